Background: an optimization exercise with open tools, aiming at small area, a short achievable clock period and few clock cycles per item. Do not read the settings as production practice.
Where RTL was checked, it was by simulation tests only, not by an equivalence proof against the original.
Runs are listed by start time; runs that overlapped did not see each other's results, and the first one shown may already differ from the original design.
The series may have gaps, and a smaller design here may also do less where the tests do not look.
Function not checked in runs 2, 3, 7 to 12 and 14 to 17: the RTL went through the layout flow alone.

[flow/run.sh]
#!/bin/bash
# synth_recipe.tcl (not shown) runs the flow's synth.tcl, then flattens the netlist and writes it again
# the make line also repeats each setting of config.mk as NAME=value (left out here)
make -C /OpenROAD-flow-scripts/flow DESIGN_CONFIG=/design/flow/config.mk WORK_HOME=/design/flow/orfs CLKGATE_MAP_FILE= SYNTH_SCRIPT=/design/flow/synth_recipe.tcl finish
[flow/config.mk]
export PLATFORM = sky130hd
export DESIGN_NAME = minmax_two_level_quantizer_core
export DESIGN_NICKNAME = minmax_two_level_quantizer_core
export VERILOG_FILES = /design/flow/design.v
export SDC_FILE = /design/flow/constraint.sdc
export NUM_CORES = 4
export LEC_CHECK = 0
export CAP_MARGIN = 20
export CORE_MARGIN = 2
export CORE_UTILIZATION = 40
export SLEW_MARGIN = 20
[flow/constraint.sdc]
create_clock -name core_clock -period 8.5 [get_ports {aclk}]
set_input_delay 1.7000 -clock core_clock [delete_from_list [all_inputs] [get_ports {aclk}]]
set_output_delay 1.7000 -clock core_clock [all_outputs]
set_load 0.01 [all_outputs]
[flow/design.v]
package mmq_pkg;
    localparam logic [1:0] MODE_LEARN  = 2'd0;
    localparam logic [1:0] MODE_ENCODE = 2'd1;
    localparam logic [1:0] MODE_DECODE = 2'd2;
    localparam logic [15:0] STEPS    = 16'd65025;
    localparam logic [7:0]  LEVELS   = 8'd255;
    localparam logic [7:0]  CODE_MAX = 8'd254;
    localparam logic [7:0]  CODE_BAD = 8'd255;
    localparam logic [5:0] ENC_STEPS   = 6'd17;
    localparam logic [5:0] DEC_STEPS   = 6'd32;
    localparam logic [5:0] SPLIT_STEPS = 6'd8;
    typedef struct packed {
        logic        start;
        logic [5:0]  steps;
        logic [31:0] rem_init;
        logic [31:0] num_init;
        logic [31:0] divisor;
    } mmq_div_req_t;
    typedef struct packed {
        logic        busy;
        logic        done;
        logic [31:0] quotient;
        logic [31:0] remainder;
    } mmq_div_sts_t;
endpackage
import mmq_pkg::*;
module mmq_divider (
    input  logic         aclk,
    input  logic         aresetn,
    input  mmq_pkg::mmq_div_req_t req,
    output mmq_pkg::mmq_div_sts_t sts
);
    logic        busy_reg, busy_next;
    logic        done_reg, done_next;
    logic [5:0]  cnt_reg, cnt_next;
    logic [31:0] rem_reg, rem_next;
    logic [31:0] num_reg, num_next;
    logic [31:0] quo_reg, quo_next;
    logic [31:0] div_reg, div_next;
    logic [32:0] trial;
    logic [32:0] diff;
    logic        fits;
    assign trial = {rem_reg, num_reg[31]};
    assign diff  = trial - {1'b0, div_reg};
    assign fits  = trial >= {1'b0, div_reg};
    always_comb begin
        busy_next = busy_reg;
        done_next = 1'b0;
        cnt_next  = cnt_reg;
        rem_next  = rem_reg;
        num_next  = num_reg;
        quo_next  = quo_reg;
        div_next  = div_reg;
        if (req.start) begin
            busy_next = 1'b1;
            cnt_next  = req.steps;
            rem_next  = req.rem_init;
            num_next  = req.num_init;
            quo_next  = '0;
            div_next  = req.divisor;
        end else if (busy_reg) begin
            rem_next = fits ? diff[31:0] : trial[31:0];
            quo_next = {quo_reg[30:0], fits};
            num_next = {num_reg[30:0], 1'b0};
            cnt_next = cnt_reg - 6'd1;
            if (cnt_reg == 6'd1) begin
                busy_next = 1'b0;
                done_next = 1'b1;
            end
        end
    end
    always_ff @(posedge aclk) begin
        if (!aresetn) begin
            busy_reg <= 1'b0;
            done_reg <= 1'b0;
            cnt_reg  <= '0;
        end else begin
            busy_reg <= busy_next;
            done_reg <= done_next;
            cnt_reg  <= cnt_next;
        end
        rem_reg <= rem_next;
        num_reg <= num_next;
        quo_reg <= quo_next;
        div_reg <= div_next;
    end
    assign sts.busy      = busy_reg;
    assign sts.done      = done_reg;
    assign sts.quotient  = quo_reg;
    assign sts.remainder = rem_reg;
endmodule
import mmq_pkg::*;
module minmax_two_level_quantizer_core (
    input  logic               aclk,
    input  logic               aresetn,
    input  logic               s_valid,
    output logic               s_ready,
    input  logic [1:0]         s_mode,
    input  logic               s_first,
    input  logic signed [31:0] s_sample,
    input  logic [7:0]         s_coarse_in,
    input  logic [7:0]         s_fine_in,
    output logic               m_valid,
    input  logic               m_ready,
    output logic [7:0]         m_coarse_code,
    output logic [7:0]         m_fine_code,
    output logic signed [31:0] m_value,
    output logic               m_error
);
    typedef enum logic [4:0] {
        ST_IDLE   = 5'b00001,
        ST_MUL    = 5'b00010,
        ST_DIV1   = 5'b00100,
        ST_DIV2   = 5'b01000,
        ST_FINISH = 5'b10000
    } state_t;
    state_t             state_reg, state_next;
    logic signed [31:0] lowest_reg, lowest_next;
    logic signed [31:0] highest_reg, highest_next;
    logic               enc_reg, enc_next;
    logic [31:0]        fa_reg, fa_next;
    logic [15:0]        fb_reg, fb_next;
    logic [7:0]         res_coarse_reg, res_coarse_next;
    logic [7:0]         res_fine_reg, res_fine_next;
    logic [31:0]        res_value_reg, res_value_next;
    logic               res_error_reg, res_error_next;
    logic               m_valid_reg, m_valid_next;
    logic [7:0]         m_coarse_reg, m_coarse_next;
    logic [7:0]         m_fine_reg, m_fine_next;
    logic [31:0]        m_value_reg, m_value_next;
    logic               m_error_reg, m_error_next;
    logic               accept;
    logic [31:0]        range;
    logic [31:0]        offset;
    logic [15:0]        pair;
    logic [47:0]        prod;
    logic [7:0]         quo8;
    mmq_pkg::mmq_div_req_t div_req;
    mmq_pkg::mmq_div_sts_t div_sts;
    assign accept = s_valid && s_ready;
    assign range  = 32'(highest_reg - lowest_reg);
    assign offset = 32'(s_sample - lowest_reg);
    assign pair   = ({s_coarse_in, 8'b0} - {8'b0, s_coarse_in}) + {8'b0, s_fine_in};
    assign prod   = {16'b0, fa_reg} * {32'b0, fb_reg};
    assign quo8   = div_sts.quotient[7:0];
    mmq_divider u_div (
        .aclk    (aclk),
        .aresetn (aresetn),
        .req     (div_req),
        .sts     (div_sts)
    );
    always_comb begin
        div_req = '0;
        if (state_reg == ST_MUL) begin
            div_req.start = 1'b1;
            if (enc_reg) begin
                div_req.steps    = ENC_STEPS;
                div_req.rem_init = {1'b0, prod[47:17]};
                div_req.num_init = {prod[16:0], 15'b0};
                div_req.divisor  = range;
            end else begin
                div_req.steps    = DEC_STEPS;
                div_req.rem_init = {16'b0, prod[47:32]};
                div_req.num_init = prod[31:0];
                div_req.divisor  = {16'b0, STEPS};
            end
        end else if (state_reg == ST_DIV1 && div_sts.done && enc_reg) begin
            div_req.start    = 1'b1;
            div_req.steps    = SPLIT_STEPS;
            div_req.rem_init = {23'b0, div_sts.quotient[16:8]};
            div_req.num_init = {div_sts.quotient[7:0], 24'b0};
            div_req.divisor  = {24'b0, LEVELS};
        end
    end
    always_comb begin
        state_next      = state_reg;
        lowest_next     = lowest_reg;
        highest_next    = highest_reg;
        enc_next        = enc_reg;
        fa_next         = fa_reg;
        fb_next         = fb_reg;
        res_coarse_next = res_coarse_reg;
        res_fine_next   = res_fine_reg;
        res_value_next  = res_value_reg;
        res_error_next  = res_error_reg;
        m_valid_next    = m_valid_reg && !m_ready;
        m_coarse_next   = m_coarse_reg;
        m_fine_next     = m_fine_reg;
        m_value_next    = m_value_reg;
        m_error_next    = m_error_reg;
        case (state_reg)
            ST_IDLE: begin
                if (accept) begin
                    res_coarse_next = '0;
                    res_fine_next   = '0;
                    res_value_next  = '0;
                    res_error_next  = 1'b0;
                    state_next      = ST_FINISH;
                    case (s_mode)
                        MODE_LEARN: begin
                            if (s_first) begin
                                lowest_next  = s_sample;
                                highest_next = s_sample;
                            end else begin
                                if (s_sample < lowest_reg) begin
                                    lowest_next = s_sample;
                                end
                                if (s_sample > highest_reg) begin
                                    highest_next = s_sample;
                                end
                            end
                        end
                        MODE_ENCODE: begin
                            if (s_sample < lowest_reg || s_sample > highest_reg) begin
                                res_error_next = 1'b1;
                            end else if (range != 32'd0) begin
                                enc_next   = 1'b1;
                                fa_next    = offset;
                                fb_next    = STEPS;
                                state_next = ST_MUL;
                            end
                        end
                        MODE_DECODE: begin
                            if (s_coarse_in == CODE_BAD) begin
                                res_error_next = 1'b1;
                            end else begin
                                enc_next   = 1'b0;
                                fa_next    = range;
                                fb_next    = pair;
                                state_next = ST_MUL;
                            end
                        end
                        default: begin
                            res_error_next = 1'b1;
                        end
                    endcase
                end
            end
            ST_MUL: begin
                state_next = ST_DIV1;
            end
            ST_DIV1: begin
                if (div_sts.done) begin
                    if (enc_reg) begin
                        state_next = ST_DIV2;
                    end else begin
                        res_value_next = 32'(lowest_reg) + div_sts.quotient;
                        state_next     = ST_FINISH;
                    end
                end
            end
            ST_DIV2: begin
                if (div_sts.done) begin
                    res_coarse_next = (quo8 == CODE_BAD) ? CODE_MAX : quo8;
                    res_fine_next   = div_sts.remainder[7:0];
                    state_next      = ST_FINISH;
                end
            end
            ST_FINISH: begin
                if (!m_valid_reg || m_ready) begin
                    m_valid_next  = 1'b1;
                    m_coarse_next = res_coarse_reg;
                    m_fine_next   = res_fine_reg;
                    m_value_next  = res_value_reg;
                    m_error_next  = res_error_reg;
                    state_next    = ST_IDLE;
                end
            end
            default: begin
                state_next = ST_IDLE;
            end
        endcase
    end
    always_ff @(posedge aclk) begin
        if (!aresetn) begin
            state_reg   <= ST_IDLE;
            lowest_reg  <= '0;
            highest_reg <= '0;
            m_valid_reg <= 1'b0;
        end else begin
            state_reg   <= state_next;
            lowest_reg  <= lowest_next;
            highest_reg <= highest_next;
            m_valid_reg <= m_valid_next;
        end
        enc_reg        <= enc_next;
        fa_reg         <= fa_next;
        fb_reg         <= fb_next;
        res_coarse_reg <= res_coarse_next;
        res_fine_reg   <= res_fine_next;
        res_value_reg  <= res_value_next;
        res_error_reg  <= res_error_next;
        m_coarse_reg   <= m_coarse_next;
        m_fine_reg     <= m_fine_next;
        m_value_reg    <= m_value_next;
        m_error_reg    <= m_error_next;
    end
    assign s_ready       = (state_reg == ST_IDLE);
    assign m_valid       = m_valid_reg;
    assign m_coarse_code = m_coarse_reg;
    assign m_fine_code   = m_fine_reg;
    assign m_value       = m_value_reg;
    assign m_error       = m_error_reg;
endmodule
==> out/metrics.csv, run 1 <==
stage,metric,value,unit
placed_design,RePlAce Congestion,0.9010,
routing,post-route ant nets,0,
clocking,CTS resizes,0,
sta,setup_tns,0,ns
sta,setup violators final,0,
synthesis,top-area cell type share of the netlist area,22.53,%
job,Max Cap Viol,0,
cells_and_area,synth-to-layout area growth,10.26,%
grt,pin count of the biggest net entering global routing,77,
routing,initial DRC count,1910,
clocking,"Clk pin slew, worst setup/hold paths",0.06,ns
synthesis,Yosys warnings,2,
floorplan,CORE AREA,93190,um2
synthesis,main combinational cell family by area after synthesis,adder cells,
worst_setup_path,FF-to-FF End,u_div.rem_reg[15]$_DFFE_PP_,
worst_setup_path,Required @ worst endpoint,8.82,ns
routing,wire per inst,19.73,um
routing,DRT Pass-1 Iters,6,
synthesis,Yosys cell types,90,
clocking,CTS H-Tree Depth,2,
sta,Final Cycle Share,95.88,%
hold_path,worst min-delay path endpoint,m_value_reg[5]$_DFFE_PP_,
sta,worst slew pin tran,1.179,ns
worst_setup_path,CP max FO,28,
synthesis,simple logic cell fraction of the synthesized area,16.37,%
floorplan,Ports,106,
worst_setup_path,CP max stage delay,1.10,ns
cells_and_area,most frequent cells in the layout,"578 x inv_1, 434 x nand2_1, 423 x fa_1",
routing,final wirelength,105500,um
clocking,CTS tree,built,
worst_setup_path,Reg-to-Reg Start,fb_reg[3]$_SDFFCE_PN0P_,
sta,RSZ-0062 raised after global routing,no,
worst_setup_path,Crit path top cell by count,fa_1,
worst_setup_path,Crit-path slowest cell,edfxtp_1,
sta,worst clock skew,0.03415,ns
synthesis,area share of xor/xnor cells in the synthesized design,3.496,%
grt,antenna violations before repair,4,
worst_setup_path,CP Class,flop to flop,
sta,"Hold Violations, Final",0,
synthesis,average size of a mapped cell,9.339,um2
hold_path,HP Class,flop to flop,
clocking,hold-fix buffers at CTS,0,
cells_and_area,ratio of cells with drive above 1 in the final layout,3.884,%
routing,vias per cell,5.329,
grt,first-pass GRT wire length,167500,um
worst_setup_path,Startpoint Class,flop,
synthesis,mux cell area share after synthesis,3.126,%
cells_and_area,Layout Nets,4833,
floorplan,Die Area,96420,um2
routing,drt drc,0,
grt,GRT Total Usage,21.92,%
sta,"Slew Viols, Final",0,
routing,DR vias,28510,
clocking,"Clk Latency, worst-skew pair",0.60,ns
synthesis,Mapped Area,37580,um2
hold_path,hold depth,0,
worst_setup_path,Critical Path End Type,flop,
synthesis,Compound-Gate Fraction of Synth Area,11.98,%
floorplan,Initial Util,40.33,%
worst_setup_path,reg2reg path depth,22,
floorplan,Die Span Y,310.5,um
floorplan,Die W,310.5,um
clocking,Clock Path Buffers,3,
status,status,"complete, no violations",
placed_design,IO buf count,105,
synthesis,synth top area cells,"fa_1 23%, edfxtp_1 19%, ha_1 9.7%",
clocking,CTS Root Cell,clkbuf_16,
worst_setup_path,Arrival @ worst endpoint,8.47,ns
placed_design,DP HPWL,82810,um
synthesis,Syn Inst Count,4024,
synthesis,Yosys reg bits,353,
synthesis,post-synthesis adder-cell area fraction,32.25,%
clocking,CTS sink cnt,353,
grt,grt total ovfl,0,
grt,vias in the first global route,29820,
sta,FMAX,122.7,MHz
hold_path,hold wc startpoint,res_value_reg[5]$_SDFFCE_PP0P_,
cells_and_area,"most common cell after layout, fill and taps aside",inv_1,
sta,min Tclk post-route,8.150,ns
sta,Max transition margin,20.87,%
worst_setup_path,"Critical Path, Cell by Cell",nand2_1 -> fa_1 -> fa_1 -> fa_1 -> fa_1 -> inv_1 -> fa_1 -> inv_1 -> fa_1 -> inv_1 -> ha_1 -> o21ai_0 -> o22ai_1 -> a211oi_1 -> nand4_1 -> a21oi_1 -> o21ai_1 -> a32o_1 -> o41a_1 -> mux2i_1 -> a21oi_1 -> a311o_1,
synthesis,main flop type after synthesis,edfxtp_1,
synthesis,largest area contributor in the netlist,fa_1,
synthesis,register area share after synthesis,25.28,%
worst_setup_path,R2R setup slack,0.35,ns
synthesis,Post-synth EDFFs,243,
floorplan,Cell Rows,112,
clocking,Num CTS Buffers,39,
synthesis,fraction of registers with async set/reset,0,%
synthesis,Post-Syn Nets,4794,
-- logic make-up after synthesis --
kind of cell | after synthesis
and+or+nand+nor | 1256
buffers and inverters | 747
adders and majority gates | 715
AOI/OAI and AO/OA | 686
DFF | 353
xor gates and xnor gates | 150
muxes | 117
-- worst max-delay path by stage --
stage                                  end               startpoint  depth (start not counted)  slack (ns)
2_1_floorplan            enc_reg$_DFFE_PP_              s_sample[0]                         14        0.29
3_3_place_gp   u_div.rem_reg[15]$_DFFE_PP_  fb_reg[1]$_SDFFCE_PN0P_                         22        0.55
3_5_place_dp   u_div.rem_reg[15]$_DFFE_PP_  fb_reg[1]$_SDFFCE_PN0P_                         22        0.40
4_1_cts        u_div.rem_reg[15]$_DFFE_PP_  fb_reg[1]$_SDFFCE_PN0P_                         22        0.39
5_1_grt        u_div.rem_reg[15]$_DFFE_PP_  fb_reg[3]$_SDFFCE_PN0P_                         22        0.02
6_report       u_div.rem_reg[15]$_DFFE_PP_  fb_reg[3]$_SDFFCE_PN0P_                         22        0.35
-- through the flow --
step	instances	cell area, um2	setup slack [ns]	utilization (%)	hold WS, ns
CTS	5345	41400	0.3907	44.42	0.4196
detailed placement	5273	40070	0.4039	43.00	0.4045
global placement	5273	40070	0.5467	43.00	0.4039
finish	5349	41440	0.3501	44.47	0.4181
global route	5348	41440	0.02338	44.46	0.4261
floorplan	4024	37580	0.2853	-	0.4003
-- layer usage --
metal,track usage (%),share of wire [%],up-vias
met1,28.14,43,14170
met5,0,0.020,-
li1,-,-,13400
met4,7.800,3.8,4
met3,3.257,5.3,186
met2,37.49,48,749
-- critical path: cells and delay by family, from the launching register on --
kind | cells | cell delay (ns)
multiplexers | 1 | 0.29
AO/OA/AOI/OAI | 9 | 2.55
AND/OR/NAND/NOR | 2 | 0.35
adder cells (fa/ha/maj) | 7 | 3.44
buffers and inverters | 3 | 0.15
flip-flops | 1 | 1.10
-- repair_timing --
| action | 4_1_cts | 5_1_grt |
|---|---|---|
| setup buffers | 0 | 2 |
| endpoints found under the setup margin | 0 | 1 |
| hold endpoints to repair | 0 | 0 |
-- Yosys cell counts (all sizes together) (31+ instances only) --
library cell	instances
a21o	99
nand4	31
fa	423
a21oi	189
nor2	236
nor3	46
inv	581
nand2b	34
nor2b	101
ha	292
and2	246
o21ai	147
xor2	52
nand3	36
mux2i	114
a211oi	31
nand2	434
clkbuf	148
dfxtp	110
edfxtp	243
xnor2	98
-- final cells by class --
cell class / instances / area [um2]
multi-input cells: 2924 / 25310
flip-flops and latches: 353 / 9500
clock buffers: 49 / 1077
inverters: 582 / 2185
diodes: 1 / 2.502
clock inverters: 23 / 251.5
repair buffers: 163 / 1546
well taps: 1254 / 1569
fillers: 9035 / 51750
Testbench counts, summed over its fixed seeds: cycles 82,174, items 3,840.
Power of run 1 is not shown: default switching activity piles up to over one toggle a cycle in this logic, so the estimate is an artifact.
==> inputs of run 2 (changes only) <==
==> flow/design.v (replaced) <==
package mmq_pkg;
    localparam logic [1:0] MODE_LEARN  = 2'd0;
    localparam logic [1:0] MODE_ENCODE = 2'd1;
    localparam logic [1:0] MODE_DECODE = 2'd2;
    localparam logic [7:0]  CODE_MAX = 8'd254;
    localparam logic [7:0]  CODE_BAD = 8'd255;
endpackage
import mmq_pkg::*;
module minmax_two_level_quantizer_core (
    input  logic               aclk,
    input  logic               aresetn,
    input  logic               s_valid,
    output logic               s_ready,
    input  logic [1:0]         s_mode,
    input  logic               s_first,
    input  logic signed [31:0] s_sample,
    input  logic [7:0]         s_coarse_in,
    input  logic [7:0]         s_fine_in,
    output logic               m_valid,
    input  logic               m_ready,
    output logic [7:0]         m_coarse_code,
    output logic [7:0]         m_fine_code,
    output logic signed [31:0] m_value,
    output logic               m_error
);
    localparam logic [1:0] ST_IDLE = 2'd0;
    localparam logic [1:0] ST_ENC  = 2'd1;
    localparam logic [1:0] ST_DEC  = 2'd2;
    localparam logic [1:0] ST_DFIN = 2'd3;
    localparam logic [16:0] D1 = 17'd65025;
    localparam logic [17:0] D2 = 18'd130050;
    logic [1:0]         st_reg;
    logic [5:0]         cnt_reg;
    logic signed [31:0] lo_reg, hi_reg;
    logic [31:0]        rem_reg;
    logic [31:0]        x_reg;
    logic [15:0]        p_reg;
    logic               err_reg;
    logic               mv_reg;
    logic [1:0]         st_next;
    logic [5:0]         cnt_next;
    logic signed [31:0] lo_next, hi_next;
    logic [31:0]        rem_next;
    logic [31:0]        x_next;
    logic [15:0]        p_next;
    logic               err_next;
    logic               mv_next;
    logic               idle, accept;
    logic               below, above;
    logic [32:0]        off_w;
    logic [15:0]        pair_w;
    assign idle    = (st_reg == ST_IDLE);
    assign s_ready = idle && (!mv_reg || m_ready);
    assign accept  = s_valid && s_ready;
    assign off_w   = {s_sample[31], s_sample} - {lo_reg[31], lo_reg};
    assign below   = off_w[32];
    assign above   = s_sample > hi_reg;
    assign pair_w  = ({s_coarse_in, 8'b0} - {8'b0, s_coarse_in}) + {8'b0, s_fine_in};
    logic        fin;
    logic [31:0] ra_w, rs_w;
    assign fin  = (st_reg == ST_DFIN);
    assign ra_w = fin ? ~x_reg : hi_reg;
    assign rs_w = ra_w - lo_reg;
    logic        einit;
    logic        enb;
    logic        enz;
    logic [32:0] ea_w, eb_w;
    logic [33:0] es_w;
    logic        efit;
    logic [31:0] estep_w;
    assign einit   = (cnt_reg == 6'd0) || (cnt_reg == 6'd9);
    assign enb     = p_reg[7];
    assign enz     = |rem_reg[7:0];
    assign ea_w    = einit ? {1'b0, rem_reg} : {rem_reg, enb};
    assign eb_w    = einit ? {9'b0, rem_reg[31:8]} : {1'b0, x_reg};
    assign es_w    = {1'b0, ea_w} - {1'b0, eb_w} - {33'b0, einit & enz};
    assign efit    = !es_w[33];
    assign estep_w = efit ? es_w[31:0] : ea_w[31:0];
    logic [17:0] dt_w, dt1_w, dt2_w;
    logic [1:0]  dd_w;
    logic [15:0] drem_w;
    logic        dskip;
    assign dt_w  = {1'b0, rem_reg[15:0], 1'b0} + (x_reg[31] ? {2'b0, p_reg} : 18'd0);
    assign dt1_w = dt_w - {1'b0, D1};
    assign dt2_w = dt_w - D2;
    always_comb begin
        if (!dt2_w[17])      begin dd_w = 2'd2; drem_w = dt2_w[15:0]; end
        else if (!dt1_w[17]) begin dd_w = 2'd1; drem_w = dt1_w[15:0]; end
        else                 begin dd_w = 2'd0; drem_w = dt_w[15:0]; end
    end
    assign dskip = (rem_reg[15:0] == 16'd0) && (x_reg[31:24] == 8'd0) && (cnt_reg <= 6'd24);
    always_comb begin
        st_next  = st_reg;
        cnt_next = cnt_reg;
        lo_next  = lo_reg;
        hi_next  = hi_reg;
        rem_next = rem_reg;
        x_next   = x_reg;
        p_next   = p_reg;
        err_next = err_reg;
        mv_next  = mv_reg && !m_ready;
        case (st_reg)
            ST_IDLE: begin
                cnt_next = '0;
                if (accept) begin
                    x_next   = '0;
                    p_next   = '0;
                    err_next = 1'b0;
                    mv_next  = 1'b1;
                    case (s_mode)
                        MODE_LEARN: begin
                            if (s_first) begin
                                lo_next = s_sample;
                                hi_next = s_sample;
                            end else begin
                                if (below) lo_next = s_sample;
                                if (above) hi_next = s_sample;
                            end
                        end
                        MODE_ENCODE: begin
                            if (below || above) begin
                                err_next = 1'b1;
                            end else if (hi_reg != lo_reg) begin
                                rem_next = off_w[31:0];
                                x_next   = rs_w;
                                mv_next  = 1'b0;
                                st_next  = ST_ENC;
                            end
                        end
                        MODE_DECODE: begin
                            if (s_coarse_in == CODE_BAD) begin
                                err_next = 1'b1;
                            end else begin
                                rem_next = '0;
                                x_next   = rs_w;
                                p_next   = pair_w;
                                mv_next  = 1'b0;
                                st_next  = ST_DEC;
                            end
                        end
                        default: begin
                            err_next = 1'b1;
                        end
                    endcase
                end
            end
            ST_ENC: begin
                cnt_next = cnt_reg + 6'd1;
                rem_next = einit ? es_w[31:0] : estep_w;
                if (cnt_reg == 6'd0) begin
                    p_next = {p_reg[15:8], 8'(-rem_reg[7:0])};
                end else if (cnt_reg == 6'd9) begin
                    p_next = {(p_reg[7:0] == CODE_BAD) ? CODE_MAX : p_reg[7:0], 8'(-rem_reg[7:0])};
                end else begin
                    p_next = {p_reg[15:8], p_reg[6:0], efit};
                end
                if (cnt_reg == 6'd17) begin
                    x_next  = '0;
                    mv_next = 1'b1;
                    st_next = ST_IDLE;
                end
            end
            ST_DEC: begin
                if (dskip) begin
                    cnt_next = cnt_reg + 6'd8;
                    x_next   = {x_reg[23:0], 8'b0};
                end else begin
                    cnt_next = cnt_reg + 6'd1;
                    rem_next = {16'b0, drem_w};
                    x_next   = {dd_w[1] ? 31'(x_reg[30:0] + 31'd1) : x_reg[30:0], dd_w[0]};
                end
                if (cnt_next == 6'd32) st_next = ST_DFIN;
            end
            default: begin  
                x_next  = ~rs_w;
                p_next  = '0;
                mv_next = 1'b1;
                st_next = ST_IDLE;
            end
        endcase
    end
    always_ff @(posedge aclk) begin
        if (!aresetn) begin
            st_reg <= ST_IDLE;
            lo_reg <= '0;
            hi_reg <= '0;
            mv_reg <= 1'b0;
        end else begin
            st_reg <= st_next;
            lo_reg <= lo_next;
            hi_reg <= hi_next;
            mv_reg <= mv_next;
        end
        cnt_reg <= cnt_next;
        rem_reg <= rem_next;
        x_reg   <= x_next;
        p_reg   <= p_next;
        err_reg <= err_next;
    end
    assign m_valid       = mv_reg;
    assign m_coarse_code = p_reg[15:8];
    assign m_fine_code   = p_reg[7:0];
    assign m_value       = x_reg;
    assign m_error       = err_reg;
endmodule
--- a/flow/config.mk
+++ b/flow/config.mk
@@ -8,4 +8,6 @@
 export CAP_MARGIN = 20
 export CORE_MARGIN = 2
 export CORE_UTILIZATION = 40
+export SETUP_SLACK_MARGIN = 4.0
 export SLEW_MARGIN = 20
+export TNS_END_PERCENT = 100
==> run 2 against run 1 <==
Effect of this change:
- critical path depth fell by 3
- worst setup slack improved by 3.6 ns
- wire length fell by 33%
- final area fell by 46%
- first-iteration DRC count fell by 11%
- clock skew fell by 0.024 ns
==> out/metrics.csv, run 2 <==
stage,metric,value,unit
status,status,"complete, no violations",
routing,drt drc,0,
placed_design,DP HPWL,52270,um
floorplan,CORE AREA,44030,um2
synthesis,Commonest cells post-synth,"260 x nor2_1, 233 x a21oi_1, 196 x inv_1, 195 x ha_1, 189 x nand2_1",
sta,Max transition margin,32.92,%
synthesis,average size of a mapped cell,7.682,um2
clocking,CTS Root Cell,clkbuf_16,
grt,antenna violations before repair,1,
routing,initial DRC count,1704,
synthesis,Post-Syn Nets,2570,
worst_setup_path,R2R setup slack,3.98,ns
grt,vias in the first global route,17320,
sta,worst clock skew,0.01053,ns
synthesis,Post-synth EDFFs,87,
grt,first-pass GRT wire length,105500,um
grt,GRT Total Usage,29.69,%
worst_setup_path,Crit. Startpoint,rem_reg[0]$_DFFE_PP_,
placed_design,IO buf count,105,
synthesis,main combinational cell family by area after synthesis,compound AO/OA/AOI/OAI gates,
floorplan,Initial Util,40.38,%
sta,Final Cycle Share,53.22,%
sta,FMAX,221.1,MHz
floorplan,Cell Rows,77,
synthesis,Yosys cell types,92,
grt,pin count of the biggest net entering global routing,66,
sta,worst slew pin tran,1.006,ns
sta,"Hold Violations, Final",0,
grt,grt total ovfl,0,
routing,final wirelength,70800,um
routing,DR vias,18410,
placed_design,RePlAce Congestion,0.9589,
synthesis,fraction of registers with async set/reset,0,%
routing,wire per inst,23.04,um
worst_setup_path,Required @ worst endpoint,8.71,ns
synthesis,register area share after synthesis,22.24,%
clocking,"Clk Latency, worst-skew pair",0.47,ns
worst_setup_path,Startpoint Class,flop,
synthesis,Mapped Area,17780,um2
synthesis,Yosys reg bits,154,
cells_and_area,most frequent cells in the layout,"258 x nor2_1, 220 x a21oi_1, 187 x inv_1",
worst_setup_path,CP Class,flop to flop,
synthesis,most common cell in the netlist,nor2_1,
routing,vias per cell,5.992,
worst_setup_path,Reg-to-Reg Start,rem_reg[0]$_DFFE_PP_,
synthesis,post-synthesis adder-cell area fraction,14.40,%
sta,RSZ-0062 raised after global routing,yes,
cells_and_area,"most common cell after layout, fill and taps aside",nor2_1,
cells_and_area,synth-to-layout area growth,25.11,%
cells_and_area,ratio of cells with drive above 1 in the final layout,15.73,%
synthesis,Compound-Gate Fraction of Synth Area,24.92,%
job,Max Cap Viol,0,
clocking,"Clk pin slew, worst setup/hold paths",0.07,ns
routing,DRT Pass-1 Iters,5,
sta,setup violators final,0,
hold_path,hold wc startpoint,hi_reg[0]$_SDFFE_PN0P_,
synthesis,Yosys warnings,1,
clocking,CTS tree,built,
floorplan,Ports,106,
clocking,hold-fix buffers at CTS,0,
clocking,CTS sink cnt,154,
synthesis,synth top area cells,"edfxtp_1 15%, ha_1 14%, dfxtp_1 7.5%",
worst_setup_path,CP max FO,5,
sta,min Tclk post-route,4.524,ns
floorplan,Die Area,46150,um2
clocking,CTS H-Tree Depth,4,
clocking,Clock Path Buffers,2,
floorplan,Die W,214.8,um
hold_path,HP Class,flop to flop,
clocking,Num CTS Buffers,17,
synthesis,area share of xor/xnor cells in the synthesized design,8.129,%
cells_and_area,Layout Nets,2723,
synthesis,mux cell area share after synthesis,3.041,%
synthesis,simple logic cell fraction of the synthesized area,20.93,%
floorplan,Die Span Y,214.8,um
routing,post-route ant nets,0,
synthesis,main flop type after synthesis,edfxtp_1,
synthesis,top-area cell type share of the netlist area,14.70,%
sta,setup_tns,0,ns
synthesis,largest area contributor in the netlist,edfxtp_1,
sta,"Slew Viols, Final",0,
worst_setup_path,Critical Path End Type,flop,
worst_setup_path,Arrival @ worst endpoint,4.73,ns
synthesis,Syn Inst Count,2314,
[run 2: changes by cell type after synthesis, sizes merged, moves of 83 or more]
cell,change
and2,-197
edfxtp,-156
fa,-417
ha,-97
inv,-385
nand2,-245
nor2b,-83
[run 2: layer usage]
layer	part of all wire (%)	global-route usage [%]	vias up
met5	0	0	-
met4	5.9	16.13	0
met3	7.4	4.430	191
met2	45	47.29	750
met1	42	38.67	8798
li1	-	-	8673
[run 2: cells by family (layout without fill, tap and decap cells)]
group | Yosys count | after routing
buf+inv | 291 | 451
fa+ha+maj | 201 | 201
flops | 154 | 154
mux | 53 | 53
other cells | 0 | 1
xor+xnor | 165 | 165
compound gates | 682 | 684
simple gates | 768 | 772
[run 2: layout make-up]
class	instances	area (um2)
tap	592	740.7
antenna	1	2.502
clock inverter	7	53.80
fill	4297	21790
timing repair buffer	223	2111
sequential	154	3954
clock buffer	25	506.7
multi-input combinational	1875	14120
inverter	196	748.2
[run 2: per-stage QoR]
step	hold slack, ns	instances	cell area, um2	util [%]	worst slack, ns
floorplan	0.5255	2314	17960	-	3.643
global placement	0.5981	2935	19530	44.36	2.457
detailed placement	0.6128	2935	19530	44.36	2.276
CTS	0.6225	3035	21410	48.62	3.968
global route	0.6539	3072	22240	50.51	3.804
finish	0.6209	3073	22240	50.52	3.976
[run 2: critical path: stages (launching register included)]
cell	delay (ns)
edfxtp_1	0.47
inv_2	0.12
ha_4	0.15
nand2_4	0.05
or3_4	0.33
or3_4	0.34
and2_4	0.15
fa_2	0.35
inv_2	0.10
ha_4	0.13
nand2b_4	0.13
a311oi_2	0.05
a21oi_2	0.28
a21oi_4	0.12
nor3_4	0.22
nor2_2	0.08
o211ai_1	0.31
a21o_4	0.25
mux2_4	0.31
a221o_1	0.31
[run 2: repair_timing]
item	4_1_cts	5_1_grt
pin swaps	57	68
resized for setup	211	147
hold endpoints to repair	0	0
setup endpoints to repair	168	139
cloned	9	2
setup buffers	59	35
[run 2: final timing paths]
kind / to / depth (start not counted)
max reg2reg: rem_reg[1]$_DFFE_PP_ / 19
min reg2reg: hi_reg[0]$_SDFFE_PN0P_ / 2
min: hi_reg[0]$_SDFFE_PN0P_ / 2
max: rem_reg[1]$_DFFE_PP_ / 19
Power of run 2 is not shown: the default activity estimate is doubtful for this run.
==> inputs of run 3 (changes only) <==
--- a/flow/config.mk
+++ b/flow/config.mk
@@ -8,6 +8,4 @@
 export CAP_MARGIN = 20
 export CORE_MARGIN = 2
 export CORE_UTILIZATION = 40
-export SETUP_SLACK_MARGIN = 4.0
 export SLEW_MARGIN = 20
-export TNS_END_PERCENT = 100
==> run 3 against run 2 <==
Effect of this change:
- final area fell by 10%
- critical path type unchanged
- register-to-register slack got worse by 1.8 ns
- sequential share of layout area rose by 2.1 points
- critical path depth did not move
==> out/metrics.csv, run 3 <==
stage,metric,value,unit
synthesis,Commonest cells post-synth,"260 x nor2_1, 233 x a21oi_1, 196 x inv_1, 195 x ha_1, 189 x nand2_1",
clocking,CTS sink cnt,154,
routing,DRT Pass-1 Iters,8,
routing,DR vias,17450,
sta,Max transition margin,23.67,%
clocking,"Clk pin slew, worst setup/hold paths",0.07,ns
clocking,CTS H-Tree Depth,4,
sta,worst slew pin tran,1.145,ns
routing,drt drc,0,
synthesis,average size of a mapped cell,7.682,um2
placed_design,IO buf count,105,
clocking,"Clk Latency, worst-skew pair",0.47,ns
cells_and_area,fillers,4500,
synthesis,Yosys cell types,92,
grt,grt total ovfl,0,
sta,min Tclk post-route,6.286,ns
routing,initial DRC count,1408,
worst_setup_path,reg2reg path depth,19,
floorplan,Cell Rows,77,
cells_and_area,"non-filler cells, final",2964,
sta,"Hold Violations, Final",0,
clocking,Num CTS Buffers,17,
worst_setup_path,Arrival @ worst endpoint,6.48,ns
sta,Final Cycle Share,73.96,%
floorplan,Die Area,46150,um2
job,Max Cap Viol,0,
sta,setup violators final,0,
grt,vias in the first global route,16390,
routing,wire per inst,21.78,um
sta,setup ws final,2.214,ns
worst_setup_path,Startpoint Class,flop,
placed_design,RePlAce Congestion,0.9828,
grt,antenna violations before repair,0,
cells_and_area,synth-to-layout area growth,12.08,%
floorplan,Die Span Y,214.8,um
placed_design,pre-CTS WS,2.059,ns
grt,pin count of the biggest net entering global routing,66,
sta,setup_tns,0,ns
synthesis,Mapped Area,17780,um2
placed_design,dpl cells,2932,
synthesis,Yosys reg bits,154,
clocking,CTS resizes,0,
sta,FMAX,159.1,MHz
worst_setup_path,CP Class,flop to flop,
hold_path,hold wc startpoint,hi_reg[31]$_SDFFE_PN0P_,
cells_and_area,"most common cell after layout, fill and taps aside",nor2_1,
clocking,CTS tree,built,
floorplan,Die W,214.8,um
clocking,Clock Path Buffers,2,
grt,GRT Total Usage,27.27,%
placed_design,DP HPWL,50450,um
sta,RSZ-0062 raised after global routing,no,
cells_and_area,n_diodes,0,
sta,"Slew Viols, Final",0,
synthesis,synth top area cells,"edfxtp_1 15%, ha_1 14%, dfxtp_1 7.5%",
hold_path,HP Class,flop to flop,
cells_and_area,most frequent cells in the layout,"260 x nor2_1, 230 x a21oi_1, 195 x inv_1",
synthesis,largest area contributor in the netlist,edfxtp_1,
synthesis,fraction of registers with async set/reset,0,%
status,status,"complete, no violations",
synthesis,Post-Syn Nets,2570,
routing,vias per cell,5.887,
clocking,CTS Root Cell,clkbuf_16,
routing,final wirelength,64570,um
routing,post-route ant nets,0,
cells_and_area,Reg area,3954,um2
synthesis,register area share after synthesis,22.24,%
clocking,hold-fix buffers at CTS,0,
worst_setup_path,Reg-to-Reg Start,cnt_reg[2]$_DFFE_PN_,
sta,worst clock skew,0.01151,ns
cells_and_area,ratio of cells with drive above 1 in the final layout,4.047,%
worst_setup_path,Required @ worst endpoint,8.69,ns
hold_path,worst min-delay path endpoint,hi_reg[31]$_SDFFE_PN0P_,
cells_and_area,Layout Nets,2615,
floorplan,CORE AREA,44030,um2
hold_path,hold depth,4,
cells_and_area,area of the multi-input gates,12760,um2
synthesis,Post-synth EDFFs,87,
synthesis,Syn Inst Count,2314,
synthesis,top-area cell type share of the netlist area,14.70,%
synthesis,main flop type after synthesis,edfxtp_1,
synthesis,most common cell in the netlist,nor2_1,
worst_setup_path,R2R setup slack,2.21,ns
clocking,Post-CTS Setup Repair Bufs,0,
worst_setup_path,CP max FO,41,
worst_setup_path,Critical Path End Type,flop,
floorplan,Initial Util,40.38,%
worst_setup_path,FF-to-FF End,rem_reg[16]$_DFFE_PP_,
synthesis,Yosys warnings,1,
floorplan,Ports,106,
grt,first-pass GRT wire length,97330,um
run 3: per-stage QoR:
step / hold slack, ns / instance area [um2] / utilization [%]
final: 0.6324 / 19920 / 45.25
after global routing: 0.6557 / 19920 / 45.25
after CTS: 0.6345 / 19920 / 45.25
after detailed placement: 0.6219 / 19360 / 43.98
after global placement: 0.6174 / 19360 / 43.98
after floorplan: 0.5255 / 17780 / -
run 3: layout make-up:
class	count	area share (%)
multi-input combinational	1869	64.06
clock buffer	24	2.531
tap	592	3.718
timing repair buffer	121	5.878
clock inverter	8	0.2763
sequential	154	19.84
inverter	196	3.693
run 3: routing by layer:
| layer | wire, um | vias to the layer above | GRT usage, % |
|---|---|---|---|
| li1 | - | 8438 | - |
| met3 | 4165 | 85 | 3.992 |
| met5 | 0 | - | 0 |
| met2 | 30540 | 642 | 45.38 |
| met1 | 27940 | 8285 | 35.89 |
| met4 | 1920 | 0 | 9.769 |
run 3: kinds of logic after synthesis:
kind of cell | synth area share (%)
DFF | 22.24
muxes | 3.041
xor gates and xnor gates | 8.129
and+or+nand+nor | 20.93
adders and majority gates | 14.40
buffers and inverters | 6.335
AOI/OAI and AO/OA | 24.92
run 3: worst max path at each step:
stage	slack, ns	endpoint	from	cells after the start
after floorplan	1.72	rem_reg[0]$_DFFE_PP_	s_sample[0]	14
after global placement	2.11	x_reg[28]$_DFFE_PP_	s_sample[31]	11
after detailed placement	2.06	x_reg[28]$_DFFE_PP_	s_sample[31]	11
after CTS	2.29	rem_reg[16]$_DFFE_PP_	cnt_reg[2]$_DFFE_PN_	19
after global routing	1.74	rem_reg[23]$_DFFE_PP_	cnt_reg[2]$_DFFE_PN_	19
final	2.21	rem_reg[16]$_DFFE_PP_	cnt_reg[2]$_DFFE_PN_	19
run 3: critical path, cell delays in order, from the launching register on:
cell and delay (ns):
edfxtp_1 0.54, nor3_1 0.71, nand2_2 0.60, buf_4 0.45, nand2_1 0.12, nand2_1 0.09
ha_1 0.28, inv_1 0.04, ha_1 0.38, a21oi_1 0.09, o21ai_0 0.25, a22oi_1 0.15
o2bb2ai_1 0.17, o2bb2ai_1 0.21, nor2_1 0.10, o211ai_1 0.35, a21o_1 0.68, buf_4 0.41
mux2i_1 0.26, o22ai_1 0.10
Power of run 3 is not shown: the default activity estimate is doubtful for this run.
==> inputs of run 4 (changes only) <==
--- a/flow/design.v
+++ b/flow/design.v
@@ -31,20 +31,26 @@
     localparam logic [17:0] D2 = 18'd130050;
     logic [1:0]         st_reg;
     logic [5:0]         cnt_reg;
+    logic               ei_reg;
     logic signed [31:0] lo_reg, hi_reg;
     logic [31:0]        rem_reg;
     logic [31:0]        x_reg;
     logic [15:0]        p_reg;
     logic               err_reg;
     logic               mv_reg;
+    logic               vsel_reg;
+    logic               csel_reg;
     logic [1:0]         st_next;
     logic [5:0]         cnt_next;
+    logic               ei_next;
     logic signed [31:0] lo_next, hi_next;
     logic [31:0]        rem_next;
     logic [31:0]        x_next;
     logic [15:0]        p_next;
     logic               err_next;
     logic               mv_next;
+    logic               vsel_next;
+    logic               csel_next;
     logic               idle, accept;
     logic               below, above;
     logic [32:0]        off_w;
@@ -61,25 +67,21 @@
     assign fin  = (st_reg == ST_DFIN);
     assign ra_w = fin ? ~x_reg : hi_reg;
     assign rs_w = ra_w - lo_reg;
-    logic        einit;
-    logic        enb;
     logic        enz;
     logic [32:0] ea_w, eb_w;
     logic [33:0] es_w;
     logic        efit;
     logic [31:0] estep_w;
-    assign einit   = (cnt_reg == 6'd0) || (cnt_reg == 6'd9);
-    assign enb     = p_reg[7];
     assign enz     = |rem_reg[7:0];
-    assign ea_w    = einit ? {1'b0, rem_reg} : {rem_reg, enb};
-    assign eb_w    = einit ? {9'b0, rem_reg[31:8]} : {1'b0, x_reg};
-    assign es_w    = {1'b0, ea_w} - {1'b0, eb_w} - {33'b0, einit & enz};
+    assign ea_w    = ei_reg ? {1'b0, rem_reg} : {rem_reg, p_reg[7]};
+    assign eb_w    = ei_reg ? {9'b0, rem_reg[31:8]} : {1'b0, x_reg};
+    assign es_w    = {1'b0, ea_w} - {1'b0, eb_w} - {33'b0, ei_reg & enz};
     assign efit    = !es_w[33];
-    assign estep_w = efit ? es_w[31:0] : ea_w[31:0];
+    assign estep_w = (efit || ei_reg) ? es_w[31:0] : ea_w[31:0];
     logic [17:0] dt_w, dt1_w, dt2_w;
     logic [1:0]  dd_w;
     logic [15:0] drem_w;
-    logic        dskip;
+    logic        dz, dskip8, dskip4;
     assign dt_w  = {1'b0, rem_reg[15:0], 1'b0} + (x_reg[31] ? {2'b0, p_reg} : 18'd0);
     assign dt1_w = dt_w - {1'b0, D1};
     assign dt2_w = dt_w - D2;
@@ -88,25 +90,36 @@
         else if (!dt1_w[17]) begin dd_w = 2'd1; drem_w = dt1_w[15:0]; end
         else                 begin dd_w = 2'd0; drem_w = dt_w[15:0]; end
     end
-    assign dskip = (rem_reg[15:0] == 16'd0) && (x_reg[31:24] == 8'd0) && (cnt_reg <= 6'd24);
+    assign dz     = (rem_reg[15:0] == 16'd0);
+    assign dskip8 = dz && (x_reg[31:24] == 8'd0) && !cnt_reg[5] && !(cnt_reg[4] && cnt_reg[3]);
+    assign dskip4 = dz && (x_reg[31:28] == 4'd0) && !cnt_reg[5] && !(cnt_reg[4] && cnt_reg[3] && cnt_reg[2]);
     always_comb begin
-        st_next  = st_reg;
-        cnt_next = cnt_reg;
-        lo_next  = lo_reg;
-        hi_next  = hi_reg;
-        rem_next = rem_reg;
-        x_next   = x_reg;
-        p_next   = p_reg;
-        err_next = err_reg;
-        mv_next  = mv_reg && !m_ready;
+        st_next   = st_reg;
+        cnt_next  = cnt_reg;
+        ei_next   = 1'b0;
+        lo_next   = lo_reg;
+        hi_next   = hi_reg;
+        rem_next  = rem_reg;
+        x_next    = x_reg;
+        p_next    = p_reg;
+        err_next  = err_reg;
+        mv_next   = mv_reg && !m_ready;
+        vsel_next = vsel_reg;
+        csel_next = csel_reg;
         case (st_reg)
             ST_IDLE: begin
                 cnt_next = '0;
+                ei_next  = 1'b1;
+                rem_next = s_mode[1] ? 32'd0 : off_w[31:0];
+                if (s_ready) begin
+                    x_next = rs_w;
+                    p_next = pair_w;
+                end
                 if (accept) begin
-                    x_next   = '0;
-                    p_next   = '0;
-                    err_next = 1'b0;
-                    mv_next  = 1'b1;
+                    err_next  = 1'b0;
+                    mv_next   = 1'b1;
+                    vsel_next = 1'b0;
+                    csel_next = 1'b0;
                     case (s_mode)
                         MODE_LEARN: begin
                             if (s_first) begin
@@ -121,8 +134,6 @@
                             if (below || above) begin
                                 err_next = 1'b1;
                             end else if (hi_reg != lo_reg) begin
-                                rem_next = off_w[31:0];
-                                x_next   = rs_w;
                                 mv_next  = 1'b0;
                                 st_next  = ST_ENC;
                             end
@@ -131,9 +142,6 @@
                             if (s_coarse_in == CODE_BAD) begin
                                 err_next = 1'b1;
                             end else begin
-                                rem_next = '0;
-                                x_next   = rs_w;
-                                p_next   = pair_w;
                                 mv_next  = 1'b0;
                                 st_next  = ST_DEC;
                             end
@@ -146,24 +154,27 @@
             end
             ST_ENC: begin
                 cnt_next = cnt_reg + 6'd1;
-                rem_next = einit ? es_w[31:0] : estep_w;
-                if (cnt_reg == 6'd0) begin
-                    p_next = {p_reg[15:8], 8'(-rem_reg[7:0])};
-                end else if (cnt_reg == 6'd9) begin
-                    p_next = {(p_reg[7:0] == CODE_BAD) ? CODE_MAX : p_reg[7:0], 8'(-rem_reg[7:0])};
+                ei_next  = (cnt_reg == 6'd8);
+                rem_next = estep_w;
+                if (ei_reg) begin
+                    p_next = {(cnt_reg[3] && p_reg[7:0] == CODE_BAD) ? CODE_MAX : p_reg[7:0],
+                              8'(-rem_reg[7:0])};
                 end else begin
                     p_next = {p_reg[15:8], p_reg[6:0], efit};
                 end
                 if (cnt_reg == 6'd17) begin
-                    x_next  = '0;
-                    mv_next = 1'b1;
-                    st_next = ST_IDLE;
+                    mv_next   = 1'b1;
+                    csel_next = 1'b1;
+                    st_next   = ST_IDLE;
                 end
             end
             ST_DEC: begin
-                if (dskip) begin
+                if (dskip8) begin
                     cnt_next = cnt_reg + 6'd8;
                     x_next   = {x_reg[23:0], 8'b0};
+                end else if (dskip4) begin
+                    cnt_next = cnt_reg + 6'd4;
+                    x_next   = {x_reg[27:0], 4'b0};
                 end else begin
                     cnt_next = cnt_reg + 6'd1;
                     rem_next = {16'b0, drem_w};
@@ -172,10 +183,10 @@
                 if (cnt_next == 6'd32) st_next = ST_DFIN;
             end
             default: begin  
-                x_next  = ~rs_w;
-                p_next  = '0;
-                mv_next = 1'b1;
-                st_next = ST_IDLE;
+                x_next    = ~rs_w;
+                mv_next   = 1'b1;
+                vsel_next = 1'b1;
+                st_next   = ST_IDLE;
             end
         endcase
     end
@@ -191,15 +202,18 @@
             hi_reg <= hi_next;
             mv_reg <= mv_next;
         end
-        cnt_reg <= cnt_next;
-        rem_reg <= rem_next;
-        x_reg   <= x_next;
-        p_reg   <= p_next;
-        err_reg <= err_next;
+        cnt_reg  <= cnt_next;
+        ei_reg   <= ei_next;
+        rem_reg  <= rem_next;
+        x_reg    <= x_next;
+        p_reg    <= p_next;
+        err_reg  <= err_next;
+        vsel_reg <= vsel_next;
+        csel_reg <= csel_next;
     end
     assign m_valid       = mv_reg;
-    assign m_coarse_code = p_reg[15:8];
-    assign m_fine_code   = p_reg[7:0];
-    assign m_value       = x_reg;
+    assign m_coarse_code = p_reg[15:8] & {8{csel_reg}};
+    assign m_fine_code   = p_reg[7:0] & {8{csel_reg}};
+    assign m_value       = x_reg & {32{vsel_reg}};
     assign m_error       = err_reg;
 endmodule
--- a/flow/config.mk
+++ b/flow/config.mk
@@ -8,4 +8,6 @@
 export CAP_MARGIN = 20
 export CORE_MARGIN = 2
 export CORE_UTILIZATION = 40
+export SETUP_SLACK_MARGIN = 4.5
 export SLEW_MARGIN = 20
+export TNS_END_PERCENT = 100
==> run 4 against run 3 <==
Effect of this change:
- worst setup slack gained 1.7 ns
- still clean on timing, DRC and antenna
- sequential share of layout area shrank 3.1 points
- hold slack worse by 0.078 ns
- critical path depth fell by 4
- synthesized cell count down 1.5%
- via count is 4.3% higher
- area after synthesis rose by 3.4%
- final cell count rose by 3.9%
- register-to-register slack gained 1.8 ns
- critical endpoint is now hi_reg[13]$_SDFFE_PN0P_
- sequential cell count increased by 3
- first-iteration DRC count increased by 31%
- count of clock-buffer cells in the layout increased by 4
==> out/metrics.csv, run 4 <==
stage,metric,value,unit
status,status,"complete, no violations",
routing,initial DRC count,1841,
cells_and_area,Layout Nets,2729,
synthesis,Yosys warnings,1,
grt,grt total ovfl,0,
routing,DRT Pass-1 Iters,6,
sta,setup ws final,3.946,ns
cells_and_area,synth-to-layout area growth,31.05,%
worst_setup_path,CP max stage delay,0.38,ns
worst_setup_path,Required @ worst endpoint,8.86,ns
sta,RSZ-0062 raised after global routing,yes,
cells_and_area,area of the multi-input gates,14870,um2
synthesis,largest area contributor in the netlist,edfxtp_1,
clocking,CTS sink cnt,157,
cells_and_area,"most common cell after layout, fill and taps aside",inv_1,
floorplan,Die W,218.4,um
clocking,Num CTS Buffers,17,
sta,worst slew pin tran,1.137,ns
synthesis,Yosys cell types,92,
routing,vias per cell,5.907,
clocking,CTS tree,built,
worst_setup_path,Arrival @ worst endpoint,4.91,ns
cells_and_area,fillers,4102,
synthesis,Yosys reg bits,157,
placed_design,IO buf count,105,
floorplan,Die Span Y,218.4,um
sta,min Tclk post-route,4.554,ns
routing,post-route ant nets,0,
floorplan,CORE AREA,45380,um2
worst_setup_path,cell family with the largest share of critical-path delay,compound AO/OA/AOI/OAI gates,
routing,final wirelength,67610,um
synthesis,Post-synth EDFFs,89,
worst_setup_path,reg2reg path depth,21,
synthesis,Post-Syn Nets,2540,
worst_setup_path,R2R setup slack,4.05,ns
cells_and_area,ratio of cells with drive above 1 in the final layout,19.92,%
job,Max Cap Viol,0,
grt,vias in the first global route,17230,
hold_path,hold depth,2,
worst_setup_path,CP max FO,8,
worst_setup_path,FF-to-FF End,rem_reg[10]$_DFFE_PP_,
clocking,hold-fix buffers at CTS,0,
synthesis,main flop type after synthesis,edfxtp_1,
synthesis,synth top area cells,"edfxtp_1 15%, ha_1 14%, dfxtp_1 7.4%",
hold_path,hold wc startpoint,hi_reg[28]$_SDFFE_PN0P_,
sta,Final Cycle Share,53.58,%
sta,FMAX,219.6,MHz
floorplan,Ports,106,
clocking,"Clk pin slew, worst setup/hold paths",0.06,ns
synthesis,fraction of registers with async set/reset,0,%
synthesis,most common cell in the netlist,ha_1,
synthesis,register area share after synthesis,21.94,%
worst_setup_path,Buf/Inv on CP,3,
clocking,Clock Path Buffers,2,
worst_setup_path,Critical Path End Type,flop,
sta,Hold Slack,0.5545,ns
synthesis,Mapped Area,18390,um2
placed_design,RePlAce Congestion,0.9314,
worst_setup_path,CP Class,primary input to flop,
sta,worst clock skew,0.01583,ns
cells_and_area,Reg area,4040,um2
sta,Max transition margin,23.47,%
sta,"Slew Viols, Final",0,
hold_path,worst min-delay path endpoint,hi_reg[28]$_SDFFE_PN0P_,
sta,setup violators final,0,
worst_setup_path,Reg-to-Reg Start,rem_reg[0]$_DFFE_PP_,
worst_setup_path,"Critical Path, Cell by Cell",buf_8 -> ha_4 -> a21o_1 -> a21o_1 -> a2111oi_4 -> o21ai_2 -> a221o_1 -> a2111oi_4 -> mux2_4 -> and2_4 -> o211a_4 -> buf_6 -> buf_16 -> mux2i_2 -> nor2b_1,
floorplan,Cell Rows,78,
hold_path,HP Class,flop to flop,
sta,"Hold Violations, Final",0,
clocking,"Clk Latency, worst-skew pair",0.48,ns
floorplan,Initial Util,40.52,%
placed_design,pre-CTS WS,2.704,ns
grt,GRT Total Usage,27.12,%
clocking,CTS Root Cell,clkbuf_16,
synthesis,Commonest cells post-synth,"200 x ha_1, 193 x inv_1, 161 x nor2_1, 157 x nand2_1, 146 x a21oi_1",
floorplan,Die Area,47700,um2
synthesis,Syn Inst Count,2279,
routing,wire per inst,21.95,um
worst_setup_path,Startpoint Class,primary input,
grt,first-pass GRT wire length,99420,um
grt,pin count of the biggest net entering global routing,67,
clocking,CTS H-Tree Depth,4,
worst_setup_path,Crit-path slowest cell,mux2_4,
placed_design,DP HPWL,46870,um
routing,DR vias,18200,
synthesis,top-area cell type share of the netlist area,14.53,%
cells_and_area,most frequent cells in the layout,"185 x inv_1, 172 x ha_1, 146 x nand2_1",
synthesis,average size of a mapped cell,8.069,um2
sta,setup_tns,0,ns
grt,antenna violations before repair,2,
routing,drt drc,0,
[run 4: changes by cell type after synthesis, sizes merged, moves of 9 or more]
cell,delta
a211o,-9
a21oi,-86
a221oi,-10
and2,+24
and3,-23
clkbuf,+10
mux2,+21
mux2i,+74
nand2,-32
nor2,-100
nor2b,+81
nor3,+14
o31ai,+15
[run 4: area by class of cell]
type	instances	area share, %
multi-input cells	1820	61.69
flip-flops and latches	157	16.77
repair buffers	279	12.88
well taps	600	3.115
inverters	193	3.089
clock buffers	28	2.378
clock inverters	3	0.06750
diodes	1	0.01038
[run 4: per-layer routing]
layer,track usage [%],up-vias,part of all wire [%]
li1,-,8558,-
met1,35.24,8787,43
met2,44.84,677,47
met3,3.062,176,5.9
met4,12.74,0,4.7
met5,0,-,0
[run 4: how the worst max path moves through the flow]
| stage | start | end | slack [ns] | cells after the start |
|---|---|---|---|---|
| final | s_sample[9] | hi_reg[13]$_SDFFE_PN0P_ | 3.95 | 15 |
| after detailed placement | s_sample[9] | hi_reg[9]$_SDFFE_PN0P_ | 2.70 | 14 |
| after floorplan | s_sample[9] | hi_reg[0]$_SDFFE_PN0P_ | 3.98 | 14 |
| after global placement | s_sample[9] | hi_reg[29]$_SDFFE_PN0P_ | 2.79 | 14 |
| after global routing | s_sample[12] | hi_reg[3]$_SDFFE_PN0P_ | 3.89 | 14 |
| after CTS | rem_reg[0]$_DFFE_PP_ | rem_reg[10]$_DFFE_PP_ | 3.81 | 21 |
[run 4: through the flow]
step / utilization, % / std cells / area, um2
6_report: 53.10 / 3081 / 24100
5_1_grt: 53.10 / 3080 / 24100
4_1_cts: 50.25 / 3032 / 22800
3_5_place_dp: 44.64 / 2895 / 20260
3_3_place_gp: 44.58 / 2894 / 20230
2_1_floorplan: - / 2279 / 18800
[run 4: tightest hold or removal path: cells and delay by family, from the launching register on]
kind	cells	cell delay, ns
DFF	1	0.33
and+or+nand+nor	1	0.05
muxes	1	0.12
[run 4: timing repair]
action / in CTS / in global routing
gates cloned: 13 / 3
gates resized for setup: 236 / 170
setup buffers: 93 / 44
endpoints found under the setup margin: 175 / 139
pin swaps: 104 / 109
[run 4: kinds of logic after synthesis]
group / after synthesis / synth area share (%)
simple gates: 718 / 19.83
mux: 148 / 8.253
xor+xnor: 172 / 8.233
fa+ha+maj: 206 / 14.26
buf+inv: 302 / 6.307
flops: 157 / 21.94
compound gates: 576 / 21.18
Testbench counts for the RTL of run 4, summed over its fixed seeds: cycles 48,680, items 3,840.
Power of run 4 is not shown: the default activity estimate is doubtful for this run.
==> inputs of run 5 (changes only) <==
--- a/flow/config.mk
+++ b/flow/config.mk
@@ -5,9 +5,10 @@
 export SDC_FILE = /design/flow/constraint.sdc
 export NUM_CORES = 4
 export LEC_CHECK = 0
+export ABC_AREA = 1
 export CAP_MARGIN = 20
 export CORE_MARGIN = 2
-export CORE_UTILIZATION = 40
-export SETUP_SLACK_MARGIN = 4.5
+export CORE_UTILIZATION = 55
+export SETUP_SLACK_MARGIN = 4.7
 export SLEW_MARGIN = 20
 export TNS_END_PERCENT = 100
==> run 5 against run 4 <==
Effect of this change:
- still clean on timing, DRC and antenna
- register-to-register slack better by 0.40 ns
- non-clock buffer count decreased by 53
- area after synthesis increased by 5.0%
- global-route usage is 16 points higher
- final area hardly changed
- wire length grew 27%
- critical path depth grew 9
- critical path type is now flop to flop
==> out/metrics.csv, run 5 <==
stage,metric,value,unit
floorplan,Ports,106,
grt,first-pass GRT wire length,120500,um
grt,vias in the first global route,21280,
clocking,CTS Root Cell,clkbuf_16,
hold_path,hold wc startpoint,hi_reg[1]$_SDFFE_PN0P_,
worst_setup_path,Startpoint Class,flop,
clocking,Clock Path Buffers,2,
floorplan,Die Area,36620,um2
sta,setup violators final,0,
synthesis,main flop type after synthesis,edfxtp_1,
routing,final wirelength,85760,um
synthesis,Yosys cell types,59,
clocking,"Clk Latency, worst-skew pair",0.48,ns
synthesis,register area share after synthesis,20.89,%
cells_and_area,ratio of cells with drive above 1 in the final layout,14.53,%
routing,initial DRC count,3236,
routing,drt drc,0,
sta,worst clock skew,0.02810,ns
synthesis,synth top area cells,"nand2_1 15%, edfxtp_1 14%, ha_1 13%",
job,Max Cap Viol,0,
clocking,CTS tree,built,
grt,grt total ovfl,0,
clocking,"Clk pin slew, worst setup/hold paths",0.09,ns
clocking,Num CTS Buffers,17,
worst_setup_path,Critical Path End Type,flop,
sta,Max transition margin,33.31,%
floorplan,Cell Rows,68,
synthesis,Syn Inst Count,3083,
routing,post-route ant nets,0,
worst_setup_path,R2R setup slack,4.45,ns
placed_design,DP HPWL,59220,um
cells_and_area,synth-to-layout area growth,24.79,%
sta,FMAX,246.9,MHz
synthesis,Mapped Area,19310,um2
placed_design,pre-CTS WS,2.935,ns
routing,wire per inst,23.07,um
sta,RSZ-0062 raised after global routing,yes,
sta,"Hold Violations, Final",0,
floorplan,Die W,191.4,um
placed_design,IO buf count,105,
synthesis,most common cell in the netlist,nand2_1,
sta,setup_tns,0,ns
synthesis,Yosys warnings,1,
worst_setup_path,Buf/Inv on CP,5,
worst_setup_path,Arrival @ worst endpoint,4.25,ns
worst_setup_path,cell family with the largest share of critical-path delay,simple AND/OR/NAND/NOR gates,
synthesis,Commonest cells post-synth,"783 x nand2_1, 505 x inv_1, 276 x a21oi_1, 267 x o21ai_0",
worst_setup_path,CP max FO,7,
routing,DR vias,23510,
synthesis,Post-synth EDFFs,89,
worst_setup_path,Reg-to-Reg Start,rem_reg[4]$_DFFE_PP_,
grt,antenna violations before repair,3,
floorplan,CORE AREA,34540,um2
hold_path,HP Class,flop to flop,
cells_and_area,Layout Nets,3511,
sta,"Slew Viols, Final",0,
synthesis,Yosys reg bits,157,
synthesis,fraction of registers with async set/reset,0,%
clocking,CTS H-Tree Depth,4,
worst_setup_path,CP max stage delay,0.55,ns
sta,min Tclk post-route,4.051,ns
synthesis,average size of a mapped cell,6.263,um2
synthesis,Post-Syn Nets,3344,
grt,GRT Total Usage,43.25,%
worst_setup_path,Required @ worst endpoint,8.70,ns
routing,vias per cell,6.324,
worst_setup_path,Crit-path slowest cell,edfxtp_1,
clocking,CTS sink cnt,157,
cells_and_area,most frequent cells in the layout,"735 x nand2_1, 488 x inv_1, 242 x a21oi_1",
sta,worst slew pin tran,1.000,ns
synthesis,top-area cell type share of the netlist area,15.22,%
sta,setup ws final,4.449,ns
placed_design,RePlAce Congestion,1.046,
floorplan,Initial Util,55.90,%
grt,pin count of the biggest net entering global routing,67,
worst_setup_path,Crit. Startpoint,rem_reg[4]$_DFFE_PP_,
worst_setup_path,"Critical Path, Cell by Cell",inv_1 -> nand4_1 -> nor2_1 -> nand2_1 -> nor2_2 -> nor2_2 -> fa_2 -> inv_2 -> ha_4 -> nand2_2 -> nand2_2 -> nand2_2 -> nand2_4 -> nand2_4 -> nand2_4 -> nand4_1 -> nand3_2 -> nand3_4 -> nand2_8 -> buf_12 -> clkinvlp_4 -> buf_6 -> nor3_4 -> o21ai_1,
worst_setup_path,CP Class,flop to flop,
routing,DRT Pass-1 Iters,8,
cells_and_area,"most common cell after layout, fill and taps aside",nand2_1,
synthesis,largest area contributor in the netlist,nand2_1,
cells_and_area,n_diodes,0,
floorplan,Die Span Y,191.4,um
sta,Hold Slack,0.5262,ns
sta,Final Cycle Share,47.66,%
status,status,"complete, no violations",
==> run 5: cell types whose count changed after synthesis, moves of 99 or more <==
cell and delta:
a21oi_1 +130, inv_1 +312, mux2i_1 -118, nand2_1 +626, nand3_1 +107, nor2b_1 -99, o21ai_0 +151
==> run 5: cell type report <==
cell class | count | area [um2]
Clock buffer | 20 | 479.2
Clock inverter | 11 | 92.59
Fill cell | 2882 | 10450
Inverter | 511 | 1962
Multi-Input combinational cell | 2336 | 14710
Sequential cell | 157 | 4040
Tap cell | 455 | 569.3
Timing Repair Buffer | 226 | 2232
Timing Repair inverter | 1 | 7.507
==> run 5: worst paths after layout <==
path | to | cells after the start
worst max-delay path | rem_reg[26]$_DFFE_PP_ | 24
worst min register to register | hi_reg[1]$_SDFFE_PN0P_ | 2
worst min-delay path | hi_reg[1]$_SDFFE_PN0P_ | 2
worst max register to register | rem_reg[26]$_DFFE_PP_ | 24
==> run 5: cells by family (layout without fill, tap and decap cells) <==
group / count (synthesis) / count (layout) / synth area share [%]
AND/OR/NAND/NOR: 1292 / 1309 / 28.15
buffers and inverters: 607 / 769 / 12.11
flip-flops: 157 / 157 / 20.89
multiplexers: 1 / 1 / 0.05184
XOR/XNOR: 91 / 91 / 4.167
adder cells (fa/ha/maj): 206 / 206 / 13.58
AO/OA/AOI/OAI: 729 / 729 / 21.05
==> run 5: per-layer routing <==
metal  track usage [%]  vias up  part of all wire [%]  wire [um]
li1                  -    10570                     -          -
met1             52.18    10660                    36      30460
met2             68.54     1749                    43      37140
met3             9.124      517                    12      10580
met4             30.50        4                   8.8       7552
met5                 0        -                 0.028         24
==> run 5: timing repair <==
item	CTS	global route
resized for setup	169	331
hold buffers	0	0
pin swaps	25	91
endpoints found under the setup margin	170	143
endpoints found under the hold margin	0	0
gates cloned	10	12
setup buffers	54	50
==> run 5: through the flow <==
stage,cell area [um2],cells,utilization (%)
2_1_floorplan,19350,3083,-
3_3_place_gp,20630,3560,59.72
3_5_place_dp,20630,3560,59.72
4_1_cts,22430,3655,64.92
5_1_grt,24100,3717,69.76
6_report,24100,3717,69.76
==> run 5: worst register-to-register path, stage by stage (launching register included) <==
cell and delay, ns:
edfxtp_1 0.55, inv_1 0.16, nand4_1 0.15, nor2_1 0.17, nand2_1 0.13, nor2_2 0.15
nor2_2 0.08, fa_2 0.42, inv_2 0.09, ha_4 0.12, nand2_2 0.05, nand2_2 0.10
nand2_2 0.07, nand2_4 0.09, nand2_4 0.06, nand2_4 0.09, nand4_1 0.10, nand3_2 0.13
nand3_4 0.11, nand2_8 0.11, buf_12 0.13, clkinvlp_4 0.22, buf_6 0.20, nor3_4 0.22
o21ai_1 0.08
Power of run 5 is not shown: the default activity estimate is doubtful for this run.
==> inputs of run 6 (changes only) <==
--- a/flow/design.v
+++ b/flow/design.v
@@ -61,12 +61,23 @@
     assign off_w   = {s_sample[31], s_sample} - {lo_reg[31], lo_reg};
     assign below   = off_w[32];
     assign above   = s_sample > hi_reg;
+    logic          eq_lo, eq_hi, rz;
+    assign eq_lo   = (s_sample == lo_reg);
+    assign eq_hi   = (s_sample == hi_reg);
+    assign rz      = (hi_reg == lo_reg);
     assign pair_w  = ({s_coarse_in, 8'b0} - {8'b0, s_coarse_in}) + {8'b0, s_fine_in};
-    logic        fin;
-    logic [31:0] ra_w, rs_w;
-    assign fin  = (st_reg == ST_DFIN);
-    assign ra_w = fin ? ~x_reg : hi_reg;
-    assign rs_w = ra_w - lo_reg;
+    logic        rinv;
+    logic [31:0] ra_w, rb_w;
+    logic [31:0] rs_w;
+    logic [31:0] rq_w;
+    assign rinv = (st_reg == ST_DFIN) || (st_reg == ST_DEC);
+    assign ra_w = rinv ? ~x_reg : hi_reg;
+    always_comb begin
+        if (st_reg == ST_DEC) rb_w = 32'd1;
+        else                  rb_w = lo_reg;
+    end
+    assign rs_w  = ra_w - rb_w;
+    assign rq_w  = rinv ? ~rs_w : rs_w;
     logic        enz;
     logic [32:0] ea_w, eb_w;
     logic [33:0] es_w;
@@ -112,8 +123,8 @@
                 ei_next  = 1'b1;
                 rem_next = s_mode[1] ? 32'd0 : off_w[31:0];
                 if (s_ready) begin
-                    x_next = rs_w;
-                    p_next = pair_w;
+                    x_next = rq_w;
+                    p_next = s_mode[1] ? pair_w : {CODE_MAX, 8'd0};
                 end
                 if (accept) begin
                     err_next  = 1'b0;
@@ -133,7 +144,9 @@
                         MODE_ENCODE: begin
                             if (below || above) begin
                                 err_next = 1'b1;
-                            end else if (hi_reg != lo_reg) begin
+                            end else if (eq_hi && !eq_lo) begin
+                                csel_next = 1'b1;
+                            end else if (!eq_lo) begin
                                 mv_next  = 1'b0;
                                 st_next  = ST_ENC;
                             end
@@ -143,7 +156,7 @@
                                 err_next = 1'b1;
                             end else begin
                                 mv_next  = 1'b0;
-                                st_next  = ST_DEC;
+                                st_next  = rz ? ST_DFIN : ST_DEC;
                             end
                         end
                         default: begin
@@ -178,12 +191,12 @@
                 end else begin
                     cnt_next = cnt_reg + 6'd1;
                     rem_next = {16'b0, drem_w};
-                    x_next   = {dd_w[1] ? 31'(x_reg[30:0] + 31'd1) : x_reg[30:0], dd_w[0]};
+                    x_next   = {dd_w[1] ? rq_w[30:0] : x_reg[30:0], dd_w[0]};
                 end
                 if (cnt_next == 6'd32) st_next = ST_DFIN;
             end
             default: begin  
-                x_next    = ~rs_w;
+                x_next    = rq_w;
                 mv_next   = 1'b1;
                 vsel_next = 1'b1;
                 st_next   = ST_IDLE;
==> run 6 against run 5 <==
Effect of this change:
- first-iteration DRC count shrank 24%
- wire length shrank 6.1%
- highest routed layer is now met4
- global-route usage shrank 0.26 points
==> out/metrics.csv, run 6 <==
stage,metric,value,unit
floorplan,Ports,106,
sta,worst clock skew,0.01808,ns
status,status,"complete, no violations",
cells_and_area,utilization after layout,68.50,%
routing,DR vias,21940,
clocking,Clock Path Buffers,2,
cells_and_area,"most common cell after layout, fill and taps aside",nand2_1,
clocking,Num CTS Buffers,17,
sta,"Hold Violations, Final",0,
worst_setup_path,CP Class,primary input to output port,
grt,vias in the first global route,20320,
synthesis,Mapped Area,18810,um2
sta,setup violators final,0,
routing,wire per inst,22.67,um
synthesis,largest area contributor in the netlist,edfxtp_1,
routing,drt drc,0,
sta,Hold Slack,0.5194,ns
clocking,"Clk Latency, worst-skew pair",0.47,ns
floorplan,Die Span Y,188.9,um
synthesis,most common cell in the netlist,nand2_1,
synthesis,Yosys warnings,1,
synthesis,register area share after synthesis,21.45,%
synthesis,top-area cell type share of the netlist area,14.21,%
floorplan,Die Area,35690,um2
worst_setup_path,Startpoint Class,primary input,
floorplan,Die W,188.9,um
worst_setup_path,Critical Path End Type,output port,
grt,antenna violations before repair,1,
grt,GRT Total Usage,42.99,%
synthesis,Post-Syn Nets,3197,
sta,FMAX,264.3,MHz
cells_and_area,Layout Nets,3349,
clocking,hold-fix buffers at CTS,0,
synthesis,synth top area cells,"edfxtp_1 14%, nand2_1 14%, ha_1 13%",
routing,initial DRC count,2463,
cells_and_area,ratio of cells with drive above 1 in the final layout,13.15,%
job,Max Cap Viol,0,
floorplan,Cell Rows,67,
sta,worst slew pin tran,0.9363,ns
placed_design,IO buf count,105,
floorplan,CORE AREA,33620,um2
routing,vias per cell,6.177,
grt,grt total ovfl,0,
synthesis,Post-synth EDFFs,89,
hold_path,HP Class,flop to flop,
placed_design,RePlAce Congestion,1.063,
clocking,CTS sink cnt,157,
sta,RSZ-0062 raised after global routing,yes,
grt,first-pass GRT wire length,116900,um
synthesis,Commonest cells post-synth,"691 x nand2_1, 452 x inv_1, 305 x a21oi_1, 304 x o21ai_0, 198 x ha_1",
worst_setup_path,Arrival @ worst endpoint,2.08,ns
synthesis,Yosys cell types,58,
grt,pin count of the biggest net entering global routing,66,
synthesis,fraction of registers with async set/reset,0,%
sta,"Slew Viols, Final",0,
synthesis,Syn Inst Count,2938,
placed_design,DP HPWL,57130,um
synthesis,main flop type after synthesis,edfxtp_1,
routing,post-route ant nets,0,
cells_and_area,most frequent cells in the layout,"664 x nand2_1, 437 x inv_1, 272 x a21oi_1",
clocking,"Clk pin slew, worst setup/hold paths",0.07,ns
worst_setup_path,CP max FO,2,
cells_and_area,synth-to-layout area growth,22.43,%
clocking,CTS H-Tree Depth,4,
worst_setup_path,Required @ worst endpoint,6.80,ns
sta,Max transition margin,37.35,%
clocking,CTS Root Cell,clkbuf_16,
synthesis,Yosys reg bits,157,
clocking,CTS tree,built,
routing,final wirelength,80510,um
synthesis,average size of a mapped cell,6.402,um2
sta,setup_tns,0,ns
sta,min Tclk post-route,3.783,ns
floorplan,Initial Util,55.95,%
sta,Final Cycle Share,44.51,%
routing,DRT Pass-1 Iters,7,
[run 6: final timing paths]
check / cells past startpoint / endpoint / slack [ns] / from
min reg2reg: 2 / hi_reg[28]$_SDFFE_PN0P_ / 0.52 / hi_reg[28]$_SDFFE_PN0P_
max: 4 / s_ready / 4.72 / m_ready
min: 2 / hi_reg[28]$_SDFFE_PN0P_ / 0.52 / hi_reg[28]$_SDFFE_PN0P_
max reg2reg: 17 / x_reg[26]$_DFFE_PP_ / 4.73 / st_reg[0]$_SDFFE_PN0P_
[run 6: cells by family after synthesis]
family / synth area share [%]
AO/OA/AOI/OAI: 21.94
XOR/XNOR: 5.528
flip-flops: 21.45
AND/OR/NAND/NOR: 25.92
buffers and inverters: 11.35
adder cells (fa/ha/maj): 13.81
[run 6: critical path: stages]
cell	delay, ns
buf_6	0.09
nor2_4	0.10
nor2_1	0.05
buf_2	0.14
[run 6: cell type report]
class / instances / area, um2
diodes: 1 / 2.502
clock buffers: 17 / 425.4
clock inverters: 15 / 176.4
fillers: 2932 / 10590
inverters: 460 / 1754
multi-input cells: 2241 / 14010
flip-flops and latches: 157 / 4039
well taps: 448 / 560.5
repair buffers: 211 / 2049
repair inverters: 2 / 15.01
[run 6: per-stage QoR]
stage / std cells / worst slack, ns / cell area (um2)
after floorplan: 2938 / 4.688 / 18850
after global placement: 3409 / 3.170 / 20140
after detailed placement: 3409 / 3.024 / 20140
after CTS: 3498 / 4.701 / 21940
after global routing: 3551 / 4.604 / 23030
final: 3552 / 4.717 / 23030
[run 6: routing by layer]
metal	vias to the layer above	global-route usage, %	wire (um)
li1	10110	-	-
met1	10070	49.74	28500
met2	1377	69.22	35640
met3	387	9.045	8718
met4	0	33.98	7654
met5	-	0	0
[run 6: what timing repair did]
| item | CTS | global route |
|---|---|---|
| cloned | 13 | 8 |
| resized for setup | 219 | 204 |
| setup buffers | 44 | 44 |
| pin swaps | 30 | 74 |
| setup endpoints to repair | 175 | 143 |
Testbench counts for the RTL of run 6, summed over its fixed seeds: cycles 43,540, items 3,840.
Power of run 6 is not shown: the default activity estimate is doubtful for this run.
==> inputs of run 7 (changes only) <==
--- a/flow/design.v
+++ b/flow/design.v
@@ -32,6 +32,7 @@
     logic [1:0]         st_reg;
     logic [5:0]         cnt_reg;
     logic               ei_reg;
+    logic               ecin_reg;
     logic signed [31:0] lo_reg, hi_reg;
     logic [31:0]        rem_reg;
     logic [31:0]        x_reg;
@@ -43,6 +44,7 @@
     logic [1:0]         st_next;
     logic [5:0]         cnt_next;
     logic               ei_next;
+    logic               ecin_next;
     logic signed [31:0] lo_next, hi_next;
     logic [31:0]        rem_next;
     logic [31:0]        x_next;
@@ -78,15 +80,13 @@
     end
     assign rs_w  = ra_w - rb_w;
     assign rq_w  = rinv ? ~rs_w : rs_w;
-    logic        enz;
     logic [32:0] ea_w, eb_w;
     logic [33:0] es_w;
     logic        efit;
     logic [31:0] estep_w;
-    assign enz     = |rem_reg[7:0];
     assign ea_w    = ei_reg ? {1'b0, rem_reg} : {rem_reg, p_reg[7]};
     assign eb_w    = ei_reg ? {9'b0, rem_reg[31:8]} : {1'b0, x_reg};
-    assign es_w    = {1'b0, ea_w} - {1'b0, eb_w} - {33'b0, ei_reg & enz};
+    assign es_w    = {1'b0, ea_w} + {1'b1, ~eb_w} + {33'b0, ecin_reg};
     assign efit    = !es_w[33];
     assign estep_w = (efit || ei_reg) ? es_w[31:0] : ea_w[31:0];
     logic [17:0] dt_w, dt1_w, dt2_w;
@@ -108,6 +108,7 @@
         st_next   = st_reg;
         cnt_next  = cnt_reg;
         ei_next   = 1'b0;
+        ecin_next = 1'b1;
         lo_next   = lo_reg;
         hi_next   = hi_reg;
         rem_next  = rem_reg;
@@ -121,6 +122,7 @@
             ST_IDLE: begin
                 cnt_next = '0;
                 ei_next  = 1'b1;
+                ecin_next = (s_sample[7:0] == lo_reg[7:0]);
                 rem_next = s_mode[1] ? 32'd0 : off_w[31:0];
                 if (s_ready) begin
                     x_next = rq_w;
@@ -168,6 +170,8 @@
             ST_ENC: begin
                 cnt_next = cnt_reg + 6'd1;
                 ei_next  = (cnt_reg == 6'd8);
+                if (cnt_reg == 6'd8)
+                    ecin_next = efit ? (es_w[7:0] == 8'd0) : (ea_w[7:0] == 8'd0);
                 rem_next = estep_w;
                 if (ei_reg) begin
                     p_next = {(cnt_reg[3] && p_reg[7:0] == CODE_BAD) ? CODE_MAX : p_reg[7:0],
@@ -217,6 +221,7 @@
         end
         cnt_reg  <= cnt_next;
         ei_reg   <= ei_next;
+        ecin_reg <= ecin_next;
         rem_reg  <= rem_next;
         x_reg    <= x_next;
         p_reg    <= p_next;
--- a/flow/config.mk
+++ b/flow/config.mk
@@ -8,7 +8,7 @@
 export ABC_AREA = 1
 export CAP_MARGIN = 20
 export CORE_MARGIN = 2
-export CORE_UTILIZATION = 55
-export SETUP_SLACK_MARGIN = 4.7
+export CORE_UTILIZATION = 45
+export SETUP_SLACK_MARGIN = 4.8
 export SLEW_MARGIN = 20
 export TNS_END_PERCENT = 100
==> run 7 against run 6 <==
Effect of this change:
- still clean on timing, DRC and antenna
- clock skew shrank 0.0017 ns
- critical path depth is the same
- final cell count grew 3.3%
- count of clock-buffer cells in the layout grew 1
- via count shrank 2.2%
- area after synthesis shrank 0.57%
- sequential cell count grew 1
- critical path type unchanged
- critical endpoint unchanged
- largest cell class unchanged
==> out/metrics.csv, run 7 <==
stage,metric,value,unit
status,status,"complete, no violations",
hold_path,HP Class,flop to flop,
routing,final wirelength,77650,um
cells_and_area,"most common cell after layout, fill and taps aside",nand2_1,
worst_setup_path,Buf/Inv on CP,2,
floorplan,Cell Rows,74,
clocking,CTS H-Tree Depth,4,
routing,vias per cell,5.851,
worst_setup_path,Arrival @ worst endpoint,2.08,ns
grt,antenna violations before repair,2,
sta,Final Cycle Share,44.47,%
worst_setup_path,"Critical Path, Cell by Cell",buf_6 -> nor2_4 -> nor2_2 -> buf_2,
synthesis,top-area cell type share of the netlist area,14.51,%
synthesis,Commonest cells post-synth,"723 x nand2_1, 441 x inv_1, 292 x a21oi_1, 264 x o21ai_0, 216 x nor2_1",
cells_and_area,Post-Layout Inst Area,23490,um2
clocking,CTS sink cnt,158,
worst_setup_path,Critical Path End Type,output port,
sta,min Tclk post-route,3.780,ns
floorplan,CORE AREA,40920,um2
sta,FMAX,264.6,MHz
clocking,CTS tree,built,
clocking,CTS Root Cell,clkbuf_16,
sta,setup violators final,0,
sta,"Hold Violations, Final",0,
job,Max Cap Viol,0,
worst_setup_path,Required @ worst endpoint,6.80,ns
cells_and_area,Layout Nets,3354,
worst_setup_path,CP Class,primary input to output port,
routing,initial DRC count,2172,
clocking,Clock Path Buffers,2,
grt,first-pass GRT wire length,114100,um
synthesis,Yosys warnings,1,
sta,setup_tns,0,ns
floorplan,Die W,207.9,um
synthesis,largest area contributor in the netlist,nand2_1,
clocking,hold-fix buffers at CTS,0,
synthesis,average size of a mapped cell,6.293,um2
cells_and_area,most frequent cells in the layout,"678 x nand2_1, 423 x inv_1, 257 x a21oi_1",
worst_setup_path,R2R setup slack,4.91,ns
synthesis,most common cell in the netlist,nand2_1,
synthesis,Yosys cell types,52,
clocking,"Clk pin slew, worst setup/hold paths",0.08,ns
placed_design,DP HPWL,56530,um
sta,"Slew Viols, Final",0,
sta,setup ws final,4.720,ns
worst_setup_path,Crit-path slowest cell,buf_2,
sta,Hold Slack,0.5193,ns
routing,post-route ant nets,0,
synthesis,Syn Inst Count,2972,
sta,worst clock skew,0.01634,ns
synthesis,synth top area cells,"nand2_1 15%, edfxtp_1 14%, ha_1 11%",
cells_and_area,synth-to-layout area growth,25.60,%
synthesis,Yosys reg bits,158,
grt,pin count of the biggest net entering global routing,68,
grt,GRT Total Usage,33.99,%
floorplan,Ports,106,
cells_and_area,fillers,4052,
placed_design,RePlAce Congestion,0.9728,
synthesis,main flop type after synthesis,edfxtp_1,
synthesis,Post-synth EDFFs,89,
sta,worst slew pin tran,0.8570,ns
routing,drt drc,0,
placed_design,pre-CTS WS,2.718,ns
synthesis,fraction of registers with async set/reset,0,%
floorplan,Initial Util,45.70,%
cells_and_area,n_diodes,0,
synthesis,Mapped Area,18700,um2
routing,DRT Pass-1 Iters,7,
routing,wire per inst,21.16,um
worst_setup_path,cell family with the largest share of critical-path delay,buffers and inverters,
synthesis,Post-Syn Nets,3202,
floorplan,Die Area,43210,um2
sta,RSZ-0062 raised after global routing,yes,
sta,Max transition margin,42.80,%
synthesis,register area share after synthesis,21.68,%
floorplan,Die Span Y,207.9,um
grt,vias in the first global route,19760,
routing,DR vias,21470,
placed_design,dpl cell area,20210,um2
worst_setup_path,CP max stage delay,0.14,ns
cells_and_area,ratio of cells with drive above 1 in the final layout,16.03,%
worst_setup_path,CP max FO,2,
grt,grt total ovfl,0,
placed_design,IO buf count,105,
clocking,"Clk Latency, worst-skew pair",0.48,ns
clocking,Num CTS Buffers,17,
worst_setup_path,Startpoint Class,primary input,
[run 7: cell families after synthesis]
family | count (synthesis) | synth area share [%]
and+or+nand+nor | 1254 | 28.35
AOI/OAI and AO/OA | 719 | 21.19
buffers and inverters | 549 | 11.35
adders and majority gates | 175 | 11.95
DFF | 158 | 21.68
xor gates and xnor gates | 117 | 5.479
[run 7: path summary, 6_finish.rpt]
kind,cells past startpoint,start,endpoint
max,4,m_ready,s_ready
max reg2reg,18,st_reg[0]$_SDFFE_PN0P_,x_reg[29]$_DFFE_PP_
min reg2reg,2,lo_reg[25]$_SDFFE_PN0P_,lo_reg[25]$_SDFFE_PN0P_
min,2,lo_reg[25]$_SDFFE_PN0P_,lo_reg[25]$_SDFFE_PN0P_
[run 7: cell type report]
type | instances | area [um2] | area share (%)
repair inverters | 4 | 33.78 | 0.1438
inverters | 454 | 1779 | 7.574
clock buffers | 18 | 439.2 | 1.870
flip-flops and latches | 158 | 4061 | 17.29
repair buffers | 207 | 2029 | 8.640
multi-input cells | 2282 | 14370 | 61.19
clock inverters | 14 | 107.6 | 0.4581
well taps | 532 | 665.6 | 2.834
[run 7: worst reg2reg max path, delay by kind of cell, from the launching register on]
kind / cells / cell delay, ns
AO/OA/AOI/OAI: 6 / 1.07
XOR/XNOR: 1 / 0.21
adder cells (fa/ha/maj): 2 / 0.57
buffers and inverters: 6 / 0.89
flip-flops: 1 / 0.37
AND/OR/NAND/NOR: 3 / 0.34
[run 7: metal layers]
layer	share of wire, %	vias to the layer above	wire length [um]	track usage (%)
met1	43	10100	33780	47.61
met2	44	980	34460	53.83
met3	8.2	162	6364	4.251
met4	3.9	2	3035	11.79
li1	-	10220	-	-
met5	0.015	-	12	0
[run 7: through the flow]
| step | cells | utilization, % |
|---|---|---|
| finish | 3669 | 57.40 |
| global route | 3669 | 57.40 |
| CTS | 3615 | 54.45 |
| detailed placement | 3527 | 49.37 |
| global placement | 3526 | 49.35 |
| floorplan | 2972 | - |
[run 7: what timing repair did]
action,in CTS,in global routing
setup endpoints to repair,145,143
setup buffers,36,43
pin swaps,45,104
cloned,20,10
resized for setup,336,217
Power of run 7 is not shown: the default activity estimate is doubtful for this run.
==> inputs of run 8 (changes only) <==
--- a/flow/design.v
+++ b/flow/design.v
@@ -23,32 +23,39 @@
     output logic signed [31:0] m_value,
     output logic               m_error
 );
-    localparam logic [1:0] ST_IDLE = 2'd0;
-    localparam logic [1:0] ST_ENC  = 2'd1;
-    localparam logic [1:0] ST_DEC  = 2'd2;
-    localparam logic [1:0] ST_DFIN = 2'd3;
-    localparam logic [16:0] D1 = 17'd65025;
-    localparam logic [17:0] D2 = 18'd130050;
-    logic [1:0]         st_reg;
+    localparam logic [2:0] ST_IDLE = 3'd0;
+    localparam logic [2:0] ST_ENC  = 3'd1;
+    localparam logic [2:0] ST_DEC  = 3'd2;
+    localparam logic [2:0] ST_DF0  = 3'd3;
+    localparam logic [2:0] ST_DFIN = 3'd4;
+    localparam logic [19:0] DIV = 20'd65025;
+    logic [2:0]         st_reg;
     logic [5:0]         cnt_reg;
     logic               ei_reg;
     logic               ecin_reg;
     logic signed [31:0] lo_reg, hi_reg;
-    logic [31:0]        rem_reg;
+    logic [39:0]        rem_reg;
     logic [31:0]        x_reg;
     logic [15:0]        p_reg;
+    logic [17:0]        p3_reg;
+    logic               dfst_reg;
+    logic               k_reg;
+    logic               fl_reg;
     logic               err_reg;
     logic               mv_reg;
     logic               vsel_reg;
     logic               csel_reg;
-    logic [1:0]         st_next;
+    logic [2:0]         st_next;
     logic [5:0]         cnt_next;
     logic               ei_next;
     logic               ecin_next;
     logic signed [31:0] lo_next, hi_next;
-    logic [31:0]        rem_next;
+    logic [39:0]        rem_next;
     logic [31:0]        x_next;
     logic [15:0]        p_next;
+    logic               dfst_next;
+    logic               k_next;
+    logic               fl_next;
     logic               err_next;
     logic               mv_next;
     logic               vsel_next;
@@ -70,40 +77,59 @@
     assign pair_w  = ({s_coarse_in, 8'b0} - {8'b0, s_coarse_in}) + {8'b0, s_fine_in};
     logic        rinv;
     logic [31:0] ra_w, rb_w;
+    logic        rcin;
     logic [31:0] rs_w;
     logic [31:0] rq_w;
-    assign rinv = (st_reg == ST_DFIN) || (st_reg == ST_DEC);
+    assign rinv = (st_reg == ST_DEC) || (st_reg == ST_DF0) || (st_reg == ST_DFIN);
     assign ra_w = rinv ? ~x_reg : hi_reg;
-    always_comb begin
-        if (st_reg == ST_DEC) rb_w = 32'd1;
-        else                  rb_w = lo_reg;
-    end
-    assign rs_w  = ra_w - rb_w;
-    assign rq_w  = rinv ? ~rs_w : rs_w;
+    assign rb_w = (st_reg == ST_DEC || st_reg == ST_DF0) ? {29'd0, k_reg, 2'b00} : lo_reg;
+    assign rcin = !((st_reg == ST_DFIN) && fl_reg);
+    assign rs_w = ra_w + ~rb_w + {31'd0, rcin};
+    assign rq_w = rinv ? ~rs_w : rs_w;
     logic [32:0] ea_w, eb_w;
     logic [33:0] es_w;
     logic        efit;
     logic [31:0] estep_w;
-    assign ea_w    = ei_reg ? {1'b0, rem_reg} : {rem_reg, p_reg[7]};
+    assign ea_w    = ei_reg ? {1'b0, rem_reg[31:0]} : {rem_reg[31:0], p_reg[7]};
     assign eb_w    = ei_reg ? {9'b0, rem_reg[31:8]} : {1'b0, x_reg};
     assign es_w    = {1'b0, ea_w} + {1'b1, ~eb_w} + {33'b0, ecin_reg};
     assign efit    = !es_w[33];
     assign estep_w = (efit || ei_reg) ? es_w[31:0] : ea_w[31:0];
-    logic [17:0] dt_w, dt1_w, dt2_w;
-    logic [1:0]  dd_w;
-    logic [15:0] drem_w;
+    logic [19:0] da0, da1, da2, ds1, dk1, dm, ds2, dk2;
+    logic [7:0]  de;
+    logic [2:0]  dd;
+    always_comb begin
+        da0 = {rem_reg[17:0], 2'b00};
+        da1 = {rem_reg[37:20], 2'b00};
+        case (x_reg[31:30])
+            2'd0: da2 = 20'd0;
+            2'd1: da2 = {4'd0, p_reg};
+            2'd2: da2 = {3'd0, p_reg, 1'b0};
+            default: da2 = {2'd0, p3_reg};
+        endcase
+        de  = da0[19:12] + da1[19:12] + da2[19:12];
+        dd  = de[7] ? 3'd0 : de[6:4];
+        ds1 = da0 ^ da1 ^ da2;
+        dk1 = {(da0[18:0] & da1[18:0]) | (da0[18:0] & da2[18:0]) | (da1[18:0] & da2[18:0]), 1'b0};
+        case (dd)
+            3'd0: dm = 20'd0;
+            3'd1: dm = 20'(-20'd65025);
+            3'd2: dm = 20'(-20'd130050);
+            3'd3: dm = 20'(-20'd195075);
+            3'd4: dm = 20'(-20'd260100);
+            3'd5: dm = 20'(-20'd325125);
+            3'd6: dm = 20'(-20'd390150);
+            default: dm = 20'(-20'd455175);
+        endcase
+        ds2 = ds1 ^ dk1 ^ dm;
+        dk2 = {(ds1[18:0] & dk1[18:0]) | (ds1[18:0] & dm[18:0]) | (dk1[18:0] & dm[18:0]), 1'b0};
+    end
+    logic [19:0] dr_w;
     logic        dz, dskip8, dskip4;
-    assign dt_w  = {1'b0, rem_reg[15:0], 1'b0} + (x_reg[31] ? {2'b0, p_reg} : 18'd0);
-    assign dt1_w = dt_w - {1'b0, D1};
-    assign dt2_w = dt_w - D2;
-    always_comb begin
-        if (!dt2_w[17])      begin dd_w = 2'd2; drem_w = dt2_w[15:0]; end
-        else if (!dt1_w[17]) begin dd_w = 2'd1; drem_w = dt1_w[15:0]; end
-        else                 begin dd_w = 2'd0; drem_w = dt_w[15:0]; end
-    end
-    assign dz     = (rem_reg[15:0] == 16'd0);
-    assign dskip8 = dz && (x_reg[31:24] == 8'd0) && !cnt_reg[5] && !(cnt_reg[4] && cnt_reg[3]);
-    assign dskip4 = dz && (x_reg[31:28] == 4'd0) && !cnt_reg[5] && !(cnt_reg[4] && cnt_reg[3] && cnt_reg[2]);
+    assign dr_w   = rem_reg[19:0] + rem_reg[39:20];
+    assign dz     = (rem_reg == 40'd0);
+    assign dskip8 = dz && (x_reg[31:24] == 8'd0) && (cnt_reg <= 6'd24);
+    assign dskip4 = dz && (x_reg[31:28] == 4'd0) && (cnt_reg <= 6'd28);
     always_comb begin
         st_next   = st_reg;
         cnt_next  = cnt_reg;
@@ -114,16 +140,22 @@
         rem_next  = rem_reg;
         x_next    = x_reg;
         p_next    = p_reg;
+        dfst_next = 1'b0;
+        k_next    = k_reg;
+        fl_next   = fl_reg;
         err_next  = err_reg;
         mv_next   = mv_reg && !m_ready;
         vsel_next = vsel_reg;
         csel_next = csel_reg;
         case (st_reg)
             ST_IDLE: begin
-                cnt_next = '0;
-                ei_next  = 1'b1;
+                cnt_next  = '0;
+                ei_next   = 1'b1;
                 ecin_next = (s_sample[7:0] == lo_reg[7:0]);
-                rem_next = s_mode[1] ? 32'd0 : off_w[31:0];
+                rem_next  = s_mode[1] ? 40'd0 : {8'd0, off_w[31:0]};
+                dfst_next = 1'b1;
+                k_next    = 1'b0;
+                fl_next   = 1'b0;
                 if (s_ready) begin
                     x_next = rq_w;
                     p_next = s_mode[1] ? pair_w : {CODE_MAX, 8'd0};
@@ -172,7 +204,7 @@
                 ei_next  = (cnt_reg == 6'd8);
                 if (cnt_reg == 6'd8)
                     ecin_next = efit ? (es_w[7:0] == 8'd0) : (ea_w[7:0] == 8'd0);
-                rem_next = estep_w;
+                rem_next = {8'd0, estep_w};
                 if (ei_reg) begin
                     p_next = {(cnt_reg[3] && p_reg[7:0] == CODE_BAD) ? CODE_MAX : p_reg[7:0],
                               8'(-rem_reg[7:0])};
@@ -188,16 +220,24 @@
             ST_DEC: begin
                 if (dskip8) begin
                     cnt_next = cnt_reg + 6'd8;
-                    x_next   = {x_reg[23:0], 8'b0};
+                    x_next   = {rq_w[23:0], 8'b0};
+                    k_next   = 1'b0;
                 end else if (dskip4) begin
                     cnt_next = cnt_reg + 6'd4;
-                    x_next   = {x_reg[27:0], 4'b0};
-                end else begin
-                    cnt_next = cnt_reg + 6'd1;
-                    rem_next = {16'b0, drem_w};
-                    x_next   = {dd_w[1] ? rq_w[30:0] : x_reg[30:0], dd_w[0]};
-                end
-                if (cnt_next == 6'd32) st_next = ST_DFIN;
+                    x_next   = {rq_w[27:0], 4'b0};
+                    k_next   = 1'b0;
+                end else if (!dfst_reg) begin
+                    cnt_next = cnt_reg + 6'd2;
+                    rem_next = {dk2, ds2};
+                    x_next   = {rq_w[29:0], dd[1:0]};
+                    k_next   = dd[2];
+                end
+                if (cnt_next == 6'd32) st_next = ST_DF0;
+            end
+            ST_DF0: begin
+                x_next  = rq_w;
+                fl_next = (dr_w >= DIV);
+                st_next = ST_DFIN;
             end
             default: begin  
                 x_next    = rq_w;
@@ -225,6 +265,10 @@
         rem_reg  <= rem_next;
         x_reg    <= x_next;
         p_reg    <= p_next;
+        p3_reg   <= {1'b0, p_reg, 1'b0} + {2'b0, p_reg};
+        dfst_reg <= dfst_next;
+        k_reg    <= k_next;
+        fl_reg   <= fl_next;
         err_reg  <= err_next;
         vsel_reg <= vsel_next;
         csel_reg <= csel_next;
==> run 8 against run 7 <==
Effect of this change:
- still clean on timing, DRC and antenna
- final area is 13% higher
- sequential cell count is 30 higher
- clock skew hardly changed
- register-to-register slack worse by 1.0 ns
- non-clock buffer count is 43 higher
- synthesized cell count is 7.0% higher
- sequential share of layout area is 0.71 points higher
- area after synthesis is 13% higher
- wire length is 25% higher
- final cell count is 8.8% higher
- critical path type is now flop to flop
==> out/metrics.csv, run 8 <==
stage,metric,value,unit
status,status,"complete, no violations",
cells_and_area,synth-to-layout area growth,25.46,%
routing,DRT Pass-1 Iters,6,
worst_setup_path,cell family with the largest share of critical-path delay,adder cells,
sta,"Hold Violations, Final",0,
clocking,CTS tree,built,
sta,Final Cycle Share,54.24,%
worst_setup_path,Required @ worst endpoint,8.71,ns
sta,setup_tns,0,ns
worst_setup_path,"Critical Path, Cell by Cell",buf_6 -> buf_12 -> nand2_8 -> clkinv_4 -> a22o_1 -> fa_1 -> ha_1 -> a21oi_1 -> o211ai_1 -> xor2_2 -> buf_6 -> nand3_4 -> inv_4 -> buf_6 -> ha_4 -> nor2_4 -> nand2_4 -> o22a_1 -> fa_2 -> or2_4 -> nand3_2,
floorplan,Ports,106,
worst_setup_path,Arrival @ worst endpoint,4.82,ns
floorplan,Die W,220.6,um
worst_setup_path,Startpoint Class,flop,
cells_and_area,"most common cell after layout, fill and taps aside",nand2_1,
floorplan,CORE AREA,46460,um2
synthesis,fraction of registers with async set/reset,0,%
placed_design,dpl cell area,22820,um2
synthesis,Commonest cells post-synth,"708 x nand2_1, 463 x inv_1, 320 x a21oi_1, 279 x o21ai_0, 262 x nor2_1",
sta,setup violators final,0,
cells_and_area,Reg area,4770,um2
grt,grt total ovfl,0,
grt,pin count of the biggest net entering global routing,67,
floorplan,Die Area,48680,um2
grt,vias in the first global route,22810,
synthesis,Yosys reg bits,188,
grt,first-pass GRT wire length,141200,um
routing,wire per inst,24.32,um
synthesis,largest area contributor in the netlist,edfxtp_1,
clocking,Num CTS Buffers,17,
synthesis,Yosys warnings,1,
sta,Max transition margin,28.46,%
cells_and_area,max reg flops,40,
synthesis,register area share after synthesis,22.51,%
floorplan,Die Span Y,220.6,um
sta,"Slew Viols, Final",0,
cells_and_area,fillers,4497,
sta,min Tclk post-route,4.610,ns
routing,initial DRC count,2500,
synthesis,Post-synth EDFFs,99,
cells_and_area,most frequent cells in the layout,"661 x nand2_1, 442 x inv_1, 283 x a21oi_1",
placed_design,IO buf count,105,
floorplan,Cell Rows,79,
hold_path,HP Class,flop to flop,
clocking,"Clk pin slew, worst setup/hold paths",0.08,ns
synthesis,Syn Inst Count,3181,
worst_setup_path,Buf/Inv on CP,6,
routing,drt drc,0,
placed_design,RePlAce Congestion,1.067,
synthesis,Yosys cell types,55,
sta,Hold Slack,0.4545,ns
sta,worst clock skew,0.01623,ns
placed_design,DP HPWL,73450,um
hold_path,hold depth,0,
grt,antenna violations before repair,1,
sta,FMAX,216.9,MHz
worst_setup_path,CP max stage delay,0.54,ns
routing,final wirelength,97060,um
routing,DR vias,23960,
cells_and_area,n_diodes,0,
worst_setup_path,reg2reg path depth,21,
cells_and_area,ratio of cells with drive above 1 in the final layout,15.19,%
worst_setup_path,Crit path depth,21,
worst_setup_path,Crit path top cell by count,buf_6,
floorplan,Initial Util,45.46,%
synthesis,most common cell in the netlist,nand2_1,
clocking,hold-fix buffers at CTS,0,
cells_and_area,area of the multi-input gates,15810,um2
sta,RSZ-0062 raised after global routing,yes,
synthesis,mux cell area share after synthesis,0,%
synthesis,Post-Syn Nets,3472,
sta,worst slew pin tran,1.062,ns
synthesis,synth top area cells,"edfxtp_1 14%, nand2_1 13%, ha_1 12%",
clocking,CTS Root Cell,clkbuf_16,
clocking,Clock Path Buffers,2,
worst_setup_path,Critical Path End Type,flop,
worst_setup_path,CP max FO,9,
synthesis,area share of xor/xnor cells in the synthesized design,5.433,%
job,Max Cap Viol,0,
clocking,CTS H-Tree Depth,4,
synthesis,Compound-Gate Fraction of Synth Area,21.16,%
synthesis,top-area cell type share of the netlist area,14.08,%
clocking,"Clk Latency, worst-skew pair",0.49,ns
worst_setup_path,Crit-path slowest cell,fa_2,
synthesis,main flop type after synthesis,edfxtp_1,
synthesis,average size of a mapped cell,6.639,um2
cells_and_area,Post-Layout Inst Area,26500,um2
worst_setup_path,CP Class,flop to flop,
synthesis,main combinational cell family by area after synthesis,simple AND/OR/NAND/NOR gates,
routing,post-route ant nets,0,
synthesis,Mapped Area,21120,um2
grt,GRT Total Usage,39.32,%
clocking,CTS sink cnt,188,
synthesis,post-synthesis adder-cell area fraction,15.30,%
synthesis,simple logic cell fraction of the synthesized area,25.25,%
cells_and_area,Layout Nets,3662,
routing,vias per cell,6.003,
## run 8: changes by cell type after synthesis, moves of 22 or more
cell and change:
nor2_1 +46, xnor2_1 +43, fa_1 +31, ha_1 +30, xor2_1 -29, a21oi_1 +28
inv_1 +22
## run 8: path summary, 6_finish.rpt
| check | start | slack [ns] | endpoint |
|---|---|---|---|
| hold / removal | p_reg[0]$_DFFE_PP_ | 0.45 | p3_reg[0]$_DFF_P_ |
| hold reg to reg | p_reg[0]$_DFFE_PP_ | 0.45 | p3_reg[0]$_DFF_P_ |
| setup reg to reg | x_reg[30]$_DFFE_PP_ | 3.89 | rem_reg[11]$_DFFE_PP_ |
| setup / recovery | x_reg[30]$_DFFE_PP_ | 3.89 | rem_reg[11]$_DFFE_PP_ |
## run 8: worst register-to-register path, stage by stage, from the launching register on
cell and delay (ns):
edfxtp_1 0.38, buf_6 0.17, buf_12 0.15, nand2_8 0.10, clkinv_4 0.07, a22o_1 0.25
fa_1 0.48, ha_1 0.39, a21oi_1 0.18, o211ai_1 0.16, xor2_2 0.20, buf_6 0.14
nand3_4 0.13, inv_4 0.06, buf_6 0.12, ha_4 0.16, nor2_4 0.18, nand2_4 0.11
o22a_1 0.20, fa_2 0.54, or2_4 0.11, nand3_2 0.06
## run 8: metal layers
metal | global-route usage, % | share of wire (%) | vias up
li1 | - | - | 11020
met1 | 47.76 | 38 | 11290
met2 | 63.40 | 45 | 1314
met3 | 8.399 | 9.0 | 337
met4 | 24.84 | 7.6 | 2
met5 | 0 | 0.013 | -
## run 8: cell type report
cell class | count | share of cell area [%]
repair buffers | 250 | 10.13
inverters | 476 | 6.904
clock buffers | 17 | 1.606
well taps | 607 | 2.866
repair inverters | 2 | 0.05195
clock inverters | 15 | 0.7650
flip-flops and latches | 188 | 18.00
multi-input cells | 2436 | 59.68
## run 8: cells by family after synthesis
family,count (synthesis)
adder cells (fa/ha/maj),236
buffers and inverters,558
flip-flops,188
XOR/XNOR,131
AND/OR/NAND/NOR,1271
AO/OA/AOI/OAI,797
## run 8: metrics by stage
| stage | utilization [%] | worst slack, ns | std cells |
|---|---|---|---|
| 6_report | 57.03 | 3.890 | 3991 |
| 5_1_grt | 57.03 | 3.728 | 3991 |
| 4_1_cts | 54.75 | 3.912 | 3941 |
| 3_5_place_dp | 49.11 | 2.906 | 3822 |
| 3_3_place_gp | 49.11 | 2.962 | 3822 |
| 2_1_floorplan | - | 4.289 | 3181 |
## run 8: timing repair
item / CTS / global route
endpoints found under the setup margin: 182 / 169
setup buffers: 73 / 46
cloned: 14 / 4
resized for setup: 286 / 179
pin swaps: 66 / 83
Power of run 8 is not shown: the default activity estimate is doubtful for this run.
==> inputs of run 9 (changes only) <==
==> flow/design.v: back to that of run 7 <==
--- a/flow/config.mk
+++ b/flow/config.mk
@@ -9,6 +9,7 @@
 export CAP_MARGIN = 20
 export CORE_MARGIN = 2
 export CORE_UTILIZATION = 45
-export SETUP_SLACK_MARGIN = 4.8
+export PLACE_DENSITY = 0.7
+export SETUP_SLACK_MARGIN = 5.0
 export SLEW_MARGIN = 20
 export TNS_END_PERCENT = 100
==> run 9 against run 8 <==
Effect of this change:
- first-iteration DRC count grew 1.8%
- utilization grew 5.1 points
- fmax grew 22%
- non-clock buffer count grew 36
- hold slack gained 0.078 ns
- synthesized cell count shrank 6.6%
- wire length shrank 18%
==> out/metrics.csv, run 9 <==
stage,metric,value,unit
status,status,"complete, no violations",
routing,post-route ant nets,0,
placed_design,RePlAce Congestion,0.9794,
hold_path,HP Class,flop to flop,
sta,Hold Slack,0.5327,ns
floorplan,CORE AREA,40920,um2
floorplan,Cell Rows,74,
clocking,hold-fix buffers at CTS,0,
placed_design,IO buf count,105,
synthesis,average size of a mapped cell,6.293,um2
routing,final wirelength,79720,um
synthesis,synth top area cells,"nand2_1 15%, edfxtp_1 14%, ha_1 11%",
sta,min Tclk post-route,3.781,ns
routing,vias per cell,5.945,
sta,FMAX,264.5,MHz
routing,drt drc,0,
cells_and_area,ratio of cells with drive above 1 in the final layout,24.72,%
floorplan,Ports,106,
clocking,CTS tree,built,
grt,grt total ovfl,0,
sta,Max transition margin,39.99,%
floorplan,Initial Util,45.70,%
clocking,Num CTS Buffers,17,
clocking,CTS H-Tree Depth,4,
sta,"Hold Violations, Final",0,
synthesis,most common cell in the netlist,nand2_1,
synthesis,Post-Syn Nets,3202,
synthesis,largest area contributor in the netlist,nand2_1,
floorplan,Die Span Y,207.9,um
synthesis,Yosys warnings,1,
synthesis,fraction of registers with async set/reset,0,%
worst_setup_path,Startpoint Class,primary input,
clocking,"Clk Latency, worst-skew pair",0.49,ns
clocking,"Clk pin slew, worst setup/hold paths",0.06,ns
routing,Met1 Wirelength,31320,um
worst_setup_path,"Critical Path, Cell by Cell",buf_8 -> inv_12 -> ha_4 -> inv_4 -> fa_2 -> nand3_2 -> nand3_2 -> nand2_2 -> nand2_2 -> a21oi_2 -> nor2_2 -> o21a_1 -> nor2_2 -> nand4_1 -> o21ai_1 -> nand2_1 -> o21ai_2 -> o21ai_1,
routing,DR vias,22330,
cells_and_area,most frequent cells in the layout,"639 x nand2_1, 411 x inv_1, 200 x a21oi_1",
routing,initial DRC count,2546,
synthesis,Yosys cell types,52,
sta,RSZ-0062 raised after global routing,yes,
worst_setup_path,CP max FO,4,
routing,wire per inst,21.23,um
synthesis,Commonest cells post-synth,"723 x nand2_1, 441 x inv_1, 292 x a21oi_1, 264 x o21ai_0, 216 x nor2_1",
synthesis,main flop type after synthesis,edfxtp_1,
synthesis,top-area cell type share of the netlist area,14.51,%
cells_and_area,synth-to-layout area growth,35.89,%
cells_and_area,Layout Nets,3441,
cells_and_area,"most common cell after layout, fill and taps aside",nand2_1,
routing,DRT Pass-1 Iters,6,
job,Max Cap Viol,0,
grt,vias in the first global route,20500,
sta,setup_tns,0,ns
routing,max layer used,met4,
clocking,CTS sink cnt,158,
grt,pin count of the biggest net entering global routing,69,
sta,"Slew Viols, Final",0,
sta,worst clock skew,0.01737,ns
grt,first-pass GRT wire length,115300,um
synthesis,Mapped Area,18700,um2
worst_setup_path,Critical Path End Type,flop,
grt,GRT Total Usage,33.99,%
synthesis,Post-synth EDFFs,89,
sta,Final Cycle Share,44.48,%
cells_and_area,n_diodes,0,
synthesis,Syn Inst Count,2972,
sta,setup violators final,0,
clocking,CTS Root Cell,clkbuf_16,
cells_and_area,Post-Layout Inst Area,25410,um2
cells_and_area,fillers,3649,
sta,worst slew pin tran,0.8908,ns
worst_setup_path,Crit-path slowest cell,fa_2,
clocking,Clock Path Buffers,2,
grt,antenna violations before repair,0,
worst_setup_path,CP max stage delay,0.36,ns
worst_setup_path,Required @ worst endpoint,8.72,ns
floorplan,Die Area,43210,um2
floorplan,Die W,207.9,um
worst_setup_path,CP Class,primary input to flop,
placed_design,DP HPWL,53760,um
synthesis,register area share after synthesis,21.68,%
routing,met3 WL,6945,um
synthesis,Yosys reg bits,158,
routing,met2 wire len,36380,um
worst_setup_path,Arrival @ worst endpoint,4.00,ns
placed_design,dpl cell area,20320,um2
-- run 9: path summary, 6_finish.rpt --
path,from,endpoint,slack [ns],cells past startpoint
hold reg to reg,lo_reg[30]$_SDFFE_PN0P_,lo_reg[30]$_SDFFE_PN0P_,0.53,2
setup reg to reg,st_reg[0]$_SDFFE_PN0P_,x_reg[29]$_DFFE_PP_,5.06,18
setup / recovery,s_fine_in[0],p_reg[12]$_DFFE_PP_,4.72,18
hold / removal,lo_reg[30]$_SDFFE_PN0P_,lo_reg[30]$_SDFFE_PN0P_,0.53,2
-- run 9: repair_timing --
item,in CTS,in global routing
endpoints found under the setup margin,226,144
gates cloned,26,9
gates resized for setup,476,398
pin swaps,84,156
setup buffers,73,90
-- run 9: routing by layer --
metal | GRT usage, % | up-vias
met4 | 17.83 | 0
met5 | 0 | -
met3 | 5.068 | 277
met1 | 43.27 | 10480
met2 | 55.67 | 1149
li1 | - | 10420
-- run 9: through the flow --
step           cells  worst slack, ns  util, %
2_1_floorplan   2972            4.755        -
3_3_place_gp    3524            3.138    49.66
3_5_place_dp    3524            3.027    49.66
4_1_cts         3655            4.728    56.73
5_1_grt         3756            4.601    62.10
6_report        3756            4.719    62.10
-- run 9: worst max-delay path, delay by kind of cell --
family | cells | cell delay, ns
AOI/OAI and AO/OA | 5 | 0.85
and+or+nand+nor | 8 | 0.77
adders and majority gates | 2 | 0.48
buffers and inverters | 3 | 0.18
-- run 9: cell families after synthesis --
| logic type | share of synthesized area (%) |
|---|---|
| xor gates and xnor gates | 5.479 |
| adders and majority gates | 11.95 |
| and+or+nand+nor | 28.35 |
| DFF | 21.68 |
| AOI/OAI and AO/OA | 21.19 |
| buffers and inverters | 11.35 |
-- run 9: cell type report --
cell class | count | area (um2) | share of cell area (%)
Clock buffer | 19 | 442.9 | 1.743
Clock inverter | 13 | 141.4 | 0.5564
Inverter | 454 | 1804 | 7.100
Multi-Input combinational cell | 2285 | 15470 | 60.89
Sequential cell | 158 | 4063 | 15.99
Tap cell | 532 | 665.6 | 2.619
Timing Repair Buffer | 286 | 2733 | 10.75
Timing Repair inverter | 9 | 90.09 | 0.3545
Power of run 9 is not shown: the default activity estimate is doubtful for this run.
==> inputs of run 10 (changes only) <==
--- a/flow/design.v
+++ b/flow/design.v
@@ -23,32 +23,43 @@
     output logic signed [31:0] m_value,
     output logic               m_error
 );
-    localparam logic [1:0] ST_IDLE = 2'd0;
-    localparam logic [1:0] ST_ENC  = 2'd1;
-    localparam logic [1:0] ST_DEC  = 2'd2;
-    localparam logic [1:0] ST_DFIN = 2'd3;
-    localparam logic [16:0] D1 = 17'd65025;
-    localparam logic [17:0] D2 = 18'd130050;
-    logic [1:0]         st_reg;
+    localparam logic [2:0] ST_IDLE = 3'd0;
+    localparam logic [2:0] ST_ENC  = 3'd1;
+    localparam logic [2:0] ST_DEC  = 3'd2;
+    localparam logic [2:0] ST_DF0  = 3'd3;
+    localparam logic [2:0] ST_DFIN = 3'd4;
+    localparam logic [19:0] DIV = 20'd65025;
+    logic [2:0]         st_reg;
     logic [5:0]         cnt_reg;
     logic               ei_reg;
     logic               ecin_reg;
     logic signed [31:0] lo_reg, hi_reg;
-    logic [31:0]        rem_reg;
+    logic [39:0]        rem_reg;
     logic [31:0]        x_reg;
     logic [15:0]        p_reg;
+    logic [17:0]        p3_reg;
+    logic               dfst_reg;
+    logic [3:0]         vo_reg;
+    logic [7:0]         est_reg;
+    logic               k_reg;
+    logic               fl_reg;
     logic               err_reg;
     logic               mv_reg;
     logic               vsel_reg;
     logic               csel_reg;
-    logic [1:0]         st_next;
+    logic [2:0]         st_next;
     logic [5:0]         cnt_next;
     logic               ei_next;
     logic               ecin_next;
     logic signed [31:0] lo_next, hi_next;
-    logic [31:0]        rem_next;
+    logic [39:0]        rem_next;
     logic [31:0]        x_next;
     logic [15:0]        p_next;
+    logic               dfst_next;
+    logic [3:0]         vo_next;
+    logic [7:0]         est_next;
+    logic               k_next;
+    logic               fl_next;
     logic               err_next;
     logic               mv_next;
     logic               vsel_next;
@@ -70,40 +81,69 @@
     assign pair_w  = ({s_coarse_in, 8'b0} - {8'b0, s_coarse_in}) + {8'b0, s_fine_in};
     logic        rinv;
     logic [31:0] ra_w, rb_w;
+    logic        rcin;
     logic [31:0] rs_w;
     logic [31:0] rq_w;
-    assign rinv = (st_reg == ST_DFIN) || (st_reg == ST_DEC);
+    assign rinv = (st_reg == ST_DEC) || (st_reg == ST_DF0) || (st_reg == ST_DFIN);
     assign ra_w = rinv ? ~x_reg : hi_reg;
-    always_comb begin
-        if (st_reg == ST_DEC) rb_w = 32'd1;
-        else                  rb_w = lo_reg;
-    end
-    assign rs_w  = ra_w - rb_w;
-    assign rq_w  = rinv ? ~rs_w : rs_w;
+    assign rb_w = (st_reg == ST_DEC || st_reg == ST_DF0) ? {29'd0, k_reg, 2'b00} : lo_reg;
+    assign rcin = !((st_reg == ST_DFIN) && fl_reg);
+    assign rs_w = ra_w + ~rb_w + {31'd0, rcin};
+    assign rq_w = rinv ? ~rs_w : rs_w;
     logic [32:0] ea_w, eb_w;
     logic [33:0] es_w;
     logic        efit;
     logic [31:0] estep_w;
-    assign ea_w    = ei_reg ? {1'b0, rem_reg} : {rem_reg, p_reg[7]};
+    assign ea_w    = ei_reg ? {1'b0, rem_reg[31:0]} : {rem_reg[31:0], p_reg[7]};
     assign eb_w    = ei_reg ? {9'b0, rem_reg[31:8]} : {1'b0, x_reg};
     assign es_w    = {1'b0, ea_w} + {1'b1, ~eb_w} + {33'b0, ecin_reg};
     assign efit    = !es_w[33];
     assign estep_w = (efit || ei_reg) ? es_w[31:0] : ea_w[31:0];
-    logic [17:0] dt_w, dt1_w, dt2_w;
-    logic [1:0]  dd_w;
-    logic [15:0] drem_w;
+    logic [19:0] da0, da1, da2, ds1, dk1, dm, ds2, dk2;
+    logic [2:0]  dd;
+    logic [17:0] p3_w;
+    assign p3_w = {1'b0, p_reg, 1'b0} + {2'b0, p_reg};
+    always_comb begin
+        da0 = {rem_reg[17:0], 2'b00};
+        da1 = {rem_reg[37:20], 2'b00};
+        da2 = ({20{vo_reg[1]}} & {4'd0, p_reg})
+            | ({20{vo_reg[2]}} & {3'd0, p_reg, 1'b0})
+            | ({20{vo_reg[3]}} & {2'd0, p3_reg});
+        dd  = est_reg[7] ? 3'd0 : est_reg[6:4];
+        ds1 = da0 ^ da1 ^ da2;
+        dk1 = {(da0[18:0] & da1[18:0]) | (da0[18:0] & da2[18:0]) | (da1[18:0] & da2[18:0]), 1'b0};
+        case (dd)
+            3'd0: dm = 20'd0;
+            3'd1: dm = 20'(-20'd65025);
+            3'd2: dm = 20'(-20'd130050);
+            3'd3: dm = 20'(-20'd195075);
+            3'd4: dm = 20'(-20'd260100);
+            3'd5: dm = 20'(-20'd325125);
+            3'd6: dm = 20'(-20'd390150);
+            default: dm = 20'(-20'd455175);
+        endcase
+        ds2 = ds1 ^ dk1 ^ dm;
+        dk2 = {(ds1[18:0] & dk1[18:0]) | (ds1[18:0] & dm[18:0]) | (dk1[18:0] & dm[18:0]), 1'b0};
+    end
+    logic [1:0]  dvs_w, dvn_w;
+    logic [7:0]  dev_w, dest_w;
+    assign dvs_w  = x_reg[29:28] + {1'b0, k_reg && (&x_reg[27:2])};
+    function automatic logic [7:0] vtop(input logic [1:0] v, input logic [15:0] p,
+                                        input logic [17:0] p3);
+        case (v)
+            2'd0: vtop = 8'd0;
+            2'd1: vtop = {4'd0, p[15:12]};
+            2'd2: vtop = {3'd0, p[15:11]};
+            default: vtop = {2'd0, p3[17:12]};
+        endcase
+    endfunction
+    assign dest_w = {ds2[17:10]} + {dk2[17:10]} + vtop(dvs_w, p_reg, p3_reg);
+    logic [19:0] dr_w;
     logic        dz, dskip8, dskip4;
-    assign dt_w  = {1'b0, rem_reg[15:0], 1'b0} + (x_reg[31] ? {2'b0, p_reg} : 18'd0);
-    assign dt1_w = dt_w - {1'b0, D1};
-    assign dt2_w = dt_w - D2;
-    always_comb begin
-        if (!dt2_w[17])      begin dd_w = 2'd2; drem_w = dt2_w[15:0]; end
-        else if (!dt1_w[17]) begin dd_w = 2'd1; drem_w = dt1_w[15:0]; end
-        else                 begin dd_w = 2'd0; drem_w = dt_w[15:0]; end
-    end
-    assign dz     = (rem_reg[15:0] == 16'd0);
-    assign dskip8 = dz && (x_reg[31:24] == 8'd0) && !cnt_reg[5] && !(cnt_reg[4] && cnt_reg[3]);
-    assign dskip4 = dz && (x_reg[31:28] == 4'd0) && !cnt_reg[5] && !(cnt_reg[4] && cnt_reg[3] && cnt_reg[2]);
+    assign dr_w   = rem_reg[19:0] + rem_reg[39:20];
+    assign dz     = (rem_reg == 40'd0);
+    assign dskip8 = dz && !k_reg && (x_reg[31:24] == 8'd0) && (cnt_reg <= 6'd24);
+    assign dskip4 = dz && !k_reg && (x_reg[31:28] == 4'd0) && (cnt_reg <= 6'd28);
     always_comb begin
         st_next   = st_reg;
         cnt_next  = cnt_reg;
@@ -114,16 +154,25 @@
         rem_next  = rem_reg;
         x_next    = x_reg;
         p_next    = p_reg;
+        dfst_next = 1'b0;
+        vo_next   = vo_reg;
+        est_next  = est_reg;
+        dvn_w     = 2'd0;
+        k_next    = k_reg;
+        fl_next   = fl_reg;
         err_next  = err_reg;
         mv_next   = mv_reg && !m_ready;
         vsel_next = vsel_reg;
         csel_next = csel_reg;
         case (st_reg)
             ST_IDLE: begin
-                cnt_next = '0;
-                ei_next  = 1'b1;
+                cnt_next  = '0;
+                ei_next   = 1'b1;
                 ecin_next = (s_sample[7:0] == lo_reg[7:0]);
-                rem_next = s_mode[1] ? 32'd0 : off_w[31:0];
+                rem_next  = s_mode[1] ? 40'd0 : {8'd0, off_w[31:0]};
+                dfst_next = 1'b1;
+                k_next    = 1'b0;
+                fl_next   = 1'b0;
                 if (s_ready) begin
                     x_next = rq_w;
                     p_next = s_mode[1] ? pair_w : {CODE_MAX, 8'd0};
@@ -172,7 +221,7 @@
                 ei_next  = (cnt_reg == 6'd8);
                 if (cnt_reg == 6'd8)
                     ecin_next = efit ? (es_w[7:0] == 8'd0) : (ea_w[7:0] == 8'd0);
-                rem_next = estep_w;
+                rem_next = {8'd0, estep_w};
                 if (ei_reg) begin
                     p_next = {(cnt_reg[3] && p_reg[7:0] == CODE_BAD) ? CODE_MAX : p_reg[7:0],
                               8'(-rem_reg[7:0])};
@@ -189,15 +238,29 @@
                 if (dskip8) begin
                     cnt_next = cnt_reg + 6'd8;
                     x_next   = {x_reg[23:0], 8'b0};
+                    dvn_w    = x_reg[23:22];
                 end else if (dskip4) begin
                     cnt_next = cnt_reg + 6'd4;
                     x_next   = {x_reg[27:0], 4'b0};
+                    dvn_w    = x_reg[27:26];
+                end else if (!dfst_reg) begin
+                    cnt_next = cnt_reg + 6'd2;
+                    rem_next = {dk2, ds2};
+                    x_next   = {rq_w[29:0], dd[1:0]};
+                    k_next   = dd[2];
+                    dvn_w    = dvs_w;
                 end else begin
-                    cnt_next = cnt_reg + 6'd1;
-                    rem_next = {16'b0, drem_w};
-                    x_next   = {dd_w[1] ? rq_w[30:0] : x_reg[30:0], dd_w[0]};
-                end
-                if (cnt_next == 6'd32) st_next = ST_DFIN;
+                    dvn_w    = x_reg[31:30];
+                end
+                vo_next = 4'b0001 << dvn_w;
+                if (!dskip8 && !dskip4 && !dfst_reg) est_next = dest_w;
+                else est_next = vtop(dvn_w, p_reg, p3_w);
+                if (cnt_next == 6'd32) st_next = ST_DF0;
+            end
+            ST_DF0: begin
+                x_next  = rq_w;
+                fl_next = (dr_w >= DIV);
+                st_next = ST_DFIN;
             end
             default: begin  
                 x_next    = rq_w;
@@ -225,6 +288,12 @@
         rem_reg  <= rem_next;
         x_reg    <= x_next;
         p_reg    <= p_next;
+        p3_reg   <= p3_w;
+        dfst_reg <= dfst_next;
+        vo_reg   <= vo_next;
+        est_reg  <= est_next;
+        k_reg    <= k_next;
+        fl_reg   <= fl_next;
         err_reg  <= err_next;
         vsel_reg <= vsel_next;
         csel_reg <= csel_next;
--- a/flow/config.mk
+++ b/flow/config.mk
@@ -9,7 +9,6 @@
 export CAP_MARGIN = 20
 export CORE_MARGIN = 2
 export CORE_UTILIZATION = 45
-export PLACE_DENSITY = 0.7
-export SETUP_SLACK_MARGIN = 5.0
+export SETUP_SLACK_MARGIN = 4.8
 export SLEW_MARGIN = 20
 export TNS_END_PERCENT = 100
==> run 10 against run 9 <==
Effect of this change:
- final cell count rose by 7.6%
- area after synthesis is 17% higher
- die area grew 17%
- sequential share of layout area up 3.0 points
- via count up 9.1%
- synthesized cell count increased by 10%
- non-clock buffer count down 91
- count of clock-buffer cells in the layout fell by 1
- critical path depth up 3
- sequential cell count increased by 37
==> out/metrics.csv, run 10 <==
stage,metric,value,unit
cells_and_area,Layout Nets,3710,
grt,GRT busiest layer,met1,
cells_and_area,area of the multi-input gates,16200,um2
routing,wire per inst,23.95,um
sta,setup_tns,0,ns
routing,drt drc,0,
worst_setup_path,Critical Path End Type,flop,
routing,vias per cell,6.026,
sta,worst clock skew,0.02147,ns
cells_and_area,ratio of cells with drive above 1 in the final layout,12.88,%
synthesis,top-area cell type share of the netlist area,14.50,%
cells_and_area,max reg flops,40,
worst_setup_path,Crit-path slowest cell,fa_1,
sta,"Hold Violations, Final",0,
worst_setup_path,Required @ worst endpoint,8.76,ns
sta,setup violators final,0,
floorplan,CORE AREA,47950,um2
placed_design,IO buf count,105,
grt,antenna violations before repair,3,
worst_setup_path,CP max stage delay,0.50,ns
sta,Final Cycle Share,44.57,%
floorplan,Cell Rows,80,
synthesis,fraction of registers with async set/reset,0,%
clocking,"Clk Latency, worst-skew pair",0.52,ns
grt,pin count of the biggest net entering global routing,68,
synthesis,average size of a mapped cell,6.705,um2
grt,vias in the first global route,22210,
synthesis,largest area contributor in the netlist,edfxtp_1,
synthesis,most common cell in the netlist,nand2_1,
routing,final wirelength,96820,um
synthesis,Mapped Area,21950,um2
cells_and_area,most frequent cells in the layout,"725 x nand2_1, 414 x inv_1, 311 x a21oi_1",
synthesis,synth top area cells,"edfxtp_1 15%, nand2_1 13%, ha_1 11%",
worst_setup_path,Buf/Inv on CP,5,
grt,grt met1 use,53.73,%
worst_setup_path,"Critical Path, Cell by Cell",clkinvlp_4 -> nor4_2 -> nand4_1 -> nor4_4 -> ha_2 -> inv_2 -> nand2_2 -> nand2_4 -> nor2_4 -> inv_2 -> o22ai_2 -> inv_2 -> fa_1 -> inv_2 -> ha_4 -> a21oi_4 -> nor2_2 -> a211oi_2 -> nand2_1 -> nand2_1 -> a21oi_1,
floorplan,Die W,224.9,um
synthesis,main flop type after synthesis,edfxtp_1,
floorplan,Initial Util,45.78,%
routing,initial DRC count,2851,
routing,DRT Pass-1 Iters,6,
status,status,"complete, no violations",
floorplan,Die Area,50560,um2
synthesis,Yosys warnings,1,
floorplan,Die Span Y,224.9,um
sta,worst slew pin tran,0.8237,ns
worst_setup_path,cell family with the largest share of critical-path delay,simple AND/OR/NAND/NOR gates,
floorplan,Ports,106,
worst_setup_path,CP Class,flop to flop,
placed_design,RePlAce Congestion,1.045,
worst_setup_path,Crit path top cell by count,inv_2,
clocking,"Clk pin slew, worst setup/hold paths",0.09,ns
grt,met3 Usage GRT,8.465,%
clocking,Clock Path Buffers,2,
clocking,CTS sink cnt,195,
clocking,Num CTS Buffers,17,
synthesis,Yosys reg bits,195,
hold_path,hold wc startpoint,p_reg[0]$_DFFE_PP_,
job,Max Cap Viol,0,
grt,first-pass GRT wire length,139600,um
routing,DR vias,24360,
sta,FMAX,264.0,MHz
grt,GRT Total Usage,37.42,%
synthesis,Post-Syn Nets,3572,
worst_setup_path,Arrival @ worst endpoint,4.05,ns
clocking,CTS Root Cell,clkbuf_16,
cells_and_area,"most common cell after layout, fill and taps aside",nand2_1,
synthesis,Post-synth EDFFs,106,
cells_and_area,fillers,4796,
worst_setup_path,Crit. Startpoint,x_reg[17]$_DFFE_PP_,
synthesis,register area share after synthesis,22.62,%
placed_design,DP HPWL,74390,um
worst_setup_path,Reg-to-Reg Start,x_reg[17]$_DFFE_PP_,
grt,grt met2 use,53.70,%
cells_and_area,synth-to-layout area growth,19.66,%
hold_path,HP Class,flop to flop,
clocking,CTS H-Tree Depth,4,
routing,post-route ant nets,0,
cells_and_area,Reg area,4975,um2
clocking,CTS tree,built,
worst_setup_path,CP max FO,4,
synthesis,Syn Inst Count,3274,
synthesis,Yosys cell types,63,
sta,RSZ-0062 raised after global routing,yes,
sta,Max transition margin,45.01,%
worst_setup_path,Startpoint Class,flop,
synthesis,Commonest cells post-synth,"759 x nand2_1, 443 x inv_1, 335 x a21oi_1, 257 x nor2_1, 247 x o21ai_0",
sta,"Slew Viols, Final",0,
sta,min Tclk post-route,3.788,ns
grt,grt total ovfl,0,
run 10: final cells by class:
cell class	instances	share of cell area [%]
timing repair buffer	195	7.354
sequential	195	18.94
antenna	3	0.02858
clock buffer	18	1.634
clock inverter	14	0.6287
multi-input combinational	2538	61.67
inverter	464	6.802
timing repair inverter	1	0.01429
tap	615	2.929
run 10: worst paths after layout:
kind	slack, ns	cells after the start	end
hold reg to reg	0.49	0	p3_reg[0]$_DFF_P_
hold / removal	0.49	0	p3_reg[0]$_DFF_P_
setup reg to reg	4.71	21	est_reg[7]$_SDFFCE_PN0N_
setup / recovery	4.71	21	est_reg[7]$_SDFFCE_PN0N_
run 10: metal layers:
layer	up-vias	routed length, um
li1	11250	-
met1	11520	42270
met2	1384	39860
met3	211	10780
met4	2	3903
met5	-	13
run 10: through the flow:
stage	hold slack [ns]	cells	worst slack, ns	cell area (um2)	utilization [%]
2_1_floorplan	0.4158	3274	4.822	21960	-
3_3_place_gp	0.4589	3919	3.131	23470	48.94
3_5_place_dp	0.4646	3919	2.970	23470	48.94
4_1_cts	0.4793	3993	4.660	25350	52.87
5_1_grt	0.5127	4040	4.593	26260	54.77
6_report	0.4856	4043	4.712	26270	54.79
run 10: repair_timing:
action,CTS,global route
gates resized for setup,271,154
pin swaps,34,50
setup buffers,29,44
endpoints found under the setup margin,144,156
hold buffers,0,0
gates cloned,13,3
run 10: cell families (layout without fill, tap and decap cells):
family                   after synthesis  count (layout)  share of synthesized area [%]
AND/OR/NAND/NOR                     1335            1344                          25.84
AO/OA/AOI/OAI                        813             813                          20.80
XOR/XNOR                             138             138                          5.609
adder cells (fa/ha/maj)              243             243                          15.29
flip-flops                           195             195                          22.62
buffers and inverters                550             692                          9.838
other                                  0               3                              0
Power of run 10 is not shown: the default activity estimate is doubtful for this run.
==> inputs of run 11 (changes only) <==
--- a/flow/design.v
+++ b/flow/design.v
@@ -26,7 +26,6 @@
     localparam logic [2:0] ST_IDLE = 3'd0;
     localparam logic [2:0] ST_ENC  = 3'd1;
     localparam logic [2:0] ST_DEC  = 3'd2;
-    localparam logic [2:0] ST_DF0  = 3'd3;
     localparam logic [2:0] ST_DFIN = 3'd4;
     localparam logic [19:0] DIV = 20'd65025;
     logic [2:0]         st_reg;
@@ -41,7 +40,6 @@
     logic               dfst_reg;
     logic [3:0]         vo_reg;
     logic [7:0]         est_reg;
-    logic               k_reg;
     logic               fl_reg;
     logic               err_reg;
     logic               mv_reg;
@@ -58,7 +56,6 @@
     logic               dfst_next;
     logic [3:0]         vo_next;
     logic [7:0]         est_next;
-    logic               k_next;
     logic               fl_next;
     logic               err_next;
     logic               mv_next;
@@ -84,9 +81,9 @@
     logic        rcin;
     logic [31:0] rs_w;
     logic [31:0] rq_w;
-    assign rinv = (st_reg == ST_DEC) || (st_reg == ST_DF0) || (st_reg == ST_DFIN);
+    assign rinv = (st_reg == ST_DEC) || (st_reg == ST_DFIN);
     assign ra_w = rinv ? ~x_reg : hi_reg;
-    assign rb_w = (st_reg == ST_DEC || st_reg == ST_DF0) ? {29'd0, k_reg, 2'b00} : lo_reg;
+    assign rb_w = (st_reg == ST_DEC) ? 32'd1 : lo_reg;
     assign rcin = !((st_reg == ST_DFIN) && fl_reg);
     assign rs_w = ra_w + ~rb_w + {31'd0, rcin};
     assign rq_w = rinv ? ~rs_w : rs_w;
@@ -127,7 +124,7 @@
     end
     logic [1:0]  dvs_w, dvn_w;
     logic [7:0]  dev_w, dest_w;
-    assign dvs_w  = x_reg[29:28] + {1'b0, k_reg && (&x_reg[27:2])};
+    assign dvs_w  = x_reg[29:28] + {1'b0, dd[2] && (&x_reg[27:0])};
     function automatic logic [7:0] vtop(input logic [1:0] v, input logic [15:0] p,
                                         input logic [17:0] p3);
         case (v)
@@ -140,10 +137,10 @@
     assign dest_w = {ds2[17:10]} + {dk2[17:10]} + vtop(dvs_w, p_reg, p3_reg);
     logic [19:0] dr_w;
     logic        dz, dskip8, dskip4;
-    assign dr_w   = rem_reg[19:0] + rem_reg[39:20];
+    assign dr_w   = ds2 + dk2 + 20'(-20'd65025);
     assign dz     = (rem_reg == 40'd0);
-    assign dskip8 = dz && !k_reg && (x_reg[31:24] == 8'd0) && (cnt_reg <= 6'd24);
-    assign dskip4 = dz && !k_reg && (x_reg[31:28] == 4'd0) && (cnt_reg <= 6'd28);
+    assign dskip8 = dz && (x_reg[31:24] == 8'd0) && (cnt_reg <= 6'd24);
+    assign dskip4 = dz && (x_reg[31:28] == 4'd0) && (cnt_reg <= 6'd28);
     always_comb begin
         st_next   = st_reg;
         cnt_next  = cnt_reg;
@@ -158,7 +155,6 @@
         vo_next   = vo_reg;
         est_next  = est_reg;
         dvn_w     = 2'd0;
-        k_next    = k_reg;
         fl_next   = fl_reg;
         err_next  = err_reg;
         mv_next   = mv_reg && !m_ready;
@@ -171,7 +167,6 @@
                 ecin_next = (s_sample[7:0] == lo_reg[7:0]);
                 rem_next  = s_mode[1] ? 40'd0 : {8'd0, off_w[31:0]};
                 dfst_next = 1'b1;
-                k_next    = 1'b0;
                 fl_next   = 1'b0;
                 if (s_ready) begin
                     x_next = rq_w;
@@ -246,8 +241,8 @@
                 end else if (!dfst_reg) begin
                     cnt_next = cnt_reg + 6'd2;
                     rem_next = {dk2, ds2};
-                    x_next   = {rq_w[29:0], dd[1:0]};
-                    k_next   = dd[2];
+                    x_next   = {dd[2] ? rq_w[29:0] : x_reg[29:0], dd[1:0]};
+                    fl_next  = !dr_w[19];
                     dvn_w    = dvs_w;
                 end else begin
                     dvn_w    = x_reg[31:30];
@@ -255,12 +250,7 @@
                 vo_next = 4'b0001 << dvn_w;
                 if (!dskip8 && !dskip4 && !dfst_reg) est_next = dest_w;
                 else est_next = vtop(dvn_w, p_reg, p3_w);
-                if (cnt_next == 6'd32) st_next = ST_DF0;
-            end
-            ST_DF0: begin
-                x_next  = rq_w;
-                fl_next = (dr_w >= DIV);
-                st_next = ST_DFIN;
+                if (cnt_next == 6'd32) st_next = ST_DFIN;
             end
             default: begin  
                 x_next    = rq_w;
@@ -292,7 +282,6 @@
         dfst_reg <= dfst_next;
         vo_reg   <= vo_next;
         est_reg  <= est_next;
-        k_reg    <= k_next;
         fl_reg   <= fl_next;
         err_reg  <= err_next;
         vsel_reg <= vsel_next;
==> run 11 against run 10 <==
Effect of this change:
- fmax down 5.2%
- sequential share of layout area down 0.81 points
- critical path depth down 8
- worst setup slack worse by 0.21 ns
- wire length up 3.6%
- count of clock-buffer cells in the layout unchanged
- register-to-register slack worse by 0.21 ns
- area after synthesis down 0.28%
- clock skew down 0.0061 ns
- global-route usage up 1.1 points
- largest cell class unchanged
==> out/metrics.csv, run 11 <==
stage,metric,value,unit
worst_setup_path,Arrival @ worst endpoint,4.35,ns
floorplan,Die Span Y,224.6,um
cells_and_area,synth-to-layout area growth,24.65,%
cells_and_area,fillers,4626,
synthesis,largest area contributor in the netlist,edfxtp_1,
job,Max Cap Viol,0,
worst_setup_path,"Critical Path, Cell by Cell",buf_6 -> a22o_1 -> fa_1 -> fa_1 -> ha_4 -> inv_1 -> ha_1 -> nand4_1 -> nor3_4 -> o2111ai_2 -> o2111ai_2 -> o21ai_1 -> a21oi_1,
hold_path,worst min-delay path endpoint,p3_reg[0]$_DFF_P_,
placed_design,IO buf count,105,
synthesis,Post-synth EDFFs,105,
sta,setup violators final,0,
sta,worst slew pin tran,1.199,ns
hold_path,hold depth,0,
grt,grt total ovfl,0,
worst_setup_path,CP Class,flop to flop,
clocking,Clock Path Buffers,2,
worst_setup_path,CP max stage delay,0.52,ns
synthesis,register area share after synthesis,22.54,%
clocking,CTS Root Cell,clkbuf_16,
clocking,hold-fix buffers at CTS,0,
sta,"Hold Violations, Final",0,
worst_setup_path,reg2reg path depth,13,
grt,vias in the first global route,22740,
synthesis,Post-Syn Nets,3564,
routing,wire per inst,24.64,um
placed_design,pre-CTS WS,3.201,ns
floorplan,Ports,106,
cells_and_area,"most common cell after layout, fill and taps aside",nand2_1,
worst_setup_path,Reg-to-Reg Start,vo_reg[2]$_SDFFCE_PP0P_,
floorplan,Initial Util,45.75,%
worst_setup_path,cell family with the largest share of critical-path delay,adder cells,
synthesis,Yosys warnings,1,
worst_setup_path,Required @ worst endpoint,8.86,ns
synthesis,top-area cell type share of the netlist area,14.40,%
synthesis,Syn Inst Count,3251,
floorplan,Die W,224.6,um
routing,post-route ant nets,0,
cells_and_area,area of the multi-input gates,16520,um2
synthesis,average size of a mapped cell,6.733,um2
sta,worst clock skew,0.01540,ns
cells_and_area,Reg area,4947,um2
cells_and_area,ratio of cells with drive above 1 in the final layout,15.72,%
synthesis,synth top area cells,"edfxtp_1 14%, ha_1 12%, nand2_1 12%",
grt,pin count of the biggest net entering global routing,68,
worst_setup_path,Critical Path End Type,flop,
placed_design,DP HPWL,74520,um
synthesis,Yosys cell types,66,
clocking,CTS tree,built,
sta,Max transition margin,19.42,%
routing,initial DRC count,3085,
sta,Final Cycle Share,47.01,%
clocking,CTS H-Tree Depth,4,
sta,min Tclk post-route,3.996,ns
synthesis,Mapped Area,21890,um2
sta,FMAX,250.3,MHz
worst_setup_path,R2R setup slack,4.50,ns
routing,drt drc,0,
worst_setup_path,CP max FO,5,
sta,"Slew Viols, Final",0,
floorplan,CORE AREA,47850,um2
grt,first-pass GRT wire length,143900,um
hold_path,HP Class,flop to flop,
routing,DR vias,24810,
sta,Hold Slack,0.4815,ns
synthesis,most common cell in the netlist,nand2_1,
placed_design,RePlAce Congestion,1.025,
worst_setup_path,FF-to-FF End,fl_reg$_DFFE_PP_,
cells_and_area,max reg flops,40,
worst_setup_path,Startpoint Class,flop,
worst_setup_path,Crit-path slowest cell,fa_1,
synthesis,fraction of registers with async set/reset,0,%
sta,setup_tns,0,ns
routing,DRT Pass-1 Iters,8,
cells_and_area,most frequent cells in the layout,"675 x nand2_1, 463 x inv_1, 267 x a21oi_1",
grt,GRT Total Usage,38.50,%
clocking,"Clk pin slew, worst setup/hold paths",0.09,ns
routing,vias per cell,6.093,
routing,final wirelength,100300,um
status,status,"complete, no violations",
sta,setup ws final,4.504,ns
clocking,Num CTS Buffers,17,
hold_path,hold wc startpoint,p_reg[0]$_DFFE_PP_,
floorplan,Die Area,50420,um2
cells_and_area,Layout Nets,3755,
synthesis,Yosys reg bits,194,
worst_setup_path,Buf/Inv on CP,2,
grt,antenna violations before repair,4,
sta,RSZ-0062 raised after global routing,yes,
synthesis,Commonest cells post-synth,"717 x nand2_1, 497 x inv_1, 301 x a21oi_1, 287 x o21ai_0, 239 x nor2_1",
clocking,"Clk Latency, worst-skew pair",0.52,ns
clocking,CTS sink cnt,194,
synthesis,main flop type after synthesis,edfxtp_1,
floorplan,Cell Rows,80,
run 11: changes by cell type after synthesis, sizes merged, moves of 13 or more:
cell | before | now
xor2 | 77 | 57
nand2 | 769 | 729
o21ai | 297 | 310
inv | 461 | 514
o21bai | 13 | 28
nand3 | 165 | 150
a21oi | 337 | 303
ha | 201 | 218
nor2 | 267 | 253
run 11: per-layer routing:
| metal | track usage, % | share of wire, % | vias to the layer above |
|---|---|---|---|
| met5 | 0 | 0.018 | - |
| met1 | 52.48 | 41 | 11820 |
| li1 | - | - | 11240 |
| met3 | 9.419 | 12 | 233 |
| met4 | 15.66 | 4.4 | 4 |
| met2 | 58.32 | 43 | 1503 |
run 11: timing repair:
| action | 4_1_cts | 5_1_grt |
|---|---|---|
| setup buffers | 84 | 47 |
| setup endpoints to repair | 182 | 133 |
| pin swaps | 71 | 84 |
| gates cloned | 14 | 5 |
| gates resized for setup | 304 | 221 |
run 11: logic make-up after synthesis:
family	after synthesis	share of synthesized area [%]
buf+inv	610	10.72
xor+xnor	124	4.961
compound gates	821	21.44
simple gates	1244	24.21
fa+ha+maj	258	16.12
flops	194	22.54
run 11: worst max-delay path by stage:
stage | start | to | slack, ns | cells after the start
2_1_floorplan | s_sample[0] | rem_reg[30]$_DFFE_PP_ | 4.72 | 17
3_3_place_gp | s_sample[0] | lo_reg[17]$_SDFFE_PN0P_ | 3.29 | 19
3_5_place_dp | s_sample[0] | lo_reg[17]$_SDFFE_PN0P_ | 3.20 | 19
4_1_cts | est_reg[7]$_SDFFCE_PN0P_ | fl_reg$_DFFE_PP_ | 4.66 | 20
5_1_grt | vo_reg[2]$_SDFFCE_PP0P_ | fl_reg$_DFFE_PP_ | 4.50 | 13
6_report | vo_reg[2]$_SDFFCE_PP0P_ | fl_reg$_DFFE_PP_ | 4.50 | 13
run 11: cell type report:
type / count / share of cell area (%)
Multi-Input combinational cell: 2460 / 60.56
Clock buffer: 18 / 1.651
Timing Repair Buffer: 253 / 8.850
Sequential cell: 194 / 18.13
Tap cell: 615 / 2.820
Clock inverter: 14 / 0.6328
Antenna cell: 1 / 0.009171
Inverter: 516 / 7.346
run 11: per-stage QoR:
stage	instances	utilization (%)	cell area (um2)
after global placement	3887	49.08	23480
after CTS	4018	54.49	26070
final	4071	57.03	27280
after floorplan	3251	-	21980
after global routing	4070	57.02	27280
after detailed placement	3888	49.10	23490
Power of run 11 is not shown: default switching activity piles up to over one toggle a cycle in this logic, so the estimate is an artifact.
==> inputs of run 12 (changes only) <==
--- a/flow/config.mk
+++ b/flow/config.mk
@@ -6,9 +6,9 @@
 export NUM_CORES = 4
 export LEC_CHECK = 0
 export ABC_AREA = 1
-export CAP_MARGIN = 20
+export CAP_MARGIN = 5
 export CORE_MARGIN = 2
 export CORE_UTILIZATION = 45
 export SETUP_SLACK_MARGIN = 4.8
-export SLEW_MARGIN = 20
+export SLEW_MARGIN = 5
 export TNS_END_PERCENT = 100
==> run 12 against run 11 <==
Effect of this change:
- wire length is 0.53% lower
- hold slack better by 0.015 ns
- critical endpoint is now est_reg[7]$_SDFFCE_PN0P_
- synthesized cell count is the same
- clock skew decreased by 0.0028 ns
- count of clock-buffer cells in the layout unchanged
- still clean on timing, DRC and antenna
- fmax grew 2.6%
- highest routed layer unchanged
- critical path depth grew 8
- final area decreased by 0.72%
- sequential share of layout area rose by 0.13 points
- global-route usage shrank 0.18 points
- register-to-register slack improved by 0.10 ns
==> out/metrics.csv, run 12 <==
stage,metric,value,unit
worst_setup_path,R2R setup slack,4.60,ns
sta,setup ws final,4.605,ns
synthesis,simple logic cell fraction of the synthesized area,24.21,%
routing,wire per inst,24.52,um
worst_setup_path,Arrival @ worst endpoint,4.17,ns
worst_setup_path,Buf/Inv on CP,1,
sta,RSZ-0062 raised after global routing,yes,
sta,"Slew Viols, Final",0,
synthesis,largest area contributor in the netlist,edfxtp_1,
routing,initial DRC count,3061,
synthesis,fraction of registers with async set/reset,0,%
worst_setup_path,cell family with the largest share of critical-path delay,simple AND/OR/NAND/NOR gates,
clocking,Clock Path Buffers,2,
synthesis,main flop type after synthesis,edfxtp_1,
synthesis,Yosys cell types,66,
worst_setup_path,CP max FO,4,
worst_setup_path,Startpoint Class,flop,
synthesis,Syn Inst Count,3251,
cells_and_area,"most common cell after layout, fill and taps aside",nand2_1,
cells_and_area,area of the multi-input gates,16460,um2
synthesis,Yosys reg bits,194,
cells_and_area,max reg flops,40,
grt,vias in the first global route,22580,
synthesis,post-synthesis adder-cell area fraction,16.12,%
floorplan,Initial Util,45.75,%
grt,grt total ovfl,0,
sta,"Hold Violations, Final",0,
worst_setup_path,Crit-path slowest cell,edfxtp_1,
synthesis,Post-Syn Nets,3564,
job,Max Cap Viol,0,
floorplan,Die W,224.6,um
synthesis,main combinational cell family by area after synthesis,simple AND/OR/NAND/NOR gates,
routing,vias per cell,6.037,
grt,GRT Total Usage,38.32,%
synthesis,mux cell area share after synthesis,0,%
cells_and_area,ratio of cells with drive above 1 in the final layout,15.23,%
worst_setup_path,FF-to-FF End,est_reg[7]$_SDFFCE_PN0P_,
hold_path,hold depth,0,
floorplan,Die Area,50420,um2
sta,Final Cycle Share,45.83,%
grt,antenna violations before repair,3,
clocking,CTS H-Tree Depth,4,
synthesis,Compound-Gate Fraction of Synth Area,21.44,%
routing,DR vias,24570,
sta,setup_tns,0,ns
routing,post-route ant nets,0,
synthesis,register area share after synthesis,22.54,%
routing,DRT Pass-1 Iters,8,
sta,setup violators final,0,
worst_setup_path,CP Class,flop to flop,
grt,grt met2 use,58.90,%
worst_setup_path,Crit path top cell by count,nand2_2,
worst_setup_path,Required @ worst endpoint,8.78,ns
worst_setup_path,CP max stage delay,0.49,ns
synthesis,Post-synth EDFFs,105,
clocking,CTS sink cnt,194,
placed_design,DP HPWL,74500,um
cells_and_area,most frequent cells in the layout,"677 x nand2_1, 467 x inv_1, 269 x a21oi_1",
clocking,"Clk Latency, worst-skew pair",0.52,ns
clocking,Num CTS Buffers,17,
worst_setup_path,Critical Path End Type,flop,
sta,worst clock skew,0.01258,ns
grt,first-pass GRT wire length,143400,um
routing,final wirelength,99780,um
cells_and_area,"non-filler cells, final",4070,
routing,drt drc,0,
placed_design,dpl cell area,23480,um2
cells_and_area,Post-Layout Inst Area,27090,um2
cells_and_area,synth-to-layout area growth,23.74,%
synthesis,Commonest cells post-synth,"717 x nand2_1, 497 x inv_1, 301 x a21oi_1, 287 x o21ai_0, 239 x nor2_1",
sta,worst slew pin tran,1.236,ns
worst_setup_path,"Critical Path, Cell by Cell",inv_1 -> nor4_1 -> nand4_1 -> nor2_2 -> ha_2 -> or2_4 -> nand2_4 -> nor2_4 -> nand2_1 -> nand3_2 -> fa_1 -> ha_1 -> nand2_2 -> o21bai_4 -> nand2_2 -> nand2_2 -> nand2_2 -> nand2_2 -> nand2_4 -> a21oi_2 -> nor2_1,
grt,pin count of the biggest net entering global routing,68,
sta,min Tclk post-route,3.895,ns
clocking,CTS tree,built,
synthesis,area share of xor/xnor cells in the synthesized design,4.961,%
sta,FMAX,256.7,MHz
floorplan,Cell Rows,80,
worst_setup_path,reg2reg path depth,21,
synthesis,top-area cell type share of the netlist area,14.40,%
sta,Max transition margin,16.95,%
placed_design,RePlAce Congestion,1.025,
placed_design,dpl cells,3887,
hold_path,worst min-delay path endpoint,p3_reg[0]$_DFF_P_,
floorplan,CORE AREA,47850,um2
hold_path,HP Class,flop to flop,
synthesis,Mapped Area,21890,um2
grt,met3 Usage GRT,9.092,%
grt,GRT busiest layer,met2,
grt,grt met1 use,52.28,%
synthesis,synth top area cells,"edfxtp_1 14%, ha_1 12%, nand2_1 12%",
synthesis,Yosys warnings,1,
placed_design,IO buf count,105,
floorplan,Ports,106,
floorplan,Die Span Y,224.6,um
clocking,"Clk pin slew, worst setup/hold paths",0.09,ns
synthesis,average size of a mapped cell,6.733,um2
cells_and_area,fillers,4706,
cells_and_area,Layout Nets,3754,
synthesis,most common cell in the netlist,nand2_1,
hold_path,hold wc startpoint,p_reg[0]$_DFFE_PP_,
status,status,"complete, no violations",
placed_design,pre-CTS WS,3.217,ns
worst_setup_path,Reg-to-Reg Start,x_reg[1]$_DFFE_PP_,
clocking,CTS Root Cell,clkbuf_16,
cells_and_area,Reg area,4947,um2
==> run 12: cell families after synthesis <==
| family | after synthesis |
|---|---|
| compound gates | 821 |
| xor+xnor | 124 |
| fa+ha+maj | 258 |
| buf+inv | 610 |
| flops | 194 |
| simple gates | 1244 |
==> run 12: cell type report <==
| cell class | count | share of cell area, % |
|---|---|---|
| repair buffers | 251 | 8.490 |
| diodes | 1 | 0.009238 |
| inverters | 516 | 7.386 |
| clock inverters | 14 | 0.5959 |
| flip-flops and latches | 194 | 18.26 |
| clock buffers | 18 | 1.663 |
| well taps | 615 | 2.841 |
| multi-input cells | 2461 | 60.75 |
==> run 12: worst max-delay path by stage <==
stage                                   from                  endpoint  slack (ns)  cells after the start
finish                    x_reg[1]$_DFFE_PP_  est_reg[7]$_SDFFCE_PN0P_        4.60                     21
global route        est_reg[7]$_SDFFCE_PN0P_          fl_reg$_DFFE_PP_        4.51                     20
CTS                 est_reg[7]$_SDFFCE_PN0P_  est_reg[7]$_SDFFCE_PN0P_        4.60                     26
detailed placement               s_sample[0]   lo_reg[17]$_SDFFE_PN0P_        3.22                     19
global placement                 s_sample[0]   lo_reg[17]$_SDFFE_PN0P_        3.29                     19
floorplan                        s_sample[0]     rem_reg[30]$_DFFE_PP_        4.72                     17
==> run 12: stage by stage <==
step           hold WS, ns  util [%]
2_1_floorplan       0.4158         -
3_3_place_gp        0.4680     49.08
5_1_grt             0.5050     56.61
4_1_cts             0.4869     54.36
3_5_place_dp        0.4670     49.08
6_report            0.4964     56.61
==> run 12: layer usage <==
| metal | vias to the layer above | wire, um |
|---|---|---|
| met3 | 230 | 11440 |
| met4 | 6 | 4095 |
| met2 | 1420 | 42950 |
| li1 | 11270 | - |
| met1 | 11650 | 41230 |
| met5 | - | 66 |
==> run 12: repair_timing <==
action,4_1_cts,5_1_grt
cloned,12,6
pin swaps,78,91
gates resized for setup,308,188
hold buffers,0,0
setup endpoints to repair,181,136
setup buffers,82,50
Power of run 12 is left out for the same reason.
==> inputs of run 13 (changes only) <==
--- a/flow/design.v
+++ b/flow/design.v
@@ -26,6 +26,7 @@
     localparam logic [2:0] ST_IDLE = 3'd0;
     localparam logic [2:0] ST_ENC  = 3'd1;
     localparam logic [2:0] ST_DEC  = 3'd2;
+    localparam logic [2:0] ST_DF0  = 3'd3;
     localparam logic [2:0] ST_DFIN = 3'd4;
     localparam logic [19:0] DIV = 20'd65025;
     logic [2:0]         st_reg;
@@ -40,6 +41,7 @@
     logic               dfst_reg;
     logic [3:0]         vo_reg;
     logic [7:0]         est_reg;
+    logic               k_reg;
     logic               fl_reg;
     logic               err_reg;
     logic               mv_reg;
@@ -56,6 +58,7 @@
     logic               dfst_next;
     logic [3:0]         vo_next;
     logic [7:0]         est_next;
+    logic               k_next;
     logic               fl_next;
     logic               err_next;
     logic               mv_next;
@@ -81,9 +84,9 @@
     logic        rcin;
     logic [31:0] rs_w;
     logic [31:0] rq_w;
-    assign rinv = (st_reg == ST_DEC) || (st_reg == ST_DFIN);
+    assign rinv = (st_reg == ST_DEC) || (st_reg == ST_DF0) || (st_reg == ST_DFIN);
     assign ra_w = rinv ? ~x_reg : hi_reg;
-    assign rb_w = (st_reg == ST_DEC) ? 32'd1 : lo_reg;
+    assign rb_w = (st_reg == ST_DEC || st_reg == ST_DF0) ? {29'd0, k_reg, 2'b00} : lo_reg;
     assign rcin = !((st_reg == ST_DFIN) && fl_reg);
     assign rs_w = ra_w + ~rb_w + {31'd0, rcin};
     assign rq_w = rinv ? ~rs_w : rs_w;
@@ -124,7 +127,7 @@
     end
     logic [1:0]  dvs_w, dvn_w;
     logic [7:0]  dev_w, dest_w;
-    assign dvs_w  = x_reg[29:28] + {1'b0, dd[2] && (&x_reg[27:0])};
+    assign dvs_w  = x_reg[29:28] + {1'b0, k_reg && (&x_reg[27:2])};
     function automatic logic [7:0] vtop(input logic [1:0] v, input logic [15:0] p,
                                         input logic [17:0] p3);
         case (v)
@@ -137,10 +140,10 @@
     assign dest_w = {ds2[17:10]} + {dk2[17:10]} + vtop(dvs_w, p_reg, p3_reg);
     logic [19:0] dr_w;
     logic        dz, dskip8, dskip4;
-    assign dr_w   = ds2 + dk2 + 20'(-20'd65025);
+    assign dr_w   = rem_reg[19:0] + rem_reg[39:20] + 20'(-20'd65025);
     assign dz     = (rem_reg == 40'd0);
-    assign dskip8 = dz && (x_reg[31:24] == 8'd0) && (cnt_reg <= 6'd24);
-    assign dskip4 = dz && (x_reg[31:28] == 4'd0) && (cnt_reg <= 6'd28);
+    assign dskip8 = dz && !k_reg && (x_reg[31:24] == 8'd0) && (cnt_reg <= 6'd24);
+    assign dskip4 = dz && !k_reg && (x_reg[31:28] == 4'd0) && (cnt_reg <= 6'd28);
     always_comb begin
         st_next   = st_reg;
         cnt_next  = cnt_reg;
@@ -155,6 +158,7 @@
         vo_next   = vo_reg;
         est_next  = est_reg;
         dvn_w     = 2'd0;
+        k_next    = k_reg;
         fl_next   = fl_reg;
         err_next  = err_reg;
         mv_next   = mv_reg && !m_ready;
@@ -167,6 +171,7 @@
                 ecin_next = (s_sample[7:0] == lo_reg[7:0]);
                 rem_next  = s_mode[1] ? 40'd0 : {8'd0, off_w[31:0]};
                 dfst_next = 1'b1;
+                k_next    = 1'b0;
                 fl_next   = 1'b0;
                 if (s_ready) begin
                     x_next = rq_w;
@@ -241,8 +246,8 @@
                 end else if (!dfst_reg) begin
                     cnt_next = cnt_reg + 6'd2;
                     rem_next = {dk2, ds2};
-                    x_next   = {dd[2] ? rq_w[29:0] : x_reg[29:0], dd[1:0]};
-                    fl_next  = !dr_w[19];
+                    x_next   = {rq_w[29:0], dd[1:0]};
+                    k_next   = dd[2];
                     dvn_w    = dvs_w;
                 end else begin
                     dvn_w    = x_reg[31:30];
@@ -250,7 +255,12 @@
                 vo_next = 4'b0001 << dvn_w;
                 if (!dskip8 && !dskip4 && !dfst_reg) est_next = dest_w;
                 else est_next = vtop(dvn_w, p_reg, p3_w);
-                if (cnt_next == 6'd32) st_next = ST_DFIN;
+                if (cnt_next == 6'd32) st_next = ST_DF0;
+            end
+            ST_DF0: begin
+                x_next  = rq_w;
+                fl_next = !dr_w[19];
+                st_next = ST_DFIN;
             end
             default: begin  
                 x_next    = rq_w;
@@ -282,6 +292,7 @@
         dfst_reg <= dfst_next;
         vo_reg   <= vo_next;
         est_reg  <= est_next;
+        k_reg    <= k_next;
         fl_reg   <= fl_next;
         err_reg  <= err_next;
         vsel_reg <= vsel_next;
--- a/flow/config.mk
+++ b/flow/config.mk
@@ -6,9 +6,9 @@
 export NUM_CORES = 4
 export LEC_CHECK = 0
 export ABC_AREA = 1
-export CAP_MARGIN = 5
+export CAP_MARGIN = 20
 export CORE_MARGIN = 2
 export CORE_UTILIZATION = 45
 export SETUP_SLACK_MARGIN = 4.8
-export SLEW_MARGIN = 5
+export SLEW_MARGIN = 20
 export TNS_END_PERCENT = 100
==> run 13 against run 12 <==
Effect of this change:
- still clean on timing, DRC and antenna
- sequential share of layout area increased by 0.47 points
- non-clock buffer count increased by 11
- sequential cell count increased by 1
- area after synthesis decreased by 1.8%
- register-to-register slack improved by 0.11 ns
- via count decreased by 3.5%
- fmax increased by 2.9%
- critical path type unchanged
- critical endpoint is now est_reg[4]$_DFFE_PP_
==> out/metrics.csv, run 13 <==
stage,metric,value,unit
floorplan,CORE AREA,47450,um2
worst_setup_path,Reg-to-Reg Start,x_reg[27]$_DFFE_PP_,
worst_setup_path,Arrival @ worst endpoint,4.05,ns
routing,final wirelength,95760,um
synthesis,main flop type after synthesis,edfxtp_1,
floorplan,Cell Rows,80,
worst_setup_path,CP max FO,6,
routing,Met1 Wirelength,42000,um
clocking,CTS tree,built,
sta,worst slew pin tran,0.8770,ns
worst_setup_path,Critical Path End Type,flop,
synthesis,largest area contributor in the netlist,edfxtp_1,
grt,pin count of the biggest net entering global routing,82,
synthesis,Post-synth EDFFs,106,
floorplan,Ports,106,
synthesis,top-area cell type share of the netlist area,14.81,%
sta,FMAX,264.0,MHz
status,status,"complete, no violations",
clocking,CTS H-Tree Depth,4,
synthesis,register area share after synthesis,23.10,%
cells_and_area,Layout Nets,3660,
worst_setup_path,Startpoint Class,flop,
clocking,CTS Root Cell,clkbuf_16,
synthesis,Commonest cells post-synth,"701 x nand2_1, 451 x inv_1, 315 x a21oi_1, 241 x nor2_1, 229 x o21ai_0",
cells_and_area,max reg flops,40,
synthesis,fraction of registers with async set/reset,0,%
synthesis,most common cell in the netlist,nand2_1,
clocking,CTS sink cnt,195,
clocking,"Clk Latency, worst-skew pair",0.51,ns
job,Max Cap Viol,0,
sta,setup violators final,0,
synthesis,Yosys warnings,1,
routing,met3 WL,9769,um
hold_path,HP Class,flop to flop,
grt,first-pass GRT wire length,137800,um
synthesis,Yosys cell types,67,
cells_and_area,"most common cell after layout, fill and taps aside",nand2_1,
cells_and_area,n_diodes,0,
grt,GRT Total Usage,37.35,%
routing,drt drc,0,
routing,DR vias,23700,
synthesis,average size of a mapped cell,6.823,um2
routing,max layer used,met5,
routing,post-route ant nets,0,
routing,DRT Pass-1 Iters,6,
synthesis,synth top area cells,"edfxtp_1 15%, ha_1 13%, nand2_1 12%",
cells_and_area,most frequent cells in the layout,"655 x nand2_1, 425 x inv_1, 264 x a21oi_1",
sta,"Hold Violations, Final",0,
clocking,hold-fix buffers at CTS,0,
sta,RSZ-0062 raised after global routing,yes,
synthesis,Yosys reg bits,195,
floorplan,Die Span Y,222.5,um
grt,antenna violations before repair,3,
sta,worst clock skew,0.01784,ns
worst_setup_path,R2R setup slack,4.71,ns
sta,min Tclk post-route,3.787,ns
floorplan,Die Area,49530,um2
sta,"Slew Viols, Final",0,
routing,met2 wire len,40350,um
worst_setup_path,CP Class,flop to flop,
cells_and_area,synth-to-layout area growth,23.66,%
cells_and_area,fillers,4532,
sta,Final Cycle Share,44.56,%
placed_design,IO buf count,105,
worst_setup_path,Crit. Startpoint,x_reg[27]$_DFFE_PP_,
floorplan,Die W,222.5,um
worst_setup_path,Required @ worst endpoint,8.77,ns
synthesis,Mapped Area,21490,um2
worst_setup_path,FF-to-FF End,est_reg[4]$_DFFE_PP_,
synthesis,Post-Syn Nets,3464,
sta,Max transition margin,41.54,%
sta,setup_tns,0,ns
routing,initial DRC count,2956,
clocking,"Clk pin slew, worst setup/hold paths",0.08,ns
grt,vias in the first global route,21880,
clocking,Clock Path Buffers,2,
placed_design,RePlAce Congestion,1.032,
synthesis,Syn Inst Count,3150,
grt,grt total ovfl,0,
placed_design,DP HPWL,72240,um
hold_path,hold depth,0,
routing,vias per cell,5.964,
cells_and_area,ratio of cells with drive above 1 in the final layout,17.03,%
worst_setup_path,crit path capture,est_reg[4]$_DFFE_PP_,
worst_setup_path,reg2reg path depth,20,
clocking,Num CTS Buffers,17,
floorplan,Initial Util,45.30,%
routing,wire per inst,24.10,um
-- run 13: final cells by class --
type | instances | area [um2] | area share [%]
inverters | 473 | 1802 | 6.779
repair inverters | 1 | 5.005 | 0.01883
clock buffers | 19 | 454.2 | 1.709
multi-input cells | 2396 | 15870 | 59.70
well taps | 615 | 769.5 | 2.895
clock inverters | 13 | 110.1 | 0.4143
flip-flops and latches | 195 | 4980 | 18.74
repair buffers | 262 | 2590 | 9.745
-- run 13: worst min path at each step --
| stage | startpoint | endpoint | slack (ns) |
|---|---|---|---|
| 2_1_floorplan | p_reg[0]$_DFFE_PP_ | p3_reg[0]$_DFF_P_ | 0.40 |
| 3_3_place_gp | p_reg[0]$_DFFE_PP_ | p3_reg[0]$_DFF_P_ | 0.44 |
| 3_5_place_dp | p_reg[0]$_DFFE_PP_ | p3_reg[0]$_DFF_P_ | 0.44 |
| 4_1_cts | p_reg[0]$_DFFE_PP_ | p3_reg[0]$_DFF_P_ | 0.45 |
| 5_1_grt | p_reg[0]$_DFFE_PP_ | p3_reg[0]$_DFF_P_ | 0.49 |
| 6_report | p_reg[0]$_DFFE_PP_ | p3_reg[0]$_DFF_P_ | 0.45 |
-- run 13: metrics by stage --
step                hold slack (ns)  cell area (um2)  std cells  util (%)  setup slack, ns
floorplan                    0.3957            21550       3150         -            4.805
global placement             0.4432            23060       3795     48.60            3.533
detailed placement           0.4382            23060       3795     48.60            3.516
CTS                          0.4507            25420       3921     53.58            4.732
global route                 0.4877            26580       3974     56.02            4.542
finish                       0.4523            26580       3974     56.02            4.713
-- run 13: critical path, cell delays in order, from the launching register on --
cell and delay, ns:
edfxtp_1 0.52, nand2_2 0.11, nor3_4 0.21, nand4_1 0.15, nor4_2 0.18, ha_2 0.24, nand2_2 0.07, nand2_4 0.19
nor2_4 0.07, buf_6 0.13, a221oi_4 0.31, fa_1 0.48, inv_2 0.08, ha_4 0.19, nand2_2 0.06, nand2_2 0.07
nand2_1 0.07, nand2_1 0.06, or2_0 0.19, nand3b_1 0.08, nand2_1 0.06
-- run 13: kinds of logic (layout without fill, tap and decap cells) --
| group | after synthesis | after routing | share of synthesized area [%] |
|---|---|---|---|
| AND/OR/NAND/NOR | 1226 | 1226 | 24.56 |
| AO/OA/AOI/OAI | 791 | 791 | 20.77 |
| buffers and inverters | 559 | 768 | 10.14 |
| adder cells (fa/ha/maj) | 259 | 259 | 16.47 |
| flip-flops | 195 | 195 | 23.10 |
| XOR/XNOR | 120 | 120 | 4.960 |
-- run 13: routing by layer --
metal  vias up  GRT usage, %
met5         -             0
met4         4         13.25
met3       200         7.855
met2      1252         55.42
met1     11310         53.36
li1      10940             -
-- run 13: timing repair --
action / 4_1_cts / 5_1_grt
setup endpoints to repair: 178 / 132
gates resized for setup: 242 / 240
cloned: 9 / 6
setup buffers: 85 / 47
pin swaps: 37 / 73
hold endpoints to repair: 0 / 0
Testbench counts for the RTL of run 13, summed over its fixed seeds: cycles 36,113, items 3,840.
Power of run 13 is not shown: the default activity estimate is doubtful for this run.
==> inputs of run 14 (changes only) <==
--- a/flow/design.v
+++ b/flow/design.v
@@ -6,6 +6,44 @@
     localparam logic [7:0]  CODE_BAD = 8'd255;
 endpackage
 import mmq_pkg::*;
+module mmq_add #(parameter int N = 32) (
+    input  logic [N-1:0] a,
+    input  logic [N-1:0] b,
+    input  logic         cin,
+    output logic [N-1:0] s
+);
+    localparam int L = $clog2(N);
+    logic [N-1:0] g [0:2*L];
+    logic [N-1:0] p [0:2*L];
+    logic [N:0]   c;
+    always_comb begin
+        g[0] = a & b;
+        p[0] = a ^ b;
+        for (int l = 0; l < L; l++) begin
+            g[l+1] = g[l];
+            p[l+1] = p[l];
+            for (int i = 0; i < N; i++) begin
+                if (((i + 1) % (2 << l)) == 0) begin
+                    g[l+1][i] = g[l][i] | (p[l][i] & g[l][i - (1 << l)]);
+                    p[l+1][i] = p[l][i] & p[l][i - (1 << l)];
+                end
+            end
+        end
+        for (int l = L - 1; l >= 1; l--) begin
+            g[2*L-l] = g[2*L-l-1];
+            p[2*L-l] = p[2*L-l-1];
+            for (int i = 0; i < N; i++) begin
+                if (((i + 1) % (1 << l)) == (1 << (l - 1)) && i >= (1 << l)) begin
+                    g[2*L-l][i] = g[2*L-l-1][i] | (p[2*L-l-1][i] & g[2*L-l-1][i - (1 << (l - 1))]);
+                    p[2*L-l][i] = p[2*L-l-1][i] & p[2*L-l-1][i - (1 << (l - 1))];
+                end
+            end
+        end
+        c[0] = cin;
+        for (int i = 0; i < N; i++) c[i+1] = g[2*L-1][i] | (p[2*L-1][i] & cin);
+        s = p[0] ^ c[N-1:0];
+    end
+endmodule
 module minmax_two_level_quantizer_core (
     input  logic               aclk,
     input  logic               aresetn,
@@ -26,7 +64,6 @@
     localparam logic [2:0] ST_IDLE = 3'd0;
     localparam logic [2:0] ST_ENC  = 3'd1;
     localparam logic [2:0] ST_DEC  = 3'd2;
-    localparam logic [2:0] ST_DF0  = 3'd3;
     localparam logic [2:0] ST_DFIN = 3'd4;
     localparam logic [19:0] DIV = 20'd65025;
     logic [2:0]         st_reg;
@@ -41,8 +78,6 @@
     logic               dfst_reg;
     logic [3:0]         vo_reg;
     logic [7:0]         est_reg;
-    logic               k_reg;
-    logic               fl_reg;
     logic               err_reg;
     logic               mv_reg;
     logic               vsel_reg;
@@ -58,13 +93,12 @@
     logic               dfst_next;
     logic [3:0]         vo_next;
     logic [7:0]         est_next;
-    logic               k_next;
-    logic               fl_next;
     logic               err_next;
     logic               mv_next;
     logic               vsel_next;
     logic               csel_next;
     logic               idle, accept;
+    logic [19:0]        dr_w;
     logic               below, above;
     logic [32:0]        off_w;
     logic [15:0]        pair_w;
@@ -84,11 +118,11 @@
     logic        rcin;
     logic [31:0] rs_w;
     logic [31:0] rq_w;
-    assign rinv = (st_reg == ST_DEC) || (st_reg == ST_DF0) || (st_reg == ST_DFIN);
+    assign rinv = (st_reg == ST_DEC) || (st_reg == ST_DFIN);
     assign ra_w = rinv ? ~x_reg : hi_reg;
-    assign rb_w = (st_reg == ST_DEC || st_reg == ST_DF0) ? {29'd0, k_reg, 2'b00} : lo_reg;
-    assign rcin = !((st_reg == ST_DFIN) && fl_reg);
-    assign rs_w = ra_w + ~rb_w + {31'd0, rcin};
+    assign rb_w = (st_reg == ST_DEC) ? 32'd1 : lo_reg;
+    assign rcin = !((st_reg == ST_DFIN) && !dr_w[19]);
+    mmq_add #(32) u_radd (.a(ra_w), .b(~rb_w), .cin(rcin), .s(rs_w));
     assign rq_w = rinv ? ~rs_w : rs_w;
     logic [32:0] ea_w, eb_w;
     logic [33:0] es_w;
@@ -127,7 +161,7 @@
     end
     logic [1:0]  dvs_w, dvn_w;
     logic [7:0]  dev_w, dest_w;
-    assign dvs_w  = x_reg[29:28] + {1'b0, k_reg && (&x_reg[27:2])};
+    assign dvs_w  = x_reg[29:28] + {1'b0, dd[2] && (&x_reg[27:0])};
     function automatic logic [7:0] vtop(input logic [1:0] v, input logic [15:0] p,
                                         input logic [17:0] p3);
         case (v)
@@ -138,12 +172,11 @@
         endcase
     endfunction
     assign dest_w = {ds2[17:10]} + {dk2[17:10]} + vtop(dvs_w, p_reg, p3_reg);
-    logic [19:0] dr_w;
     logic        dz, dskip8, dskip4;
     assign dr_w   = rem_reg[19:0] + rem_reg[39:20] + 20'(-20'd65025);
     assign dz     = (rem_reg == 40'd0);
-    assign dskip8 = dz && !k_reg && (x_reg[31:24] == 8'd0) && (cnt_reg <= 6'd24);
-    assign dskip4 = dz && !k_reg && (x_reg[31:28] == 4'd0) && (cnt_reg <= 6'd28);
+    assign dskip8 = dz && (x_reg[31:24] == 8'd0) && (cnt_reg <= 6'd24);
+    assign dskip4 = dz && (x_reg[31:28] == 4'd0) && (cnt_reg <= 6'd28);
     always_comb begin
         st_next   = st_reg;
         cnt_next  = cnt_reg;
@@ -158,8 +191,6 @@
         vo_next   = vo_reg;
         est_next  = est_reg;
         dvn_w     = 2'd0;
-        k_next    = k_reg;
-        fl_next   = fl_reg;
         err_next  = err_reg;
         mv_next   = mv_reg && !m_ready;
         vsel_next = vsel_reg;
@@ -171,8 +202,6 @@
                 ecin_next = (s_sample[7:0] == lo_reg[7:0]);
                 rem_next  = s_mode[1] ? 40'd0 : {8'd0, off_w[31:0]};
                 dfst_next = 1'b1;
-                k_next    = 1'b0;
-                fl_next   = 1'b0;
                 if (s_ready) begin
                     x_next = rq_w;
                     p_next = s_mode[1] ? pair_w : {CODE_MAX, 8'd0};
@@ -246,8 +275,7 @@
                 end else if (!dfst_reg) begin
                     cnt_next = cnt_reg + 6'd2;
                     rem_next = {dk2, ds2};
-                    x_next   = {rq_w[29:0], dd[1:0]};
-                    k_next   = dd[2];
+                    x_next   = {dd[2] ? rq_w[29:0] : x_reg[29:0], dd[1:0]};
                     dvn_w    = dvs_w;
                 end else begin
                     dvn_w    = x_reg[31:30];
@@ -255,12 +283,7 @@
                 vo_next = 4'b0001 << dvn_w;
                 if (!dskip8 && !dskip4 && !dfst_reg) est_next = dest_w;
                 else est_next = vtop(dvn_w, p_reg, p3_w);
-                if (cnt_next == 6'd32) st_next = ST_DF0;
-            end
-            ST_DF0: begin
-                x_next  = rq_w;
-                fl_next = !dr_w[19];
-                st_next = ST_DFIN;
+                if (cnt_next == 6'd32) st_next = ST_DFIN;
             end
             default: begin  
                 x_next    = rq_w;
@@ -292,8 +315,6 @@
         dfst_reg <= dfst_next;
         vo_reg   <= vo_next;
         est_reg  <= est_next;
-        k_reg    <= k_next;
-        fl_reg   <= fl_next;
         err_reg  <= err_next;
         vsel_reg <= vsel_next;
         csel_reg <= csel_next;
--- a/flow/config.mk
+++ b/flow/config.mk
@@ -6,9 +6,9 @@
 export NUM_CORES = 4
 export LEC_CHECK = 0
 export ABC_AREA = 1
-export CAP_MARGIN = 20
+export CAP_MARGIN = 5
 export CORE_MARGIN = 2
 export CORE_UTILIZATION = 45
 export SETUP_SLACK_MARGIN = 4.8
-export SLEW_MARGIN = 20
+export SLEW_MARGIN = 5
 export TNS_END_PERCENT = 100
==> run 14 against run 13 <==
Effect of this change:
- still clean
- first-iteration DRC count fell by 0.30%
- die area rose by 1.4%
- final area rose by 2.8%
- wire length rose by 3.3%
- hold slack improved by 0.078 ns
- critical path type unchanged
==> out/metrics.csv, run 14 <==
stage,metric,value,unit
routing,vias per cell,5.950,
grt,grt total ovfl,0,
grt,first-pass GRT wire length,141900,um
routing,wire per inst,24.05,um
synthesis,top-area cell type share of the netlist area,14.33,%
synthesis,Post-Syn Nets,3583,
placed_design,dpl cell area,23400,um2
floorplan,CORE AREA,47750,um2
routing,initial DRC count,2947,
sta,setup_tns,0,ns
clocking,Num CTS Buffers,17,
sta,Hold Slack,0.5299,ns
hold_path,hold wc startpoint,st_reg[1]$_SDFFE_PN0P_,
worst_setup_path,Required @ worst endpoint,8.87,ns
hold_path,HP Class,flop to flop,
synthesis,average size of a mapped cell,6.667,um2
worst_setup_path,FF-to-FF End,est_reg[7]$_SDFFCE_PN0P_,
clocking,CTS H-Tree Depth,4,
grt,GRT Total Usage,37.85,%
clocking,Clock Path Buffers,2,
cells_and_area,Layout Nets,3799,
synthesis,Post-synth EDFFs,104,
routing,final wirelength,98910,um
sta,setup violators final,0,
placed_design,IO buf count,105,
sta,Max transition margin,16.15,%
worst_setup_path,reg2reg path depth,17,
placed_design,RePlAce Congestion,1.000,
hold_path,hold depth,1,
cells_and_area,max reg flops,40,
floorplan,Cell Rows,80,
worst_setup_path,Arrival @ worst endpoint,4.15,ns
grt,pin count of the biggest net entering global routing,69,
sta,Final Cycle Share,44.53,%
routing,post-route ant nets,0,
worst_setup_path,CP Class,flop to flop,
worst_setup_path,cell family with the largest share of critical-path delay,simple AND/OR/NAND/NOR gates,
clocking,"Clk Latency, worst-skew pair",0.52,ns
cells_and_area,synth-to-layout area growth,25.38,%
synthesis,Commonest cells post-synth,"821 x nand2_1, 511 x inv_1, 285 x o21ai_0, 247 x a21oi_1, 220 x ha_1",
synthesis,main flop type after synthesis,edfxtp_1,
sta,worst clock skew,0.01816,ns
synthesis,Syn Inst Count,3269,
placed_design,DP HPWL,72530,um
worst_setup_path,Buf/Inv on CP,4,
routing,DR vias,24470,
hold_path,worst min-delay path endpoint,dfst_reg$_DFF_P_,
worst_setup_path,Startpoint Class,flop,
job,Max Cap Viol,0,
sta,"Hold Violations, Final",0,
synthesis,most common cell in the netlist,nand2_1,
worst_setup_path,"Critical Path, Cell by Cell",inv_2 -> nor4_4 -> nand2_2 -> nor4_4 -> ha_4 -> xnor2_4 -> nor2_4 -> buf_6 -> a221oi_4 -> fa_1 -> inv_2 -> ha_4 -> buf_4 -> nand4_1 -> o21ai_1 -> or2_4 -> a21oi_2,
clocking,CTS Root Cell,clkbuf_16,
worst_setup_path,Crit-path slowest cell,fa_1,
cells_and_area,"most common cell after layout, fill and taps aside",nand2_1,
cells_and_area,ratio of cells with drive above 1 in the final layout,17.30,%
cells_and_area,Post-Layout Inst Area,27330,um2
routing,drt drc,0,
routing,DRT Pass-1 Iters,6,
synthesis,largest area contributor in the netlist,edfxtp_1,
synthesis,register area share after synthesis,22.50,%
worst_setup_path,R2R setup slack,4.72,ns
worst_setup_path,CP max stage delay,0.48,ns
synthesis,Yosys reg bits,193,
sta,worst slew pin tran,1.258,ns
status,status,"complete, no violations",
worst_setup_path,CP max FO,5,
synthesis,fraction of registers with async set/reset,0,%
grt,vias in the first global route,22440,
worst_setup_path,Crit path depth,17,
grt,antenna violations before repair,3,
floorplan,Die Area,50210,um2
clocking,CTS tree,built,
sta,RSZ-0062 raised after global routing,yes,
sta,FMAX,264.2,MHz
sta,min Tclk post-route,3.785,ns
cells_and_area,most frequent cells in the layout,"774 x nand2_1, 468 x inv_1, 227 x o21ai_0",
sta,"Slew Viols, Final",0,
clocking,"Clk pin slew, worst setup/hold paths",0.08,ns
floorplan,Die Span Y,224.1,um
synthesis,Yosys warnings,4,
synthesis,Mapped Area,21800,um2
worst_setup_path,Reg-to-Reg Start,x_reg[14]$_DFFE_PP_,
synthesis,Yosys cell types,60,
clocking,CTS sink cnt,193,
floorplan,Initial Util,45.65,%
synthesis,synth top area cells,"edfxtp_1 14%, nand2_1 14%, ha_1 13%",
worst_setup_path,Critical Path End Type,flop,
cells_and_area,n_diodes,0,
floorplan,Ports,106,
floorplan,Die W,224.1,um
## run 14: changes by cell type in the layout (fill, tap and decap cells not counted), moves of 9 or more
cell	change
a21oi_1	-57
a21oi_2	+16
a21oi_4	-9
a22o_1	+13
buf_4	+20
inv_1	+43
nand2_1	+119
nand3_1	+42
nand4_1	+14
nor2_1	-66
o21ai_0	+26
o22ai_1	-10
## run 14: logic make-up (layout without fill, tap and decap cells)
family          after synthesis  count (layout)  share of synthesized area, %
compound gates              771             771                         20.46
flops                       193             193                         22.50
fa+ha+maj                   259             259                         16.21
xor+xnor                    101             101                         4.059
buf+inv                     624             849                         11.02
simple gates               1321            1325                         25.75
## run 14: worst max-delay path by stage
stage,endpoint,from,slack (ns)
2_1_floorplan,p_reg[14]$_DFFE_PP_,s_fine_in[0],4.79
3_3_place_gp,hi_reg[10]$_SDFFE_PN0P_,s_sample[31],3.35
3_5_place_dp,hi_reg[25]$_SDFFE_PN0P_,s_sample[31],3.26
4_1_cts,est_reg[7]$_SDFFCE_PN0P_,x_reg[11]$_DFFE_PP_,4.65
5_1_grt,est_reg[7]$_SDFFCE_PN0P_,x_reg[16]$_DFFE_PP_,4.57
6_report,est_reg[7]$_SDFFCE_PN0P_,x_reg[14]$_DFFE_PP_,4.72
## run 14: cell type report
cell class              count  area [um2]
clock inverters            12       113.9
multi-input cells        2456       16050
clock buffers              20       467.9
inverters                 524        2054
flip-flops and latches    193        4915
repair buffers            291        2945
well taps                 615       769.5
fillers                  4642       20420
repair inverters            2       16.27
## run 14: per-layer routing
layer	GRT usage (%)	share of wire, %
met5	0	0.052
met4	13.70	4.0
met3	8.854	10
met2	56.51	43
met1	53.06	43
## run 14: per-stage QoR
step,worst slack [ns],instances,utilization [%]
3_3_place_gp,3.353,3913,49.02
2_1_floorplan,4.789,3269,-
4_1_cts,4.648,4037,54.21
6_report,4.715,4113,57.24
3_5_place_dp,3.257,3913,49.02
5_1_grt,4.569,4113,57.24
## run 14: repair_timing
item | 4_1_cts | 5_1_grt
setup buffers | 81 | 64
endpoints found under the setup margin | 189 | 208
hold buffers | 0 | 0
pin swaps | 61 | 110
cloned | 11 | 12
resized for setup | 303 | 263
Power of run 14 is not shown: the default activity estimate is doubtful for this run.
==> inputs of run 15 (changes only) <==
--- a/flow/design.v
+++ b/flow/design.v
@@ -130,7 +130,7 @@
     logic [31:0] estep_w;
     assign ea_w    = ei_reg ? {1'b0, rem_reg[31:0]} : {rem_reg[31:0], p_reg[7]};
     assign eb_w    = ei_reg ? {9'b0, rem_reg[31:8]} : {1'b0, x_reg};
-    assign es_w    = {1'b0, ea_w} + {1'b1, ~eb_w} + {33'b0, ecin_reg};
+    mmq_add #(34) u_eadd (.a({1'b0, ea_w}), .b({1'b1, ~eb_w}), .cin(ecin_reg), .s(es_w));
     assign efit    = !es_w[33];
     assign estep_w = (efit || ei_reg) ? es_w[31:0] : ea_w[31:0];
     logic [19:0] da0, da1, da2, ds1, dk1, dm, ds2, dk2;
==> run 15 against run 14 <==
Effect of this change:
- sequential share of layout area rose by 1.2 points
- die area fell by 2.6%
- sequential cell count did not move
- first-iteration DRC count fell by 19%
- worst setup slack got worse by 0.0057 ns
- hold slack got worse by 0.055 ns
- critical path depth fell by 13
- synthesized cell count fell by 2.1%
- fmax fell by 0.15%
- utilization fell by 2.3 points
==> out/metrics.csv, run 15 <==
stage,metric,value,unit
status,status,"complete, no violations",
routing,initial DRC count,2400,
worst_setup_path,Required @ worst endpoint,6.80,ns
synthesis,average size of a mapped cell,6.630,um2
hold_path,hold depth,0,
synthesis,Syn Inst Count,3199,
sta,"Hold Violations, Final",0,
synthesis,fraction of registers with async set/reset,0,%
cells_and_area,area of the multi-input gates,15210,um2
cells_and_area,max reg flops,40,
synthesis,Yosys warnings,7,
synthesis,main flop type after synthesis,edfxtp_1,
clocking,"Clk Latency, worst-skew pair",0.52,ns
placed_design,IO buf count,105,
sta,Max transition margin,19.98,%
clocking,CTS Root Cell,clkbuf_16,
sta,setup violators final,0,
sta,"Slew Viols, Final",0,
synthesis,post-synthesis adder-cell area fraction,16.62,%
cells_and_area,synth-to-layout area growth,20.68,%
placed_design,RePlAce Congestion,1.007,
placed_design,dpl cell area,22760,um2
synthesis,Post-Syn Nets,3513,
routing,post-route ant nets,0,
synthesis,Yosys cell types,59,
sta,setup_tns,0,ns
cells_and_area,ratio of cells with drive above 1 in the final layout,13.14,%
synthesis,area share of xor/xnor cells in the synthesized design,3.840,%
floorplan,Die Span Y,221.1,um
cells_and_area,Layout Nets,3665,
synthesis,most common cell in the netlist,nand2_1,
worst_setup_path,Startpoint Class,primary input,
routing,DR vias,22960,
worst_setup_path,Arrival @ worst endpoint,2.09,ns
synthesis,main combinational cell family by area after synthesis,simple AND/OR/NAND/NOR gates,
routing,final wirelength,90210,um
grt,pin count of the biggest net entering global routing,70,
synthesis,largest area contributor in the netlist,nand2_1,
cells_and_area,fillers,4592,
floorplan,Initial Util,45.56,%
clocking,CTS sink cnt,193,
clocking,hold-fix buffers at CTS,0,
synthesis,Yosys reg bits,193,
worst_setup_path,reg2reg path depth,21,
synthesis,synth top area cells,"nand2_1 15%, edfxtp_1 15%, ha_1 13%",
hold_path,HP Class,flop to flop,
worst_setup_path,CP Class,primary input to output port,
cells_and_area,n_diodes,0,
sta,min Tclk post-route,3.791,ns
sta,worst clock skew,0.01517,ns
worst_setup_path,CP max FO,2,
clocking,CTS tree,built,
synthesis,Commonest cells post-synth,"843 x nand2_1, 471 x inv_1, 286 x a21oi_1, 266 x o21ai_0, 221 x ha_1",
grt,antenna violations before repair,2,
grt,vias in the first global route,20820,
sta,FMAX,263.8,MHz
routing,DRT Pass-1 Iters,6,
routing,vias per cell,5.781,
grt,first-pass GRT wire length,129700,um
synthesis,simple logic cell fraction of the synthesized area,26.72,%
grt,GRT Total Usage,35.03,%
floorplan,Cell Rows,79,
cells_and_area,Reg area,4911,um2
routing,drt drc,0,
clocking,Clock Path Buffers,2,
placed_design,DP HPWL,66700,um
cells_and_area,most frequent cells in the layout,"796 x nand2_1, 435 x inv_1, 269 x a21oi_1",
placed_design,pre-CTS WS,3.531,ns
floorplan,Die W,221.1,um
clocking,Num CTS Buffers,17,
floorplan,Die Area,48890,um2
synthesis,Post-synth EDFFs,104,
clocking,"Clk pin slew, worst setup/hold paths",0.08,ns
synthesis,mux cell area share after synthesis,0,%
sta,Hold Slack,0.4749,ns
synthesis,Mapped Area,21210,um2
sta,worst slew pin tran,1.200,ns
sta,RSZ-0062 raised after global routing,yes,
synthesis,Compound-Gate Fraction of Synth Area,18.82,%
sta,setup ws final,4.709,ns
cells_and_area,"most common cell after layout, fill and taps aside",nand2_1,
routing,wire per inst,22.72,um
cells_and_area,Post-Layout Inst Area,25600,um2
floorplan,CORE AREA,46560,um2
grt,grt total ovfl,0,
synthesis,register area share after synthesis,23.12,%
synthesis,top-area cell type share of the netlist area,14.92,%
worst_setup_path,Critical Path End Type,output port,
clocking,CTS H-Tree Depth,4,
sta,Final Cycle Share,44.59,%
floorplan,Ports,106,
job,Max Cap Viol,0,
## run 15: changes by cell type after synthesis, sizes merged, moves of 7 or more
cell / delta
a21oi: +13
nand4: -14
nand3: +18
a21boi: -8
buf: +15
o21bai: -10
o21ai: -30
nand2: +29
o22ai: +7
nor2: -19
xor2: -10
inv: -28
clkbuf: -17
a22o: -9
## run 15: worst paths after layout
| path | from | endpoint | slack, ns |
|---|---|---|---|
| setup / recovery | m_ready | s_ready | 4.71 |
| hold / removal | p_reg[0]$_DFFE_PP_ | p3_reg[0]$_DFF_P_ | 0.47 |
| setup reg to reg | x_reg[7]$_DFFE_PP_ | est_reg[7]$_SDFFCE_PN0P_ | 4.82 |
| hold reg to reg | p_reg[0]$_DFFE_PP_ | p3_reg[0]$_DFF_P_ | 0.47 |
## run 15: layout make-up
cell class	count	area share [%]
Sequential cell	193	19.19
Clock inverter	14	0.4644
Clock buffer	18	1.716
Multi-Input combinational cell	2416	59.43
Timing Repair Buffer	223	8.833
Inverter	500	7.401
Tap cell	607	2.967
## run 15: per-layer routing
metal	vias to the layer above	GRT usage, %	part of all wire (%)
met5	-	0	0.030
met4	4	13.29	3.7
met3	158	7.011	10
met2	1157	51.12	42
met1	10720	50.64	44
li1	10920	-	-
## run 15: per-stage QoR
step / utilization (%) / std cells
after floorplan: - / 3199
after global placement: 48.89 / 3829
after detailed placement: 48.89 / 3829
after CTS: 52.82 / 3924
after global routing: 54.98 / 3971
final: 54.98 / 3971
## run 15: worst max-delay path: stages
cell and delay [ns]:
buf_6 0.10, nor2_4 0.09, nor2_2 0.05, buf_2 0.15
## run 15: repair_timing
action,CTS,global route
setup buffers,55,39
pin swaps,31,69
gates cloned,8,8
setup endpoints to repair,148,149
resized for setup,200,203
## run 15: logic make-up (layout without fill, tap and decap cells)
logic type / count (synthesis) / count (layout)
simple gates: 1332 / 1340
flops: 193 / 193
fa+ha+maj: 259 / 259
buf+inv: 598 / 755
xor+xnor: 93 / 93
compound gates: 724 / 724
Power of run 15 is not shown: the default activity estimate is doubtful for this run.
==> inputs of run 16 (changes only) <==
--- a/flow/design.v
+++ b/flow/design.v
@@ -179,17 +179,17 @@
     assign dskip4 = dz && (x_reg[31:28] == 4'd0) && (cnt_reg <= 6'd28);
     always_comb begin
         st_next   = st_reg;
-        cnt_next  = cnt_reg;
+        cnt_next  = '0;
         ei_next   = 1'b0;
         ecin_next = 1'b1;
         lo_next   = lo_reg;
         hi_next   = hi_reg;
-        rem_next  = rem_reg;
+        rem_next  = '0;
         x_next    = x_reg;
         p_next    = p_reg;
         dfst_next = 1'b0;
-        vo_next   = vo_reg;
-        est_next  = est_reg;
+        vo_next   = '0;
+        est_next  = '0;
         dvn_w     = 2'd0;
         err_next  = err_reg;
         mv_next   = mv_reg && !m_ready;
==> run 16 against run 15 <==
Effect of this change:
- first-iteration DRC count decreased by 5.0%
- hold slack improved by 0.055 ns
- sequential cell count unchanged
- die area decreased by 2.1%
- sequential share of layout area decreased by 1.8 points
- final area decreased by 1.1%
- largest cell class unchanged
- highest routed layer unchanged
==> out/metrics.csv, run 16 <==
stage,metric,value,unit
sta,worst clock skew,0.01435,ns
grt,met3 Usage GRT,6.096,%
worst_setup_path,"Critical Path, Cell by Cell",buf_6 -> nor2_4 -> nor2_4 -> buf_6,
grt,pin count of the biggest net entering global routing,68,
routing,DR vias,22880,
clocking,CTS tree,built,
placed_design,IO buf count,105,
worst_setup_path,Required @ worst endpoint,6.80,ns
worst_setup_path,cell family with the largest share of critical-path delay,buffers and inverters,
synthesis,Commonest cells post-synth,"853 x nand2_1, 497 x inv_1, 271 x a21oi_1, 249 x o21ai_0, 221 x ha_1",
worst_setup_path,CP max stage delay,0.13,ns
cells_and_area,most frequent cells in the layout,"815 x nand2_1, 477 x inv_1, 245 x a21oi_1",
placed_design,DP HPWL,66690,um
routing,DRT Pass-1 Iters,6,
routing,vias per cell,5.773,
synthesis,average size of a mapped cell,6.487,um2
status,status,"complete, no violations",
floorplan,Die Area,47850,um2
grt,vias in the first global route,21010,
synthesis,Yosys cell types,56,
clocking,CTS Root Cell,clkbuf_16,
grt,antenna violations before repair,1,
worst_setup_path,Buf/Inv on CP,2,
clocking,Num CTS Buffers,17,
sta,setup violators final,0,
synthesis,Yosys warnings,7,
sta,worst slew pin tran,1.229,ns
synthesis,Syn Inst Count,3199,
synthesis,register area share after synthesis,21.08,%
clocking,"Clk Latency, worst-skew pair",0.52,ns
floorplan,CORE AREA,45480,um2
sta,FMAX,262.9,MHz
cells_and_area,ratio of cells with drive above 1 in the final layout,12.63,%
floorplan,Die Span Y,218.7,um
grt,grt total ovfl,0,
grt,GRT Total Usage,37.22,%
cells_and_area,"most common cell after layout, fill and taps aside",nand2_1,
cells_and_area,max reg flops,40,
synthesis,Post-Syn Nets,3513,
floorplan,Die W,218.7,um
sta,"Slew Viols, Final",0,
sta,"Hold Violations, Final",0,
grt,grt met1 use,52.75,%
hold_path,HP Class,flop to flop,
placed_design,RePlAce Congestion,1.016,
job,Max Cap Viol,0,
worst_setup_path,Arrival @ worst endpoint,2.10,ns
routing,wire per inst,23.06,um
clocking,"Clk pin slew, worst setup/hold paths",0.08,ns
grt,GRT busiest layer,met2,
worst_setup_path,Critical Path End Type,output port,
cells_and_area,Layout Nets,3665,
synthesis,largest area contributor in the netlist,nand2_1,
routing,drt drc,0,
routing,final wirelength,91390,um
synthesis,top-area cell type share of the netlist area,15.43,%
sta,Max transition margin,18.07,%
synthesis,Yosys reg bits,193,
sta,RSZ-0062 raised after global routing,yes,
floorplan,Cell Rows,78,
grt,first-pass GRT wire length,131600,um
clocking,Clock Path Buffers,2,
floorplan,Ports,106,
synthesis,synth top area cells,"nand2_1 15%, dfxtp_1 14%, ha_1 13%",
synthesis,Post-synth EDFFs,51,
cells_and_area,synth-to-layout area growth,21.95,%
worst_setup_path,CP max FO,2,
cells_and_area,n_diodes,0,
sta,Final Cycle Share,44.75,%
worst_setup_path,Startpoint Class,primary input,
sta,min Tclk post-route,3.804,ns
synthesis,Mapped Area,20750,um2
routing,initial DRC count,2281,
grt,grt met2 use,56.34,%
floorplan,Initial Util,45.63,%
routing,post-route ant nets,0,
clocking,CTS sink cnt,193,
synthesis,most common cell in the netlist,nand2_1,
sta,setup_tns,0,ns
synthesis,fraction of registers with async set/reset,0,%
clocking,CTS H-Tree Depth,4,
worst_setup_path,Crit-path slowest cell,buf_6,
synthesis,main flop type after synthesis,dfxtp_1,
clocking,hold-fix buffers at CTS,0,
worst_setup_path,CP Class,primary input to output port,
-- run 16: cell count changes in the layout (fill, tap and decap cells not counted), sizes merged, moves of 8 or more --
cell / before / now
a22o: 8 / 18
inv: 503 / 514
o21ai: 298 / 273
nand3: 192 / 163
nand2: 859 / 875
a21oi: 288 / 271
dfxtp: 89 / 142
xnor2: 29 / 51
a21boi: 2 / 12
nor2: 171 / 192
edfxtp: 104 / 51
o211ai: 29 / 17
a21o: 18 / 10
-- run 16: worst paths after layout --
kind                            slack (ns)  cells past startpoint                    from                     end
worst max-delay path                  4.70                      4                 m_ready                 s_ready
worst min-delay path                  0.53                      2  st_reg[0]$_SDFFE_PN0P_  st_reg[0]$_SDFFE_PN0P_
worst min register to register        0.53                      2  st_reg[0]$_SDFFE_PN0P_  st_reg[0]$_SDFFE_PN0P_
worst max register to register        4.87                     17     x_reg[20]$_DFFE_PP_   est_reg[5]$_SDFF_PN0_
-- run 16: layout make-up --
| type | count | area, um2 |
|---|---|---|
| fillers | 4514 | 20170 |
| multi-input cells | 2407 | 15350 |
| flip-flops and latches | 193 | 4397 |
| repair buffers | 222 | 2241 |
| inverters | 510 | 1934 |
| well taps | 600 | 750.7 |
| clock buffers | 18 | 450.4 |
| clock inverters | 14 | 181.4 |
-- run 16: routing by layer --
metal  part of all wire [%]  routed length [um]
met3                    9.4                8561
met5                  0.014                  13
met1                     44               40210
met4                    3.9                3598
met2                     43               39000
-- run 16: kinds of logic after synthesis --
logic type / after synthesis / share of synthesized area (%)
fa+ha+maj: 259 / 16.99
xor+xnor: 116 / 4.962
buf+inv: 610 / 11.28
simple gates: 1334 / 27.25
flops: 193 / 21.08
compound gates: 687 / 18.44
-- run 16: worst register-to-register path: cells and delay by family, from the launching register on --
family / cells / cell delay (ns)
buffers and inverters: 3 / 0.38
adders and majority gates: 3 / 0.93
DFF: 1 / 0.50
and+or+nand+nor: 8 / 1.12
xor gates and xnor gates: 1 / 0.19
AOI/OAI and AO/OA: 2 / 0.39
-- run 16: what timing repair did --
action	CTS	global route
endpoints found under the setup margin	184	142
gates resized for setup	229	173
cloned	13	5
setup buffers	50	44
pin swaps	40	70
-- run 16: metrics by stage --
step	std cells	hold WS [ns]	area (um2)	setup slack (ns)	utilization (%)
2_1_floorplan	3199	0.4367	20770	4.715	-
3_3_place_gp	3820	0.4980	22280	3.285	48.98
3_5_place_dp	3820	0.5097	22280	3.295	48.98
4_1_cts	3915	0.5348	24380	4.630	53.60
5_1_grt	3964	0.5584	25310	4.677	55.65
6_report	3964	0.5302	25310	4.696	55.65
Power of run 16 is not shown: the default activity estimate is doubtful for this run.
==> inputs of run 17 (changes only) <==
--- a/flow/design.v
+++ b/flow/design.v
@@ -105,7 +105,8 @@
     assign idle    = (st_reg == ST_IDLE);
     assign s_ready = idle && (!mv_reg || m_ready);
     assign accept  = s_valid && s_ready;
-    assign off_w   = {s_sample[31], s_sample} - {lo_reg[31], lo_reg};
+    mmq_add #(33) u_oadd (.a({s_sample[31], s_sample}), .b(~{lo_reg[31], lo_reg}), .cin(1'b1),
+                          .s(off_w));
     assign below   = off_w[32];
     assign above   = s_sample > hi_reg;
     logic          eq_lo, eq_hi, rz;
@@ -136,7 +137,7 @@
     logic [19:0] da0, da1, da2, ds1, dk1, dm, ds2, dk2;
     logic [2:0]  dd;
     logic [17:0] p3_w;
-    assign p3_w = {1'b0, p_reg, 1'b0} + {2'b0, p_reg};
+    mmq_add #(18) u_padd (.a({1'b0, p_reg, 1'b0}), .b({2'b0, p_reg}), .cin(1'b0), .s(p3_w));
     always_comb begin
         da0 = {rem_reg[17:0], 2'b00};
         da1 = {rem_reg[37:20], 2'b00};
==> run 17 against run 16 <==
Effect of this change:
- global-route usage fell by 1.5 points
- fmax barely moved
- hold slack got worse by 0.0011 ns
- utilization fell by 0.42 points
- critical path depth did not move
- synthesized cell count fell by 3.4%
- area after synthesis fell by 3.0%
==> out/metrics.csv, run 17 <==
stage,metric,value,unit
synthesis,Mapped Area,20140,um2
worst_setup_path,Required @ worst endpoint,6.80,ns
hold_path,HP Class,flop to flop,
synthesis,Yosys reg bits,193,
synthesis,Post-Syn Nets,3409,
synthesis,Yosys cell types,61,
clocking,CTS sink cnt,193,
worst_setup_path,CP Class,primary input to output port,
worst_setup_path,Arrival @ worst endpoint,2.10,ns
grt,pin count of the biggest net entering global routing,68,
routing,DRT Pass-1 Iters,6,
synthesis,top-area cell type share of the netlist area,16.05,%
clocking,hold-fix buffers at CTS,0,
sta,setup_tns,0,ns
cells_and_area,most frequent cells in the layout,"820 x nand2_1, 443 x inv_1, 238 x a21oi_1",
floorplan,Initial Util,45.54,%
grt,vias in the first global route,20230,
cells_and_area,max reg flops,40,
synthesis,average size of a mapped cell,6.517,um2
grt,grt total ovfl,0,
worst_setup_path,Crit path top cell by count,nor2_4,
placed_design,RePlAce Congestion,0.9617,
synthesis,Syn Inst Count,3090,
sta,worst clock skew,0.01152,ns
synthesis,Commonest cells post-synth,"861 x nand2_1, 476 x inv_1, 253 x a21oi_1, 223 x o21ai_0, 221 x ha_1",
synthesis,fraction of registers with async set/reset,0,%
routing,final wirelength,85130,um
synthesis,Post-synth EDFFs,51,
synthesis,Yosys warnings,13,
floorplan,CORE AREA,44220,um2
grt,first-pass GRT wire length,124600,um
routing,vias per cell,5.693,
sta,setup violators final,0,
sta,RSZ-0062 raised after global routing,yes,
floorplan,Die W,215.5,um
clocking,CTS tree,built,
sta,Final Cycle Share,44.74,%
cells_and_area,"most common cell after layout, fill and taps aside",nand2_1,
clocking,Clock Path Buffers,2,
clocking,CTS Root Cell,clkbuf_16,
worst_setup_path,"Critical Path, Cell by Cell",buf_8 -> nor2_4 -> nor2_4 -> buf_6,
cells_and_area,ratio of cells with drive above 1 in the final layout,12.12,%
routing,drt drc,0,
routing,wire per inst,22.24,um
sta,Max transition margin,23.75,%
synthesis,synth top area cells,"nand2_1 16%, dfxtp_1 14%, ha_1 14%",
routing,initial DRC count,2268,
routing,max layer used,met5,
cells_and_area,Layout Nets,3541,
floorplan,Ports,106,
routing,DR vias,21790,
floorplan,Cell Rows,77,
clocking,"Clk Latency, worst-skew pair",0.52,ns
sta,worst slew pin tran,1.144,ns
routing,post-route ant nets,0,
hold_path,hold wc startpoint,st_reg[1]$_SDFFE_PN0P_,
worst_setup_path,CP max FO,3,
sta,"Hold Violations, Final",0,
cells_and_area,synth-to-layout area growth,21.28,%
worst_setup_path,Critical Path End Type,output port,
sta,Hold Slack,0.5292,ns
synthesis,most common cell in the netlist,nand2_1,
status,status,"complete, no violations",
hold_path,hold depth,1,
synthesis,largest area contributor in the netlist,nand2_1,
sta,"Slew Viols, Final",0,
worst_setup_path,Reg-to-Reg Start,x_reg[15]$_DFFE_PP_,
cells_and_area,"non-filler cells, final",3827,
placed_design,IO buf count,105,
cells_and_area,utilization after layout,55.23,%
worst_setup_path,reg2reg path depth,20,
routing,met2 wire len,36810,um
hold_path,worst min-delay path endpoint,dfst_reg$_DFF_P_,
job,Max Cap Viol,0,
grt,antenna violations before repair,3,
grt,GRT Total Usage,35.70,%
worst_setup_path,R2R setup slack,4.73,ns
floorplan,Die Area,46460,um2
synthesis,main flop type after synthesis,dfxtp_1,
worst_setup_path,FF-to-FF End,est_reg[7]$_SDFF_PN0_,
routing,met3 WL,8609,um
worst_setup_path,Crit-path slowest cell,nor2_4,
placed_design,DP HPWL,63290,um
routing,Met1 Wirelength,37160,um
clocking,CTS H-Tree Depth,4,
sta,FMAX,262.9,MHz
sta,min Tclk post-route,3.803,ns
worst_setup_path,CP max stage delay,0.13,ns
clocking,"Clk pin slew, worst setup/hold paths",0.08,ns
floorplan,Die Span Y,215.5,um
placed_design,dpl cells,3703,
synthesis,register area share after synthesis,21.72,%
worst_setup_path,Startpoint Class,primary input,
clocking,Num CTS Buffers,17,
-- run 17: cell count changes after synthesis, sizes merged, moves of 10 or more --
cell    previous run  this run
nand3            162       175
xnor2             51        34
a21boi            12         2
nor2             192       164
o21ai            273       257
a21oi            271       254
inv              507       490
xor2              64        54
-- run 17: final cells by class --
cell class | instances | area [um2]
well taps | 592 | 740.7
fillers | 4385 | 19800
flip-flops and latches | 193 | 4383
repair buffers | 204 | 2151
multi-input cells | 2313 | 14720
inverters | 491 | 1886
repair inverters | 2 | 12.51
diodes | 1 | 2.502
clock buffers | 17 | 425.4
clock inverters | 14 | 105.1
-- run 17: per-stage QoR --
step	setup slack, ns	area, um2
after detailed placement	3.278	21630
after global routing	4.572	24420
after global placement	3.379	21630
after CTS	4.548	23540
final	4.697	24420
after floorplan	4.833	20140
-- run 17: repair_timing --
item	in CTS	in global routing
hold endpoints to repair	0	0
resized for setup	200	184
endpoints found under the setup margin	141	154
pin swaps	28	65
setup buffers	49	26
gates cloned	12	5
-- run 17: cell families after synthesis --
group                      count (synthesis)  synth area share, %
AOI/OAI and AO/OA                        641                17.69
xor gates and xnor gates                  89                3.939
adders and majority gates                264                18.01
buffers and inverters                    591                11.27
DFF                                      193                21.72
and+or+nand+nor                         1312                27.38
-- run 17: worst max path at each step --
| stage | start | cells after the start | end |
|---|---|---|---|
| floorplan | s_fine_in[0] | 16 | p_reg[12]$_DFFE_PP_ |
| global route | x_reg[15]$_DFFE_PP_ | 20 | est_reg[7]$_SDFF_PN0_ |
| detailed placement | s_sample[13] | 16 | lo_reg[3]$_SDFFE_PN0P_ |
| global placement | s_sample[13] | 16 | lo_reg[13]$_SDFFE_PN0P_ |
| CTS | m_ready | 4 | s_ready |
| finish | m_ready | 4 | s_ready |
-- run 17: worst max-delay path: cells and delay by family --
| family | cells | cell delay (ns) |
|---|---|---|
| simple gates | 2 | 0.18 |
| buf+inv | 2 | 0.22 |
-- run 17: routing by layer --
layer,vias up,track usage [%]
met4,2,11.31
met3,142,6.103
met2,1044,54.44
met5,-,0
met1,10220,51.18
li1,10380,-
Power of run 17 is not shown: the default activity estimate is doubtful for this run.
==> inputs of run 18 (changes only) <==
--- a/flow/design.v
+++ b/flow/design.v
@@ -12,7 +12,7 @@
     input  logic         cin,
     output logic [N-1:0] s
 );
-    localparam int L = $clog2(N);
+    localparam int L = (N <= 2) ? 1 : (N <= 4) ? 2 : (N <= 8) ? 3 : (N <= 16) ? 4 : (N <= 32) ? 5 : 6;
     logic [N-1:0] g [0:2*L];
     logic [N-1:0] p [0:2*L];
     logic [N:0]   c;
==> run 18 against run 17 <==
Effect of this change:
- still clean on timing, DRC and antenna
- sequential share of layout area did not move
- final area stayed put
- register-to-register slack hardly changed
- critical path depth did not move
- clock skew unchanged
- first-iteration DRC count unchanged
- non-clock buffer count is the same
- sequential cell count is the same
- critical path type unchanged
- critical endpoint unchanged
==> out/metrics.csv, run 18 <==
stage,metric,value,unit
status,status,"complete, no violations",
clocking,CTS tree,built,
cells_and_area,most frequent cells in the layout,"820 x nand2_1, 443 x inv_1, 238 x a21oi_1",
placed_design,IO buf count,105,
routing,final wirelength,85130,um
grt,GRT Total Usage,35.70,%
clocking,"Clk Latency, worst-skew pair",0.52,ns
placed_design,dpl cells,3703,
synthesis,synth top area cells,"nand2_1 16%, dfxtp_1 14%, ha_1 14%",
routing,DRT Pass-1 Iters,6,
worst_setup_path,Critical Path End Type,output port,
routing,post-route ant nets,0,
synthesis,main flop type after synthesis,dfxtp_1,
grt,pin count of the biggest net entering global routing,68,
cells_and_area,max reg flops,40,
floorplan,Die Span Y,215.5,um
synthesis,Mapped Area,20140,um2
worst_setup_path,CP Class,primary input to output port,
synthesis,Post-synth EDFFs,51,
cells_and_area,synth-to-layout area growth,21.28,%
sta,setup violators final,0,
grt,grt met2 use,54.44,%
worst_setup_path,Crit-path slowest cell,nor2_4,
synthesis,Post-Syn Nets,3409,
placed_design,RePlAce Congestion,0.9617,
sta,FMAX,262.9,MHz
synthesis,register area share after synthesis,21.72,%
sta,min Tclk post-route,3.803,ns
sta,Max transition margin,23.75,%
grt,vias in the first global route,20230,
grt,met3 Usage GRT,6.103,%
grt,grt total ovfl,0,
sta,Hold Slack,0.5292,ns
sta,worst slew pin tran,1.144,ns
cells_and_area,Layout Nets,3541,
clocking,CTS Root Cell,clkbuf_16,
floorplan,Ports,106,
grt,first-pass GRT wire length,124600,um
routing,DR vias,21790,
synthesis,simple logic cell fraction of the synthesized area,27.37,%
synthesis,largest area contributor in the netlist,nand2_1,
hold_path,HP Class,flop to flop,
clocking,CTS H-Tree Depth,4,
routing,wire per inst,22.24,um
job,Max Cap Viol,0,
worst_setup_path,Required @ worst endpoint,6.80,ns
cells_and_area,"non-filler cells, final",3827,
clocking,CTS sink cnt,193,
cells_and_area,Post-Layout Inst Area,24420,um2
synthesis,average size of a mapped cell,6.517,um2
worst_setup_path,CP max FO,3,
synthesis,Yosys warnings,13,
synthesis,area share of xor/xnor cells in the synthesized design,3.939,%
worst_setup_path,Buf/Inv on CP,2,
synthesis,Yosys cell types,61,
synthesis,fraction of registers with async set/reset,0,%
routing,vias per cell,5.693,
floorplan,Cell Rows,77,
cells_and_area,fillers,4385,
floorplan,Die Area,46460,um2
synthesis,most common cell in the netlist,nand2_1,
synthesis,Syn Inst Count,3090,
synthesis,Yosys reg bits,193,
placed_design,dpl cell area,21630,um2
clocking,Num CTS Buffers,17,
hold_path,hold wc startpoint,st_reg[1]$_SDFFE_PN0P_,
floorplan,Die W,215.5,um
worst_setup_path,"Critical Path, Cell by Cell",buf_8 -> nor2_4 -> nor2_4 -> buf_6,
synthesis,mux cell area share after synthesis,0,%
worst_setup_path,Crit. Startpoint,m_ready,
synthesis,top-area cell type share of the netlist area,16.05,%
floorplan,Initial Util,45.54,%
sta,RSZ-0062 raised after global routing,yes,
cells_and_area,ratio of cells with drive above 1 in the final layout,12.12,%
synthesis,Compound-Gate Fraction of Synth Area,17.69,%
grt,antenna violations before repair,3,
synthesis,Commonest cells post-synth,"861 x nand2_1, 476 x inv_1, 253 x a21oi_1, 223 x o21ai_0, 221 x ha_1",
worst_setup_path,cell family with the largest share of critical-path delay,buffers and inverters,
clocking,"Clk pin slew, worst setup/hold paths",0.08,ns
cells_and_area,"most common cell after layout, fill and taps aside",nand2_1,
routing,initial DRC count,2268,
placed_design,DP HPWL,63290,um
routing,drt drc,0,
clocking,hold-fix buffers at CTS,0,
synthesis,post-synthesis adder-cell area fraction,18.01,%
worst_setup_path,Startpoint Class,primary input,
sta,worst clock skew,0.01152,ns
clocking,Clock Path Buffers,2,
sta,Final Cycle Share,44.74,%
sta,"Hold Violations, Final",0,
grt,GRT busiest layer,met2,
grt,grt met1 use,51.18,%
worst_setup_path,CP max stage delay,0.13,ns
worst_setup_path,Crit path top cell by count,nor2_4,
sta,setup_tns,0,ns
sta,"Slew Viols, Final",0,
synthesis,main combinational cell family by area after synthesis,simple AND/OR/NAND/NOR gates,
floorplan,CORE AREA,44220,um2
worst_setup_path,Reg-to-Reg Start,x_reg[15]$_DFFE_PP_,
worst_setup_path,Arrival @ worst endpoint,2.10,ns
-- run 18: cell counts in the layout (fill, tap and decap cells not counted) --
No cell type changed its count.
-- run 18: per-stage QoR --
stage / util (%) / setup WS (ns)
final: 55.23 / 4.697
after global routing: 55.22 / 4.572
after CTS: 53.22 / 4.548
after detailed placement: 48.92 / 3.278
after global placement: 48.92 / 3.379
after floorplan: - / 4.833
-- run 18: cell type report --
cell class | count | area, um2 | share of cell area, %
timing repair inverter | 2 | 12.51 | 0.05123
timing repair buffer | 204 | 2151 | 8.806
clock buffer | 17 | 425.4 | 1.742
inverter | 491 | 1886 | 7.720
multi-input combinational | 2313 | 14720 | 60.26
clock inverter | 14 | 105.1 | 0.4303
tap | 592 | 740.7 | 3.033
sequential | 193 | 4383 | 17.95
antenna | 1 | 2.502 | 0.01025
-- run 18: layer usage --
metal | vias to the layer above | part of all wire [%]
met5 | - | 0.013
met4 | 2 | 3.0
met3 | 142 | 10
met2 | 1044 | 43
met1 | 10220 | 44
li1 | 10380 | -
-- run 18: worst register-to-register path, cell delays in order, from the launching register on --
cell and delay [ns]:
edfxtp_1 0.44, inv_4 0.08, nor4_4 0.29, nand4_1 0.26, nor2_4 0.26, ha_4 0.21
clkinvlp_4 0.15, nor2_4 0.19, a22o_1 0.18, inv_2 0.05, fa_1 0.51, inv_2 0.05
ha_4 0.24, nand2_4 0.06, a21oi_2 0.04, a211oi_2 0.21, o31ai_2 0.11, nand2_1 0.13
nand3_1 0.10, nand2_1 0.07, nor2_1 0.04
-- run 18: timing repair --
item | CTS | global route
gates cloned | 12 | 5
resized for setup | 200 | 184
pin swaps | 28 | 65
setup buffers | 49 | 26
setup endpoints to repair | 141 | 154
-- run 18: path summary, 6_finish.rpt --
path | to | slack, ns | cells after the start
min | dfst_reg$_DFF_P_ | 0.53 | 1
min reg2reg | dfst_reg$_DFF_P_ | 0.53 | 1
max | s_ready | 4.70 | 4
max reg2reg | est_reg[7]$_SDFF_PN0_ | 4.73 | 20
-- run 18: cells by family after synthesis --
logic type,Yosys count
adder cells (fa/ha/maj),264
XOR/XNOR,89
AO/OA/AOI/OAI,641
AND/OR/NAND/NOR,1312
flip-flops,193
buffers and inverters,591
Testbench counts for the RTL of run 18, summed over its fixed seeds: cycles 35,207, items 3,840.
Power of run 18 is not shown: the default activity estimate is doubtful for this run.
==> inputs of run 19 (changes only) <==
--- a/flow/config.mk
+++ b/flow/config.mk
@@ -6,9 +6,9 @@
 export NUM_CORES = 4
 export LEC_CHECK = 0
 export ABC_AREA = 1
-export CAP_MARGIN = 5
+export CAP_MARGIN = 0
 export CORE_MARGIN = 2
 export CORE_UTILIZATION = 45
 export SETUP_SLACK_MARGIN = 4.8
-export SLEW_MARGIN = 5
+export SLEW_MARGIN = 0
 export TNS_END_PERCENT = 100
==> run 19 against run 18 <==
Effect of this change:
- worst setup slack unchanged
- sequential cell count did not move
- utilization unchanged
- area after synthesis did not move
==> out/metrics.csv, run 19 <==
stage,metric,value,unit
status,status,"complete, no violations",
worst_setup_path,Startpoint Class,primary input,
synthesis,register area share after synthesis,21.72,%
synthesis,largest area contributor in the netlist,nand2_1,
cells_and_area,most frequent cells in the layout,"820 x nand2_1, 443 x inv_1, 238 x a21oi_1",
synthesis,synth top area cells,"nand2_1 16%, dfxtp_1 14%, ha_1 14%",
worst_setup_path,Buf/Inv on CP,2,
sta,setup_tns,0,ns
job,Max Cap Viol,0,
clocking,"Clk Latency, worst-skew pair",0.52,ns
synthesis,Yosys warnings,13,
worst_setup_path,Arrival @ worst endpoint,2.10,ns
routing,DR vias,21790,
floorplan,Ports,106,
clocking,CTS H-Tree Depth,4,
worst_setup_path,Required @ worst endpoint,6.80,ns
synthesis,Yosys cell types,61,
routing,drt drc,0,
sta,setup ws final,4.697,ns
placed_design,IO buf count,105,
sta,setup violators final,0,
hold_path,HP Class,flop to flop,
floorplan,Die W,215.5,um
worst_setup_path,cell family with the largest share of critical-path delay,buffers and inverters,
synthesis,main flop type after synthesis,dfxtp_1,
synthesis,fraction of registers with async set/reset,0,%
synthesis,top-area cell type share of the netlist area,16.05,%
clocking,hold-fix buffers at CTS,0,
placed_design,RePlAce Congestion,0.9617,
worst_setup_path,"Critical Path, Cell by Cell",buf_8 -> nor2_4 -> nor2_4 -> buf_6,
grt,grt total ovfl,0,
sta,Max transition margin,23.75,%
sta,RSZ-0062 raised after global routing,yes,
synthesis,Post-Syn Nets,3409,
cells_and_area,ratio of cells with drive above 1 in the final layout,12.12,%
clocking,CTS Root Cell,clkbuf_16,
worst_setup_path,Crit-path slowest cell,nor2_4,
routing,DRT Pass-1 Iters,6,
worst_setup_path,Critical Path End Type,output port,
floorplan,Die Span Y,215.5,um
floorplan,CORE AREA,44220,um2
worst_setup_path,CP max FO,3,
grt,GRT Total Usage,35.70,%
clocking,CTS tree,built,
synthesis,average size of a mapped cell,6.517,um2
cells_and_area,synth-to-layout area growth,21.28,%
cells_and_area,Layout Nets,3541,
routing,post-route ant nets,0,
sta,worst clock skew,0.01152,ns
routing,wire per inst,22.24,um
synthesis,Post-synth EDFFs,51,
grt,first-pass GRT wire length,124600,um
clocking,Num CTS Buffers,17,
grt,vias in the first global route,20230,
synthesis,Mapped Area,20140,um2
cells_and_area,"most common cell after layout, fill and taps aside",nand2_1,
floorplan,Cell Rows,77,
sta,"Slew Viols, Final",0,
synthesis,Commonest cells post-synth,"861 x nand2_1, 476 x inv_1, 253 x a21oi_1, 223 x o21ai_0, 221 x ha_1",
worst_setup_path,Crit path top cell by count,nor2_4,
worst_setup_path,CP Class,primary input to output port,
worst_setup_path,CP max stage delay,0.13,ns
placed_design,DP HPWL,63290,um
clocking,"Clk pin slew, worst setup/hold paths",0.08,ns
clocking,CTS sink cnt,193,
synthesis,Syn Inst Count,3090,
sta,"Hold Violations, Final",0,
synthesis,Yosys reg bits,193,
sta,Final Cycle Share,44.74,%
clocking,Clock Path Buffers,2,
placed_design,pre-CTS WS,3.278,ns
floorplan,Die Area,46460,um2
synthesis,most common cell in the netlist,nand2_1,
sta,min Tclk post-route,3.803,ns
routing,initial DRC count,2268,
sta,Hold Slack,0.5292,ns
cells_and_area,max reg flops,40,
sta,FMAX,262.9,MHz
sta,worst slew pin tran,1.144,ns
grt,pin count of the biggest net entering global routing,68,
floorplan,Initial Util,45.54,%
cells_and_area,utilization after layout,55.23,%
routing,final wirelength,85130,um
routing,vias per cell,5.693,
grt,antenna violations before repair,3,
==> run 19: cell counts in the layout (fill, tap and decap cells not counted) <==
Identical to the previous run, type by type.
==> run 19: logic make-up (layout without fill, tap and decap cells) <==
family,Yosys count,count (layout),share of synthesized area [%]
fa+ha+maj,264,264,18.01
xor+xnor,89,89,3.939
flops,193,193,21.72
simple gates,1312,1319,27.38
compound gates,641,641,17.69
buf+inv,591,728,11.27
other cells,0,1,0
==> run 19: final timing paths <==
path	start	end	slack (ns)	cells after the start
setup / recovery	m_ready	s_ready	4.70	4
hold / removal	st_reg[1]$_SDFFE_PN0P_	dfst_reg$_DFF_P_	0.53	1
setup reg to reg	x_reg[15]$_DFFE_PP_	est_reg[7]$_SDFF_PN0_	4.73	20
hold reg to reg	st_reg[1]$_SDFFE_PN0P_	dfst_reg$_DFF_P_	0.53	1
==> run 19: what timing repair did <==
action                                  4_1_cts  5_1_grt
endpoints found under the setup margin      141      154
gates resized for setup                     200      184
setup buffers                                49       26
gates cloned                                 12        5
hold endpoints to repair                      0        0
pin swaps                                    28       65
==> run 19: stage by stage <==
step,std cells,area (um2)
after CTS,3795,23540
after global routing,3826,24420
final,3827,24420
after floorplan,3090,20140
after detailed placement,3703,21630
after global placement,3703,21630
==> run 19: per-layer routing <==
metal,share of wire (%),up-vias,global-route usage (%)
li1,-,10380,-
met3,10,142,6.103
met2,43,1044,54.44
met5,0.013,-,0
met4,3.0,2,11.31
met1,44,10220,51.18
==> run 19: cell type report <==
cell class / count / area, um2
multi-input cells: 2313 / 14720
repair buffers: 204 / 2151
diodes: 1 / 2.502
fillers: 4385 / 19800
inverters: 491 / 1886
clock inverters: 14 / 105.1
repair inverters: 2 / 12.51
flip-flops and latches: 193 / 4383
well taps: 592 / 740.7
clock buffers: 17 / 425.4
==> run 19: worst register-to-register path, stage by stage, from the launching register on <==
cell        delay, ns
edfxtp_1         0.44
inv_4            0.08
nor4_4           0.29
nand4_1          0.26
nor2_4           0.26
ha_4             0.21
clkinvlp_4       0.15
nor2_4           0.19
a22o_1           0.18
inv_2            0.05
fa_1             0.51
inv_2            0.05
ha_4             0.24
nand2_4          0.06
a21oi_2          0.04
a211oi_2         0.21
o31ai_2          0.11
nand2_1          0.13
nand3_1          0.10
nand2_1          0.07
nor2_1           0.04
Power of run 19 is not shown: the default activity estimate is doubtful for this run.
==> inputs of run 20 (changes only) <==
--- a/flow/design.v
+++ b/flow/design.v
@@ -10,7 +10,8 @@
     input  logic [N-1:0] a,
     input  logic [N-1:0] b,
     input  logic         cin,
-    output logic [N-1:0] s
+    output logic [N-1:0] s,
+    output logic         pall
 );
     localparam int L = (N <= 2) ? 1 : (N <= 4) ? 2 : (N <= 8) ? 3 : (N <= 16) ? 4 : (N <= 32) ? 5 : 6;
     logic [N-1:0] g [0:2*L];
@@ -42,6 +43,7 @@
         c[0] = cin;
         for (int i = 0; i < N; i++) c[i+1] = g[2*L-1][i] | (p[2*L-1][i] & cin);
         s = p[0] ^ c[N-1:0];
+        pall = p[2*L-1][N-1];
     end
 endmodule
 module minmax_two_level_quantizer_core (
@@ -105,14 +107,12 @@
     assign idle    = (st_reg == ST_IDLE);
     assign s_ready = idle && (!mv_reg || m_ready);
     assign accept  = s_valid && s_ready;
+    logic          eq_lo, eq_hi, rz;
     mmq_add #(33) u_oadd (.a({s_sample[31], s_sample}), .b(~{lo_reg[31], lo_reg}), .cin(1'b1),
-                          .s(off_w));
+                          .s(off_w), .pall(eq_lo));
     assign below   = off_w[32];
     assign above   = s_sample > hi_reg;
-    logic          eq_lo, eq_hi, rz;
-    assign eq_lo   = (s_sample == lo_reg);
     assign eq_hi   = (s_sample == hi_reg);
-    assign rz      = (hi_reg == lo_reg);
     assign pair_w  = ({s_coarse_in, 8'b0} - {8'b0, s_coarse_in}) + {8'b0, s_fine_in};
     logic        rinv;
     logic [31:0] ra_w, rb_w;
@@ -123,7 +123,7 @@
     assign ra_w = rinv ? ~x_reg : hi_reg;
     assign rb_w = (st_reg == ST_DEC) ? 32'd1 : lo_reg;
     assign rcin = !((st_reg == ST_DFIN) && !dr_w[19]);
-    mmq_add #(32) u_radd (.a(ra_w), .b(~rb_w), .cin(rcin), .s(rs_w));
+    mmq_add #(32) u_radd (.a(ra_w), .b(~rb_w), .cin(rcin), .s(rs_w), .pall(rz));
     assign rq_w = rinv ? ~rs_w : rs_w;
     logic [32:0] ea_w, eb_w;
     logic [33:0] es_w;
@@ -131,13 +131,15 @@
     logic [31:0] estep_w;
     assign ea_w    = ei_reg ? {1'b0, rem_reg[31:0]} : {rem_reg[31:0], p_reg[7]};
     assign eb_w    = ei_reg ? {9'b0, rem_reg[31:8]} : {1'b0, x_reg};
-    mmq_add #(34) u_eadd (.a({1'b0, ea_w}), .b({1'b1, ~eb_w}), .cin(ecin_reg), .s(es_w));
+    mmq_add #(34) u_eadd (.a({1'b0, ea_w}), .b({1'b1, ~eb_w}), .cin(ecin_reg), .s(es_w),
+                          .pall());
     assign efit    = !es_w[33];
     assign estep_w = (efit || ei_reg) ? es_w[31:0] : ea_w[31:0];
     logic [19:0] da0, da1, da2, ds1, dk1, dm, ds2, dk2;
     logic [2:0]  dd;
     logic [17:0] p3_w;
-    mmq_add #(18) u_padd (.a({1'b0, p_reg, 1'b0}), .b({2'b0, p_reg}), .cin(1'b0), .s(p3_w));
+    mmq_add #(18) u_padd (.a({1'b0, p_reg, 1'b0}), .b({2'b0, p_reg}), .cin(1'b0), .s(p3_w),
+                          .pall());
     always_comb begin
         da0 = {rem_reg[17:0], 2'b00};
         da1 = {rem_reg[37:20], 2'b00};
--- a/flow/config.mk
+++ b/flow/config.mk
@@ -6,9 +6,9 @@
 export NUM_CORES = 4
 export LEC_CHECK = 0
 export ABC_AREA = 1
-export CAP_MARGIN = 0
+export CAP_MARGIN = 5
 export CORE_MARGIN = 2
 export CORE_UTILIZATION = 45
 export SETUP_SLACK_MARGIN = 4.8
-export SLEW_MARGIN = 0
+export SLEW_MARGIN = 5
 export TNS_END_PERCENT = 100
==> run 20 against run 19 <==
Effect of this change:
- still clean
- fmax fell by 0.66%
- area after synthesis fell by 0.93%
- non-clock buffer count rose by 49
- global-route usage fell by 0.50 points
- wire length fell by 1.9%
- final area rose by 1.1%
==> out/metrics.csv, run 20 <==
stage,metric,value,unit
status,status,"complete, no violations",
synthesis,Syn Inst Count,3054,
clocking,hold-fix buffers at CTS,0,
synthesis,fraction of registers with async set/reset,0,%
sta,setup_tns,0,ns
placed_design,DP HPWL,60040,um
routing,DRT Pass-1 Iters,8,
clocking,"Clk Latency, worst-skew pair",0.53,ns
sta,Final Cycle Share,45.04,%
worst_setup_path,Crit-path slowest cell,fa_2,
worst_setup_path,Critical Path End Type,flop,
worst_setup_path,Reg-to-Reg Start,x_reg[20]$_DFFE_PP_,
floorplan,Ports,106,
grt,grt total ovfl,0,
floorplan,Die Span Y,214.6,um
worst_setup_path,Arrival @ worst endpoint,4.23,ns
worst_setup_path,cell family with the largest share of critical-path delay,simple AND/OR/NAND/NOR gates,
worst_setup_path,CP max FO,4,
clocking,CTS Root Cell,clkbuf_16,
floorplan,Die Area,46030,um2
grt,vias in the first global route,20100,
synthesis,most common cell in the netlist,nand2_1,
routing,drt drc,0,
clocking,Clock Path Buffers,2,
routing,post-route ant nets,0,
floorplan,Initial Util,45.31,%
grt,GRT Total Usage,35.19,%
synthesis,Post-synth EDFFs,51,
hold_path,HP Class,flop to flop,
grt,first-pass GRT wire length,122300,um
cells_and_area,most frequent cells in the layout,"747 x nand2_1, 475 x inv_1, 246 x o21ai_0",
job,Max Cap Viol,0,
synthesis,Mapped Area,19950,um2
routing,final wirelength,83510,um
cells_and_area,synth-to-layout area growth,23.78,%
floorplan,Cell Rows,77,
sta,Max transition margin,24.11,%
cells_and_area,"most common cell after layout, fill and taps aside",nand2_1,
routing,wire per inst,21.74,um
sta,worst slew pin tran,1.138,ns
sta,setup violators final,0,
synthesis,synth top area cells,"nand2_1 15%, dfxtp_1 14%, ha_1 14%",
routing,DR vias,21920,
clocking,CTS sink cnt,193,
clocking,"Clk pin slew, worst setup/hold paths",0.09,ns
sta,"Hold Violations, Final",0,
cells_and_area,ratio of cells with drive above 1 in the final layout,13.89,%
worst_setup_path,"Critical Path, Cell by Cell",inv_1 -> nor4_1 -> nand2_1 -> nor4_4 -> ha_4 -> xnor2_4 -> nor2_4 -> buf_4 -> nand2_1 -> nand3_2 -> fa_2 -> ha_1 -> nand2_2 -> o211ai_1 -> buf_4 -> or2_4 -> nand3_2 -> a21oi_2,
floorplan,Die W,214.6,um
worst_setup_path,Required @ worst endpoint,8.90,ns
hold_path,hold wc startpoint,lo_reg[18]$_SDFFE_PN0P_,
placed_design,IO buf count,105,
clocking,Num CTS Buffers,17,
worst_setup_path,Buf/Inv on CP,3,
worst_setup_path,Crit path depth,18,
sta,RSZ-0062 raised after global routing,yes,
grt,antenna violations before repair,3,
synthesis,register area share after synthesis,21.93,%
synthesis,top-area cell type share of the netlist area,14.96,%
synthesis,average size of a mapped cell,6.533,um2
synthesis,largest area contributor in the netlist,nand2_1,
synthesis,Yosys cell types,60,
worst_setup_path,reg2reg path depth,18,
hold_path,hold depth,2,
synthesis,Yosys reg bits,193,
routing,initial DRC count,2194,
cells_and_area,Layout Nets,3552,
cells_and_area,max reg flops,40,
sta,FMAX,261.2,MHz
worst_setup_path,CP max stage delay,0.57,ns
clocking,CTS tree,built,
synthesis,Yosys warnings,13,
worst_setup_path,CP Class,flop to flop,
routing,vias per cell,5.707,
floorplan,CORE AREA,44030,um2
clocking,CTS H-Tree Depth,4,
worst_setup_path,Crit. Startpoint,x_reg[20]$_DFFE_PP_,
synthesis,main flop type after synthesis,dfxtp_1,
placed_design,RePlAce Congestion,0.9844,
worst_setup_path,Startpoint Class,flop,
sta,"Slew Viols, Final",0,
sta,min Tclk post-route,3.828,ns
sta,worst clock skew,0.01649,ns
grt,pin count of the biggest net entering global routing,98,
synthesis,Commonest cells post-synth,"795 x nand2_1, 506 x inv_1, 280 x o21ai_0, 236 x a21oi_1, 221 x ha_1",
synthesis,Post-Syn Nets,3373,
-- run 20: changes by cell type in the layout (fill, tap and decap cells not counted), moves of 20 or more --
cell | previous run | this run
a21oi_1 | 238 | 217
buf_4 | 75 | 117
inv_1 | 443 | 475
nand2_1 | 820 | 747
o21ai_0 | 199 | 246
o21ai_1 | 44 | 22
xnor2_1 | 33 | 13
-- run 20: cell families after synthesis --
family / Yosys count / share of synthesized area [%]
flops: 193 / 21.93
compound gates: 639 / 17.74
xor+xnor: 76 / 3.336
simple gates: 1269 / 27.02
fa+ha+maj: 264 / 18.17
buf+inv: 613 / 11.80
-- run 20: tightest hold or removal path, cell delays in order (launching register included) --
cell,delay (ns)
dfxtp_1,0.32
inv_1,0.07
a21oi_1,0.06
-- run 20: stage by stage --
step           utilization [%]  setup WS, ns  std cells  cell area [um2]  hold slack (ns)
2_1_floorplan                -         4.802       3054            19960           0.4364
3_3_place_gp             48.82         3.409       3671            21500           0.4656
3_5_place_dp             48.82         3.313       3671            21500           0.4701
4_1_cts                  53.31         4.644       3781            23470           0.4827
5_1_grt                  56.08         4.540       3839            24690           0.5133
6_report                 56.09         4.672       3841            24690           0.4900
-- run 20: layout make-up --
class	instances	area (um2)
antenna	3	7.507
clock buffer	17	425.4
clock inverter	15	166.4
fill	4386	19330
inverter	513	1948
multi-input combinational	2254	14380
sequential	193	4404
tap	592	740.7
timing repair buffer	253	2615
timing repair inverter	1	7.507
-- run 20: worst paths after layout --
path	end	slack [ns]
setup / recovery	est_reg[4]$_SDFF_PN0_	4.67
hold / removal	lo_reg[18]$_SDFFE_PN0P_	0.49
setup reg to reg	est_reg[4]$_SDFF_PN0_	4.67
hold reg to reg	lo_reg[18]$_SDFFE_PN0P_	0.49
-- run 20: layer usage --
layer  GRT usage [%]  up-vias  wire [um]
met3           6.922      180       8538
met2           52.72     1073      35580
met1           48.88    10320      35620
met4           15.86        0       3766
met5               0        -          0
li1                -    10350          -
-- run 20: timing repair --
item,4_1_cts,5_1_grt
resized for setup,212,181
pin swaps,41,85
setup buffers,68,51
setup endpoints to repair,209,190
cloned,10,6
Testbench counts for the RTL of run 20, summed over its fixed seeds: cycles 35,207, items 3,840.
Power of run 20 is not shown: the default activity estimate is doubtful for this run.
==> inputs of run 21 (changes only) <==
--- a/flow/config.mk
+++ b/flow/config.mk
@@ -9,6 +9,6 @@
 export CAP_MARGIN = 5
 export CORE_MARGIN = 2
 export CORE_UTILIZATION = 45
-export SETUP_SLACK_MARGIN = 4.8
+export SETUP_SLACK_MARGIN = 4.6
 export SLEW_MARGIN = 5
 export TNS_END_PERCENT = 100
==> run 21 against run 20 <==
Effect of this change:
- final area shrank 3.5%
- worst setup slack lost 0.060 ns
- clock skew shrank 0.0011 ns
- fmax shrank 1.5%
==> out/metrics.csv, run 21 <==
stage,metric,value,unit
placed_design,RePlAce Congestion,0.9721,
worst_setup_path,CP Class,flop to output port,
sta,Final Cycle Share,45.74,%
sta,"Hold Violations, Final",0,
floorplan,Ports,106,
clocking,CTS H-Tree Depth,4,
sta,FMAX,257.2,MHz
synthesis,Mapped Area,19950,um2
worst_setup_path,CP max FO,8,
routing,initial DRC count,2313,
synthesis,register area share after synthesis,21.93,%
clocking,"Clk Latency, worst-skew pair",0.52,ns
clocking,"Clk pin slew, worst setup/hold paths",0.08,ns
routing,wire per inst,21.38,um
cells_and_area,most frequent cells in the layout,"772 x nand2_1, 489 x inv_1, 259 x o21ai_0",
sta,worst slew pin tran,1.085,ns
sta,min Tclk post-route,3.888,ns
cells_and_area,area of the multi-input gates,14060,um2
routing,final wirelength,80720,um
sta,setup_tns,0,ns
cells_and_area,Reg area,4383,um2
cells_and_area,max reg flops,40,
floorplan,CORE AREA,44030,um2
synthesis,Post-Syn Nets,3373,
routing,drt drc,0,
clocking,CTS tree,built,
placed_design,DP HPWL,59730,um
synthesis,Post-synth EDFFs,51,
synthesis,most common cell in the netlist,nand2_1,
worst_setup_path,Required @ worst endpoint,6.80,ns
sta,setup violators final,0,
cells_and_area,ratio of cells with drive above 1 in the final layout,9.428,%
cells_and_area,fillers,4430,
grt,antenna violations before repair,4,
floorplan,Die W,214.6,um
clocking,hold-fix buffers at CTS,0,
synthesis,largest area contributor in the netlist,nand2_1,
cells_and_area,"most common cell after layout, fill and taps aside",nand2_1,
hold_path,hold depth,2,
job,Max Cap Viol,0,
synthesis,average size of a mapped cell,6.533,um2
synthesis,Yosys warnings,13,
floorplan,Die Area,46030,um2
synthesis,Yosys cell types,60,
synthesis,Commonest cells post-synth,"795 x nand2_1, 506 x inv_1, 280 x o21ai_0, 236 x a21oi_1, 221 x ha_1",
cells_and_area,Layout Nets,3488,
routing,DRT Pass-1 Iters,8,
routing,vias per cell,5.638,
worst_setup_path,reg2reg path depth,20,
grt,GRT Total Usage,33.79,%
sta,"Slew Viols, Final",0,
clocking,Clock Path Buffers,2,
sta,worst clock skew,0.01538,ns
worst_setup_path,Startpoint Class,flop,
routing,DR vias,21290,
grt,pin count of the biggest net entering global routing,96,
clocking,CTS Root Cell,clkbuf_16,
clocking,CTS sink cnt,193,
hold_path,HP Class,flop to flop,
floorplan,Die Span Y,214.6,um
worst_setup_path,Arrival @ worst endpoint,2.19,ns
grt,grt total ovfl,0,
sta,RSZ-0062 raised after global routing,yes,
grt,first-pass GRT wire length,117400,um
status,status,"complete, no violations",
clocking,Num CTS Buffers,17,
synthesis,fraction of registers with async set/reset,0,%
synthesis,main flop type after synthesis,dfxtp_1,
synthesis,top-area cell type share of the netlist area,14.96,%
sta,Max transition margin,27.64,%
synthesis,Yosys reg bits,193,
worst_setup_path,Critical Path End Type,output port,
floorplan,Cell Rows,77,
cells_and_area,synth-to-layout area growth,19.43,%
floorplan,Initial Util,45.31,%
routing,post-route ant nets,0,
placed_design,IO buf count,105,
synthesis,Syn Inst Count,3054,
grt,vias in the first global route,19220,
synthesis,synth top area cells,"nand2_1 15%, dfxtp_1 14%, ha_1 14%",
-- run 21: worst paths after layout --
kind / slack [ns] / to / from
worst max-delay path: 4.61 / m_value[29] / x_reg[29]$_DFFE_PP_
worst min-delay path: 0.49 / lo_reg[25]$_SDFFE_PN0P_ / lo_reg[25]$_SDFFE_PN0P_
worst max register to register: 4.68 / est_reg[7]$_SDFF_PN0_ / x_reg[20]$_DFFE_PP_
worst min register to register: 0.49 / lo_reg[25]$_SDFFE_PN0P_ / lo_reg[25]$_SDFFE_PN0P_
-- run 21: logic make-up after synthesis --
logic type               Yosys count  synth area share (%)
AND/OR/NAND/NOR                 1269                 27.02
AO/OA/AOI/OAI                    639                 17.74
buffers and inverters            613                 11.80
adder cells (fa/ha/maj)          264                 18.17
flip-flops                       193                 21.93
XOR/XNOR                          76                 3.336
-- run 21: area by class of cell --
cell class                      instances  share of cell area (%)
Sequential cell                       193                   18.40
Antenna cell                            1                 0.01050
Multi-Input combinational cell       2252                   58.99
Timing Repair Buffer                  191                   8.675
Timing Repair inverter                  1                 0.03151
Clock buffer                           21                   2.069
Clock inverter                         11                  0.4516
Tap cell                              592                   3.109
Inverter                              513                   8.266
-- run 21: metal layers --
| layer | part of all wire [%] | GRT usage [%] |
|---|---|---|
| met1 | 45 | 48.74 |
| met2 | 43 | 51.44 |
| met3 | 8.7 | 5.348 |
| met4 | 2.8 | 10.86 |
| met5 | 0.036 | 0 |
-- run 21: what timing repair did --
action | 4_1_cts | 5_1_grt
pin swaps | 14 | 39
cloned | 4 | 8
setup endpoints to repair | 196 | 161
setup buffers | 32 | 29
endpoints found under the hold margin | 0 | 0
resized for setup | 101 | 149
-- run 21: per-stage QoR --
step / setup slack (ns) / hold WS [ns] / util [%] / instances / instance area, um2
after floorplan: 4.677 / 0.4364 / - / 3054 / 19950
final: 4.612 / 0.4864 / 54.12 / 3775 / 23830
after CTS: 4.544 / 0.4843 / 51.68 / 3737 / 22760
after detailed placement: 3.441 / 0.4715 / 48.78 / 3669 / 21480
after global routing: 4.497 / 0.5126 / 54.11 / 3774 / 23820
after global placement: 3.475 / 0.4634 / 48.78 / 3669 / 21480
-- run 21: critical path, stage by stage (launching register included) --
cell and delay (ns):
edfxtp_1 0.95, nand2_1 0.11, inv_1 0.08, clkdlybuf4s50_1 0.53
Power of run 21 is not shown: the default activity estimate is doubtful for this run.
==> inputs of run 22 (changes only) <==
--- a/flow/config.mk
+++ b/flow/config.mk
@@ -9,6 +9,6 @@
 export CAP_MARGIN = 5
 export CORE_MARGIN = 2
 export CORE_UTILIZATION = 45
-export SETUP_SLACK_MARGIN = 4.6
+export SETUP_SLACK_MARGIN = 4.4
 export SLEW_MARGIN = 5
 export TNS_END_PERCENT = 100
==> run 22 against run 21 <==
Effect of this change:
- largest cell class unchanged
- sequential share of layout area rose by 0.50 points
- highest routed layer unchanged
- final cell count down 0.66%
- hold slack hardly changed
- sequential cell count is the same
- still clean
- clock skew is 0.00052 ns lower
- count of clock-buffer cells in the layout unchanged
- register-to-register slack got worse by 0.21 ns
==> out/metrics.csv, run 22 <==
stage,metric,value,unit
status,status,"complete, no violations",
cells_and_area,"non-filler cells, final",3750,
sta,setup_tns,0,ns
routing,wire per inst,21.07,um
sta,FMAX,246.6,MHz
floorplan,Ports,106,
grt,vias in the first global route,18980,
hold_path,hold depth,2,
synthesis,fraction of registers with async set/reset,0,%
worst_setup_path,Startpoint Class,primary input,
routing,final wirelength,79000,um
synthesis,post-synthesis adder-cell area fraction,18.17,%
floorplan,Die W,214.6,um
sta,"Slew Viols, Final",0,
cells_and_area,area of the multi-input gates,13810,um2
grt,grt total ovfl,0,
placed_design,dpl cells,3669,
worst_setup_path,Arrival @ worst endpoint,4.41,ns
synthesis,main flop type after synthesis,dfxtp_1,
cells_and_area,Layout Nets,3464,
synthesis,Yosys reg bits,193,
clocking,CTS sink cnt,193,
routing,post-route ant nets,0,
sta,RSZ-0062 raised after global routing,yes,
clocking,Clock Path Buffers,2,
sta,worst slew pin tran,1.096,ns
synthesis,Syn Inst Count,3054,
cells_and_area,fillers,4502,
job,Max Cap Viol,0,
grt,first-pass GRT wire length,115500,um
floorplan,Die Span Y,214.6,um
grt,pin count of the biggest net entering global routing,96,
worst_setup_path,Crit. Startpoint,s_sample[3],
floorplan,CORE AREA,44030,um2
cells_and_area,n_diodes,0,
routing,DR vias,21080,
worst_setup_path,Reg-to-Reg Start,st_reg[0]$_SDFFE_PN0P_,
clocking,CTS Root Cell,clkbuf_16,
grt,antenna violations before repair,2,
worst_setup_path,reg2reg path depth,26,
floorplan,Cell Rows,77,
clocking,hold-fix buffers at CTS,0,
floorplan,Die Area,46030,um2
clocking,CTS H-Tree Depth,4,
floorplan,Initial Util,45.31,%
synthesis,mux cell area share after synthesis,0,%
sta,min Tclk post-route,4.055,ns
placed_design,RePlAce Congestion,0.9721,
grt,GRT Total Usage,33.26,%
hold_path,worst min-delay path endpoint,lo_reg[25]$_SDFFE_PN0P_,
worst_setup_path,R2R setup slack,4.47,ns
synthesis,Yosys warnings,13,
cells_and_area,most frequent cells in the layout,"771 x nand2_1, 496 x inv_1, 263 x o21ai_0",
routing,vias per cell,5.622,
sta,setup violators final,0,
routing,DRT Pass-1 Iters,5,
cells_and_area,synth-to-layout area growth,16.12,%
sta,Hold Slack,0.4863,ns
sta,"Hold Violations, Final",0,
synthesis,largest area contributor in the netlist,nand2_1,
cells_and_area,max reg flops,40,
cells_and_area,ratio of cells with drive above 1 in the final layout,7.315,%
synthesis,Post-Syn Nets,3373,
routing,initial DRC count,2471,
placed_design,DP HPWL,59730,um
worst_setup_path,Critical Path End Type,flop,
worst_setup_path,FF-to-FF End,x_reg[31]$_DFFE_PP_,
sta,Final Cycle Share,47.70,%
synthesis,Yosys cell types,60,
hold_path,HP Class,flop to flop,
hold_path,hold wc startpoint,lo_reg[25]$_SDFFE_PN0P_,
clocking,Num CTS Buffers,17,
placed_design,IO buf count,105,
cells_and_area,Reg area,4377,um2
clocking,CTS tree,built,
worst_setup_path,CP Class,primary input to flop,
synthesis,Commonest cells post-synth,"795 x nand2_1, 506 x inv_1, 280 x o21ai_0, 236 x a21oi_1, 221 x ha_1",
clocking,"Clk pin slew, worst setup/hold paths",0.08,ns
worst_setup_path,CP max FO,4,
synthesis,Mapped Area,19950,um2
synthesis,top-area cell type share of the netlist area,14.96,%
sta,worst clock skew,0.01486,ns
worst_setup_path,Required @ worst endpoint,8.86,ns
clocking,"Clk Latency, worst-skew pair",0.53,ns
synthesis,Compound-Gate Fraction of Synth Area,17.74,%
cells_and_area,"most common cell after layout, fill and taps aside",nand2_1,
synthesis,area share of xor/xnor cells in the synthesized design,3.336,%
synthesis,average size of a mapped cell,6.533,um2
synthesis,main combinational cell family by area after synthesis,simple AND/OR/NAND/NOR gates,
synthesis,simple logic cell fraction of the synthesized area,27.02,%
routing,drt drc,0,
synthesis,Post-synth EDFFs,51,
sta,Max transition margin,26.16,%
synthesis,most common cell in the netlist,nand2_1,
synthesis,register area share after synthesis,21.93,%
synthesis,synth top area cells,"nand2_1 15%, dfxtp_1 14%, ha_1 14%",
[run 22: changes by cell type in the layout (fill, tap and decap cells not counted), moves of 6 or more]
| cell | delta |
|---|---|
| buf_4 | -17 |
| clkdlybuf4s50_1 | +26 |
| dlymetal6s2s_1 | -25 |
| ha_1 | +18 |
| ha_4 | -17 |
| inv_1 | +7 |
| inv_2 | -7 |
| nor2_1 | +6 |
[run 22: worst max-delay path by stage]
stage	endpoint	slack (ns)	depth (start not counted)
6_report	rem_reg[9]$_SDFF_PP0_	4.45	12
2_1_floorplan	p_reg[14]$_DFFE_PP_	4.68	16
3_5_place_dp	lo_reg[7]$_SDFFE_PN0P_	3.44	19
3_3_place_gp	lo_reg[3]$_SDFFE_PN0P_	3.48	19
4_1_cts	x_reg[31]$_DFFE_PP_	4.34	26
5_1_grt	x_reg[31]$_DFFE_PP_	4.26	28
[run 22: cell families after synthesis]
group | Yosys count
adders and majority gates | 264
DFF | 193
and+or+nand+nor | 1269
xor gates and xnor gates | 76
buffers and inverters | 613
AOI/OAI and AO/OA | 639
[run 22: area by class of cell]
class,count,area share (%)
inverter,513,8.393
timing repair buffer,166,7.280
clock inverter,11,0.4645
tap,592,3.197
sequential,193,18.89
multi-input combinational,2253,59.61
timing repair inverter,1,0.03240
clock buffer,21,2.128
[run 22: metrics by stage]
stage	worst slack [ns]	util [%]	instance area, um2
6_report	4.445	52.62	23170
5_1_grt	4.257	52.62	23170
4_1_cts	4.340	50.95	22430
3_5_place_dp	3.441	48.78	21480
3_3_place_gp	3.475	48.78	21480
2_1_floorplan	4.677	-	19950
[run 22: routing by layer]
layer | GRT usage (%) | vias up | routed length [um]
met5 | 0 | - | 13
met4 | 10.65 | 2 | 2496
met3 | 5.376 | 119 | 7281
met2 | 50.57 | 904 | 33740
met1 | 47.98 | 9891 | 35470
li1 | - | 10170 | -
[run 22: timing repair]
action,CTS,global route
gates resized for setup,41,122
pin swaps,2,20
setup buffers,18,22
gates cloned,2,7
setup endpoints to repair,164,172
[run 22: worst max-delay path, stage by stage]
cell and delay (ns):
clkdlybuf4s50_1 0.48, ha_1 0.38, a21oi_1 0.22, nand2_1 0.10, nand2_1 0.07, nand2_1 0.07, nor2_1 0.18, inv_1 0.10
nand2_1 0.07, nand2_1 0.07, o21ai_0 0.82, nand3_1 0.15
Power of run 22 is not shown: the default activity estimate is doubtful for this run.

-- afterwards: timing with drivers on the ports --
In the flow no input, the clock included, has a driving cell. The finished layouts below were timed again as built, in two steps. Step 1 sets driving cells, clkbuf_16 on the clock port and buf_2 on the other inputs (assumed; they add their load-dependent delay and slew). Step 2 times the ports against the registers' clock, not the clock port: input delays grow and output delays shrink by t, the midpoint of the rising clock arrivals with the driver on. a / b / c = no drivers / after step 1 / after step 2; a / b = the first two.
| run | t, ns | setup slack, ns | hold WS [ns] | worst setup path after step 2 |
|---|---|---|---|---|
| run 1 | 0.645 | 0.350 / 0.350 / 0.350 | 0.418 / 0.418 / 0.418 | register to register |
| run 2 | 0.518 | 3.976 / 3.976 / 3.561 | 0.621 / 0.621 / 0.621 | input to register |
| run 3 | 0.518 | 2.214 / 2.214 / 1.976 | 0.632 / 0.632 / 0.632 | input to register |
| run 4 | 0.523 | 3.946 / 3.963 / 3.440 | 0.555 / 0.555 / 0.555 | input to register |
| run 5 | 0.524 | 4.449 / 4.449 / 4.083 | 0.526 / 0.526 / 0.526 | input to register |
| run 6 | 0.522 | 4.717 / 4.685 / 4.242 | 0.519 / 0.519 / 0.519 | input to register |
| run 7 | 0.525 | 4.720 / 4.689 / 4.258 | 0.519 / 0.519 / 0.519 | input to register |
| run 8 | 0.537 | 3.890 / 3.890 / 3.890 | 0.454 / 0.454 / 0.454 | register to register |
| run 9 | 0.534 | 4.719 / 4.708 / 4.202 | 0.533 / 0.533 / 0.533 | input to register |
| run 10 | 0.573 | 4.712 / 4.693 / 4.206 | 0.486 / 0.486 / 0.486 | input to register |
| run 11 | 0.575 | 4.504 / 4.504 / 4.298 | 0.481 / 0.481 / 0.481 | input to register |
| run 12 | 0.569 | 4.605 / 4.605 / 4.307 | 0.496 / 0.496 / 0.496 | input to register |
| run 13 | 0.566 | 4.713 / 4.703 / 4.332 | 0.452 / 0.452 / 0.452 | input to register |
| run 14 | 0.570 | 4.715 / 4.705 / 4.214 | 0.530 / 0.530 / 0.530 | input to register |
| run 15 | 0.578 | 4.709 / 4.677 / 4.304 | 0.475 / 0.475 / 0.475 | input to register |
| run 16 | 0.567 | 4.696 / 4.664 / 4.289 | 0.530 / 0.530 / 0.530 | input to register |
| run 17 | 0.575 | 4.697 / 4.656 / 4.329 | 0.529 / 0.529 / 0.529 | input to register |
| run 18 | 0.575 | 4.697 / 4.656 / 4.329 | 0.529 / 0.529 / 0.529 | input to register |
| run 19 | 0.575 | 4.697 / 4.656 / 4.329 | 0.529 / 0.529 / 0.529 | input to register |
| run 20 | 0.584 | 4.672 / 4.672 / 4.308 | 0.490 / 0.490 / 0.490 | input to register |
| run 21 | 0.574 | 4.612 / 4.555 / 4.206 | 0.486 / 0.486 / 0.486 | input to register |
| run 22 | 0.583 | 4.445 / 4.435 / 3.903 | 0.486 / 0.486 / 0.486 | input to register |
After both steps setup and hold are still met in every run listed. The setup slack of run 22, which loses most, moves by -0.010 ns with the drivers and by -0.542 ns with both steps.
